This design comes from an exercise in tuning for small area and a short achievable clock period on the open sky130 flow, not from production work. The RTL was checked by simulation tests, not by an equivalence proof against the original design. Runs are listed by start time; runs that overlapped did not see each other's results, and the first one shown may already differ from the original design. The series may have gaps, and a smaller design here may also do less where the tests do not look.

--- design/flow/run.sh ---
#!/bin/bash
# synth_recipe.tcl (not shown) runs the flow's synth.tcl, then flattens the netlist and writes it again
# the make line also repeats each setting of config.mk as NAME=value (left out here)
make -C /OpenROAD-flow-scripts/flow DESIGN_CONFIG=/design/flow/config.mk WORK_HOME=/design/flow/orfs CLKGATE_MAP_FILE= SYNTH_SCRIPT=/design/flow/synth_recipe.tcl finish
--- design/flow/design.v ---
package lsu_pkg;
    localparam int DATA_W = 32;
    typedef struct packed {
        logic [11:0] imm;
        logic [4:0]  rs1;
        logic [2:0]  funct3;
        logic [4:0]  rd;
        logic [6:0]  opcode;
    } i_fmt_t;
    typedef struct packed {
        logic [6:0] imm_hi;
        logic [4:0] rs2;
        logic [4:0] rs1;
        logic [2:0] funct3;
        logic [4:0] imm_lo;
        logic [6:0] opcode;
    } s_fmt_t;
    typedef union packed {
        i_fmt_t i;
        s_fmt_t s;
    } instr_t;
    localparam logic [6:0] OPC_LOAD  = 7'b0000011;
    localparam logic [6:0] OPC_STORE = 7'b0100011;
    localparam logic [2:0] F3_LB  = 3'b000;
    localparam logic [2:0] F3_LH  = 3'b001;
    localparam logic [2:0] F3_LW  = 3'b010;
    localparam logic [2:0] F3_LBU = 3'b100;
    localparam logic [2:0] F3_LHU = 3'b101;
    localparam logic [2:0] F3_SB  = 3'b000;
    localparam logic [2:0] F3_SH  = 3'b001;
    localparam logic [2:0] F3_SW  = 3'b010;
    typedef enum logic [1:0] {
        SIZE_BYTE = 2'b00,
        SIZE_HALF = 2'b01,
        SIZE_WORD = 2'b10
    } mem_size_t;
    localparam logic [4:0] REG_INSTR  = 5'h00;
    localparam logic [4:0] REG_BASE   = 5'h04;
    localparam logic [4:0] REG_WDATA  = 5'h08;
    localparam logic [4:0] REG_RESULT = 5'h0C;
    localparam logic [4:0] REG_STATUS = 5'h10;
endpackage
`timescale 1ns/1ps
module lsu_decoder #(
    parameter int ADDR_W = 10
) (
    input  logic                         launch,
    input  lsu_pkg::instr_t              instr,
    input  logic [lsu_pkg::DATA_W-1:0]   base,
    output logic [ADDR_W-1:0]            byte_address,
    output logic                         write_enable,
    output lsu_pkg::mem_size_t           mem_size,
    output logic                         mem_sign,
    output logic                         load_ok,
    output logic                         misaligned,
    output logic                         illegal
);
    logic                       is_load;
    logic                       is_store;
    logic [2:0]                 funct3;
    logic [11:0]                imm;
    logic [lsu_pkg::DATA_W-1:0] eff_addr;
    logic                       funct3_ok;
    assign is_load  = (instr.i.opcode == lsu_pkg::OPC_LOAD);
    assign is_store = (instr.s.opcode == lsu_pkg::OPC_STORE);
    assign funct3 = instr.i.funct3;
    assign imm    = is_store ? {instr.s.imm_hi, instr.s.imm_lo} : instr.i.imm;
    assign eff_addr     = base + {{(lsu_pkg::DATA_W - 12){imm[11]}}, imm};
    assign byte_address = eff_addr[ADDR_W-1:0];
    always_comb begin
        funct3_ok = 1'b0;
        if (is_load) begin
            case (funct3)
                lsu_pkg::F3_LB,
                lsu_pkg::F3_LH,
                lsu_pkg::F3_LW,
                lsu_pkg::F3_LBU,
                lsu_pkg::F3_LHU: funct3_ok = 1'b1;
                default:         funct3_ok = 1'b0;
            endcase
        end else if (is_store) begin
            case (funct3)
                lsu_pkg::F3_SB,
                lsu_pkg::F3_SH,
                lsu_pkg::F3_SW: funct3_ok = 1'b1;
                default:        funct3_ok = 1'b0;
            endcase
        end
    end
    assign illegal  = !funct3_ok;
    assign mem_size = lsu_pkg::mem_size_t'(funct3[1:0]);
    assign mem_sign = !funct3[2];
    always_comb begin
        misaligned = 1'b0;
        if (!illegal) begin
            case (mem_size)
                lsu_pkg::SIZE_HALF: misaligned = byte_address[0];
                lsu_pkg::SIZE_WORD: misaligned = (byte_address[1:0] != 2'b00);
                default:            misaligned = 1'b0;
            endcase
        end
    end
    assign write_enable = launch && is_store && !illegal && !misaligned;
    assign load_ok      = is_load && !illegal && !misaligned;
endmodule
`timescale 1ns/1ps
module data_memory #(
    parameter int ADDR_W = 10
) (
    input  logic                       clk,
    input  logic [ADDR_W-1:0]          byte_address,
    input  logic                       write_enable,
    input  logic [lsu_pkg::DATA_W-1:0] write_data,
    input  lsu_pkg::mem_size_t         mem_size,
    input  logic                       mem_sign,
    output logic [lsu_pkg::DATA_W-1:0] read_data
);
    localparam int DEPTH = 2 ** (ADDR_W - 2);
    logic [lsu_pkg::DATA_W-1:0] ram [DEPTH];
    logic [ADDR_W-3:0]          word_address;
    logic [1:0]                 byte_offset;
    logic [3:0]                 lane_mask;
    logic [lsu_pkg::DATA_W-1:0] lane_data;
    logic [lsu_pkg::DATA_W-1:0] word;
    logic [7:0]                 byte_lane;
    logic [15:0]                half_lane;
    assign word_address = byte_address[ADDR_W-1:2];
    assign byte_offset  = byte_address[1:0];
    always_comb begin
        case (mem_size)
            lsu_pkg::SIZE_BYTE: begin
                lane_mask = 4'b0001 << byte_offset;
                lane_data = {4{write_data[7:0]}};
            end
            lsu_pkg::SIZE_HALF: begin
                lane_mask = byte_offset[1] ? 4'b1100 : 4'b0011;
                lane_data = {2{write_data[15:0]}};
            end
            lsu_pkg::SIZE_WORD: begin
                lane_mask = 4'b1111;
                lane_data = write_data;
            end
            default: begin
                lane_mask = 4'b0000;
                lane_data = write_data;
            end
        endcase
    end
    always_ff @(posedge clk) begin
        if (write_enable) begin
            for (int i = 0; i < 4; i++) begin
                if (lane_mask[i]) begin
                    ram[word_address][8*i +: 8] <= lane_data[8*i +: 8];
                end
            end
        end
    end
    assign word      = ram[word_address];
    assign byte_lane = word[8*byte_offset +: 8];
    assign half_lane = word[16*byte_offset[1] +: 16];
    always_comb begin
        case (mem_size)
            lsu_pkg::SIZE_BYTE: begin
                read_data = mem_sign ? {{24{byte_lane[7]}}, byte_lane} : {24'b0, byte_lane};
            end
            lsu_pkg::SIZE_HALF: begin
                read_data = mem_sign ? {{16{half_lane[15]}}, half_lane} : {16'b0, half_lane};
            end
            default: begin
                read_data = word;
            end
        endcase
    end
endmodule
`timescale 1ns/1ps
module lsu_apb_regs (
    input  logic                       clk,
    input  logic                       rst,
    input  logic [4:0]                 paddr,
    input  logic                       psel,
    input  logic                       penable,
    input  logic                       pwrite,
    input  logic [lsu_pkg::DATA_W-1:0] pwdata,
    output logic [lsu_pkg::DATA_W-1:0] prdata,
    output logic                       pready,
    output logic                       pslverr,
    output logic                       launch,
    output lsu_pkg::instr_t            instr,
    output logic [lsu_pkg::DATA_W-1:0] base,
    output logic [lsu_pkg::DATA_W-1:0] wdata,
    input  logic                       load_ok,
    input  logic                       misaligned,
    input  logic                       illegal,
    input  logic [lsu_pkg::DATA_W-1:0] read_data
);
    logic                       access;
    logic                       instr_wr;
    logic                       map_err;
    logic [lsu_pkg::DATA_W-1:0] result;
    logic [1:0]                 status;
    assign access   = psel && penable;
    assign instr_wr = access && pwrite && (paddr == lsu_pkg::REG_INSTR);
    assign pready  = access && (!instr_wr || launch);
    assign pslverr = pready && (instr_wr ? (misaligned || illegal) : map_err);
    always_comb begin
        prdata  = '0;
        map_err = 1'b0;
        case (paddr)
            lsu_pkg::REG_INSTR: begin
                map_err = !pwrite;
            end
            lsu_pkg::REG_BASE: begin
                prdata = base;
            end
            lsu_pkg::REG_WDATA: begin
                prdata = wdata;
            end
            lsu_pkg::REG_RESULT: begin
                prdata  = result;
                map_err = pwrite;
            end
            lsu_pkg::REG_STATUS: begin
                prdata  = {{(lsu_pkg::DATA_W - 2){1'b0}}, status};
                map_err = pwrite;
            end
            default: begin
                map_err = 1'b1;
            end
        endcase
    end
    always_ff @(posedge clk) begin
        if (rst) begin
            launch <= 1'b0;
            base   <= '0;
            wdata  <= '0;
            result <= '0;
            status <= '0;
        end else begin
            launch <= instr_wr && !launch;
            if (access && pwrite && (paddr == lsu_pkg::REG_BASE)) begin
                base <= pwdata;
            end
            if (access && pwrite && (paddr == lsu_pkg::REG_WDATA)) begin
                wdata <= pwdata;
            end
            if (launch) begin
                status <= {illegal, misaligned};
                if (load_ok) begin
                    result <= read_data;
                end
            end
        end
    end
    always_ff @(posedge clk) begin
        if (instr_wr && !launch) begin
            instr <= pwdata;
        end
    end
endmodule
`timescale 1ns/1ps
module lsu_top #(
    parameter int ADDR_W = 8
) (
    input  logic        clk,
    input  logic        rst,
    input  logic [4:0]  paddr,
    input  logic        psel,
    input  logic        penable,
    input  logic        pwrite,
    input  logic [31:0] pwdata,
    output logic [31:0] prdata,
    output logic        pready,
    output logic        pslverr
);
    logic                       launch;
    lsu_pkg::instr_t            instr;
    logic [lsu_pkg::DATA_W-1:0] base;
    logic [lsu_pkg::DATA_W-1:0] wdata;
    logic [lsu_pkg::DATA_W-1:0] read_data;
    logic [ADDR_W-1:0]          byte_address;
    logic                       write_enable;
    lsu_pkg::mem_size_t         mem_size;
    logic                       mem_sign;
    logic                       load_ok;
    logic                       misaligned;
    logic                       illegal;
    lsu_apb_regs i_regs (
        .clk        (clk),
        .rst        (rst),
        .paddr      (paddr),
        .psel       (psel),
        .penable    (penable),
        .pwrite     (pwrite),
        .pwdata     (pwdata),
        .prdata     (prdata),
        .pready     (pready),
        .pslverr    (pslverr),
        .launch     (launch),
        .instr      (instr),
        .base       (base),
        .wdata      (wdata),
        .load_ok    (load_ok),
        .misaligned (misaligned),
        .illegal    (illegal),
        .read_data  (read_data)
    );
    lsu_decoder #(
        .ADDR_W (ADDR_W)
    ) i_decoder (
        .launch       (launch),
        .instr        (instr),
        .base         (base),
        .byte_address (byte_address),
        .write_enable (write_enable),
        .mem_size     (mem_size),
        .mem_sign     (mem_sign),
        .load_ok      (load_ok),
        .misaligned   (misaligned),
        .illegal      (illegal)
    );
    data_memory #(
        .ADDR_W (ADDR_W)
    ) i_memory (
        .clk          (clk),
        .byte_address (byte_address),
        .write_enable (write_enable),
        .write_data   (wdata),
        .mem_size     (mem_size),
        .mem_sign     (mem_sign),
        .read_data    (read_data)
    );
endmodule
--- design/flow/config.mk ---
export PLATFORM = sky130hd
export DESIGN_NAME = lsu_top
export DESIGN_NICKNAME = lsu_top
export VERILOG_FILES = /design/flow/design.v
export SDC_FILE = /design/flow/constraint.sdc
export NUM_CORES = 4
export LEC_CHECK = 0
export CAP_MARGIN = 20
export CORE_MARGIN = 2
export CORE_UTILIZATION = 40
export SLEW_MARGIN = 20
export SYNTH_MEMORY_MAX_BITS = 16384
--- design/flow/constraint.sdc ---
create_clock -name core_clock -period 7.5 [get_ports {clk}]
set_input_delay 1.5000 -clock core_clock [delete_from_list [all_inputs] [get_ports {clk}]]
set_output_delay 1.5000 -clock core_clock [all_outputs]
set_load 0.01 [all_outputs]
==> results of run 1 <==
## flip-flops by register name, summed over array words and instances, names as in the netlist
| name | count |
|---|---|
| i_regs.instr | 23 |
| i_regs.wdata | 32 |
| i_regs.status | 2 |
| i_regs.result | 32 |
| i_regs.launch | 1 |
| i_regs.base | 32 |
| i_memory.ram | 2048 |
## cells in the mapped netlist (all sizes together), types with 43 or more instances
library cell / instances / area (um^2)
a22oi: 74 / 556
a21oi: 147 / 739
nand2: 736 / 2770
nand3: 132 / 666
mux4: 117 / 2640
edfxtp: 2071 / 62200
buf: 228 / 1180
a31oi: 43 / 269
o21ai: 136 / 699
o221ai: 112 / 981
clkbuf: 166 / 623
dfxtp: 99 / 1980
mux2i: 100 / 1000
a211oi: 64 / 531
nor2: 528 / 1980
nor3: 62 / 315
o22ai: 267 / 1670
mux2: 82 / 923
## worst min-delay path by stage
stage / from / to / depth (start not counted) / slack (ns)
3_3_place_gp: i_regs.base[26]$_SDFFE_PP0P_ / i_regs.base[26]$_SDFFE_PP0P_ / 2 / 0.44
5_1_grt: i_regs.base[28]$_SDFFE_PP0P_ / i_regs.base[28]$_SDFFE_PP0P_ / 2 / 0.47
3_5_place_dp: i_regs.base[25]$_SDFFE_PP0P_ / i_regs.base[25]$_SDFFE_PP0P_ / 2 / 0.45
6_report: i_regs.base[19]$_SDFFE_PP0P_ / i_regs.base[19]$_SDFFE_PP0P_ / 2 / 0.46
4_1_cts: i_regs.base[25]$_SDFFE_PP0P_ / i_regs.base[25]$_SDFFE_PP0P_ / 2 / 0.46
2_1_floorplan: i_regs.result[2]$_SDFFE_PP0P_ / i_regs.result[2]$_SDFFE_PP0P_ / 2 / 0.43
## cell families (layout without fill, tap and decap cells)
| family | count (synthesis) | in the layout |
|---|---|---|
| other cells | 0 | 12 |
| compound gates | 1150 | 1150 |
| mux | 299 | 299 |
| xor+xnor | 6 | 6 |
| flops | 2170 | 2170 |
| fa+ha+maj | 14 | 14 |
| buf+inv | 412 | 848 |
| simple gates | 1645 | 1645 |
## worst min-delay path, stage by stage, from the launching register on
cell and delay, ns:
sky130_fd_sc_hd__dfxtp_1 0.31, sky130_fd_sc_hd__nand2_1 0.05, sky130_fd_sc_hd__a21oi_1 0.05
## layout make-up
cell class / count / area, um^2
fillers: 18271 / 115000
flip-flops and latches: 2170 / 64200
multi-input cells: 3114 / 20300
clock buffers: 257 / 5490
repair buffers: 444 / 3830
well taps: 2838 / 3550
clock inverters: 129 / 1450
inverters: 18 / 67.6
diodes: 12 / 30.0
## metal layers
layer / up-vias / part of all wire [%] / global-route usage [%]
li1: 22884 / - / -
met1: 28813 / 39 / 36.6
met2: 4156 / 44 / 39.0
met3: 696 / 12 / 6.60
met4: 4 / 4.9 / 11.6
met5: - / 0.012 / 0
## per-stage QoR
stage                     area [um^2]  cells  hold slack, ns
after floorplan                 86000   5696           0.431
after global placement          91900   8584           0.442
after detailed placement        91900   8584           0.447
after CTS                       98900   8970           0.456
after global routing            98900   8970           0.472
final                           98900   8982           0.456
==> impl_metrics.sql, run 1 <==
INSERT INTO impl_metrics (metric_group, metric, value, unit) VALUES
('run_status', 'run_status', 'complete, no violations', ''),
('synth', 'synth_edf_count', '2071', ''),
('global_route', 'grt_use_total', '26.3', '%'),
('critical_path', 'path_class', 'register to register', ''),
('cts', 'tritoncts_clock_tree', 'done', ''),
('critical_path', 'crit_arrival', '7.92', 'ns'),
('sta', 'fmax', '140', 'MHz'),
('cts', 'clock_insertion_delay_worst_skew', '0.89', 'ns'),
('run', 'drv.max_cap_violation_count', '0', ''),
('synth', 'syn_area_per_cell', '15.1', 'um^2'),
('critical_path', 'worst-r2r-cell-count', '20', ''),
('cts', 'setup_bufs_post_cts', '0', ''),
('cts', 'cts_num_sinks', '2170', ''),
('global_route', 'antenna_found_initial', '5', ''),
('synth', 'synth_simple_gate_area_share', '8.11', '%'),
('synth', 'syn_nets', '5752', ''),
('sta', 'grt_setup_unrepaired', 'false', ''),
('final_layout', 'layout_common_cells', 'sky130_fd_sc_hd__edfxtp_1, sky130_fd_sc_hd__nand2_1, sky130_fd_sc_hd__nor2_1, sky130_fd_sc_hd__buf_4, sky130_fd_sc_hd__o22ai_1', ''),
('synth', 'syn-instance-count', '5696', ''),
('sta', 'period_minus_slack', '7.13', 'ns'),
('floorplan', 'rows', '170', ''),
('route', 'viasPerCell', '6.30', ''),
('route', 'firstDrtPassIters', '6', ''),
('critical_path', 'buf_inv_on_cp', '3', ''),
('placement', 'preCtsSetupSlack', '0.603', 'ns'),
('synth', 'netlist-cell-type-count', '96', ''),
('critical_path', 'crit_chain', 'nor4_1 -> and3_1 -> nand2_1 -> mux2_2 -> ha_1 -> inv_1 -> fa_1 -> nor2b_1 -> o21ai_4 -> xnor2_2 -> buf_12 -> nand2_2 -> o22ai_1 -> o31a_1 -> or4_1 -> nor4_1 -> buf_4 -> mux2_2 -> a22oi_1 -> a211oi_1', ''),
('floorplan', 'design.core.area', '214000', 'um^2'),
('critical_path', 'crit_path_end', 'i_regs.result[11]$_SDFFE_PP0P_', ''),
('synth', 'share_of_synthesized_cell_area_in_full_adder_half_adder_and_majority_cells', '0.212', '%'),
('critical_path', 'timing.critical_path.required', '8.29', 'ns'),
('route', 'detailroute.via_count', '56553', ''),
('sta', 'final-max-slew-violation-count', '0', ''),
('global_route', 'grt-ovfl-total', '0', ''),
('final_layout', 'fin_util', '46.2', '%'),
('floorplan', 'floorplan_die_area', '219000', 'um^2'),
('critical_path', 'r2r_start', 'i_regs.instr[3]$_DFFE_PP_', ''),
('synth', 'combinational_family_with_the_most_area_after_synthesis', 'compound AO/OA/AOI/OAI gates', ''),
('sta', 'timing.final.ws_setup', '0.370', 'ns'),
('critical_path', 'slowest_library_cell_on_the_worst_path', 'sky130_fd_sc_hd__nor4_1', ''),
('cts', 'cts_resized', '0', ''),
('global_route', 'maximum_number_of_pins_on_one_net_before_global_route_repair', '92', ''),
('route', 'total_routed_wirelength', '294000', 'um'),
('critical_path', 'timing.reg2reg.setup_slack', '0.37', 'ns'),
('final_layout', 'layout-area-overhead-vs-synth', '15.1', '%'),
('sta', 'timing.final.hold_violations', '0', ''),
('sta', 'setup_total_negative_slack', '0', 'ns'),
('sta', 'slew_headroom', '14.8', '%'),
('route', 'detail-route-antenna-nets', '0', ''),
('cts', 'clockRootBuffer', 'sky130_fd_sc_hd__clkbuf_16', ''),
('critical_path', 'critical-path-max-stage-delay', '0.75', 'ns'),
('critical_path', 'critical_path.top_delay_family', 'simple AND/OR/NAND/NOR gates', ''),
('sta', 'timing_worst_slew_pin_value', '1.28', 'ns'),
('floorplan', 'fp.dieW', '468', 'um'),
('floorplan', 'dieHeight', '468', 'um'),
('critical_path', 'cp.depth', '20', ''),
('synth', 'async_flop_share', '0', '%'),
('cts', 'clock_tree.htree_level_count', '4', ''),
('critical_path', 'crit-reg2reg-capture', 'i_regs.result[11]$_SDFFE_PP0P_', ''),
('floorplan', 'boundaryPins', '76', ''),
('critical_path', 'startpoint', 'i_regs.instr[3]$_DFFE_PP_', ''),
('min_path', 'hold_path.class', 'register to register', ''),
('final_layout', 'post_route_cells_drive_above_1_share', '16.2', '%'),
('synth', 'ys_seq_elements', '2170', ''),
('critical_path', 'critPathCaptureType', 'register', ''),
('route', 'drcViolationCount', '0', ''),
('placement', 'place.detailed.hpwl', '182000', 'um'),
('critical_path', 'critical_path.startpoint_type', 'register', ''),
('synth', 'synth_compound_gate_area_share', '9.47', '%'),
('sta', 'setup_viol', '0', ''),
('cts', 'clock_tree.buffer_depth', '3', '');
Power of run 1 is not shown: the default activity estimate is doubtful for this run.
==> run 2: changes to the inputs <==
==> design/flow/design.v (replaced) <==
package lsu_pkg;
    localparam int DATA_W = 32;
    localparam logic [6:0] OPC_LOAD  = 7'b0000011;
    localparam logic [6:0] OPC_STORE = 7'b0100011;
    localparam logic [4:0] REG_INSTR  = 5'h00;
    localparam logic [4:0] REG_BASE   = 5'h04;
    localparam logic [4:0] REG_WDATA  = 5'h08;
    localparam logic [4:0] REG_RESULT = 5'h0C;
    localparam logic [4:0] REG_STATUS = 5'h10;
endpackage
`timescale 1ns/1ps
module lsu_decoder (
    input  logic [31:0] instr,
    input  logic [7:0]  base_lo,
    output logic [7:0]  byte_address,
    output logic [1:0]  mem_size,
    output logic        mem_sign,
    output logic        load_ok,
    output logic        store_ok,
    output logic        misaligned,
    output logic        illegal
);
    logic       is_load;
    logic       is_store;
    logic [2:0] funct3;
    logic [7:0] imm_lo;
    logic       legal_load;
    logic       legal_store;
    assign is_load  = (instr[6:0] == lsu_pkg::OPC_LOAD);
    assign is_store = (instr[6:0] == lsu_pkg::OPC_STORE);
    assign funct3   = instr[14:12];
    assign imm_lo       = is_store ? {instr[27:25], instr[11:7]} : instr[27:20];
    assign byte_address = base_lo + imm_lo;
    assign legal_load  = is_load  && !(funct3[1] && funct3[0]) && !(funct3[2] && funct3[1]);
    assign legal_store = is_store && !(funct3[1] && funct3[0]) && !funct3[2];
    assign illegal     = !(legal_load || legal_store);
    assign mem_size = funct3[1:0];
    assign mem_sign = !funct3[2];
    assign misaligned = !illegal && ((funct3[1:0] == 2'b01 && byte_address[0]) ||
                                     (funct3[1:0] == 2'b10 && byte_address[1:0] != 2'b00));
    assign load_ok  = legal_load  && !misaligned;
    assign store_ok = legal_store && !misaligned;
endmodule
`timescale 1ns/1ps
module data_memory (
    input  logic        clk,
    input  logic [7:0]  byte_address,
    input  logic        write_enable,
    input  logic [1:0]  mem_size,
    input  logic [31:0] write_data,
    output logic [31:0] read_word
);
    logic [31:0] ram [64];
    logic [63:0] word_sel;
    logic [3:0]  lane_mask;
    logic [31:0] lane_data;
    logic [1:0]  offset;
    assign offset = byte_address[1:0];
    always_comb begin
        for (int w = 0; w < 64; w++) begin
            word_sel[w] = (byte_address[7:2] == w[5:0]);
        end
    end
    always_comb begin
        case (mem_size)
            2'b00:   lane_mask = 4'b0001 << offset;
            2'b01:   lane_mask = offset[1] ? 4'b1100 : 4'b0011;
            default: lane_mask = 4'b1111;
        endcase
        lane_data[7:0]   = write_data[7:0];
        lane_data[15:8]  = (mem_size == 2'b00) ? write_data[7:0] : write_data[15:8];
        lane_data[23:16] = mem_size[1] ? write_data[23:16] : write_data[7:0];
        lane_data[31:24] = mem_size[1] ? write_data[31:24] :
                           mem_size[0] ? write_data[15:8]  : write_data[7:0];
    end
    always_ff @(posedge clk) begin
        for (int w = 0; w < 64; w++) begin
            for (int l = 0; l < 4; l++) begin
                if (write_enable && word_sel[w] && lane_mask[l]) begin
                    ram[w][8*l +: 8] <= lane_data[8*l +: 8];
                end
            end
        end
    end
    always_comb begin
        read_word = '0;
        for (int w = 0; w < 64; w++) begin
            read_word = read_word | (ram[w] & {32{word_sel[w]}});
        end
    end
endmodule
`timescale 1ns/1ps
module lsu_apb_regs (
    input  logic        clk,
    input  logic        rst,
    input  logic [4:0]  paddr,
    input  logic        psel,
    input  logic        penable,
    input  logic        pwrite,
    input  logic [31:0] pwdata,
    output logic [31:0] prdata,
    output logic        pready,
    output logic        pslverr,
    output logic [7:0]  base_lo,
    output logic [31:0] wdata,
    input  logic [7:0]  byte_address,
    input  logic [1:0]  mem_size,
    input  logic        mem_sign,
    input  logic        load_ok,
    input  logic        store_ok,
    input  logic        misaligned,
    input  logic        illegal,
    output logic [7:0]  mem_address,
    output logic [1:0]  mem_size_q,
    output logic        mem_write,
    input  logic [31:0] read_word
);
    logic        setup;
    logic        access;
    logic        instr_sel;
    logic        map_err;
    logic [31:0] base;
    logic [31:0] result;
    logic [1:0]  status;
    logic        sign_q;
    logic        load_read;
    logic        load_align;
    logic [7:0]  byte_lane;
    logic [15:0] half_lane;
    logic [31:0] aligned;
    assign setup     = psel && !penable;
    assign access    = psel && penable;
    assign instr_sel = pwrite && (paddr == lsu_pkg::REG_INSTR);
    assign base_lo   = base[7:0];
    always_comb begin
        case (paddr)
            lsu_pkg::REG_INSTR:  map_err = !pwrite;
            lsu_pkg::REG_BASE,
            lsu_pkg::REG_WDATA:  map_err = 1'b0;
            lsu_pkg::REG_RESULT,
            lsu_pkg::REG_STATUS: map_err = pwrite;
            default:             map_err = 1'b1;
        endcase
    end
    always_ff @(posedge clk) begin
        pready  <= !(setup && instr_sel);
        pslverr <= instr_sel ? (illegal || misaligned) : map_err;
        if (paddr[4]) begin
            prdata <= {30'b0, status};
        end else begin
            case (paddr[3:2])
                2'b01:   prdata <= base;
                2'b10:   prdata <= wdata;
                default: prdata <= result;
            endcase
        end
    end
    always_ff @(posedge clk) begin
        mem_address <= byte_address;
        mem_size_q  <= mem_size;
        sign_q      <= mem_sign;
        mem_write   <= setup && instr_sel && store_ok;
        load_read   <= setup && instr_sel && load_ok;
        load_align  <= load_read;
    end
    assign byte_lane = result[8*mem_address[1:0] +: 8];
    assign half_lane = mem_address[1] ? result[31:16] : result[15:0];
    always_comb begin
        case (mem_size_q)
            2'b00:   aligned = {{24{sign_q && byte_lane[7]}}, byte_lane};
            2'b01:   aligned = {{16{sign_q && half_lane[15]}}, half_lane};
            default: aligned = result;
        endcase
    end
    always_ff @(posedge clk) begin
        if (rst) begin
            base   <= '0;
            wdata  <= '0;
            result <= '0;
            status <= '0;
        end else begin
            if (access && pwrite && (paddr == lsu_pkg::REG_BASE)) begin
                base <= pwdata;
            end
            if (access && pwrite && (paddr == lsu_pkg::REG_WDATA)) begin
                wdata <= pwdata;
            end
            if (setup && instr_sel) begin
                status <= {illegal, misaligned};
            end
            if (load_read) begin
                result <= read_word;
            end else if (load_align) begin
                result <= aligned;
            end
        end
    end
endmodule
`timescale 1ns/1ps
module lsu_top #(
    parameter int ADDR_W = 8
) (
    input  logic        clk,
    input  logic        rst,
    input  logic [4:0]  paddr,
    input  logic        psel,
    input  logic        penable,
    input  logic        pwrite,
    input  logic [31:0] pwdata,
    output logic [31:0] prdata,
    output logic        pready,
    output logic        pslverr
);
    logic [7:0]  base_lo;
    logic [31:0] wdata;
    logic [7:0]  byte_address;
    logic [1:0]  mem_size;
    logic        mem_sign;
    logic        load_ok;
    logic        store_ok;
    logic        misaligned;
    logic        illegal;
    logic [7:0]  mem_address;
    logic [1:0]  mem_size_q;
    logic        mem_write;
    logic [31:0] read_word;
    lsu_apb_regs i_regs (
        .clk          (clk),
        .rst          (rst),
        .paddr        (paddr),
        .psel         (psel),
        .penable      (penable),
        .pwrite       (pwrite),
        .pwdata       (pwdata),
        .prdata       (prdata),
        .pready       (pready),
        .pslverr      (pslverr),
        .base_lo      (base_lo),
        .wdata        (wdata),
        .byte_address (byte_address),
        .mem_size     (mem_size),
        .mem_sign     (mem_sign),
        .load_ok      (load_ok),
        .store_ok     (store_ok),
        .misaligned   (misaligned),
        .illegal      (illegal),
        .mem_address  (mem_address),
        .mem_size_q   (mem_size_q),
        .mem_write    (mem_write),
        .read_word    (read_word)
    );
    lsu_decoder i_decoder (
        .instr        (pwdata),
        .base_lo      (base_lo),
        .byte_address (byte_address),
        .mem_size     (mem_size),
        .mem_sign     (mem_sign),
        .load_ok      (load_ok),
        .store_ok     (store_ok),
        .misaligned   (misaligned),
        .illegal      (illegal)
    );
    data_memory i_memory (
        .clk          (clk),
        .byte_address (mem_address),
        .write_enable (mem_write),
        .mem_size     (mem_size_q),
        .write_data   (wdata),
        .read_word    (read_word)
    );
endmodule
==> run 2 against run 1 <==
  * First-iteration DRC count up 18%
  * Worst setup slack better by 2.1 ns
  * Die area down 5.7%
  * Cell count down 11%
  * Via count down 4.1%
  * Core utilization up 0.14 points
  * Critical path type unchanged
  * Largest cell class unchanged
==> impl_metrics.sql, run 2 <==
INSERT INTO impl_metrics (metric_group, metric, value, unit) VALUES
('run_status', 'run_status', 'complete, no violations', ''),
('placement', 'place.detailed.hpwl', '204000', 'um'),
('cts', 'clock_tree.buffer_depth', '3', ''),
('floorplan', 'dieHeight', '454', 'um'),
('synth', 'syn_area', '81000', 'um^2'),
('synth', 'share_of_synthesized_cell_area_in_full_adder_half_adder_and_majority_cells', '0.195', '%'),
('sta', 'setup_viol', '0', ''),
('route', 'detail_route.wl_per_cell', '42.4', 'um'),
('synth', 'synthXorXnorAreaFrac', '0.0757', '%'),
('synth', 'synth_top_area_share', '75.9', '%'),
('sta', 'period_minus_slack', '5.02', 'ns'),
('final_layout', 'design.final.nets', '5169', ''),
('synth', 'synth.cells.most_frequent', 'sky130_fd_sc_hd__edfxtp_1, sky130_fd_sc_hd__a22oi_1, sky130_fd_sc_hd__nor2_1', ''),
('cts', 'cts_resized', '0', ''),
('synth', 'synth-seq-area-share', '79.5', '%'),
('sta', 'setup_total_negative_slack', '0', 'ns'),
('critical_path', 'r2r_start', 'i_regs.mem_address[3]$_DFF_P_', ''),
('sta', 'timing.clock.skew', '0.0395', 'ns'),
('synth', 'async_flop_share', '0', '%'),
('cts', 'setup_bufs_post_cts', '0', ''),
('global_route', 'antenna_found_initial', '15', ''),
('synth', 'netlist-cell-type-count', '67', ''),
('route', 'total_routed_wirelength', '338000', 'um'),
('critical_path', 'critical_path.top_delay_family', 'simple AND/OR/NAND/NOR gates', ''),
('synth', 'synth_simple_gate_area_share', '6.01', '%'),
('sta', 'timing_worst_slew_pin_value', '1.29', 'ns'),
('critical_path', 'slowest_library_cell_on_the_worst_path', 'sky130_fd_sc_hd__o41ai_1', ''),
('route', 'detail-route-antenna-nets', '0', ''),
('critical_path', 'timing.critical_path.required', '8.22', 'ns'),
('sta', 'timing.final.hold_violations', '0', ''),
('final_layout', 'largest_register_ffs', '2048', ''),
('route', 'detailedRoute.firstIterationViolations', '11060', ''),
('critical_path', 'buf_inv_on_cp', '1', ''),
('floorplan', 'rows', '165', ''),
('synth', 'synth_edf_count', '2048', ''),
('synth', 'synthMostInstantiatedCell', 'sky130_fd_sc_hd__edfxtp_1', ''),
('synth', 'ys_seq_elements', '2194', ''),
('route', 'detailroute.via_count', '54211', ''),
('floorplan', 'design.core.area', '202000', 'um^2'),
('cts', 'cts_num_sinks', '2194', ''),
('critical_path', 'critical-path-max-stage-delay', '1.08', 'ns'),
('final_layout', 'filler_cell_count', '17099', ''),
('synth', 'syn_area_per_cell', '16.7', 'um^2'),
('sta', 'fin_crit_sh', '66.9', '%'),
('min_path', 'hold_path.class', 'register to register', ''),
('critical_path', 'cp_max_fo', '24', ''),
('synth', 'synth_compound_gate_area_share', '11.9', '%'),
('critical_path', 'startpoint', 'i_regs.mem_address[3]$_DFF_P_', ''),
('final_layout', 'layout.cells.most_common', 'sky130_fd_sc_hd__edfxtp_1', ''),
('route', 'firstDrtPassIters', '6', ''),
('run', 'drv.max_cap_violation_count', '0', ''),
('synth', 'synth_top_area_cell', 'sky130_fd_sc_hd__edfxtp_1', ''),
('synth', 'combinational_family_with_the_most_area_after_synthesis', 'compound AO/OA/AOI/OAI gates', ''),
('global_route', 'grt_first_pass_wirelength', '442000', 'um'),
('sta', 'grt_setup_unrepaired', 'false', ''),
('global_route', 'grt_use_total', '32.1', '%'),
('sta', 'final-max-slew-violation-count', '0', ''),
('cts', 'clock_tree.htree_level_count', '4', ''),
('final_layout', 'registers.top_by_ff_count', 'i_memory.ram', ''),
('cts', 'clock_insertion_delay_worst_skew', '0.90', 'ns'),
('cts', 'tritoncts_clock_tree', 'done', ''),
('cts', 'numCtsBuffers', '210', ''),
('floorplan', 'initial_utilization', '40.2', '%'),
('synth', 'synth_top_flop_cell', 'sky130_fd_sc_hd__edfxtp_1', ''),
('route', 'drcViolationCount', '0', ''),
('cts', 'clockRootBuffer', 'sky130_fd_sc_hd__clkbuf_16', ''),
('critical_path', 'critPathCaptureType', 'register', ''),
('synth', 'syn_nets', '4906', ''),
('final_layout', 'layout-area-overhead-vs-synth', '15.3', '%'),
('min_path', 'min_from', 'i_regs.base[13]$_SDFFE_PP0P_', ''),
('floorplan', 'floorplan_die_area', '206000', 'um^2'),
('sta', 'fmax', '199', 'MHz'),
('global_route', 'maximum_number_of_pins_on_one_net_before_global_route_repair', '70', ''),
('floorplan', 'boundaryPins', '76', ''),
('floorplan', 'fp.dieW', '454', 'um'),
('placement', 'placement.io_buffers', '75', ''),
('critical_path', 'crit_arrival', '5.74', 'ns'),
('final_layout', 'layout_common_cells', 'sky130_fd_sc_hd__edfxtp_1, sky130_fd_sc_hd__a22oi_1, sky130_fd_sc_hd__buf_4, sky130_fd_sc_hd__nand2_1, sky130_fd_sc_hd__a22o_1', ''),
('cts', 'cts.clk_slew.worst_paths', '0.06', 'ns'),
('global_route', 'grt-ovfl-total', '0', ''),
('sta', 'slew_headroom', '14.2', '%'),
('global_route', 'grt_pass1_vias', '49363', ''),
('cts', 'hold_buffers', '0', ''),
('placement', 'gp_routability_congestion', '1.00', ''),
('synth', 'ys_warn_count', '3', ''),
('synth', 'post_synth_mux_area_share', '0.565', '%'),
('synth', 'synth_area_leaders', 'sky130_fd_sc_hd__edfxtp_1, sky130_fd_sc_hd__a22oi_1, sky130_fd_sc_hd__dfxtp_1', ''),
('route', 'viasPerCell', '6.80', ''),
('synth', 'syn-instance-count', '4852', ''),
('critical_path', 'critical_path.startpoint_type', 'register', ''),
('critical_path', 'path_class', 'register to register', ''),
('final_layout', 'post_route_cells_drive_above_1_share', '15.4', '%'),
('critical_path', 'crit_chain', 'nand2b_2 -> nor2_4 -> buf_4 -> a221oi_2 -> nand3_1 -> or4_1 -> o41ai_1 -> a21oi_1', '');
## run 2: tightest hold or removal path, delay by kind of cell (launching register included)
kind / cells / cell delay (ns)
compound gates: 1 / 0.05
flops: 1 / 0.31
simple gates: 1 / 0.05
## run 2: cell type report
class / instances / area, um^2 / share of cell area (%)
Inverter: 13 / 48.8 / 0.0522
Multi-Input combinational cell: 2336 / 16200 / 17.3
Timing Repair Buffer: 360 / 2900 / 3.10
Antenna cell: 8 / 20.0 / 0.0214
Tap cell: 2672 / 3340 / 3.58
Clock inverter: 108 / 800 / 0.856
Clock buffer: 284 / 5710 / 6.11
Sequential cell: 2194 / 64400 / 69.0
## run 2: kinds of logic (layout without fill, tap and decap cells)
family | count (synthesis) | count (layout)
muxes | 41 | 41
buffers and inverters | 322 | 765
AOI/OAI and AO/OA | 1242 | 1242
xor gates and xnor gates | 7 | 7
adders and majority gates | 12 | 12
other | 0 | 8
DFF | 2194 | 2194
and+or+nand+nor | 1034 | 1034
## run 2: final timing paths
path              slack (ns)                              to  cells past startpoint
setup / recovery        2.48  i_regs.result[28]$_SDFFE_PP0P_                      8
hold / removal          0.46    i_regs.base[13]$_SDFFE_PP0P_                      2
setup reg to reg        2.48  i_regs.result[28]$_SDFFE_PP0P_                      8
hold reg to reg         0.46    i_regs.base[13]$_SDFFE_PP0P_                      2
## run 2: per-layer routing
layer,GRT usage (%),part of all wire (%),vias to the layer above,routed length (um)
li1,-,-,20377,-
met1,42.1,35,27346,117000
met2,46.4,42,5418,143000
met3,10.9,16,1060,53900
met4,18.5,6.8,10,23000
met5,0.630,0.072,-,244
## run 2: metrics by stage
step | cells | util (%) | setup slack (ns) | hold WS (ns) | instance area (um^2)
2_1_floorplan | 4852 | - | 2.95 | 0.384 | 81000
3_3_place_gp | 7571 | 43.0 | 2.31 | 0.442 | 86700
3_5_place_dp | 7575 | 43.1 | 2.31 | 0.446 | 86900
4_1_cts | 7967 | 46.3 | 2.73 | 0.455 | 93400
5_1_grt | 7967 | 46.3 | 2.67 | 0.472 | 93400
6_report | 7975 | 46.3 | 2.48 | 0.456 | 93400
Power of run 2 is not shown: the default activity estimate is doubtful for this run.
==> run 3: changes to the inputs <==
--- a/design/flow/config.mk
+++ b/design/flow/config.mk
@@ -5,8 +5,10 @@
 export SDC_FILE = /design/flow/constraint.sdc
 export NUM_CORES = 4
 export LEC_CHECK = 0
+export ABC_CLOCK_PERIOD_IN_PS = 2500
 export CAP_MARGIN = 20
 export CORE_MARGIN = 2
-export CORE_UTILIZATION = 40
+export CORE_UTILIZATION = 50
+export SETUP_SLACK_MARGIN = 4.5
 export SLEW_MARGIN = 20
 export SYNTH_MEMORY_MAX_BITS = 16384
==> run 3 against run 2 <==
  * Still clean
  * Area after synthesis did not move
  * Worst setup slack improved by 1.9 ns
  * Synthesized cell count did not move
  * Clock skew fell by 0.0038 ns
==> impl_metrics.sql, run 3 <==
INSERT INTO impl_metrics (metric_group, metric, value, unit) VALUES
('synth', 'netlist-cell-type-count', '67', ''),
('final_layout', 'layout.cell_area.non_filler', '95900', 'um^2'),
('synth', 'async_flop_share', '0', '%'),
('synth', 'synth_top_flop_cell', 'sky130_fd_sc_hd__edfxtp_1', ''),
('global_route', 'grt_pass1_vias', '50034', ''),
('critical_path', 'crit_arrival', '3.88', 'ns'),
('min_path', 'min_from', 'i_regs.base[9]$_SDFFE_PP0P_', ''),
('cts', 'cts_num_sinks', '2194', ''),
('sta', 'timing_worst_slew_pin_value', '1.33', 'ns'),
('min_path', 'whs_endpoint', 'i_regs.base[9]$_SDFFE_PP0P_', ''),
('sta', 'setup_total_negative_slack', '0', 'ns'),
('synth', 'synth_simple_gate_area_share', '6.01', '%'),
('sta', 'timing.final.ws_setup', '4.33', 'ns'),
('critical_path', 'crit-reg2reg-capture', 'i_regs.result[15]$_SDFFE_PP0P_', ''),
('synth', 'synth_compound_gate_area_share', '11.9', '%'),
('floorplan', 'fp.dieW', '406', 'um'),
('floorplan', 'initial_utilization', '50.4', '%'),
('synth', 'synth-seq-area-share', '79.5', '%'),
('cts', 'clock_tree.htree_level_count', '4', ''),
('critical_path', 'critical_path.startpoint_type', 'register', ''),
('sta', 'slew_headroom', '11.4', '%'),
('route', 'detailroute.via_count', '55659', ''),
('sta', 'fin_crit_sh', '42.2', '%'),
('synth', 'synth.cells.most_frequent', 'sky130_fd_sc_hd__edfxtp_1, sky130_fd_sc_hd__a22oi_1, sky130_fd_sc_hd__nor2_1', ''),
('route', 'total_routed_wirelength', '347000', 'um'),
('synth', 'synth_top_area_share', '75.9', '%'),
('synth', 'syn-instance-count', '4852', ''),
('critical_path', 'worst-r2r-cell-count', '8', ''),
('synth', 'synthXorXnorAreaFrac', '0.0757', '%'),
('cts', 'clockRootBuffer', 'sky130_fd_sc_hd__clkbuf_16', ''),
('placement', 'gp_routability_congestion', '1.04', ''),
('cts', 'tritoncts_clock_tree', 'done', ''),
('cts', 'clock_tree.buffer_depth', '3', ''),
('sta', 'period_minus_slack', '3.17', 'ns'),
('min_path', 'timing.hold.worst_path_depth', '2', ''),
('run_status', 'run_status', 'complete, no violations', ''),
('placement', 'preCtsSetupSlack', '2.91', 'ns'),
('synth', 'syn_area', '81000', 'um^2'),
('placement', 'dpl-instance-area', '86200', 'um^2'),
('final_layout', 'post_route_cells_drive_above_1_share', '20.2', '%'),
('route', 'drcViolationCount', '0', ''),
('synth', 'syn_area_per_cell', '16.7', 'um^2'),
('synth', 'syn_nets', '4906', ''),
('min_path', 'hold_path.class', 'register to register', ''),
('sta', 'fmax', '316', 'MHz'),
('cts', 'clock_insertion_delay_worst_skew', '0.89', 'ns'),
('global_route', 'grt_use_total', '41.7', '%'),
('final_layout', 'largest_register_ffs', '2048', ''),
('synth', 'synthMostInstantiatedCell', 'sky130_fd_sc_hd__edfxtp_1', ''),
('critical_path', 'r2r_start', 'i_regs.mem_address[2]$_DFF_P_', ''),
('final_layout', 'layout_common_cells', 'sky130_fd_sc_hd__edfxtp_1, sky130_fd_sc_hd__a22oi_1, sky130_fd_sc_hd__buf_4, sky130_fd_sc_hd__nand2_1, sky130_fd_sc_hd__a22o_1', ''),
('sta', 'timing.final.hold_violations', '0', ''),
('route', 'firstDrtPassIters', '9', ''),
('final_layout', 'fin_util', '59.7', '%'),
('synth', 'synth_top_area_cell', 'sky130_fd_sc_hd__edfxtp_1', ''),
('sta', 'setup_viol', '0', ''),
('synth', 'synth_area_leaders', 'sky130_fd_sc_hd__edfxtp_1, sky130_fd_sc_hd__a22oi_1, sky130_fd_sc_hd__dfxtp_1', ''),
('floorplan', 'floorplan_die_area', '165000', 'um^2'),
('critical_path', 'timing.reg2reg.setup_slack', '4.33', 'ns'),
('floorplan', 'rows', '147', ''),
('cts', 'cts.clk_slew.worst_paths', '0.06', 'ns'),
('synth', 'ys_seq_elements', '2194', ''),
('sta', 'grt_setup_unrepaired', 'true', ''),
('route', 'detail-route-antenna-nets', '0', ''),
('route', 'detailedRoute.firstIterationViolations', '12204', ''),
('floorplan', 'dieHeight', '406', 'um'),
('floorplan', 'design.core.area', '161000', 'um^2'),
('global_route', 'antenna_found_initial', '25', ''),
('final_layout', 'layout-area-overhead-vs-synth', '18.4', '%'),
('global_route', 'grt-ovfl-total', '0', ''),
('final_layout', 'design.final.nets', '5303', ''),
('critical_path', 'cp_max_fo', '33', ''),
('final_layout', 'layout.cells.most_common', 'sky130_fd_sc_hd__edfxtp_1', ''),
('cts', 'numCtsBuffers', '211', ''),
('floorplan', 'boundaryPins', '76', ''),
('critical_path', 'path_class', 'register to register', ''),
('synth', 'post_synth_mux_area_share', '0.565', '%'),
('placement', 'place.detailed.hpwl', '209000', 'um'),
('global_route', 'grt_first_pass_wirelength', '453000', 'um'),
('synth', 'synth_edf_count', '2048', ''),
('sta', 'timing.clock.skew', '0.0357', 'ns'),
('critical_path', 'timing.critical_path.required', '8.22', 'ns'),
('route', 'viasPerCell', '7.32', ''),
('route', 'detail_route.wl_per_cell', '45.7', 'um'),
('global_route', 'maximum_number_of_pins_on_one_net_before_global_route_repair', '70', ''),
('critical_path', 'critPathCaptureType', 'register', ''),
('run', 'drv.max_cap_violation_count', '0', ''),
('synth', 'ys_warn_count', '3', ''),
('final_layout', 'registers.top_by_ff_count', 'i_memory.ram', ''),
('placement', 'placement.io_buffers', '75', ''),
('synth', 'combinational_family_with_the_most_area_after_synthesis', 'compound AO/OA/AOI/OAI gates', ''),
('synth', 'share_of_synthesized_cell_area_in_full_adder_half_adder_and_majority_cells', '0.195', '%'),
('sta', 'final-max-slew-violation-count', '0', '');
==> run 3: repair_timing <==
item                                    4_1_cts  5_1_grt
pin swaps                                    73       34
endpoints found under the setup margin     1162      490
gates resized for setup                     279      124
hold buffers                                  0        0
cloned                                        1        2
setup buffers                               111       22
==> run 3: worst max path at each step <==
stage,start,to,cells after the start
floorplan,pwdata[6],i_regs.mem_write$_DFF_P_,12
global placement,pwdata[6],i_regs.mem_write$_DFF_P_,13
detailed placement,pwdata[6],i_regs.mem_write$_DFF_P_,13
CTS,i_regs.mem_address[2]$_DFF_P_,i_regs.result[23]$_SDFFE_PP0P_,9
global route,pwdata[3],i_regs.status[0]$_SDFFE_PP0P_,15
finish,i_regs.mem_address[2]$_DFF_P_,i_regs.result[15]$_SDFFE_PP0P_,8
==> run 3: cells by family (layout without fill, tap and decap cells) <==
family                     after synthesis  after routing
DFF                                   2194           2194
AOI/OAI and AO/OA                     1242           1242
muxes                                   41             41
adders and majority gates               12             12
buffers and inverters                  322            902
other                                    0             16
xor gates and xnor gates                 7              7
and+or+nand+nor                       1034           1034
==> run 3: layout make-up <==
cell class	count	area, um^2
antenna	16	40.0
clock buffer	268	5590
clock inverter	128	1260
fill	11936	64800
inverter	13	48.8
multi-input combinational	2336	17300
sequential	2194	64500
tap	2160	2700
timing repair buffer	493	4490
==> run 3: critical path: stages (launching register included) <==
cell                      delay (ns)
sky130_fd_sc_hd__dfxtp_4        0.37
sky130_fd_sc_hd__buf_2          0.18
sky130_fd_sc_hd__nor2b_2        0.17
sky130_fd_sc_hd__buf_6          0.20
sky130_fd_sc_hd__a41oi_2        0.51
sky130_fd_sc_hd__and3_1         0.27
sky130_fd_sc_hd__nand4_1        0.40
sky130_fd_sc_hd__nor4_4         0.82
sky130_fd_sc_hd__nor4_2         0.06
==> run 3: layer usage <==
| layer | track usage, % | wire length (um) |
|---|---|---|
| met5 | 0.357 | 218 |
| met4 | 26.7 | 27500 |
| met3 | 16.5 | 58700 |
| met2 | 58.8 | 145000 |
| met1 | 53.7 | 116000 |
==> run 3: stage by stage <==
step           cells  hold WS [ns]
6_report        7608         0.455
5_1_grt         7592         0.470
4_1_cts         7568         0.454
3_5_place_dp    7060         0.446
3_3_place_gp    7058         0.441
2_1_floorplan   4852         0.384
Power of run 3 is not shown: the default activity estimate is doubtful for this run.
==> run 4: changes to the inputs <==
--- a/design/flow/design.v
+++ b/design/flow/design.v
@@ -12,7 +12,10 @@
 module lsu_decoder (
     input  logic [31:0] instr,
     input  logic [7:0]  base_lo,
-    output logic [7:0]  byte_address,
+    output logic [1:0]  offset,
+    output logic [7:0]  word_hi,
+    output logic [7:0]  word_lo,
+    output logic [3:0]  lane_mask,
     output logic [1:0]  mem_size,
     output logic        mem_sign,
     output logic        load_ok,
@@ -23,50 +26,60 @@
     logic       is_load;
     logic       is_store;
     logic [2:0] funct3;
-    logic [7:0] imm_lo;
+    logic [7:0] imm;
+    logic [7:0] byte_address;
+    logic       funct3_ok;
     logic       legal_load;
     logic       legal_store;
     assign is_load  = (instr[6:0] == lsu_pkg::OPC_LOAD);
     assign is_store = (instr[6:0] == lsu_pkg::OPC_STORE);
     assign funct3   = instr[14:12];
-    assign imm_lo       = is_store ? {instr[27:25], instr[11:7]} : instr[27:20];
-    assign byte_address = base_lo + imm_lo;
-    assign legal_load  = is_load  && !(funct3[1] && funct3[0]) && !(funct3[2] && funct3[1]);
-    assign legal_store = is_store && !(funct3[1] && funct3[0]) && !funct3[2];
+    assign imm          = instr[5] ? {instr[27:25], instr[11:7]} : instr[27:20];
+    assign byte_address = base_lo + imm;
+    assign offset       = byte_address[1:0];
+    always_comb begin
+        for (int i = 0; i < 8; i++) begin
+            word_hi[i] = (byte_address[7:5] == i[2:0]);
+            word_lo[i] = (byte_address[4:2] == i[2:0]);
+        end
+    end
+    assign funct3_ok   = !(funct3[1] && funct3[0]) && !(funct3[2] && funct3[1]);
+    assign legal_load  = is_load  && funct3_ok;
+    assign legal_store = is_store && funct3_ok && !funct3[2];
     assign illegal     = !(legal_load || legal_store);
     assign mem_size = funct3[1:0];
     assign mem_sign = !funct3[2];
-    assign misaligned = !illegal && ((funct3[1:0] == 2'b01 && byte_address[0]) ||
-                                     (funct3[1:0] == 2'b10 && byte_address[1:0] != 2'b00));
+    assign misaligned = !illegal && ((funct3[1:0] == 2'b01 && offset[0]) ||
+                                     (funct3[1:0] == 2'b10 && offset != 2'b00));
     assign load_ok  = legal_load  && !misaligned;
     assign store_ok = legal_store && !misaligned;
+    always_comb begin
+        case (funct3[1:0])
+            2'b00:   lane_mask = 4'b0001 << offset;
+            2'b01:   lane_mask = offset[1] ? 4'b1100 : 4'b0011;
+            default: lane_mask = 4'b1111;
+        endcase
+    end
 endmodule
 `timescale 1ns/1ps
 module data_memory (
     input  logic        clk,
-    input  logic [7:0]  byte_address,
-    input  logic        write_enable,
+    input  logic [7:0]  word_hi,
+    input  logic [7:0]  word_lo,
+    input  logic [3:0]  lane_we,
     input  logic [1:0]  mem_size,
     input  logic [31:0] write_data,
     output logic [31:0] read_word
 );
     logic [31:0] ram [64];
     logic [63:0] word_sel;
-    logic [3:0]  lane_mask;
     logic [31:0] lane_data;
-    logic [1:0]  offset;
-    assign offset = byte_address[1:0];
     always_comb begin
         for (int w = 0; w < 64; w++) begin
-            word_sel[w] = (byte_address[7:2] == w[5:0]);
-        end
-    end
-    always_comb begin
-        case (mem_size)
-            2'b00:   lane_mask = 4'b0001 << offset;
-            2'b01:   lane_mask = offset[1] ? 4'b1100 : 4'b0011;
-            default: lane_mask = 4'b1111;
-        endcase
+            word_sel[w] = word_hi[w / 8] && word_lo[w % 8];
+        end
+    end
+    always_comb begin
         lane_data[7:0]   = write_data[7:0];
         lane_data[15:8]  = (mem_size == 2'b00) ? write_data[7:0] : write_data[15:8];
         lane_data[23:16] = mem_size[1] ? write_data[23:16] : write_data[7:0];
@@ -76,7 +89,7 @@
     always_ff @(posedge clk) begin
         for (int w = 0; w < 64; w++) begin
             for (int l = 0; l < 4; l++) begin
-                if (write_enable && word_sel[w] && lane_mask[l]) begin
+                if (word_sel[w] && lane_we[l]) begin
                     ram[w][8*l +: 8] <= lane_data[8*l +: 8];
                 end
             end
@@ -103,16 +116,20 @@
     output logic        pslverr,
     output logic [7:0]  base_lo,
     output logic [31:0] wdata,
-    input  logic [7:0]  byte_address,
+    input  logic [1:0]  offset,
+    input  logic [7:0]  word_hi,
+    input  logic [7:0]  word_lo,
+    input  logic [3:0]  lane_mask,
     input  logic [1:0]  mem_size,
     input  logic        mem_sign,
     input  logic        load_ok,
     input  logic        store_ok,
     input  logic        misaligned,
     input  logic        illegal,
-    output logic [7:0]  mem_address,
+    output logic [7:0]  word_hi_q,
+    output logic [7:0]  word_lo_q,
+    output logic [3:0]  lane_we,
     output logic [1:0]  mem_size_q,
-    output logic        mem_write,
     input  logic [31:0] read_word
 );
     logic        setup;
@@ -122,6 +139,7 @@
     logic [31:0] base;
     logic [31:0] result;
     logic [1:0]  status;
+    logic [1:0]  offset_q;
     logic        sign_q;
     logic        load_read;
     logic        load_align;
@@ -156,15 +174,17 @@
         end
     end
     always_ff @(posedge clk) begin
-        mem_address <= byte_address;
-        mem_size_q  <= mem_size;
-        sign_q      <= mem_sign;
-        mem_write   <= setup && instr_sel && store_ok;
-        load_read   <= setup && instr_sel && load_ok;
-        load_align  <= load_read;
-    end
-    assign byte_lane = result[8*mem_address[1:0] +: 8];
-    assign half_lane = mem_address[1] ? result[31:16] : result[15:0];
+        word_hi_q  <= word_hi;
+        word_lo_q  <= word_lo;
+        offset_q   <= offset;
+        mem_size_q <= mem_size;
+        sign_q     <= mem_sign;
+        lane_we    <= lane_mask & {4{setup && instr_sel && store_ok}};
+        load_read  <= setup && instr_sel && load_ok;
+        load_align <= load_read;
+    end
+    assign byte_lane = result[8*offset_q +: 8];
+    assign half_lane = offset_q[1] ? result[31:16] : result[15:0];
     always_comb begin
         case (mem_size_q)
             2'b00:   aligned = {{24{sign_q && byte_lane[7]}}, byte_lane};
@@ -213,59 +233,71 @@
 );
     logic [7:0]  base_lo;
     logic [31:0] wdata;
-    logic [7:0]  byte_address;
+    logic [1:0]  offset;
+    logic [7:0]  word_hi;
+    logic [7:0]  word_lo;
+    logic [3:0]  lane_mask;
     logic [1:0]  mem_size;
     logic        mem_sign;
     logic        load_ok;
     logic        store_ok;
     logic        misaligned;
     logic        illegal;
-    logic [7:0]  mem_address;
+    logic [7:0]  word_hi_q;
+    logic [7:0]  word_lo_q;
+    logic [3:0]  lane_we;
     logic [1:0]  mem_size_q;
-    logic        mem_write;
     logic [31:0] read_word;
     lsu_apb_regs i_regs (
-        .clk          (clk),
-        .rst          (rst),
-        .paddr        (paddr),
-        .psel         (psel),
-        .penable      (penable),
-        .pwrite       (pwrite),
-        .pwdata       (pwdata),
-        .prdata       (prdata),
-        .pready       (pready),
-        .pslverr      (pslverr),
-        .base_lo      (base_lo),
-        .wdata        (wdata),
-        .byte_address (byte_address),
-        .mem_size     (mem_size),
-        .mem_sign     (mem_sign),
-        .load_ok      (load_ok),
-        .store_ok     (store_ok),
-        .misaligned   (misaligned),
-        .illegal      (illegal),
-        .mem_address  (mem_address),
-        .mem_size_q   (mem_size_q),
-        .mem_write    (mem_write),
-        .read_word    (read_word)
+        .clk        (clk),
+        .rst        (rst),
+        .paddr      (paddr),
+        .psel       (psel),
+        .penable    (penable),
+        .pwrite     (pwrite),
+        .pwdata     (pwdata),
+        .prdata     (prdata),
+        .pready     (pready),
+        .pslverr    (pslverr),
+        .base_lo    (base_lo),
+        .wdata      (wdata),
+        .offset     (offset),
+        .word_hi    (word_hi),
+        .word_lo    (word_lo),
+        .lane_mask  (lane_mask),
+        .mem_size   (mem_size),
+        .mem_sign   (mem_sign),
+        .load_ok    (load_ok),
+        .store_ok   (store_ok),
+        .misaligned (misaligned),
+        .illegal    (illegal),
+        .word_hi_q  (word_hi_q),
+        .word_lo_q  (word_lo_q),
+        .lane_we    (lane_we),
+        .mem_size_q (mem_size_q),
+        .read_word  (read_word)
     );
     lsu_decoder i_decoder (
-        .instr        (pwdata),
-        .base_lo      (base_lo),
-        .byte_address (byte_address),
-        .mem_size     (mem_size),
-        .mem_sign     (mem_sign),
-        .load_ok      (load_ok),
-        .store_ok     (store_ok),
-        .misaligned   (misaligned),
-        .illegal      (illegal)
+        .instr      (pwdata),
+        .base_lo    (base_lo),
+        .offset     (offset),
+        .word_hi    (word_hi),
+        .word_lo    (word_lo),
+        .lane_mask  (lane_mask),
+        .mem_size   (mem_size),
+        .mem_sign   (mem_sign),
+        .load_ok    (load_ok),
+        .store_ok   (store_ok),
+        .misaligned (misaligned),
+        .illegal    (illegal)
     );
     data_memory i_memory (
-        .clk          (clk),
-        .byte_address (mem_address),
-        .write_enable (mem_write),
-        .mem_size     (mem_size_q),
-        .write_data   (wdata),
-        .read_word    (read_word)
+        .clk        (clk),
+        .word_hi    (word_hi_q),
+        .word_lo    (word_lo_q),
+        .lane_we    (lane_we),
+        .mem_size   (mem_size_q),
+        .write_data (wdata),
+        .read_word  (read_word)
     );
 endmodule
==> design/flow/config.mk (replaced) <==
export PLATFORM = sky130hd
export DESIGN_NAME = lsu_top
export DESIGN_NICKNAME = lsu_top
export VERILOG_FILES = /design/flow/design.v
export SDC_FILE = /design/flow/constraint.sdc
export NUM_CORES = 4
export LEC_CHECK = 0
export CAP_MARGIN = 20
export CORE_MARGIN = 2
export CORE_UTILIZATION = 55
export CTS_CLUSTER_DIAMETER = 80
export CTS_CLUSTER_SIZE = 24
export SETUP_SLACK_MARGIN = 4.5
export SLEW_MARGIN = 20
export SYNTH_MEMORY_MAX_BITS = 16384
==> run 4 against run 3 <==
  * Worst setup slack lost 0.0091 ns
  * Hold slack gained 0.0045 ns
  * Via count shrank 1.8%
  * Register-to-register slack is essentially flat
  * Wire length shrank 8.8%
  * Critical endpoint is now i_regs.result[27]$_SDFFE_PP0P_
  * Highest routed layer unchanged
==> impl_metrics.sql, run 4 <==
INSERT INTO impl_metrics (metric_group, metric, value, unit) VALUES
('cts', 'clockRootBuffer', 'sky130_fd_sc_hd__clkbuf_16', ''),
('cts', 'hold_buffers', '0', ''),
('synth', 'synthMostInstantiatedCell', 'sky130_fd_sc_hd__edfxtp_1', ''),
('global_route', 'antenna_found_initial', '11', ''),
('sta', 'fmax', '315', 'MHz'),
('critical_path', 'timing.critical_path.required', '8.13', 'ns'),
('route', 'viasPerCell', '7.63', ''),
('sta', 'timing.clock.skew', '0.0347', 'ns'),
('final_layout', 'design.final.nets', '5111', ''),
('critical_path', 'timing.reg2reg.setup_slack', '4.32', 'ns'),
('route', 'detailroute.via_count', '54660', ''),
('global_route', 'grt_pass1_vias', '50054', ''),
('placement', 'place.detailed.hpwl', '189000', 'um'),
('floorplan', 'dieHeight', '393', 'um'),
('synth', 'synth.cells.most_frequent', 'sky130_fd_sc_hd__edfxtp_1, sky130_fd_sc_hd__a22oi_1, sky130_fd_sc_hd__and3_1', ''),
('critical_path', 'cp_max_fo', '32', ''),
('cts', 'clock_tree.htree_level_count', '3', ''),
('placement', 'preCtsSetupSlack', '3.12', 'ns'),
('cts', 'clock_tree.buffer_depth', '3', ''),
('final_layout', 'layout_common_cells', 'sky130_fd_sc_hd__edfxtp_1, sky130_fd_sc_hd__a22oi_1, sky130_fd_sc_hd__and3_1, sky130_fd_sc_hd__a21oi_1, sky130_fd_sc_hd__nand2_1', ''),
('critical_path', 'worst-r2r-cell-count', '7', ''),
('floorplan', 'initial_utilization', '55.5', '%'),
('cts', 'clock_insertion_delay_worst_skew', '0.78', 'ns'),
('global_route', 'grt_first_pass_wirelength', '425000', 'um'),
('sta', 'timing_worst_slew_pin_value', '1.22', 'ns'),
('route', 'detailedRoute.firstIterationViolations', '10446', ''),
('synth', 'synth-seq-area-share', '77.6', '%'),
('synth', 'syn-instance-count', '5122', ''),
('sta', 'grt_setup_unrepaired', 'true', ''),
('critical_path', 'crit-reg2reg-capture', 'i_regs.result[27]$_SDFFE_PP0P_', ''),
('synth', 'ys_warn_count', '4', ''),
('synth', 'netlist-cell-type-count', '74', ''),
('global_route', 'grt-ovfl-total', '0', ''),
('synth', 'syn_nets', '5176', ''),
('synth', 'async_flop_share', '0', '%'),
('critical_path', 'path_class', 'register to register', ''),
('synth', 'ys_seq_elements', '2207', ''),
('placement', 'gp_routability_congestion', '0.935', ''),
('floorplan', 'floorplan_die_area', '155000', 'um^2'),
('critical_path', 'r2r_start', 'i_regs.word_hi_q[0]$_DFF_P_', ''),
('route', 'total_routed_wirelength', '317000', 'um'),
('global_route', 'maximum_number_of_pins_on_one_net_before_global_route_repair', '82', ''),
('placement', 'dp.cells', '6925', ''),
('final_layout', 'post_route_cells_drive_above_1_share', '9.82', '%'),
('cts', 'cts.clk_slew.worst_paths', '0.09', 'ns'),
('critical_path', 'startpoint', 'i_regs.word_hi_q[0]$_DFF_P_', ''),
('run_status', 'run_status', 'complete, no violations', ''),
('synth', 'synth_top_area_share', '73.8', '%'),
('floorplan', 'design.core.area', '150000', 'um^2'),
('final_layout', 'layout.cells.most_common', 'sky130_fd_sc_hd__edfxtp_1', ''),
('cts', 'numCtsBuffers', '111', ''),
('critical_path', 'critPathCaptureType', 'register', ''),
('route', 'detail_route.wl_per_cell', '44.2', 'um'),
('critical_path', 'crit_arrival', '3.80', 'ns'),
('synth', 'synth_area_leaders', 'sky130_fd_sc_hd__edfxtp_1, sky130_fd_sc_hd__a22oi_1, sky130_fd_sc_hd__dfxtp_1', ''),
('final_layout', 'registers.top_by_ff_count', 'i_memory.ram', ''),
('global_route', 'grt_use_total', '40.6', '%'),
('sta', 'timing.final.ws_setup', '4.32', 'ns'),
('min_path', 'hold_path.class', 'register to register', ''),
('sta', 'setup_viol', '0', ''),
('final_layout', 'largest_register_ffs', '2048', ''),
('sta', 'final-max-slew-violation-count', '0', ''),
('floorplan', 'boundaryPins', '76', ''),
('critical_path', 'critical_path.startpoint_type', 'register', ''),
('sta', 'timing.final.hold_violations', '0', ''),
('route', 'drcViolationCount', '0', ''),
('synth', 'syn_area', '83300', 'um^2'),
('final_layout', 'finalNonFillerCells', '7167', ''),
('sta', 'setup_total_negative_slack', '0', 'ns'),
('critical_path', 'crit_path_end', 'i_regs.result[27]$_SDFFE_PP0P_', ''),
('sta', 'period_minus_slack', '3.18', 'ns'),
('cts', 'tritoncts_clock_tree', 'done', ''),
('sta', 'fin_crit_sh', '42.3', '%'),
('synth', 'syn_area_per_cell', '16.3', 'um^2'),
('synth', 'synth_edf_count', '2048', ''),
('run', 'drv.max_cap_violation_count', '0', ''),
('route', 'firstDrtPassIters', '6', ''),
('floorplan', 'rows', '142', ''),
('synth', 'synth_top_flop_cell', 'sky130_fd_sc_hd__edfxtp_1', ''),
('placement', 'placement.io_buffers', '75', ''),
('synth', 'synth_top_area_cell', 'sky130_fd_sc_hd__edfxtp_1', ''),
('cts', 'cts_num_sinks', '2207', ''),
('route', 'detail-route-antenna-nets', '0', ''),
('floorplan', 'fp.dieW', '393', 'um'),
('final_layout', 'layout-area-overhead-vs-synth', '9.03', '%'),
('sta', 'slew_headroom', '18.9', '%');
run 4: changes by cell type in the layout (fill, tap and decap cells not counted), moves of 108 or more:
cell	change
sky130_fd_sc_hd__buf_4	-205
sky130_fd_sc_hd__o22ai_1	+130
sky130_fd_sc_hd__nor2_4	-140
sky130_fd_sc_hd__a221oi_1	-130
sky130_fd_sc_hd__a22o_1	-132
sky130_fd_sc_hd__a222oi_1	+114
sky130_fd_sc_hd__nand4_1	-108
sky130_fd_sc_hd__a21oi_1	+135
sky130_fd_sc_hd__and3_1	+234
run 4: worst min-delay path by stage:
stage / from / to / cells after the start
3_3_place_gp: i_regs.base[16]$_SDFFE_PP0P_ / i_regs.base[16]$_SDFFE_PP0P_ / 2
4_1_cts: i_regs.base[19]$_SDFFE_PP0P_ / i_regs.base[19]$_SDFFE_PP0P_ / 2
3_5_place_dp: i_regs.base[19]$_SDFFE_PP0P_ / i_regs.base[19]$_SDFFE_PP0P_ / 2
2_1_floorplan: i_regs.load_read$_DFF_P_ / i_regs.load_align$_DFF_P_ / 0
6_report: i_regs.base[19]$_SDFFE_PP0P_ / i_regs.base[19]$_SDFFE_PP0P_ / 2
5_1_grt: i_regs.base[12]$_SDFFE_PP0P_ / i_regs.base[12]$_SDFFE_PP0P_ / 2
run 4: area by class of cell:
type | count | area (um^2)
flip-flops and latches | 2207 | 64800
clock buffers | 158 | 3040
multi-input cells | 2448 | 17300
clock inverters | 41 | 475
repair buffers | 262 | 2610
fillers | 11237 | 59300
inverters | 27 | 135
diodes | 8 | 20.0
well taps | 2016 | 2520
run 4: layer usage:
layer,share of wire [%],routed length (um),global-route usage [%],vias up
met5,0.012,39,0,-
met4,5.7,18000,18.3,6
met3,14,44800,10.3,825
met2,44,139000,60.1,4841
met1,36,115000,57.1,28047
li1,-,-,-,20941
run 4: kinds of logic (layout without fill, tap and decap cells):
group                      count (synthesis)  count (layout)  share of synthesized area [%]
AOI/OAI and AO/OA                       1566            1566                           14.0
xor gates and xnor gates                   9               9                         0.0946
adders and majority gates                 12              12                          0.189
buffers and inverters                    467             488                           2.30
DFF                                     2207            2207                           77.6
muxes                                     41              41                          0.551
other                                      0               8                              0
and+or+nand+nor                          820             820                           5.25
run 4: what timing repair did:
action / 4_1_cts / 5_1_grt
gates resized for setup: 144 / 53
setup buffers: 11 / 22
pin swaps: 14 / 18
setup endpoints to repair: 217 / 67
gates cloned: 2 / 0
run 4: per-stage QoR:
stage / util (%) / instance area (um^2) / hold slack [ns]
after floorplan: - / 83400 / 0.350
after global placement: 57.5 / 86300 / 0.442
after detailed placement: 57.5 / 86300 / 0.448
after CTS: 60.2 / 90400 / 0.461
after global routing: 60.5 / 90800 / 0.479
final: 60.5 / 90800 / 0.460
run 4: worst max-delay path: stages, from the launching register on:
cell and delay, ns:
sky130_fd_sc_hd__dfxtp_4 0.54, sky130_fd_sc_hd__buf_6 0.33, sky130_fd_sc_hd__a22oi_1 0.25, sky130_fd_sc_hd__o22ai_1 0.12, sky130_fd_sc_hd__nand4b_1 0.42, sky130_fd_sc_hd__or4_1 0.62, sky130_fd_sc_hd__nor4_4 0.54, sky130_fd_sc_hd__a311oi_1 0.09
Power of run 4 is not shown: the default activity estimate is doubtful for this run.
==> run 5: changes to the inputs <==
--- a/design/flow/design.v
+++ b/design/flow/design.v
@@ -13,8 +13,7 @@
     input  logic [31:0] instr,
     input  logic [7:0]  base_lo,
     output logic [1:0]  offset,
-    output logic [7:0]  word_hi,
-    output logic [7:0]  word_lo,
+    output logic [63:0] word_sel,
     output logic [3:0]  lane_mask,
     output logic [1:0]  mem_size,
     output logic        mem_sign,
@@ -38,9 +37,8 @@
     assign byte_address = base_lo + imm;
     assign offset       = byte_address[1:0];
     always_comb begin
-        for (int i = 0; i < 8; i++) begin
-            word_hi[i] = (byte_address[7:5] == i[2:0]);
-            word_lo[i] = (byte_address[4:2] == i[2:0]);
+        for (int i = 0; i < 64; i++) begin
+            word_sel[i] = (byte_address[7:2] == i[5:0]);
         end
     end
     assign funct3_ok   = !(funct3[1] && funct3[0]) && !(funct3[2] && funct3[1]);
@@ -64,21 +62,14 @@
 `timescale 1ns/1ps
 module data_memory (
     input  logic        clk,
-    input  logic [7:0]  word_hi,
-    input  logic [7:0]  word_lo,
+    input  logic [63:0] word_sel,
     input  logic [3:0]  lane_we,
     input  logic [1:0]  mem_size,
     input  logic [31:0] write_data,
     output logic [31:0] read_word
 );
     logic [31:0] ram [64];
-    logic [63:0] word_sel;
     logic [31:0] lane_data;
-    always_comb begin
-        for (int w = 0; w < 64; w++) begin
-            word_sel[w] = word_hi[w / 8] && word_lo[w % 8];
-        end
-    end
     always_comb begin
         lane_data[7:0]   = write_data[7:0];
         lane_data[15:8]  = (mem_size == 2'b00) ? write_data[7:0] : write_data[15:8];
@@ -117,8 +108,7 @@
     output logic [7:0]  base_lo,
     output logic [31:0] wdata,
     input  logic [1:0]  offset,
-    input  logic [7:0]  word_hi,
-    input  logic [7:0]  word_lo,
+    input  logic [63:0] word_sel,
     input  logic [3:0]  lane_mask,
     input  logic [1:0]  mem_size,
     input  logic        mem_sign,
@@ -126,14 +116,12 @@
     input  logic        store_ok,
     input  logic        misaligned,
     input  logic        illegal,
-    output logic [7:0]  word_hi_q,
-    output logic [7:0]  word_lo_q,
+    output logic [63:0] word_sel_q,
     output logic [3:0]  lane_we,
     output logic [1:0]  mem_size_q,
     input  logic [31:0] read_word
 );
     logic        setup;
-    logic        access;
     logic        instr_sel;
     logic        map_err;
     logic [31:0] base;
@@ -143,11 +131,12 @@
     logic        sign_q;
     logic        load_read;
     logic        load_align;
+    logic        base_wr;
+    logic        wdata_wr;
     logic [7:0]  byte_lane;
     logic [15:0] half_lane;
     logic [31:0] aligned;
     assign setup     = psel && !penable;
-    assign access    = psel && penable;
     assign instr_sel = pwrite && (paddr == lsu_pkg::REG_INSTR);
     assign base_lo   = base[7:0];
     always_comb begin
@@ -174,11 +163,12 @@
         end
     end
     always_ff @(posedge clk) begin
-        word_hi_q  <= word_hi;
-        word_lo_q  <= word_lo;
+        word_sel_q <= word_sel;
         offset_q   <= offset;
         mem_size_q <= mem_size;
         sign_q     <= mem_sign;
+        base_wr    <= setup && pwrite && (paddr == lsu_pkg::REG_BASE);
+        wdata_wr   <= setup && pwrite && (paddr == lsu_pkg::REG_WDATA);
         lane_we    <= lane_mask & {4{setup && instr_sel && store_ok}};
         load_read  <= setup && instr_sel && load_ok;
         load_align <= load_read;
@@ -199,10 +189,10 @@
             result <= '0;
             status <= '0;
         end else begin
-            if (access && pwrite && (paddr == lsu_pkg::REG_BASE)) begin
+            if (base_wr) begin
                 base <= pwdata;
             end
-            if (access && pwrite && (paddr == lsu_pkg::REG_WDATA)) begin
+            if (wdata_wr) begin
                 wdata <= pwdata;
             end
             if (setup && instr_sel) begin
@@ -234,8 +224,7 @@
     logic [7:0]  base_lo;
     logic [31:0] wdata;
     logic [1:0]  offset;
-    logic [7:0]  word_hi;
-    logic [7:0]  word_lo;
+    logic [63:0] word_sel;
     logic [3:0]  lane_mask;
     logic [1:0]  mem_size;
     logic        mem_sign;
@@ -243,8 +232,7 @@
     logic        store_ok;
     logic        misaligned;
     logic        illegal;
-    logic [7:0]  word_hi_q;
-    logic [7:0]  word_lo_q;
+    logic [63:0] word_sel_q;
     logic [3:0]  lane_we;
     logic [1:0]  mem_size_q;
     logic [31:0] read_word;
@@ -262,8 +250,7 @@
         .base_lo    (base_lo),
         .wdata      (wdata),
         .offset     (offset),
-        .word_hi    (word_hi),
-        .word_lo    (word_lo),
+        .word_sel   (word_sel),
         .lane_mask  (lane_mask),
         .mem_size   (mem_size),
         .mem_sign   (mem_sign),
@@ -271,8 +258,7 @@
         .store_ok   (store_ok),
         .misaligned (misaligned),
         .illegal    (illegal),
-        .word_hi_q  (word_hi_q),
-        .word_lo_q  (word_lo_q),
+        .word_sel_q (word_sel_q),
         .lane_we    (lane_we),
         .mem_size_q (mem_size_q),
         .read_word  (read_word)
@@ -281,8 +267,7 @@
         .instr      (pwdata),
         .base_lo    (base_lo),
         .offset     (offset),
-        .word_hi    (word_hi),
-        .word_lo    (word_lo),
+        .word_sel   (word_sel),
         .lane_mask  (lane_mask),
         .mem_size   (mem_size),
         .mem_sign   (mem_sign),
@@ -293,8 +278,7 @@
     );
     data_memory i_memory (
         .clk        (clk),
-        .word_hi    (word_hi_q),
-        .word_lo    (word_lo_q),
+        .word_sel   (word_sel_q),
         .lane_we    (lane_we),
         .mem_size   (mem_size_q),
         .write_data (wdata),
==> run 5 against run 4 <==
  * Flip-flop and latch count increased by 50
  * Highest routed layer unchanged
  * Hold slack improved by 0.0053 ns
  * Critical path type unchanged
  * Synthesized cell count decreased by 7.8%
  * Register-to-register slack improved by 0.07 ns
  * Count of clock-buffer cells in the layout decreased by 16
  * Largest cell class unchanged
  * Core utilization decreased by 0.24 points
  * Die area decreased by 0.97%
==> impl_metrics.sql, run 5 <==
INSERT INTO impl_metrics (metric_group, metric, value, unit) VALUES
('critical_path', 'crit_chain', 'buf_4 -> a22o_1 -> a221oi_1 -> nand4_1 -> nor4_4 -> o22ai_1', ''),
('sta', 'grt_setup_unrepaired', 'true', ''),
('critical_path', 'path_class', 'register to register', ''),
('critical_path', 'timing.reg2reg.setup_slack', '4.39', 'ns'),
('floorplan', 'dieHeight', '391', 'um'),
('global_route', 'maximum_number_of_pins_on_one_net_before_global_route_repair', '74', ''),
('final_layout', 'registers.top_by_ff_count', 'i_memory.ram', ''),
('final_layout', 'layout_common_cells', 'sky130_fd_sc_hd__edfxtp_1, sky130_fd_sc_hd__a22o_1, sky130_fd_sc_hd__a221oi_1, sky130_fd_sc_hd__a22oi_1, sky130_fd_sc_hd__and2_1', ''),
('synth', 'synth_top_area_share', '74.5', '%'),
('critical_path', 'timing.critical_path.required', '8.12', 'ns'),
('cts', 'clock_tree.htree_level_count', '3', ''),
('final_layout', 'layout.cell_area.non_filler', '90100', 'um^2'),
('global_route', 'grt_pass1_vias', '46589', ''),
('min_path', 'whs_endpoint', 'i_regs.prdata[1]$_DFF_P_', ''),
('synth', 'synth_top_area_cell', 'sky130_fd_sc_hd__edfxtp_1', ''),
('floorplan', 'initial_utilization', '55.2', '%'),
('sta', 'final-max-slew-violation-count', '0', ''),
('route', 'viasPerCell', '7.45', ''),
('synth', 'syn_area_per_cell', '17.5', 'um^2'),
('placement', 'dp.cells', '6601', ''),
('cts', 'tritoncts_clock_tree', 'done', ''),
('floorplan', 'fp.dieW', '391', 'um'),
('synth', 'synth_edf_count', '2048', ''),
('synth', 'synth_top_flop_cell', 'sky130_fd_sc_hd__edfxtp_1', ''),
('sta', 'hold-worst-slack', '0.465', 'ns'),
('synth', 'netlist-cell-type-count', '59', ''),
('route', 'drcViolationCount', '0', ''),
('cts', 'clockRootBuffer', 'sky130_fd_sc_hd__clkbuf_16', ''),
('final_layout', 'multiInputGateArea', '16300', 'um^2'),
('final_layout', 'layout.area.seq', '65800', 'um^2'),
('route', 'detail-route-antenna-nets', '0', ''),
('global_route', 'grt-ovfl-total', '0', ''),
('sta', 'timing.final.hold_violations', '0', ''),
('sta', 'period_minus_slack', '3.11', 'ns'),
('min_path', 'min_from', 'i_regs.status[1]$_SDFFE_PP0P_', ''),
('route', 'detail_route.wl_per_cell', '45.2', 'um'),
('floorplan', 'floorplan_die_area', '153000', 'um^2'),
('floorplan', 'design.core.area', '149000', 'um^2'),
('synth', 'ys_seq_elements', '2257', ''),
('route', 'total_routed_wirelength', '308000', 'um'),
('sta', 'setup_viol', '0', ''),
('floorplan', 'rows', '142', ''),
('final_layout', 'design.final.nets', '4780', ''),
('sta', 'slew_headroom', '20.1', '%'),
('critical_path', 'crit-reg2reg-capture', 'i_regs.result[31]$_SDFFE_PP0P_', ''),
('critical_path', 'critPathCaptureType', 'register', ''),
('sta', 'fin_crit_sh', '41.4', '%'),
('final_layout', 'post_route_cells_drive_above_1_share', '11.2', '%'),
('critical_path', 'crit_arrival', '3.73', 'ns'),
('sta', 'setup_total_negative_slack', '0', 'ns'),
('synth', 'async_flop_share', '0', '%'),
('cts', 'cts_num_sinks', '2257', ''),
('global_route', 'grt_first_pass_wirelength', '410000', 'um'),
('run_status', 'run_status', 'complete, no violations', ''),
('final_layout', 'layout-area-overhead-vs-synth', '9.16', '%'),
('synth', 'syn-instance-count', '4721', ''),
('synth', 'syn_nets', '4775', ''),
('final_layout', 'filler_cell_count', '11002', ''),
('min_path', 'timing.hold.worst_path_depth', '2', ''),
('min_path', 'hold_path.class', 'register to register', ''),
('synth', 'synthMostInstantiatedCell', 'sky130_fd_sc_hd__edfxtp_1', ''),
('placement', 'placement.io_buffers', '75', ''),
('synth', 'syn_area', '82500', 'um^2'),
('route', 'detailroute.via_count', '50673', ''),
('critical_path', 'slowest_library_cell_on_the_worst_path', 'sky130_fd_sc_hd__nor4_4', ''),
('critical_path', 'r2r_start', 'i_regs.word_sel_q[43]$_DFF_P_', ''),
('synth', 'synth.cells.most_frequent', 'sky130_fd_sc_hd__edfxtp_1, sky130_fd_sc_hd__a22o_1, sky130_fd_sc_hd__a221oi_1', ''),
('global_route', 'grt_use_total', '40.0', '%'),
('placement', 'dpl-instance-area', '85800', 'um^2'),
('critical_path', 'critical-path-max-stage-delay', '0.68', 'ns'),
('final_layout', 'finalNonFillerCells', '6802', ''),
('critical_path', 'critical_path.startpoint_type', 'register', ''),
('route', 'detailedRoute.firstIterationViolations', '9330', ''),
('global_route', 'antenna_found_initial', '15', ''),
('cts', 'numCtsBuffers', '110', ''),
('synth', 'synth-seq-area-share', '79.6', '%'),
('placement', 'place.detailed.hpwl', '186000', 'um'),
('final_layout', 'largest_registers', 'i_memory.ram (2048), i_regs.word_sel_q (64)', ''),
('floorplan', 'boundaryPins', '76', ''),
('synth', 'synth_area_leaders', 'sky130_fd_sc_hd__edfxtp_1, sky130_fd_sc_hd__dfxtp_1, sky130_fd_sc_hd__a22o_1', ''),
('sta', 'timing_worst_slew_pin_value', '1.20', 'ns'),
('synth', 'ys_warn_count', '4', ''),
('cts', 'cts.clk_slew.worst_paths', '0.09', 'ns'),
('sta', 'timing.clock.skew', '0.0329', 'ns'),
('placement', 'gp_routability_congestion', '0.909', ''),
('cts', 'clock_tree.buffer_depth', '3', ''),
('sta', 'fmax', '322', 'MHz'),
('critical_path', 'cp_max_fo', '23', ''),
('cts', 'hold_buffers', '0', ''),
('route', 'firstDrtPassIters', '8', ''),
('run', 'drv.max_cap_violation_count', '0', ''),
('critical_path', 'worst-r2r-cell-count', '6', ''),
('final_layout', 'largest_register_ffs', '2048', ''),
('cts', 'clock_insertion_delay_worst_skew', '0.78', 'ns'),
('final_layout', 'layout.cells.most_common', 'sky130_fd_sc_hd__edfxtp_1', '');
==> run 5: cell types whose count changed in the layout (fill, tap and decap cells not counted), moves of 197 or more <==
cell                       before  now
sky130_fd_sc_hd__a21oi_1      231   34
sky130_fd_sc_hd__a221oi_1      83  364
sky130_fd_sc_hd__a22o_1        94  379
sky130_fd_sc_hd__a22oi_1      649  276
sky130_fd_sc_hd__and2_1        29  260
sky130_fd_sc_hd__and3_1       268    5
==> run 5: cell families (layout without fill, tap and decap cells) <==
group,Yosys count,count (layout),share of synthesized area [%]
flops,2257,2257,79.6
mux,106,106,1.33
xor+xnor,12,12,0.127
other cells,0,3,0
buf+inv,359,420,1.72
compound gates,1193,1194,11.9
fa+ha+maj,12,12,0.191
simple gates,782,782,5.11
==> run 5: worst max-delay path by stage <==
stage	start	endpoint	slack [ns]
floorplan	pwdata[5]	i_regs.word_sel_q[25]$_DFF_P_	3.81
global placement	pwdata[5]	i_regs.word_sel_q[26]$_DFF_P_	2.53
detailed placement	pwdata[5]	i_regs.word_sel_q[31]$_DFF_P_	2.48
CTS	i_regs.word_sel_q[16]$_DFF_P_	i_regs.result[17]$_SDFFE_PP0P_	4.49
global route	pwdata[5]	i_regs.word_sel_q[1]$_DFF_P_	4.39
finish	i_regs.word_sel_q[43]$_DFF_P_	i_regs.result[31]$_SDFFE_PP0P_	4.39
==> run 5: through the flow <==
step           setup WS, ns  util [%]
5_1_grt                4.39      60.3
2_1_floorplan          3.81         -
6_report               4.39      60.3
3_5_place_dp           2.48      57.4
4_1_cts                4.49      60.1
3_3_place_gp           2.53      57.4
==> run 5: layer usage <==
metal  track usage, %  vias to the layer above  wire [um]
met3             10.2                      734      43000
met5            0.128                        -         97
met1             55.4                    26322     111000
met2             60.2                     4245     137000
li1                 -                    19364          -
met4             17.9                        8      16600
==> run 5: cell type report <==
class                      instances  share of cell area [%]
multi-input combinational       2106                    18.1
sequential                      2257                    73.1
inverter                           9                  0.0375
clock buffer                     142                    3.33
tap                             2016                    2.80
timing repair buffer             242                    2.32
clock inverter                    27                   0.342
antenna                            3                 0.00834
==> run 5: repair_timing <==
action	in CTS	in global routing
cloned	3	1
pin swaps	19	36
setup endpoints to repair	128	89
setup buffers	20	5
gates resized for setup	142	61
==> run 5: worst max-delay path: cells and delay by family, from the launching register on <==
kind	cells	cell delay [ns]
flops	1	0.60
buf+inv	1	0.42
simple gates	2	0.98
compound gates	3	0.92
Power of run 5 is not shown: the default activity estimate is doubtful for this run.
==> run 6: changes to the inputs <==
--- a/design/flow/design.v
+++ b/design/flow/design.v
@@ -12,9 +12,7 @@
 module lsu_decoder (
     input  logic [31:0] instr,
     input  logic [7:0]  base_lo,
-    output logic [1:0]  offset,
-    output logic [63:0] word_sel,
-    output logic [3:0]  lane_mask,
+    output logic [7:0]  byte_address,
     output logic [1:0]  mem_size,
     output logic        mem_sign,
     output logic        load_ok,
@@ -26,7 +24,7 @@
     logic       is_store;
     logic [2:0] funct3;
     logic [7:0] imm;
-    logic [7:0] byte_address;
+    logic [1:0] offset;
     logic       funct3_ok;
     logic       legal_load;
     logic       legal_store;
@@ -36,11 +34,6 @@
     assign imm          = instr[5] ? {instr[27:25], instr[11:7]} : instr[27:20];
     assign byte_address = base_lo + imm;
     assign offset       = byte_address[1:0];
-    always_comb begin
-        for (int i = 0; i < 64; i++) begin
-            word_sel[i] = (byte_address[7:2] == i[5:0]);
-        end
-    end
     assign funct3_ok   = !(funct3[1] && funct3[0]) && !(funct3[2] && funct3[1]);
     assign legal_load  = is_load  && funct3_ok;
     assign legal_store = is_store && funct3_ok && !funct3[2];
@@ -51,13 +44,6 @@
                                      (funct3[1:0] == 2'b10 && offset != 2'b00));
     assign load_ok  = legal_load  && !misaligned;
     assign store_ok = legal_store && !misaligned;
-    always_comb begin
-        case (funct3[1:0])
-            2'b00:   lane_mask = 4'b0001 << offset;
-            2'b01:   lane_mask = offset[1] ? 4'b1100 : 4'b0011;
-            default: lane_mask = 4'b1111;
-        endcase
-    end
 endmodule
 `timescale 1ns/1ps
 module data_memory (
@@ -107,9 +93,7 @@
     output logic        pslverr,
     output logic [7:0]  base_lo,
     output logic [31:0] wdata,
-    input  logic [1:0]  offset,
-    input  logic [63:0] word_sel,
-    input  logic [3:0]  lane_mask,
+    input  logic [7:0]  byte_address,
     input  logic [1:0]  mem_size,
     input  logic        mem_sign,
     input  logic        load_ok,
@@ -125,17 +109,22 @@
     logic        instr_sel;
     logic        map_err;
     logic [31:0] base;
-    logic [31:0] result;
     logic [1:0]  status;
-    logic [1:0]  offset_q;
-    logic        sign_q;
-    logic        load_read;
-    logic        load_align;
     logic        base_wr;
     logic        wdata_wr;
+    logic [7:0]  addr_q;
+    logic        sign_q;
+    logic        store_go;
+    logic        load_go;
+    logic        load_read;
+    logic [3:0]  lane_mask;
+    logic [31:0] result;
+    logic [1:0]  result_offset;
+    logic [1:0]  result_size;
+    logic        result_sign;
     logic [7:0]  byte_lane;
     logic [15:0] half_lane;
-    logic [31:0] aligned;
+    logic [31:0] result_view;
     assign setup     = psel && !penable;
     assign instr_sel = pwrite && (paddr == lsu_pkg::REG_INSTR);
     assign base_lo   = base[7:0];
@@ -149,6 +138,15 @@
             default:             map_err = 1'b1;
         endcase
     end
+    assign byte_lane = result[8*result_offset +: 8];
+    assign half_lane = result_offset[1] ? result[31:16] : result[15:0];
+    always_comb begin
+        case (result_size)
+            2'b00:   result_view = {{24{result_sign && byte_lane[7]}}, byte_lane};
+            2'b01:   result_view = {{16{result_sign && half_lane[15]}}, half_lane};
+            default: result_view = result;
+        endcase
+    end
     always_ff @(posedge clk) begin
         pready  <= !(setup && instr_sel);
         pslverr <= instr_sel ? (illegal || misaligned) : map_err;
@@ -158,36 +156,40 @@
             case (paddr[3:2])
                 2'b01:   prdata <= base;
                 2'b10:   prdata <= wdata;
-                default: prdata <= result;
+                default: prdata <= result_view;
             endcase
         end
     end
-    always_ff @(posedge clk) begin
-        word_sel_q <= word_sel;
-        offset_q   <= offset;
+    always_comb begin
+        case (mem_size_q)
+            2'b00:   lane_mask = 4'b0001 << addr_q[1:0];
+            2'b01:   lane_mask = addr_q[1] ? 4'b1100 : 4'b0011;
+            default: lane_mask = 4'b1111;
+        endcase
+    end
+    always_ff @(posedge clk) begin
+        addr_q     <= byte_address;
         mem_size_q <= mem_size;
         sign_q     <= mem_sign;
         base_wr    <= setup && pwrite && (paddr == lsu_pkg::REG_BASE);
         wdata_wr   <= setup && pwrite && (paddr == lsu_pkg::REG_WDATA);
-        lane_we    <= lane_mask & {4{setup && instr_sel && store_ok}};
-        load_read  <= setup && instr_sel && load_ok;
-        load_align <= load_read;
-    end
-    assign byte_lane = result[8*offset_q +: 8];
-    assign half_lane = offset_q[1] ? result[31:16] : result[15:0];
-    always_comb begin
-        case (mem_size_q)
-            2'b00:   aligned = {{24{sign_q && byte_lane[7]}}, byte_lane};
-            2'b01:   aligned = {{16{sign_q && half_lane[15]}}, half_lane};
-            default: aligned = result;
-        endcase
+        store_go   <= setup && instr_sel && store_ok;
+        load_go    <= setup && instr_sel && load_ok;
+        for (int w = 0; w < 64; w++) begin
+            word_sel_q[w] <= (addr_q[7:2] == w[5:0]);
+        end
+        lane_we    <= lane_mask & {4{store_go}};
+        load_read  <= load_go;
     end
     always_ff @(posedge clk) begin
         if (rst) begin
-            base   <= '0;
-            wdata  <= '0;
-            result <= '0;
-            status <= '0;
+            base          <= '0;
+            wdata         <= '0;
+            status        <= '0;
+            result        <= '0;
+            result_offset <= '0;
+            result_size   <= '0;
+            result_sign   <= 1'b0;
         end else begin
             if (base_wr) begin
                 base <= pwdata;
@@ -199,9 +201,10 @@
                 status <= {illegal, misaligned};
             end
             if (load_read) begin
-                result <= read_word;
-            end else if (load_align) begin
-                result <= aligned;
+                result        <= read_word;
+                result_offset <= addr_q[1:0];
+                result_size   <= mem_size_q;
+                result_sign   <= sign_q;
             end
         end
     end
@@ -223,9 +226,7 @@
 );
     logic [7:0]  base_lo;
     logic [31:0] wdata;
-    logic [1:0]  offset;
-    logic [63:0] word_sel;
-    logic [3:0]  lane_mask;
+    logic [7:0]  byte_address;
     logic [1:0]  mem_size;
     logic        mem_sign;
     logic        load_ok;
@@ -237,44 +238,40 @@
     logic [1:0]  mem_size_q;
     logic [31:0] read_word;
     lsu_apb_regs i_regs (
-        .clk        (clk),
-        .rst        (rst),
-        .paddr      (paddr),
-        .psel       (psel),
-        .penable    (penable),
-        .pwrite     (pwrite),
-        .pwdata     (pwdata),
-        .prdata     (prdata),
-        .pready     (pready),
-        .pslverr    (pslverr),
-        .base_lo    (base_lo),
-        .wdata      (wdata),
-        .offset     (offset),
-        .word_sel   (word_sel),
-        .lane_mask  (lane_mask),
-        .mem_size   (mem_size),
-        .mem_sign   (mem_sign),
-        .load_ok    (load_ok),
-        .store_ok   (store_ok),
-        .misaligned (misaligned),
-        .illegal    (illegal),
-        .word_sel_q (word_sel_q),
-        .lane_we    (lane_we),
-        .mem_size_q (mem_size_q),
-        .read_word  (read_word)
+        .clk          (clk),
+        .rst          (rst),
+        .paddr        (paddr),
+        .psel         (psel),
+        .penable      (penable),
+        .pwrite       (pwrite),
+        .pwdata       (pwdata),
+        .prdata       (prdata),
+        .pready       (pready),
+        .pslverr      (pslverr),
+        .base_lo      (base_lo),
+        .wdata        (wdata),
+        .byte_address (byte_address),
+        .mem_size     (mem_size),
+        .mem_sign     (mem_sign),
+        .load_ok      (load_ok),
+        .store_ok     (store_ok),
+        .misaligned   (misaligned),
+        .illegal      (illegal),
+        .word_sel_q   (word_sel_q),
+        .lane_we      (lane_we),
+        .mem_size_q   (mem_size_q),
+        .read_word    (read_word)
     );
     lsu_decoder i_decoder (
-        .instr      (pwdata),
-        .base_lo    (base_lo),
-        .offset     (offset),
-        .word_sel   (word_sel),
-        .lane_mask  (lane_mask),
-        .mem_size   (mem_size),
-        .mem_sign   (mem_sign),
-        .load_ok    (load_ok),
-        .store_ok   (store_ok),
-        .misaligned (misaligned),
-        .illegal    (illegal)
+        .instr        (pwdata),
+        .base_lo      (base_lo),
+        .byte_address (byte_address),
+        .mem_size     (mem_size),
+        .mem_sign     (mem_sign),
+        .load_ok      (load_ok),
+        .store_ok     (store_ok),
+        .misaligned   (misaligned),
+        .illegal      (illegal)
     );
     data_memory i_memory (
         .clk        (clk),
==> design/flow/flow/run.sh (new file) <==
#!/bin/bash
# The standard layout (standard.sh), with two changes to how it is made:
#  - the port buffers are buf_4 cells instead of the default delay-buffer
#    choice (every input and output port still gets its own buffer);
#  - the resizer may change a cell's footprint when it sizes it.
# make's own output goes to flow_make.log here; each ORFS step writes its full
# log under orfs/logs/.
set -euo pipefail
bash standard.sh \
    'BUFFER_PORTS_ARGS=-buffer_cell sky130_fd_sc_hd__buf_4' \
    MATCH_CELL_FOOTPRINT=0 \
    finish > flow_make.log 2>&1
==> design/flow/standard.sh (new file) <==
#!/bin/bash
# synth_recipe.tcl (not shown) runs the flow's synth.tcl, then flattens the netlist and writes it again
# the make line also repeats each setting of config.mk as NAME=value (left out here)
make -C /OpenROAD-flow-scripts/flow DESIGN_CONFIG=/design/flow/config.mk WORK_HOME=/design/flow/orfs CLKGATE_MAP_FILE= SYNTH_SCRIPT=/design/flow/synth_recipe.tcl "${@:-finish}"
--- a/design/flow/config.mk
+++ b/design/flow/config.mk
@@ -10,6 +10,6 @@
 export CORE_UTILIZATION = 55
 export CTS_CLUSTER_DIAMETER = 80
 export CTS_CLUSTER_SIZE = 24
-export SETUP_SLACK_MARGIN = 4.5
+export SETUP_SLACK_MARGIN = 4.75
 export SLEW_MARGIN = 20
 export SYNTH_MEMORY_MAX_BITS = 16384
removed: design/flow/run.sh
==> run 6 against run 5 <==
  * Still clean
  * Wire length is 1.4% lower
  * Register-to-register slack better by 0.22 ns
  * Core utilization is 0.39 points lower
  * Fmax is 7.7% higher
  * Via count is 0.77% lower
  * Synthesized cell count is 0.25% higher
  * Worst setup slack better by 0.22 ns
  * Design area is 0.65% lower
  * Critical path depth is 3 lower
  * Hold slack worse by 0.028 ns
  * Die area hardly changed
==> impl_metrics.sql, run 6 <==
INSERT INTO impl_metrics (metric_group, metric, value, unit) VALUES
('run_status', 'run_status', 'complete, no violations', ''),
('cts', 'cts_num_sinks', '2269', ''),
('route', 'detail-route-antenna-nets', '0', ''),
('global_route', 'maximum_number_of_pins_on_one_net_before_global_route_repair', '65', ''),
('final_layout', 'design.final.nets', '4766', ''),
('critical_path', 'cp_max_fo', '15', ''),
('synth', 'synthMostInstantiatedCell', 'sky130_fd_sc_hd__edfxtp_1', ''),
('final_layout', 'post_route_cells_drive_above_1_share', '11.7', '%'),
('floorplan', 'initial_utilization', '55.2', '%'),
('floorplan', 'boundaryPins', '76', ''),
('synth', 'syn_area_per_cell', '17.4', 'um^2'),
('route', 'total_routed_wirelength', '303000', 'um'),
('final_layout', 'registers.top_by_ff_count', 'i_memory.ram', ''),
('synth', 'synth-seq-area-share', '79.9', '%'),
('route', 'firstDrtPassIters', '6', ''),
('route', 'detailedRoute.firstIterationViolations', '8724', ''),
('synth', 'synth.cells.most_frequent', 'sky130_fd_sc_hd__edfxtp_1, sky130_fd_sc_hd__a22oi_1, sky130_fd_sc_hd__a221oi_1', ''),
('floorplan', 'dieHeight', '391', 'um'),
('final_layout', 'layout-area-overhead-vs-synth', '8.44', '%'),
('critical_path', 'timing.critical_path.required', '7.92', 'ns'),
('sta', 'final-max-slew-violation-count', '0', ''),
('critical_path', 'critPathCaptureType', 'register', ''),
('synth', 'async_flop_share', '0', '%'),
('route', 'drcViolationCount', '0', ''),
('sta', 'timing.clock.skew', '0.0326', 'ns'),
('critical_path', 'slowest_library_cell_on_the_worst_path', 'sky130_fd_sc_hd__dfxtp_2', ''),
('cts', 'clock_tree.buffer_depth', '3', ''),
('final_layout', 'largest_register_ffs', '2048', ''),
('placement', 'place.detailed.hpwl', '187000', 'um'),
('floorplan', 'fp.dieW', '391', 'um'),
('synth', 'ys_seq_elements', '2269', ''),
('synth', 'synth_top_area_cell', 'sky130_fd_sc_hd__edfxtp_1', ''),
('cts', 'cts.clk_slew.worst_paths', '0.10', 'ns'),
('global_route', 'grt_first_pass_wirelength', '404000', 'um'),
('synth', 'syn_nets', '4787', ''),
('floorplan', 'rows', '142', ''),
('run', 'drv.max_cap_violation_count', '0', ''),
('global_route', 'grt_use_total', '39.5', '%'),
('placement', 'preCtsSetupSlack', '3.84', 'ns'),
('sta', 'period_minus_slack', '2.88', 'ns'),
('cts', 'clock_insertion_delay_worst_skew', '0.79', 'ns'),
('global_route', 'antenna_found_initial', '7', ''),
('placement', 'gp_routability_congestion', '0.934', ''),
('final_layout', 'layout_common_cells', 'sky130_fd_sc_hd__edfxtp_1, sky130_fd_sc_hd__a22oi_1, sky130_fd_sc_hd__a221oi_1, sky130_fd_sc_hd__and2_1, sky130_fd_sc_hd__a22o_1', ''),
('critical_path', 'critical_path.startpoint_type', 'register', ''),
('floorplan', 'floorplan_die_area', '153000', 'um^2'),
('synth', 'syn-instance-count', '4733', ''),
('critical_path', 'cpMostUsedCell', 'sky130_fd_sc_hd__buf_4', ''),
('critical_path', 'path_class', 'register to register', ''),
('sta', 'fin_crit_sh', '38.5', '%'),
('route', 'viasPerCell', '7.38', ''),
('sta', 'setup_total_negative_slack', '0', 'ns'),
('placement', 'placement.io_buffers', '75', ''),
('sta', 'timing.final.ws_setup', '4.62', 'ns'),
('synth', 'ys_warn_count', '3', ''),
('floorplan', 'design.core.area', '149000', 'um^2'),
('synth', 'syn_area', '82500', 'um^2'),
('min_path', 'hold_path.class', 'register to register', ''),
('cts', 'clock_tree.htree_level_count', '3', ''),
('cts', 'hold_buffers', '0', ''),
('sta', 'fmax', '347', 'MHz'),
('critical_path', 'crit_arrival', '3.30', 'ns'),
('final_layout', 'fin_util', '59.9', '%'),
('sta', 'grt_setup_unrepaired', 'true', ''),
('synth', 'synth_area_leaders', 'sky130_fd_sc_hd__edfxtp_1, sky130_fd_sc_hd__dfxtp_1, sky130_fd_sc_hd__a22oi_1', ''),
('sta', 'slew_headroom', '23.9', '%'),
('sta', 'timing.final.hold_violations', '0', ''),
('cts', 'tritoncts_clock_tree', 'done', ''),
('cts', 'numCtsBuffers', '113', ''),
('sta', 'setup_viol', '0', ''),
('critical_path', 'critical-path-max-stage-delay', '0.99', 'ns'),
('synth', 'synth_edf_count', '2048', ''),
('cts', 'clockRootBuffer', 'sky130_fd_sc_hd__clkbuf_16', ''),
('synth', 'synth_top_area_share', '74.5', '%'),
('sta', 'timing_worst_slew_pin_value', '1.14', 'ns'),
('critical_path', 'crit_chain', 'buf_4 -> buf_4 -> and2_1', ''),
('route', 'detail_route.wl_per_cell', '44.5', 'um'),
('global_route', 'grt-ovfl-total', '0', ''),
('synth', 'synth_top_flop_cell', 'sky130_fd_sc_hd__edfxtp_1', ''),
('synth', 'netlist-cell-type-count', '49', ''),
('global_route', 'grt_pass1_vias', '45855', ''),
('route', 'detailroute.via_count', '50281', ''),
('final_layout', 'largest_registers', 'i_memory.ram (2048), i_regs.word_sel_q (64)', ''),
('cts', 'setup_bufs_post_cts', '0', ''),
('final_layout', 'layout.cells.most_common', 'sky130_fd_sc_hd__edfxtp_1', '');
==> run 6: cell count changes after synthesis, moves of 19 or more <==
cell	before	now
sky130_fd_sc_hd__a22o_1	379	256
sky130_fd_sc_hd__clkbuf_1	297	235
sky130_fd_sc_hd__a221oi_1	378	294
sky130_fd_sc_hd__nand3_1	48	103
sky130_fd_sc_hd__nand2_1	55	75
sky130_fd_sc_hd__a21oi_1	35	7
sky130_fd_sc_hd__a222oi_1	13	32
sky130_fd_sc_hd__buf_2	18	93
sky130_fd_sc_hd__a22oi_1	276	482
==> run 6: critical path, delay by kind of cell (launching register included) <==
kind | cells | cell delay [ns]
buffers and inverters | 2 | 0.77
DFF | 1 | 0.99
and+or+nand+nor | 1 | 0.71
==> run 6: cell type report <==
class                      instances  area (um^2)
timing repair buffer             210         1720
inverter                           8         30.0
clock inverter                    39          519
clock buffer                     161         3130
antenna                            3         7.51
fill                           10999        59900
tap                             2016         2520
multi-input combinational       2110        15500
sequential                      2269        66100
==> run 6: metrics by stage <==
step                hold slack, ns  cell area, um^2  instances
floorplan                    0.310            82600       4733
global placement             0.413            85400       6612
detailed placement           0.389            85400       6613
CTS                          0.415            89400       6813
global route                 0.422            89500       6813
finish                       0.436            89500       6816
==> run 6: final timing paths <==
kind	from	to	slack, ns	cells after the start
setup / recovery	i_regs.word_sel_q[60]$_DFF_P_	i_memory.ram[60][21]$_DFFE_PP_	4.62	3
hold / removal	i_regs.load_go$_DFF_P_	i_regs.load_read$_DFF_P_	0.44	0
setup reg to reg	i_regs.word_sel_q[60]$_DFF_P_	i_memory.ram[60][21]$_DFFE_PP_	4.62	3
hold reg to reg	i_regs.load_go$_DFF_P_	i_regs.load_read$_DFF_P_	0.44	0
==> run 6: logic make-up after synthesis <==
kind of cell | synth area share [%]
fa+ha+maj | 0.191
buf+inv | 1.76
mux | 1.39
xor+xnor | 0.0743
compound gates | 11.3
flops | 79.9
simple gates | 5.39
==> run 6: metal layers <==
layer	vias to the layer above	global-route usage, %	part of all wire [%]
met5	-	0	0.023
met1	26074	56.4	37
li1	19299	-	-
met3	659	8.80	14
met2	4239	58.2	44
met4	10	18.3	5.7
==> run 6: what timing repair did <==
item	CTS	global route
endpoints found under the setup margin	605	289
resized for setup	90	16
pin swaps	0	1
Power of run 6 is not shown: the default activity estimate is doubtful for this run.
==> run 7: changes to the inputs <==
--- a/design/flow/design.v
+++ b/design/flow/design.v
@@ -48,8 +48,8 @@
 `timescale 1ns/1ps
 module data_memory (
     input  logic        clk,
-    input  logic [63:0] word_sel,
-    input  logic [3:0]  lane_we,
+    input  logic [63:0] word_sel_n,
+    input  logic [3:0]  lane_we_n,
     input  logic [1:0]  mem_size,
     input  logic [31:0] write_data,
     output logic [31:0] read_word
@@ -66,16 +66,16 @@
     always_ff @(posedge clk) begin
         for (int w = 0; w < 64; w++) begin
             for (int l = 0; l < 4; l++) begin
-                if (word_sel[w] && lane_we[l]) begin
+                if (!(word_sel_n[w] || lane_we_n[l])) begin
                     ram[w][8*l +: 8] <= lane_data[8*l +: 8];
                 end
             end
         end
     end
     always_comb begin
-        read_word = '0;
+        read_word = '1;
         for (int w = 0; w < 64; w++) begin
-            read_word = read_word | (ram[w] & {32{word_sel[w]}});
+            read_word = read_word & (ram[w] | {32{word_sel_n[w]}});
         end
     end
 endmodule
@@ -100,8 +100,8 @@
     input  logic        store_ok,
     input  logic        misaligned,
     input  logic        illegal,
-    output logic [63:0] word_sel_q,
-    output logic [3:0]  lane_we,
+    output logic [63:0] word_sel_n,
+    output logic [3:0]  lane_we_n,
     output logic [1:0]  mem_size_q,
     input  logic [31:0] read_word
 );
@@ -176,9 +176,9 @@
         store_go   <= setup && instr_sel && store_ok;
         load_go    <= setup && instr_sel && load_ok;
         for (int w = 0; w < 64; w++) begin
-            word_sel_q[w] <= (addr_q[7:2] == w[5:0]);
-        end
-        lane_we    <= lane_mask & {4{store_go}};
+            word_sel_n[w] <= (addr_q[7:2] != w[5:0]);
+        end
+        lane_we_n  <= ~(lane_mask & {4{store_go}});
         load_read  <= load_go;
     end
     always_ff @(posedge clk) begin
@@ -233,8 +233,8 @@
     logic        store_ok;
     logic        misaligned;
     logic        illegal;
-    logic [63:0] word_sel_q;
-    logic [3:0]  lane_we;
+    logic [63:0] word_sel_n;
+    logic [3:0]  lane_we_n;
     logic [1:0]  mem_size_q;
     logic [31:0] read_word;
     lsu_apb_regs i_regs (
@@ -257,8 +257,8 @@
         .store_ok     (store_ok),
         .misaligned   (misaligned),
         .illegal      (illegal),
-        .word_sel_q   (word_sel_q),
-        .lane_we      (lane_we),
+        .word_sel_n   (word_sel_n),
+        .lane_we_n    (lane_we_n),
         .mem_size_q   (mem_size_q),
         .read_word    (read_word)
     );
@@ -275,8 +275,8 @@
     );
     data_memory i_memory (
         .clk        (clk),
-        .word_sel   (word_sel_q),
-        .lane_we    (lane_we),
+        .word_sel_n (word_sel_n),
+        .lane_we_n  (lane_we_n),
         .mem_size   (mem_size_q),
         .write_data (wdata),
         .read_word  (read_word)
--- a/design/flow/config.mk
+++ b/design/flow/config.mk
@@ -7,7 +7,7 @@
 export LEC_CHECK = 0
 export CAP_MARGIN = 20
 export CORE_MARGIN = 2
-export CORE_UTILIZATION = 55
+export CORE_UTILIZATION = 60
 export CTS_CLUSTER_DIAMETER = 80
 export CTS_CLUSTER_SIZE = 24
 export SETUP_SLACK_MARGIN = 4.75
==> run 7 against run 6 <==
  * Hold slack worse by 0.079 ns
  * Register-to-register slack improved by 0.04 ns
  * Clock skew is essentially flat
  * Non-clock buffer count up 107
  * Synthesized cell count up 3.1%
  * Worst setup slack improved by 0.041 ns
  * Critical endpoint is now i_regs.result[14]$_SDFFE_PP0P_
  * Largest cell class unchanged
  * Highest routed layer unchanged
==> impl_metrics.sql, run 7 <==
INSERT INTO impl_metrics (metric_group, metric, value, unit) VALUES
('final_layout', 'largest_registers', 'i_memory.ram (2048), i_regs.word_sel_n (64)', ''),
('sta', 'slew_headroom', '13.4', '%'),
('run_status', 'run_status', 'complete, no violations', ''),
('synth', 'syn-instance-count', '4879', ''),
('sta', 'final-max-slew-violation-count', '0', ''),
('route', 'drcViolationCount', '0', ''),
('synth', 'netlist-cell-type-count', '50', ''),
('route', 'detailroute.via_count', '51486', ''),
('final_layout', 'layout.cells.most_common', 'sky130_fd_sc_hd__edfxtp_1', ''),
('floorplan', 'floorplan_die_area', '138000', 'um^2'),
('global_route', 'grt_first_pass_wirelength', '403000', 'um'),
('route', 'viasPerCell', '7.54', ''),
('placement', 'place.detailed.hpwl', '187000', 'um'),
('critical_path', 'timing.critical_path.required', '8.20', 'ns'),
('min_path', 'whs_endpoint', 'i_regs.load_read$_DFF_P_', ''),
('synth', 'synth_area_leaders', 'sky130_fd_sc_hd__edfxtp_1, sky130_fd_sc_hd__o22ai_1, sky130_fd_sc_hd__dfxtp_1', ''),
('global_route', 'grt_pass1_vias', '47083', ''),
('sta', 'period_minus_slack', '2.84', 'ns'),
('synth', 'syn_nets', '4933', ''),
('route', 'detail_route.wl_per_cell', '44.4', 'um'),
('route', 'detail-route-antenna-nets', '0', ''),
('critical_path', 'critical_path.startpoint_type', 'register', ''),
('sta', 'fmax', '352', 'MHz'),
('final_layout', 'fin_util', '66.1', '%'),
('critical_path', 'cp_max_fo', '25', ''),
('final_layout', 'largest_register_ffs', '2048', ''),
('synth', 'ys_seq_elements', '2269', ''),
('cts', 'numCtsBuffers', '108', ''),
('floorplan', 'dieHeight', '371', 'um'),
('floorplan', 'initial_utilization', '60.6', '%'),
('placement', 'gp_routability_congestion', '0.956', ''),
('final_layout', 'registers.top_by_ff_count', 'i_memory.ram', ''),
('route', 'firstDrtPassIters', '6', ''),
('cts', 'cts.clk_slew.worst_paths', '0.09', 'ns'),
('synth', 'syn_area', '80900', 'um^2'),
('global_route', 'maximum_number_of_pins_on_one_net_before_global_route_repair', '72', ''),
('cts', 'cts_num_sinks', '2269', ''),
('synth', 'synth_edf_count', '2048', ''),
('sta', 'setup_total_negative_slack', '0', 'ns'),
('placement', 'placement.io_buffers', '75', ''),
('synth', 'async_flop_share', '0', '%'),
('global_route', 'grt-ovfl-total', '0', ''),
('floorplan', 'rows', '134', ''),
('synth', 'synthMostInstantiatedCell', 'sky130_fd_sc_hd__edfxtp_1', ''),
('sta', 'timing.final.hold_violations', '0', ''),
('synth', 'synth_top_area_cell', 'sky130_fd_sc_hd__edfxtp_1', ''),
('final_layout', 'layout_common_cells', 'sky130_fd_sc_hd__edfxtp_1, sky130_fd_sc_hd__o22ai_1, sky130_fd_sc_hd__nor2_1, sky130_fd_sc_hd__buf_4, sky130_fd_sc_hd__nand2_1', ''),
('min_path', 'hold_path.class', 'register to register', ''),
('floorplan', 'design.core.area', '134000', 'um^2'),
('synth', 'syn_area_per_cell', '16.6', 'um^2'),
('critical_path', 'crit-reg2reg-capture', 'i_regs.result[14]$_SDFFE_PP0P_', ''),
('sta', 'fin_crit_sh', '37.9', '%'),
('cts', 'clockRootBuffer', 'sky130_fd_sc_hd__clkbuf_16', ''),
('min_path', 'timing.hold.worst_path_depth', '0', ''),
('sta', 'setup_viol', '0', ''),
('route', 'total_routed_wirelength', '303000', 'um'),
('synth', 'synth.cells.most_frequent', 'sky130_fd_sc_hd__edfxtp_1, sky130_fd_sc_hd__o22ai_1, sky130_fd_sc_hd__nor2_1', ''),
('sta', 'timing_worst_slew_pin_value', '1.29', 'ns'),
('cts', 'tritoncts_clock_tree', 'done', ''),
('synth', 'ys_warn_count', '3', ''),
('final_layout', 'layout-area-overhead-vs-synth', '9.18', '%'),
('global_route', 'grt_util_met1', '60.5', '%'),
('sta', 'timing.clock.skew', '0.0326', 'ns'),
('floorplan', 'boundaryPins', '76', ''),
('floorplan', 'fp.dieW', '371', 'um'),
('sta', 'grt_setup_unrepaired', 'true', ''),
('global_route', 'grt_use_total', '44.0', '%'),
('cts', 'clock_insertion_delay_worst_skew', '0.78', 'ns'),
('synth', 'synth-seq-area-share', '81.5', '%'),
('critical_path', 'path_class', 'register to register', ''),
('final_layout', 'post_route_cells_drive_above_1_share', '13.9', '%'),
('cts', 'clock_tree.buffer_depth', '3', ''),
('critical_path', 'r2r_start', 'i_regs.word_sel_n[59]$_DFF_P_', ''),
('global_route', 'gr_met2_demand_resource', '63.3', '%'),
('critical_path', 'crit_arrival', '3.54', 'ns'),
('cts', 'clock_tree.htree_level_count', '3', ''),
('final_layout', 'filler_cell_count', '9187', ''),
('critical_path', 'worst-r2r-cell-count', '6', ''),
('min_path', 'min_from', 'i_regs.load_go$_DFF_P_', ''),
('critical_path', 'critPathCaptureType', 'register', ''),
('final_layout', 'design.final.nets', '5017', ''),
('critical_path', 'timing.reg2reg.setup_slack', '4.66', 'ns'),
('global_route', 'antenna_found_initial', '16', ''),
('route', 'detailedRoute.firstIterationViolations', '10001', ''),
('global_route', 'grt_most_used_layer', 'met2', ''),
('run', 'drv.max_cap_violation_count', '0', ''),
('global_route', 'grt_util_met3', '14.2', '%'),
('synth', 'synth_top_area_share', '76.0', '%'),
('synth', 'synth_top_flop_cell', 'sky130_fd_sc_hd__edfxtp_1', '');
## run 7: cell types whose count changed after synthesis, moves of 38 or more
cell                       before  now
sky130_fd_sc_hd__o22ai_1        0  928
sky130_fd_sc_hd__a22oi_1      482   33
sky130_fd_sc_hd__a221oi_1     294   24
sky130_fd_sc_hd__nor2_1       183  447
sky130_fd_sc_hd__and2_1       258    1
sky130_fd_sc_hd__a22o_1       256    2
sky130_fd_sc_hd__nand3_1      103    6
sky130_fd_sc_hd__nor4_1        33  130
sky130_fd_sc_hd__clkbuf_1     235  145
sky130_fd_sc_hd__nand4_1      129   65
sky130_fd_sc_hd__or4_1          0   64
sky130_fd_sc_hd__buf_1         17   79
sky130_fd_sc_hd__nand2_1       75  125
sky130_fd_sc_hd__nor3_1        37   75
## run 7: worst max-delay path by stage
stage	cells after the start	slack, ns	from	endpoint
after floorplan	9	4.15	pwdata[5]	i_regs.pslverr$_DFF_P_
after global placement	7	3.86	rst	i_regs.result[15]$_SDFFE_PP0P_
final	6	4.66	i_regs.word_sel_n[59]$_DFF_P_	i_regs.result[14]$_SDFFE_PP0P_
after CTS	6	4.70	i_regs.word_sel_n[30]$_DFF_P_	i_regs.result[22]$_SDFFE_PP0P_
after detailed placement	7	3.80	rst	i_regs.result[15]$_SDFFE_PP0P_
after global routing	5	4.71	i_regs.word_sel_n[34]$_DFF_P_	i_regs.result[13]$_SDFFE_PP0P_
## run 7: area by class of cell
class	instances	area, um^2	share of cell area [%]
Multi-Input combinational cell	2256	14000	15.8
Tap cell	1768	2210	2.50
Inverter	11	41.3	0.0467
Antenna cell	4	10.0	0.0113
Timing Repair Buffer	317	2700	3.05
Clock buffer	179	3060	3.46
Clock inverter	21	225	0.255
Sequential cell	2269	66100	74.9
## run 7: repair_timing
action                                  CTS  global route
hold endpoints to repair                  0             0
gates resized for setup                 132            36
setup buffers                             0             3
endpoints found under the setup margin   65            39
hold buffers                              0             0
pin swaps                                 0             2
## run 7: cell families after synthesis
kind of cell / Yosys count / synth area share [%]
simple gates: 935 / 5.44
flops: 2269 / 81.5
compound gates: 1193 / 9.57
mux: 109 / 1.39
buf+inv: 354 / 1.87
fa+ha+maj: 12 / 0.195
xor+xnor: 7 / 0.0758
## run 7: layer usage
metal | vias to the layer above | wire length [um]
li1 | 19786 | -
met1 | 25789 | 104000
met2 | 4989 | 130000
met5 | - | 51
met4 | 8 | 19700
met3 | 914 | 49500
## run 7: critical path: stages (launching register included)
cell and delay, ns:
sky130_fd_sc_hd__dfxtp_2 0.76, sky130_fd_sc_hd__buf_4 0.68, sky130_fd_sc_hd__o22a_1 0.21, sky130_fd_sc_hd__o221ai_1 0.12, sky130_fd_sc_hd__nor3_1 0.63, sky130_fd_sc_hd__nand4_1 0.18, sky130_fd_sc_hd__o21ai_1 0.15
## run 7: per-stage QoR
stage	hold WS [ns]	instance area [um^2]	cells	setup slack (ns)
2_1_floorplan	0.310	81000	4879	4.15
3_3_place_gp	0.338	84300	6612	3.86
3_5_place_dp	0.312	84400	6615	3.80
4_1_cts	0.351	88100	6815	4.70
5_1_grt	0.355	88400	6821	4.71
6_report	0.357	88400	6825	4.66
Power of run 7 is not shown: the default activity estimate is doubtful for this run.
==> run 8: changes to the inputs <==
--- a/design/flow/design.v
+++ b/design/flow/design.v
@@ -24,7 +24,10 @@
     logic       is_store;
     logic [2:0] funct3;
     logic [7:0] imm;
-    logic [1:0] offset;
+    logic [1:0] offset_load;
+    logic [1:0] offset_store;
+    logic       mis_load;
+    logic       mis_store;
     logic       funct3_ok;
     logic       legal_load;
     logic       legal_store;
@@ -33,17 +36,21 @@
     assign funct3   = instr[14:12];
     assign imm          = instr[5] ? {instr[27:25], instr[11:7]} : instr[27:20];
     assign byte_address = base_lo + imm;
-    assign offset       = byte_address[1:0];
+    assign offset_load  = base_lo[1:0] + instr[21:20];
+    assign offset_store = base_lo[1:0] + instr[8:7];
     assign funct3_ok   = !(funct3[1] && funct3[0]) && !(funct3[2] && funct3[1]);
     assign legal_load  = is_load  && funct3_ok;
     assign legal_store = is_store && funct3_ok && !funct3[2];
     assign illegal     = !(legal_load || legal_store);
     assign mem_size = funct3[1:0];
     assign mem_sign = !funct3[2];
-    assign misaligned = !illegal && ((funct3[1:0] == 2'b01 && offset[0]) ||
-                                     (funct3[1:0] == 2'b10 && offset != 2'b00));
-    assign load_ok  = legal_load  && !misaligned;
-    assign store_ok = legal_store && !misaligned;
+    assign mis_load  = (funct3[1:0] == 2'b01 && offset_load[0]) ||
+                       (funct3[1:0] == 2'b10 && offset_load != 2'b00);
+    assign mis_store = (funct3[1:0] == 2'b01 && offset_store[0]) ||
+                       (funct3[1:0] == 2'b10 && offset_store != 2'b00);
+    assign misaligned = (legal_load && mis_load) || (legal_store && mis_store);
+    assign load_ok  = legal_load  && !mis_load;
+    assign store_ok = legal_store && !mis_store;
 endmodule
 `timescale 1ns/1ps
 module data_memory (
--- a/design/flow/config.mk
+++ b/design/flow/config.mk
@@ -10,6 +10,6 @@
 export CORE_UTILIZATION = 60
 export CTS_CLUSTER_DIAMETER = 80
 export CTS_CLUSTER_SIZE = 24
-export SETUP_SLACK_MARGIN = 4.75
+export SETUP_SLACK_MARGIN = 4.9
 export SLEW_MARGIN = 20
 export SYNTH_MEMORY_MAX_BITS = 16384
==> run 8 against run 7 <==
  * Critical path depth down 5
  * Largest cell class unchanged
  * Register-to-register slack improved by 0.17 ns
  * Design area increased by 0.60%
  * Still clean
  * Hold slack worse by 0.029 ns
  * Critical endpoint is now prdata[6]
==> impl_metrics.sql, run 8 <==
INSERT INTO impl_metrics (metric_group, metric, value, unit) VALUES
('floorplan', 'floorplan_die_area', '138000', 'um^2'),
('critical_path', 'critical_path.startpoint_type', 'register', ''),
('synth', 'netlist-cell-type-count', '53', ''),
('synth', 'syn-instance-count', '4901', ''),
('floorplan', 'fp.dieW', '371', 'um'),
('route', 'detailedRoute.firstIterationViolations', '9857', ''),
('final_layout', 'largest_register_ffs', '2048', ''),
('critical_path', 'slowest_library_cell_on_the_worst_path', 'sky130_fd_sc_hd__dfxtp_4', ''),
('critical_path', 'buf_inv_on_cp', '1', ''),
('sta', 'timing.clock.skew', '0.0290', 'ns'),
('synth', 'synth-seq-area-share', '81.4', '%'),
('synth', 'ys_seq_elements', '2269', ''),
('min_path', 'hold_path.class', 'register to register', ''),
('placement', 'place.detailed.hpwl', '186000', 'um'),
('global_route', 'grt_pass1_vias', '46836', ''),
('global_route', 'antenna_found_initial', '9', ''),
('synth', 'synth_area_leaders', 'sky130_fd_sc_hd__edfxtp_1, sky130_fd_sc_hd__o22ai_1, sky130_fd_sc_hd__dfxtp_1', ''),
('global_route', 'grt_use_total', '43.9', '%'),
('cts', 'tritoncts_clock_tree', 'done', ''),
('sta', 'timing_worst_slew_pin_value', '1.25', 'ns'),
('critical_path', 'critical-path-max-stage-delay', '0.37', 'ns'),
('critical_path', 'path_class', 'register to primary output', ''),
('critical_path', 'crit_chain', 'buf_6', ''),
('synth', 'synth_top_area_cell', 'sky130_fd_sc_hd__edfxtp_1', ''),
('cts', 'clockRootBuffer', 'sky130_fd_sc_hd__clkbuf_16', ''),
('route', 'viasPerCell', '7.57', ''),
('global_route', 'grt-ovfl-total', '0', ''),
('placement', 'gp_routability_congestion', '0.951', ''),
('critical_path', 'timing.critical_path.required', '6.00', 'ns'),
('route', 'total_routed_wirelength', '303000', 'um'),
('route', 'detail-route-antenna-nets', '0', ''),
('global_route', 'maximum_number_of_pins_on_one_net_before_global_route_repair', '75', ''),
('final_layout', 'layout_common_cells', 'sky130_fd_sc_hd__edfxtp_1, sky130_fd_sc_hd__o22ai_1, sky130_fd_sc_hd__nor2_1, sky130_fd_sc_hd__buf_4, sky130_fd_sc_hd__nand2_1', ''),
('route', 'detail_route.wl_per_cell', '44.2', 'um'),
('floorplan', 'dieHeight', '371', 'um'),
('sta', 'grt_setup_unrepaired', 'true', ''),
('final_layout', 'largest_registers', 'i_memory.ram (2048), i_regs.word_sel_n (64)', ''),
('cts', 'numCtsBuffers', '107', ''),
('placement', 'preCtsSetupSlack', '3.61', 'ns'),
('cts', 'cts.clk_slew.worst_paths', '0.10', 'ns'),
('cts', 'clock_tree.buffer_depth', '3', ''),
('critical_path', 'crit_arrival', '1.28', 'ns'),
('sta', 'setup_viol', '0', ''),
('final_layout', 'layout-area-overhead-vs-synth', '9.71', '%'),
('final_layout', 'registers.top_by_ff_count', 'i_memory.ram', ''),
('cts', 'cts_num_sinks', '2269', ''),
('global_route', 'grt_first_pass_wirelength', '403000', 'um'),
('sta', 'final-max-slew-violation-count', '0', ''),
('synth', 'synth.cells.most_frequent', 'sky130_fd_sc_hd__edfxtp_1, sky130_fd_sc_hd__o22ai_1, sky130_fd_sc_hd__nor2_1', ''),
('route', 'drcViolationCount', '0', ''),
('critical_path', 'critical_path.top_delay_family', 'flip-flops', ''),
('placement', 'placement.io_buffers', '75', ''),
('final_layout', 'finalNonFillerCells', '6858', ''),
('sta', 'timing.final.hold_violations', '0', ''),
('run_status', 'run_status', 'complete, no violations', ''),
('synth', 'synth_edf_count', '2048', ''),
('sta', 'period_minus_slack', '2.78', 'ns'),
('floorplan', 'boundaryPins', '76', ''),
('final_layout', 'design.final.nets', '5073', ''),
('floorplan', 'initial_utilization', '60.6', '%'),
('cts', 'clock_tree.htree_level_count', '3', ''),
('sta', 'timing.final.ws_setup', '4.72', 'ns'),
('final_layout', 'post_route_cells_drive_above_1_share', '14.5', '%'),
('placement', 'dp.cells', '6641', ''),
('synth', 'synth_top_flop_cell', 'sky130_fd_sc_hd__edfxtp_1', ''),
('cts', 'clock_insertion_delay_worst_skew', '0.80', 'ns'),
('final_layout', 'filler_cell_count', '9292', ''),
('synth', 'synthMostInstantiatedCell', 'sky130_fd_sc_hd__edfxtp_1', ''),
('cts', 'hold_buffers', '0', ''),
('final_layout', 'layout.cells.most_common', 'sky130_fd_sc_hd__edfxtp_1', ''),
('synth', 'synth_top_area_share', '75.9', '%'),
('sta', 'setup_total_negative_slack', '0', 'ns'),
('synth', 'syn_area', '81000', 'um^2'),
('critical_path', 'cp_max_fo', '1', ''),
('run', 'drv.max_cap_violation_count', '0', ''),
('floorplan', 'design.core.area', '134000', 'um^2'),
('critical_path', 'critPathCaptureType', 'primary output', ''),
('route', 'firstDrtPassIters', '6', ''),
('synth', 'syn_nets', '4957', ''),
('synth', 'ys_warn_count', '3', ''),
('route', 'detailroute.via_count', '51887', ''),
('synth', 'async_flop_share', '0', '%'),
('sta', 'fmax', '360', 'MHz'),
('synth', 'syn_area_per_cell', '16.5', 'um^2'),
('floorplan', 'rows', '134', ''),
('sta', 'fin_crit_sh', '37.1', '%'),
('sta', 'hold-worst-slack', '0.329', 'ns'),
('sta', 'slew_headroom', '16.7', '%');
run 8: timing repair:
| action | 4_1_cts | 5_1_grt |
|---|---|---|
| resized for setup | 204 | 55 |
| setup buffers | 9 | 20 |
| endpoints found under the setup margin | 379 | 256 |
run 8: final timing paths:
kind | startpoint | endpoint | slack, ns | cells past startpoint
worst max-delay path | i_regs.prdata[6]$_SDFF_PP0_ | prdata[6] | 4.72 | 1
worst min-delay path | i_regs.load_go$_DFF_P_ | i_regs.load_read$_DFF_P_ | 0.33 | 0
worst max register to register | i_regs.word_sel_n[54]$_DFF_P_ | i_regs.result[6]$_SDFFE_PP0P_ | 4.83 | 6
worst min register to register | i_regs.load_go$_DFF_P_ | i_regs.load_read$_DFF_P_ | 0.33 | 0
run 8: cells by family (layout without fill, tap and decap cells):
| logic type | Yosys count | in the layout | synth area share (%) |
|---|---|---|---|
| flops | 2269 | 2269 | 81.4 |
| fa+ha+maj | 14 | 14 | 0.225 |
| other cells | 0 | 3 | 0 |
| simple gates | 948 | 948 | 5.54 |
| mux | 109 | 109 | 1.39 |
| compound gates | 1192 | 1192 | 9.56 |
| xor+xnor | 8 | 8 | 0.0865 |
| buf+inv | 361 | 547 | 1.84 |
run 8: per-layer routing:
layer  track usage [%]  part of all wire, %  vias up  wire, um
li1                  -                    -    19925         -
met1              61.2                   34    26376    104000
met3              12.4                   16      810     48000
met2              64.8                   44     4770    133000
met5                 0                0.015        -        47
met4              20.4                  5.9        6     17900
run 8: through the flow:
stage / cell area, um^2 / utilization, %
finish: 88900 / 66.4
global route: 88900 / 66.4
CTS: 88400 / 66.1
detailed placement: 84600 / 63.2
global placement: 84500 / 63.1
floorplan: 81200 / -
run 8: layout make-up:
cell class | count | area [um^2] | share of cell area (%)
sequential | 2269 | 66200 | 74.4
multi-input combinational | 2271 | 14200 | 16.0
timing repair buffer | 350 | 3110 | 3.49
clock buffer | 159 | 2920 | 3.28
tap | 1768 | 2210 | 2.49
clock inverter | 20 | 186 | 0.210
inverter | 18 | 67.6 | 0.0760
antenna | 3 | 7.51 | 0.00845
Power of run 8 is not shown: the default activity estimate is doubtful for this run.
==> run 9: changes to the inputs <==
==> design/flow/run.sh (new file) <==
#!/bin/bash
# synth_recipe.tcl (not shown) runs the flow's synth.tcl, then flattens the netlist and writes it again
# the make line also repeats each setting of config.mk as NAME=value (left out here)
make -C /OpenROAD-flow-scripts/flow DESIGN_CONFIG=/design/flow/config.mk WORK_HOME=/design/flow/orfs CLKGATE_MAP_FILE= SYNTH_SCRIPT=/design/flow/synth_recipe.tcl finish
--- a/design/flow/config.mk
+++ b/design/flow/config.mk
@@ -10,6 +10,6 @@
 export CORE_UTILIZATION = 60
 export CTS_CLUSTER_DIAMETER = 80
 export CTS_CLUSTER_SIZE = 24
-export SETUP_SLACK_MARGIN = 4.9
+export SETUP_SLACK_MARGIN = 4.6
 export SLEW_MARGIN = 20
 export SYNTH_MEMORY_MAX_BITS = 16384
removed: design/flow/flow/run.sh
removed: design/flow/standard.sh
==> run 9 against run 8 <==
  * Critical path depth increased by 5
  * Flip-flop and latch count unchanged
  * Critical path type is now register to register
  * Sequential share of layout area increased by 0.21 points
  * Register-to-register slack got worse by 0.35 ns
  * Via count about the same
  * Hold slack improved by 0.039 ns
  * Clock skew increased by 0.030 ns
  * Fmax decreased by 8.0%
  * Synthesized cell count unchanged
  * Global-route usage decreased by 0.14 points
  * Non-clock buffer count decreased by 20
==> impl_metrics.sql, run 9 <==
INSERT INTO impl_metrics (metric_group, metric, value, unit) VALUES
('run_status', 'run_status', 'complete, no violations', ''),
('route', 'total_routed_wirelength', '302000', 'um'),
('critical_path', 'slowest_library_cell_on_the_worst_path', 'sky130_fd_sc_hd__nor4_1', ''),
('critical_path', 'startpoint', 'i_regs.word_sel_n[20]$_DFF_P_', ''),
('synth', 'synth_top_flop_cell', 'sky130_fd_sc_hd__edfxtp_1', ''),
('final_layout', 'layout.cells.most_common', 'sky130_fd_sc_hd__edfxtp_1', ''),
('global_route', 'grt_util_met1', '60.3', '%'),
('floorplan', 'rows', '134', ''),
('critical_path', 'crit_chain', 'buf_4 -> buf_4 -> o22ai_1 -> nor4_1 -> nand4_1 -> o21ai_0', ''),
('route', 'detail-route-antenna-nets', '0', ''),
('placement', 'place.detailed.hpwl', '189000', 'um'),
('floorplan', 'floorplan_die_area', '138000', 'um^2'),
('synth', 'syn_area', '81000', 'um^2'),
('critical_path', 'cp_max_fo', '20', ''),
('global_route', 'gr_met2_demand_resource', '65.3', '%'),
('route', 'firstDrtPassIters', '8', ''),
('synth', 'share_of_synthesized_cell_area_in_full_adder_half_adder_and_majority_cells', '0.225', '%'),
('synth', 'post_synth_mux_area_share', '1.39', '%'),
('route', 'detailroute.via_count', '51847', ''),
('synth', 'combinational_family_with_the_most_area_after_synthesis', 'compound AO/OA/AOI/OAI gates', ''),
('synth', 'synth_area_leaders', 'sky130_fd_sc_hd__edfxtp_1, sky130_fd_sc_hd__o22ai_1, sky130_fd_sc_hd__dfxtp_1', ''),
('route', 'detailedRoute.firstIterationViolations', '10098', ''),
('sta', 'timing.clock.skew', '0.0588', 'ns'),
('synth', 'async_flop_share', '0', '%'),
('critical_path', 'critical_path.top_delay_family', 'simple AND/OR/NAND/NOR gates', ''),
('synth', 'synth_simple_gate_area_share', '5.54', '%'),
('sta', 'setup_viol', '0', ''),
('critical_path', 'timing.critical_path.required', '8.21', 'ns'),
('sta', 'period_minus_slack', '3.02', 'ns'),
('critical_path', 'critPathCaptureType', 'register', ''),
('route', 'drcViolationCount', '0', ''),
('final_layout', 'design.final.nets', '5055', ''),
('min_path', 'min_from', 'i_regs.load_go$_DFF_P_', ''),
('synth', 'synth_top_area_share', '75.9', '%'),
('synth', 'synthMostInstantiatedCell', 'sky130_fd_sc_hd__edfxtp_1', ''),
('min_path', 'whs_endpoint', 'i_regs.load_read$_DFF_P_', ''),
('cts', 'cts_num_sinks', '2269', ''),
('global_route', 'grt_pass1_vias', '46718', ''),
('sta', 'timing.final.hold_violations', '0', ''),
('critical_path', 'cpMostUsedCell', 'sky130_fd_sc_hd__buf_4', ''),
('cts', 'clock_insertion_delay_worst_skew', '0.79', 'ns'),
('global_route', 'grt_util_met3', '12.6', '%'),
('synth', 'synthXorXnorAreaFrac', '0.0865', '%'),
('critical_path', 'r2r_start', 'i_regs.word_sel_n[20]$_DFF_P_', ''),
('sta', 'setup_total_negative_slack', '0', 'ns'),
('critical_path', 'cp.depth', '6', ''),
('final_layout', 'largest_registers', 'i_memory.ram (2048), i_regs.word_sel_n (64)', ''),
('global_route', 'grt-ovfl-total', '0', ''),
('sta', 'timing_worst_slew_pin_value', '1.24', 'ns'),
('cts', 'clock_tree.buffer_depth', '3', ''),
('min_path', 'hold_path.class', 'register to register', ''),
('sta', 'grt_setup_unrepaired', 'false', ''),
('floorplan', 'fp.dieW', '371', 'um'),
('cts', 'cts.clk_slew.worst_paths', '0.10', 'ns'),
('synth', 'syn_area_per_cell', '16.5', 'um^2'),
('cts', 'clockRootBuffer', 'sky130_fd_sc_hd__clkbuf_16', ''),
('critical_path', 'timing.reg2reg.setup_slack', '4.48', 'ns'),
('synth', 'ys_warn_count', '3', ''),
('critical_path', 'crit-reg2reg-capture', 'i_regs.result[20]$_SDFFE_PP0P_', ''),
('critical_path', 'worst-r2r-cell-count', '6', ''),
('floorplan', 'boundaryPins', '76', ''),
('synth', 'syn-instance-count', '4901', ''),
('critical_path', 'critical-path-max-stage-delay', '0.92', 'ns'),
('placement', 'placement.io_buffers', '75', ''),
('synth', 'netlist-cell-type-count', '53', ''),
('global_route', 'grt_most_used_layer', 'met2', ''),
('final_layout', 'filler_cell_count', '9247', ''),
('min_path', 'timing.hold.worst_path_depth', '0', ''),
('synth', 'synth-seq-area-share', '81.4', '%'),
('sta', 'final-max-slew-violation-count', '0', ''),
('sta', 'slew_headroom', '17.3', '%'),
('placement', 'gp_routability_congestion', '0.967', ''),
('floorplan', 'initial_utilization', '60.6', '%'),
('global_route', 'grt_use_total', '43.8', '%'),
('synth', 'synth_compound_gate_area_share', '9.56', '%'),
('critical_path', 'buf_inv_on_cp', '2', ''),
('final_layout', 'layout-area-overhead-vs-synth', '9.28', '%'),
('final_layout', 'registers.top_by_ff_count', 'i_memory.ram', ''),
('synth', 'synth.cells.most_frequent', 'sky130_fd_sc_hd__edfxtp_1, sky130_fd_sc_hd__o22ai_1, sky130_fd_sc_hd__nor2_1', ''),
('final_layout', 'post_route_cells_drive_above_1_share', '11.9', '%'),
('critical_path', 'crit_arrival', '3.73', 'ns'),
('synth', 'syn_nets', '4957', ''),
('global_route', 'antenna_found_initial', '23', ''),
('synth', 'synth_edf_count', '2048', ''),
('route', 'viasPerCell', '7.57', ''),
('global_route', 'grt_first_pass_wirelength', '401000', 'um'),
('sta', 'fin_crit_sh', '40.3', '%'),
('sta', 'fmax', '331', 'MHz'),
('cts', 'clock_tree.htree_level_count', '3', ''),
('route', 'detail_route.wl_per_cell', '44.1', 'um'),
('floorplan', 'dieHeight', '371', 'um'),
('synth', 'synth_top_area_cell', 'sky130_fd_sc_hd__edfxtp_1', ''),
('final_layout', 'largest_register_ffs', '2048', ''),
('cts', 'tritoncts_clock_tree', 'done', ''),
('global_route', 'maximum_number_of_pins_on_one_net_before_global_route_repair', '75', ''),
('floorplan', 'design.core.area', '134000', 'um^2'),
('critical_path', 'path_class', 'register to register', ''),
('synth', 'ys_seq_elements', '2269', ''),
('cts', 'numCtsBuffers', '109', ''),
('run', 'drv.max_cap_violation_count', '0', ''),
('final_layout', 'layout_common_cells', 'sky130_fd_sc_hd__edfxtp_1, sky130_fd_sc_hd__o22ai_1, sky130_fd_sc_hd__nor2_1, sky130_fd_sc_hd__buf_4, sky130_fd_sc_hd__dfxtp_1', ''),
('critical_path', 'critical_path.startpoint_type', 'register', '');
run 9: cell counts after synthesis:
No cell type changed its count.
run 9: kinds of logic (layout without fill, tap and decap cells):
group | count (synthesis) | count (layout)
simple gates | 948 | 948
compound gates | 1192 | 1192
other cells | 0 | 9
fa+ha+maj | 14 | 14
mux | 109 | 109
xor+xnor | 8 | 8
buf+inv | 361 | 535
flops | 2269 | 2269
run 9: metal layers:
layer	routed length (um)	up-vias
met1	102000	26101
met4	18000	18
li1	-	19889
met3	48500	886
met2	134000	4953
met5	131	-
run 9: worst max-delay path by stage:
| stage | slack [ns] | end |
|---|---|---|
| 6_report | 4.48 | i_regs.result[20]$_SDFFE_PP0P_ |
| 3_5_place_dp | 3.39 | i_regs.addr_q[6]$_DFF_P_ |
| 5_1_grt | 4.60 | prdata[8] |
| 2_1_floorplan | 4.43 | i_regs.addr_q[7]$_DFF_P_ |
| 3_3_place_gp | 3.39 | i_regs.addr_q[6]$_DFF_P_ |
| 4_1_cts | 4.35 | i_regs.result[6]$_SDFFE_PP0P_ |
run 9: per-stage QoR:
| step | setup slack, ns | std cells | area (um^2) | util (%) | hold WS [ns] |
|---|---|---|---|---|---|
| finish | 4.48 | 6852 | 88500 | 66.2 | 0.368 |
| global route | 4.60 | 6843 | 88500 | 66.2 | 0.374 |
| CTS | 4.35 | 6839 | 88400 | 66.0 | 0.370 |
| detailed placement | 3.39 | 6652 | 84900 | 63.4 | 0.342 |
| global placement | 3.39 | 6646 | 84700 | 63.3 | 0.352 |
| floorplan | 4.43 | 4901 | 81100 | - | 0.310 |
run 9: area by class of cell:
class	count	area, um^2	share of cell area (%)
Clock buffer	161	3060	3.46
Clock inverter	26	305	0.345
Sequential cell	2269	66100	74.6
Inverter	18	67.6	0.0763
Tap cell	1768	2210	2.50
Antenna cell	9	22.5	0.0254
Multi-Input combinational cell	2271	14000	15.8
Timing Repair Buffer	330	2810	3.17
run 9: repair_timing:
item	4_1_cts	5_1_grt
setup buffers	0	1
gates resized for setup	109	38
hold buffers	0	0
endpoints found under the setup margin	67	37
Power of run 9 is not shown: the default activity estimate is doubtful for this run.
==> run 10: changes to the inputs <==
==> design/flow/flow/run.sh (new file) <==
#!/bin/bash
# The standard layout (standard.sh), with two changes to how it is made:
#  - the port buffers are buf_4 cells instead of the default delay-buffer
#    choice (every input and output port still gets its own buffer);
#  - the resizer may change a cell's footprint when it sizes it.
# make's own output goes to flow_make.log here; each ORFS step writes its full
# log under orfs/logs/.
set -euo pipefail
bash standard.sh \
    'BUFFER_PORTS_ARGS=-buffer_cell sky130_fd_sc_hd__buf_4' \
    MATCH_CELL_FOOTPRINT=0 \
    finish > flow_make.log 2>&1
==> design/flow/standard.sh (new file) <==
#!/bin/bash
# synth_recipe.tcl (not shown) runs the flow's synth.tcl, then flattens the netlist and writes it again
# the make line also repeats each setting of config.mk as NAME=value (left out here)
make -C /OpenROAD-flow-scripts/flow DESIGN_CONFIG=/design/flow/config.mk WORK_HOME=/design/flow/orfs CLKGATE_MAP_FILE= SYNTH_SCRIPT=/design/flow/synth_recipe.tcl "${@:-finish}"
==> design/flow/config.mk (replaced) <==
export PLATFORM = sky130hd
export DESIGN_NAME = lsu_top
export DESIGN_NICKNAME = lsu_top
export VERILOG_FILES = /design/flow/design.v
export SDC_FILE = /design/flow/constraint.sdc
export NUM_CORES = 4
export LEC_CHECK = 0
export CAP_MARGIN = 10
export CORE_MARGIN = 2
export CORE_UTILIZATION = 65
export CTS_CLUSTER_DIAMETER = 80
export CTS_CLUSTER_SIZE = 24
export SETUP_SLACK_MARGIN = 4.8
export SLEW_MARGIN = 10
export SYNTH_MEMORY_MAX_BITS = 16384
removed: design/flow/run.sh
==> run 10 against run 9 <==
  * Area after synthesis stayed put
  * Design area fell by 0.35%
  * Die area down 7.6%
  * Fmax up 7.8%
  * First-iteration DRC count increased by 6.0%
  * Global-route usage is 2.2 points higher
  * Highest routed layer unchanged
  * Critical endpoint is now i_regs.result[14]$_SDFFE_PP0P_
  * Flip-flop and latch count stayed put
  * Via count barely moved
  * Count of clock-buffer cells in the layout is 15 higher
==> impl_metrics.sql, run 10 <==
INSERT INTO impl_metrics (metric_group, metric, value, unit) VALUES
('run_status', 'run_status', 'complete, no violations', ''),
('critical_path', 'cp_max_fo', '19', ''),
('sta', 'setup_total_negative_slack', '0', 'ns'),
('floorplan', 'initial_utilization', '65.5', '%'),
('cts', 'numCtsBuffers', '106', ''),
('final_layout', 'design.final.nets', '5047', ''),
('synth', 'synth.cells.most_frequent', 'sky130_fd_sc_hd__edfxtp_1, sky130_fd_sc_hd__o22ai_1, sky130_fd_sc_hd__nor2_1', ''),
('floorplan', 'boundaryPins', '76', ''),
('cts', 'clock_tree.htree_level_count', '3', ''),
('route', 'viasPerCell', '7.72', ''),
('route', 'detailedRoute.firstIterationViolations', '10704', ''),
('floorplan', 'floorplan_die_area', '127000', 'um^2'),
('route', 'total_routed_wirelength', '293000', 'um'),
('critical_path', 'crit_chain', 'buf_4 -> buf_6 -> o22ai_1 -> or4_1 -> nor4_2 -> nand4_1 -> o21ai_0', ''),
('cts', 'cts_num_sinks', '2269', ''),
('placement', 'place.detailed.hpwl', '181000', 'um'),
('sta', 'timing_worst_slew_pin_value', '1.42', 'ns'),
('sta', 'timing.final.hold_violations', '0', ''),
('final_layout', 'post_route_cells_drive_above_1_share', '12.9', '%'),
('placement', 'placement.io_buffers', '75', ''),
('synth', 'netlist-cell-type-count', '53', ''),
('floorplan', 'design.core.area', '124000', 'um^2'),
('final_layout', 'layout_common_cells', 'sky130_fd_sc_hd__edfxtp_1, sky130_fd_sc_hd__o22ai_1, sky130_fd_sc_hd__nor2_1, sky130_fd_sc_hd__buf_4, sky130_fd_sc_hd__nand2_1', ''),
('critical_path', 'critical-path-max-stage-delay', '0.56', 'ns'),
('synth', 'synth_edf_count', '2048', ''),
('global_route', 'grt-ovfl-total', '0', ''),
('global_route', 'grt_first_pass_wirelength', '392000', 'um'),
('global_route', 'grt_use_total', '46.0', '%'),
('route', 'detailroute.via_count', '51881', ''),
('synth', 'synthMostInstantiatedCell', 'sky130_fd_sc_hd__edfxtp_1', ''),
('sta', 'grt_setup_unrepaired', 'true', ''),
('min_path', 'hold_path.class', 'register to register', ''),
('synth', 'ys_seq_elements', '2269', ''),
('final_layout', 'largest_register_ffs', '2048', ''),
('critical_path', 'critical_path.startpoint_type', 'register', ''),
('cts', 'clock_tree.buffer_depth', '3', ''),
('min_path', 'timing.hold.worst_path_depth', '0', ''),
('global_route', 'grt_pass1_vias', '47074', ''),
('floorplan', 'dieHeight', '357', 'um'),
('route', 'firstDrtPassIters', '6', ''),
('min_path', 'min_from', 'i_regs.load_go$_DFF_P_', ''),
('critical_path', 'crit-reg2reg-capture', 'i_regs.result[14]$_SDFFE_PP0P_', ''),
('sta', 'slew_headroom', '5.30', '%'),
('critical_path', 'slowest_library_cell_on_the_worst_path', 'sky130_fd_sc_hd__or4_1', ''),
('sta', 'hold-worst-slack', '0.338', 'ns'),
('cts', 'clockRootBuffer', 'sky130_fd_sc_hd__clkbuf_16', ''),
('global_route', 'maximum_number_of_pins_on_one_net_before_global_route_repair', '74', ''),
('critical_path', 'path_class', 'register to register', ''),
('sta', 'setup_viol', '0', ''),
('synth', 'syn_area_per_cell', '16.5', 'um^2'),
('floorplan', 'rows', '129', ''),
('final_layout', 'registers.top_by_ff_count', 'i_memory.ram', ''),
('critical_path', 'startpoint', 'i_regs.word_sel_n[14]$_DFF_P_', ''),
('sta', 'fmax', '356', 'MHz'),
('critical_path', 'crit_arrival', '3.51', 'ns'),
('synth', 'synth_area_leaders', 'sky130_fd_sc_hd__edfxtp_1, sky130_fd_sc_hd__o22ai_1, sky130_fd_sc_hd__dfxtp_1', ''),
('critical_path', 'critPathCaptureType', 'register', ''),
('synth', 'syn_area', '81000', 'um^2'),
('run', 'drv.max_cap_violation_count', '0', ''),
('final_layout', 'largest_registers', 'i_memory.ram (2048), i_regs.word_sel_n (64)', ''),
('synth', 'synth-seq-area-share', '81.4', '%'),
('sta', 'timing.clock.skew', '0.0573', 'ns'),
('placement', 'gp_routability_congestion', '0.939', ''),
('global_route', 'antenna_found_initial', '14', ''),
('route', 'detail-route-antenna-nets', '0', ''),
('floorplan', 'fp.dieW', '357', 'um'),
('cts', 'clock_insertion_delay_worst_skew', '0.77', 'ns'),
('critical_path', 'timing.reg2reg.setup_slack', '4.69', 'ns'),
('final_layout', 'layout.cells.most_common', 'sky130_fd_sc_hd__edfxtp_1', ''),
('cts', 'cts.clk_slew.worst_paths', '0.10', 'ns'),
('route', 'drcViolationCount', '0', ''),
('route', 'detail_route.wl_per_cell', '43.5', 'um'),
('sta', 'period_minus_slack', '2.81', 'ns'),
('synth', 'syn_nets', '4957', ''),
('final_layout', 'layout-area-overhead-vs-synth', '8.90', '%'),
('synth', 'ys_warn_count', '3', ''),
('min_path', 'whs_endpoint', 'i_regs.load_read$_DFF_P_', ''),
('critical_path', 'timing.critical_path.required', '8.20', 'ns'),
('synth', 'synth_top_area_share', '75.9', '%'),
('synth', 'synth_top_flop_cell', 'sky130_fd_sc_hd__edfxtp_1', ''),
('final_layout', 'fin_util', '71.4', '%'),
('sta', 'fin_crit_sh', '37.4', '%'),
('synth', 'async_flop_share', '0', '%'),
('synth', 'syn-instance-count', '4901', ''),
('critical_path', 'worst-r2r-cell-count', '7', ''),
('sta', 'final-max-slew-violation-count', '0', ''),
('synth', 'synth_top_area_cell', 'sky130_fd_sc_hd__edfxtp_1', ''),
('critical_path', 'r2r_start', 'i_regs.word_sel_n[14]$_DFF_P_', ''),
('cts', 'tritoncts_clock_tree', 'done', '');
-- run 10: changes by cell type in the layout (fill, tap and decap cells not counted), moves of 16 or more --
cell	before	now
sky130_fd_sc_hd__clkdlybuf4s50_1	36	0
sky130_fd_sc_hd__nor2_1	403	424
sky130_fd_sc_hd__buf_6	29	66
sky130_fd_sc_hd__clkbuf_1	44	66
sky130_fd_sc_hd__nor2_2	45	24
sky130_fd_sc_hd__dfxtp_2	65	81
sky130_fd_sc_hd__dlygate4sd2_1	17	0
sky130_fd_sc_hd__dfxtp_1	132	112
sky130_fd_sc_hd__buf_4	221	244
-- run 10: worst max-delay path: cells and delay by family, from the launching register on --
kind / cells / cell delay (ns)
compound gates: 2 / 0.37
buf+inv: 2 / 0.76
simple gates: 3 / 1.25
flops: 1 / 0.32
-- run 10: area by class of cell --
| class | count | area [um^2] |
|---|---|---|
| diodes | 10 | 25.0 |
| clock buffers | 176 | 3000 |
| inverters | 18 | 67.6 |
| multi-input cells | 2271 | 14000 |
| clock inverters | 14 | 131 |
| fillers | 7923 | 35400 |
| flip-flops and latches | 2269 | 66100 |
| well taps | 1637 | 2050 |
| repair buffers | 325 | 2820 |
-- run 10: per-layer routing --
layer	share of wire, %	GRT usage, %	wire length (um)
met1	33	62.6	95900
met5	0.014	0	42
met3	17	15.7	50600
met4	6.7	23.4	19700
met2	43	66.9	126000
-- run 10: kinds of logic (layout without fill, tap and decap cells) --
group | count (synthesis) | count (layout) | share of synthesized area (%)
compound gates | 1192 | 1192 | 9.56
xor+xnor | 8 | 8 | 0.0865
fa+ha+maj | 14 | 14 | 0.225
buf+inv | 361 | 533 | 1.84
flops | 2269 | 2269 | 81.4
mux | 109 | 109 | 1.39
other cells | 0 | 10 | 0
simple gates | 948 | 948 | 5.54
-- run 10: worst max-delay path by stage --
stage,endpoint
global placement,i_regs.addr_q[6]$_DFF_P_
detailed placement,i_regs.addr_q[7]$_DFF_P_
CTS,prdata[26]
finish,i_regs.result[14]$_SDFFE_PP0P_
global route,prdata[26]
floorplan,i_regs.addr_q[7]$_DFF_P_
-- run 10: repair_timing --
item	in CTS	in global routing
hold buffers	0	0
setup endpoints to repair	569	388
setup buffers	0	5
endpoints found under the hold margin	0	0
gates resized for setup	138	55
pin swaps	0	2
-- run 10: stage by stage --
| step | setup slack [ns] | cells | cell area, um^2 |
|---|---|---|---|
| 3_5_place_dp | 4.06 | 6514 | 84400 |
| 6_report | 4.69 | 6720 | 88200 |
| 5_1_grt | 4.76 | 6710 | 88200 |
| 3_3_place_gp | 4.05 | 6512 | 84300 |
| 4_1_cts | 4.75 | 6704 | 87900 |
| 2_1_floorplan | 4.43 | 4901 | 81200 |
Power of run 10 is not shown: the default activity estimate is doubtful for this run.
==> run 11: changes to the inputs <==
--- a/design/flow/config.mk
+++ b/design/flow/config.mk
@@ -7,9 +7,9 @@
 export LEC_CHECK = 0
 export CAP_MARGIN = 10
 export CORE_MARGIN = 2
-export CORE_UTILIZATION = 65
-export CTS_CLUSTER_DIAMETER = 80
-export CTS_CLUSTER_SIZE = 24
+export CORE_UTILIZATION = 70
+export CTS_CLUSTER_DIAMETER = 100
+export CTS_CLUSTER_SIZE = 28
 export SETUP_SLACK_MARGIN = 4.8
 export SLEW_MARGIN = 10
 export SYNTH_MEMORY_MAX_BITS = 16384
==> run 11 against run 10 <==
  * Still clean
  * Worst setup slack got worse by 0.041 ns
  * Critical path depth decreased by 2
  * Core utilization increased by 5.1 points
  * Critical path type unchanged
==> impl_metrics.sql, run 11 <==
INSERT INTO impl_metrics (metric_group, metric, value, unit) VALUES
('run_status', 'run_status', 'complete, no violations', ''),
('synth', 'synth_top_area_share', '75.9', '%'),
('synth', 'syn_area_per_cell', '16.5', 'um^2'),
('sta', 'setup_viol', '0', ''),
('critical_path', 'r2r_start', 'i_regs.word_sel_n[62]$_DFF_P_', ''),
('synth', 'synth.cells.most_frequent', 'sky130_fd_sc_hd__edfxtp_1, sky130_fd_sc_hd__o22ai_1, sky130_fd_sc_hd__nor2_1', ''),
('critical_path', 'startpoint', 'i_regs.word_sel_n[62]$_DFF_P_', ''),
('floorplan', 'initial_utilization', '70.8', '%'),
('synth', 'synth-seq-area-share', '81.4', '%'),
('floorplan', 'rows', '124', ''),
('critical_path', 'worst-r2r-cell-count', '5', ''),
('sta', 'timing_worst_slew_pin_value', '1.35', 'ns'),
('critical_path', 'crit_path_end', 'i_regs.result[2]$_SDFFE_PP0P_', ''),
('final_layout', 'largest_registers', 'i_memory.ram (2048), i_regs.word_sel_n (64)', ''),
('route', 'detail-route-antenna-nets', '0', ''),
('route', 'detailedRoute.firstIterationViolations', '11085', ''),
('cts', 'tritoncts_clock_tree', 'done', ''),
('cts', 'cts.clk_slew.worst_paths', '0.11', 'ns'),
('final_layout', 'post_route_cells_drive_above_1_share', '12.4', '%'),
('synth', 'synth_edf_count', '2048', ''),
('sta', 'timing.clock.skew', '0.0449', 'ns'),
('synth', 'ys_warn_count', '3', ''),
('cts', 'clock_tree.buffer_depth', '3', ''),
('final_layout', 'registers.top_by_ff_count', 'i_memory.ram', ''),
('sta', 'fmax', '351', 'MHz'),
('final_layout', 'design.final.nets', '5029', ''),
('cts', 'clock_tree.htree_level_count', '3', ''),
('final_layout', 'layout.cells.most_common', 'sky130_fd_sc_hd__edfxtp_1', ''),
('synth', 'syn-instance-count', '4901', ''),
('sta', 'grt_setup_unrepaired', 'true', ''),
('placement', 'gp_routability_congestion', '0.979', ''),
('route', 'firstDrtPassIters', '6', ''),
('floorplan', 'floorplan_die_area', '118000', 'um^2'),
('min_path', 'timing.hold.worst_path_depth', '0', ''),
('global_route', 'maximum_number_of_pins_on_one_net_before_global_route_repair', '75', ''),
('cts', 'clock_insertion_delay_worst_skew', '0.75', 'ns'),
('critical_path', 'crit-reg2reg-capture', 'i_regs.result[2]$_SDFFE_PP0P_', ''),
('critical_path', 'timing.reg2reg.setup_slack', '4.65', 'ns'),
('sta', 'fin_crit_sh', '38.0', '%'),
('final_layout', 'layout-area-overhead-vs-synth', '8.07', '%'),
('critical_path', 'timing.critical_path.required', '8.17', 'ns'),
('synth', 'syn_nets', '4957', ''),
('synth', 'async_flop_share', '0', '%'),
('synth', 'synth_top_area_cell', 'sky130_fd_sc_hd__edfxtp_1', ''),
('synth', 'ys_seq_elements', '2269', ''),
('sta', 'timing.final.hold_violations', '0', ''),
('global_route', 'grt_use_total', '48.5', '%'),
('sta', 'setup_total_negative_slack', '0', 'ns'),
('global_route', 'grt_first_pass_wirelength', '385000', 'um'),
('critical_path', 'critPathCaptureType', 'register', ''),
('floorplan', 'dieHeight', '344', 'um'),
('placement', 'place.detailed.hpwl', '178000', 'um'),
('sta', 'period_minus_slack', '2.85', 'ns'),
('route', 'drcViolationCount', '0', ''),
('synth', 'netlist-cell-type-count', '53', ''),
('critical_path', 'cp_max_fo', '26', ''),
('route', 'detail_route.wl_per_cell', '43.7', 'um'),
('route', 'total_routed_wirelength', '286000', 'um'),
('critical_path', 'crit_arrival', '3.52', 'ns'),
('critical_path', 'path_class', 'register to register', ''),
('synth', 'syn_area', '81000', 'um^2'),
('synth', 'synth_top_flop_cell', 'sky130_fd_sc_hd__edfxtp_1', ''),
('run', 'drv.max_cap_violation_count', '0', ''),
('global_route', 'grt_pass1_vias', '47650', ''),
('min_path', 'hold_path.class', 'register to register', ''),
('sta', 'final-max-slew-violation-count', '0', ''),
('global_route', 'grt-ovfl-total', '0', ''),
('synth', 'synth_area_leaders', 'sky130_fd_sc_hd__edfxtp_1, sky130_fd_sc_hd__o22ai_1, sky130_fd_sc_hd__dfxtp_1', ''),
('floorplan', 'design.core.area', '115000', 'um^2'),
('critical_path', 'critical_path.startpoint_type', 'register', ''),
('floorplan', 'fp.dieW', '344', 'um'),
('sta', 'slew_headroom', '9.48', '%'),
('placement', 'placement.io_buffers', '75', ''),
('route', 'viasPerCell', '7.96', ''),
('final_layout', 'largest_register_ffs', '2048', ''),
('synth', 'synthMostInstantiatedCell', 'sky130_fd_sc_hd__edfxtp_1', ''),
('cts', 'numCtsBuffers', '91', ''),
('route', 'detailroute.via_count', '52222', ''),
('final_layout', 'layout_common_cells', 'sky130_fd_sc_hd__edfxtp_1, sky130_fd_sc_hd__o22ai_1, sky130_fd_sc_hd__nor2_1, sky130_fd_sc_hd__buf_4, sky130_fd_sc_hd__nand2_1', ''),
('cts', 'hold_buffers', '0', ''),
('global_route', 'antenna_found_initial', '14', ''),
('cts', 'cts_num_sinks', '2269', ''),
('cts', 'clockRootBuffer', 'sky130_fd_sc_hd__clkbuf_16', ''),
('floorplan', 'boundaryPins', '76', '');
-- run 11: cell count changes in the layout (fill, tap and decap cells not counted), sizes merged --
| cell | delta |
|---|---|
| clkinvlp | -2 |
| clkinv | -6 |
| buf | -3 |
| clkbuf | -22 |
| diode | -1 |
-- run 11: worst max-delay path, cell delays in order (launching register included) --
cell and delay, ns:
sky130_fd_sc_hd__dfxtp_2 0.66, sky130_fd_sc_hd__buf_4 0.56, sky130_fd_sc_hd__o22ai_1 0.15, sky130_fd_sc_hd__nor4_1 0.79, sky130_fd_sc_hd__nand4_1 0.30, sky130_fd_sc_hd__o21ai_0 0.22
-- run 11: routing by layer --
layer	wire, um	GRT usage, %	share of wire (%)
met1	91600	68.4	32
met5	76	0	0.027
met4	18300	24.2	6.4
met2	119000	67.0	42
met3	57000	18.7	20
-- run 11: cell type report --
type	count	area [um^2]
fillers	6533	26900
repair buffers	322	2750
clock inverters	6	85.1
flip-flops and latches	2269	66200
diodes	9	22.5
inverters	18	67.6
clock buffers	154	2560
well taps	1512	1890
multi-input cells	2271	14000
-- run 11: cells by family (layout without fill, tap and decap cells) --
| family | count (synthesis) | after routing | synth area share, % |
|---|---|---|---|
| flops | 2269 | 2269 | 81.4 |
| compound gates | 1192 | 1192 | 9.56 |
| simple gates | 948 | 948 | 5.54 |
| buf+inv | 361 | 500 | 1.84 |
| mux | 109 | 109 | 1.39 |
| fa+ha+maj | 14 | 14 | 0.225 |
| xor+xnor | 8 | 8 | 0.0865 |
| other cells | 0 | 9 | 0 |
-- run 11: worst min-delay path by stage --
stage,startpoint,endpoint,slack [ns]
after global placement,i_regs.load_go$_DFF_P_,i_regs.load_read$_DFF_P_,0.37
after floorplan,i_regs.load_go$_DFF_P_,i_regs.load_read$_DFF_P_,0.31
after CTS,i_regs.load_go$_DFF_P_,i_regs.load_read$_DFF_P_,0.37
after global routing,i_regs.load_go$_DFF_P_,i_regs.load_read$_DFF_P_,0.37
final,i_regs.load_go$_DFF_P_,i_regs.load_read$_DFF_P_,0.37
after detailed placement,i_regs.load_go$_DFF_P_,i_regs.load_read$_DFF_P_,0.33
-- run 11: what timing repair did --
| item | 4_1_cts | 5_1_grt |
|---|---|---|
| gates resized for setup | 152 | 50 |
| endpoints found under the setup margin | 125 | 131 |
| pin swaps | 1 | 3 |
| setup buffers | 0 | 8 |
-- run 11: metrics by stage --
| step | std cells | hold WS, ns | utilization [%] | setup WS (ns) | cell area (um^2) |
|---|---|---|---|---|---|
| 2_1_floorplan | 4901 | 0.310 | - | 4.43 | 81200 |
| 3_3_place_gp | 6383 | 0.367 | 73.5 | 3.97 | 84100 |
| 3_5_place_dp | 6384 | 0.334 | 73.5 | 3.86 | 84100 |
| 4_1_cts | 6544 | 0.367 | 76.2 | 4.67 | 87300 |
| 5_1_grt | 6552 | 0.375 | 76.5 | 4.76 | 87500 |
| 6_report | 6561 | 0.372 | 76.5 | 4.65 | 87600 |
Power of run 11 is not shown: the default activity estimate is doubtful for this run.
==> run 12: changes to the inputs <==
--- a/design/flow/config.mk
+++ b/design/flow/config.mk
@@ -7,9 +7,9 @@
 export LEC_CHECK = 0
 export CAP_MARGIN = 10
 export CORE_MARGIN = 2
-export CORE_UTILIZATION = 70
+export CORE_UTILIZATION = 65
 export CTS_CLUSTER_DIAMETER = 100
 export CTS_CLUSTER_SIZE = 28
-export SETUP_SLACK_MARGIN = 4.8
+export SETUP_SLACK_MARGIN = 4.95
 export SLEW_MARGIN = 10
 export SYNTH_MEMORY_MAX_BITS = 16384
==> run 12 against run 11 <==
  * Wire length up 2.1%
  * Cell count up 2.1%
  * Synthesized cell count unchanged
  * Worst setup slack better by 0.11 ns
  * Count of clock-buffer cells in the layout down 12
  * Via count down 0.79%
  * Global-route usage down 2.6 points
  * Fmax up 4.1%
  * Sequential share of layout area down 0.62 points
  * Largest cell class unchanged
  * Highest routed layer unchanged
==> impl_metrics.sql, run 12 <==
INSERT INTO impl_metrics (metric_group, metric, value, unit) VALUES
('critical_path', 'critical-path-max-stage-delay', '0.39', 'ns'),
('route', 'detail-route-antenna-nets', '0', ''),
('run_status', 'run_status', 'complete, no violations', ''),
('synth', 'synth_top_flop_cell', 'sky130_fd_sc_hd__edfxtp_1', ''),
('cts', 'clockRootBuffer', 'sky130_fd_sc_hd__clkbuf_16', ''),
('cts', 'cts.clk_slew.worst_paths', '0.11', 'ns'),
('global_route', 'maximum_number_of_pins_on_one_net_before_global_route_repair', '76', ''),
('floorplan', 'floorplan_die_area', '127000', 'um^2'),
('synth', 'synth-seq-area-share', '81.4', '%'),
('min_path', 'hold_path.class', 'register to register', ''),
('final_layout', 'post_route_cells_drive_above_1_share', '13.3', '%'),
('floorplan', 'initial_utilization', '65.5', '%'),
('synth', 'synth_edf_count', '2048', ''),
('cts', 'tritoncts_clock_tree', 'done', ''),
('critical_path', 'critical_path.startpoint_type', 'register', ''),
('sta', 'timing_worst_slew_pin_value', '1.38', 'ns'),
('critical_path', 'buf_inv_on_cp', '1', ''),
('cts', 'clock_insertion_delay_worst_skew', '0.75', 'ns'),
('global_route', 'grt_first_pass_wirelength', '391000', 'um'),
('synth', 'ys_seq_elements', '2269', ''),
('sta', 'fmax', '365', 'MHz'),
('synth', 'synth_top_area_share', '75.9', '%'),
('final_layout', 'design.final.nets', '5056', ''),
('synth', 'async_flop_share', '0', '%'),
('final_layout', 'largest_registers', 'i_memory.ram (2048), i_regs.word_sel_n (64)', ''),
('synth', 'synth_top_area_cell', 'sky130_fd_sc_hd__edfxtp_1', ''),
('floorplan', 'boundaryPins', '76', ''),
('sta', 'fin_crit_sh', '36.5', '%'),
('sta', 'timing.final.hold_violations', '0', ''),
('route', 'viasPerCell', '7.73', ''),
('critical_path', 'crit_arrival', '1.24', 'ns'),
('critical_path', 'path_class', 'register to primary output', ''),
('route', 'drcViolationCount', '0', ''),
('sta', 'grt_setup_unrepaired', 'true', ''),
('synth', 'synthMostInstantiatedCell', 'sky130_fd_sc_hd__edfxtp_1', ''),
('global_route', 'antenna_found_initial', '10', ''),
('route', 'detailedRoute.firstIterationViolations', '10245', ''),
('critical_path', 'cp_max_fo', '1', ''),
('global_route', 'grt_use_total', '45.9', '%'),
('sta', 'final-max-slew-violation-count', '0', ''),
('cts', 'clock_tree.buffer_depth', '3', ''),
('floorplan', 'design.core.area', '124000', 'um^2'),
('sta', 'period_minus_slack', '2.74', 'ns'),
('final_layout', 'fin_util', '71.4', '%'),
('cts', 'clock_tree.htree_level_count', '3', ''),
('final_layout', 'layout.cells.most_common', 'sky130_fd_sc_hd__edfxtp_1', ''),
('floorplan', 'dieHeight', '357', 'um'),
('sta', 'setup_viol', '0', ''),
('critical_path', 'worst-r2r-cell-count', '6', ''),
('final_layout', 'layout_common_cells', 'sky130_fd_sc_hd__edfxtp_1, sky130_fd_sc_hd__o22ai_1, sky130_fd_sc_hd__nor2_1, sky130_fd_sc_hd__buf_4, sky130_fd_sc_hd__nand2_1', ''),
('global_route', 'grt_pass1_vias', '46701', ''),
('critical_path', 'timing.critical_path.required', '6.00', 'ns'),
('placement', 'gp_routability_congestion', '0.983', ''),
('synth', 'syn_area_per_cell', '16.5', 'um^2'),
('route', 'total_routed_wirelength', '293000', 'um'),
('synth', 'syn-instance-count', '4901', ''),
('final_layout', 'layout-area-overhead-vs-synth', '9.00', '%'),
('final_layout', 'registers.top_by_ff_count', 'i_memory.ram', ''),
('cts', 'cts_num_sinks', '2269', ''),
('run', 'drv.max_cap_violation_count', '0', ''),
('sta', 'setup_total_negative_slack', '0', 'ns'),
('synth', 'netlist-cell-type-count', '53', ''),
('critical_path', 'crit_chain', 'buf_6', ''),
('critical_path', 'slowest_library_cell_on_the_worst_path', 'sky130_fd_sc_hd__dfxtp_2', ''),
('synth', 'ys_warn_count', '3', ''),
('critical_path', 'cp.depth', '1', ''),
('global_route', 'grt-ovfl-total', '0', ''),
('route', 'firstDrtPassIters', '8', ''),
('floorplan', 'rows', '129', ''),
('cts', 'numCtsBuffers', '91', ''),
('synth', 'synth_area_leaders', 'sky130_fd_sc_hd__edfxtp_1, sky130_fd_sc_hd__o22ai_1, sky130_fd_sc_hd__dfxtp_1', ''),
('cts', 'hold_buffers', '0', ''),
('synth', 'syn_nets', '4957', ''),
('route', 'detail_route.wl_per_cell', '43.7', 'um'),
('critical_path', 'critical_path.top_delay_family', 'flip-flops', ''),
('synth', 'syn_area', '81000', 'um^2'),
('sta', 'timing.clock.skew', '0.0251', 'ns'),
('floorplan', 'fp.dieW', '357', 'um'),
('final_layout', 'largest_register_ffs', '2048', ''),
('synth', 'synth.cells.most_frequent', 'sky130_fd_sc_hd__edfxtp_1, sky130_fd_sc_hd__o22ai_1, sky130_fd_sc_hd__nor2_1', ''),
('critical_path', 'critPathCaptureType', 'primary output', ''),
('placement', 'placement.io_buffers', '75', ''),
('sta', 'slew_headroom', '7.67', '%'),
('route', 'detailroute.via_count', '51810', ''),
('placement', 'place.detailed.hpwl', '179000', 'um'),
('min_path', 'timing.hold.worst_path_depth', '0', '');
## run 12: cell types whose count changed in the layout (fill, tap and decap cells not counted), moves of 6 or more
cell                       previous run  this run
sky130_fd_sc_hd__dfxtp_1            114       107
sky130_fd_sc_hd__buf_12               1        13
sky130_fd_sc_hd__buf_8                8        17
sky130_fd_sc_hd__nor3_1              69        63
sky130_fd_sc_hd__clkbuf_1            61        48
sky130_fd_sc_hd__nor4_4               1         7
## run 12: stage by stage
step | instance area (um^2) | std cells | worst slack (ns) | hold slack [ns]
5_1_grt | 88300 | 6694 | 4.74 | 0.384
3_3_place_gp | 84300 | 6507 | 3.68 | 0.361
4_1_cts | 87800 | 6672 | 4.75 | 0.374
2_1_floorplan | 81300 | 4901 | 4.43 | 0.310
6_report | 88300 | 6702 | 4.76 | 0.373
3_5_place_dp | 84300 | 6508 | 3.68 | 0.342
## run 12: what timing repair did
item,4_1_cts,5_1_grt
endpoints found under the setup margin,260,563
pin swaps,0,4
cloned,1,0
setup buffers,15,20
resized for setup,225,62
endpoints found under the hold margin,0,0
## run 12: routing by layer
layer | up-vias | global-route usage, % | routed length (um)
li1 | 19868 | - | -
met1 | 25637 | 62.7 | 95100
met2 | 5325 | 66.5 | 127000
met3 | 970 | 16.1 | 51800
met4 | 10 | 22.9 | 19000
met5 | - | 0 | 66
## run 12: kinds of logic after synthesis
| family | after synthesis | share of synthesized area [%] |
|---|---|---|
| AO/OA/AOI/OAI | 1192 | 9.56 |
| XOR/XNOR | 8 | 0.0865 |
| adder cells (fa/ha/maj) | 14 | 0.225 |
| buffers and inverters | 361 | 1.84 |
| flip-flops | 2269 | 81.4 |
| multiplexers | 109 | 1.39 |
| AND/OR/NAND/NOR | 948 | 5.54 |
## run 12: area by class of cell
| type | count | area [um^2] |
|---|---|---|
| clock inverters | 6 | 82.6 |
| repair buffers | 348 | 3190 |
| inverters | 18 | 67.6 |
| multi-input cells | 2272 | 14200 |
| flip-flops and latches | 2269 | 66200 |
| clock buffers | 142 | 2530 |
| well taps | 1637 | 2050 |
| fillers | 7936 | 35300 |
| diodes | 10 | 25.0 |
## run 12: final timing paths
| check | from | end | slack, ns |
|---|---|---|---|
| max | i_regs.prdata[11]$_SDFF_PP0_ | prdata[11] | 4.76 |
| min | i_regs.load_go$_DFF_P_ | i_regs.load_read$_DFF_P_ | 0.37 |
| max reg2reg | i_regs.word_sel_n[49]$_DFF_P_ | i_regs.result[26]$_SDFFE_PP0P_ | 4.89 |
| min reg2reg | i_regs.load_go$_DFF_P_ | i_regs.load_read$_DFF_P_ | 0.37 |
Power of run 12 is not shown: the default activity estimate is doubtful for this run.
==> run 13: changes to the inputs <==
--- a/design/flow/design.v
+++ b/design/flow/design.v
@@ -124,6 +124,9 @@
     logic        store_go;
     logic        load_go;
     logic        load_read;
+    logic        load_done;
+    logic [31:0] read_q;
+    logic [31:0] result_word;
     logic [3:0]  lane_mask;
     logic [31:0] result;
     logic [1:0]  result_offset;
@@ -145,13 +148,14 @@
             default:             map_err = 1'b1;
         endcase
     end
-    assign byte_lane = result[8*result_offset +: 8];
-    assign half_lane = result_offset[1] ? result[31:16] : result[15:0];
+    assign result_word = load_done ? read_q : result;
+    assign byte_lane   = result_word[8*result_offset +: 8];
+    assign half_lane   = result_offset[1] ? result_word[31:16] : result_word[15:0];
     always_comb begin
         case (result_size)
             2'b00:   result_view = {{24{result_sign && byte_lane[7]}}, byte_lane};
             2'b01:   result_view = {{16{result_sign && half_lane[15]}}, half_lane};
-            default: result_view = result;
+            default: result_view = result_word;
         endcase
     end
     always_ff @(posedge clk) begin
@@ -187,6 +191,8 @@
         end
         lane_we_n  <= ~(lane_mask & {4{store_go}});
         load_read  <= load_go;
+        load_done  <= load_read;
+        read_q     <= read_word;
     end
     always_ff @(posedge clk) begin
         if (rst) begin
@@ -207,8 +213,10 @@
             if (setup && instr_sel) begin
                 status <= {illegal, misaligned};
             end
+            if (load_done) begin
+                result        <= read_q;
+            end
             if (load_read) begin
-                result        <= read_word;
                 result_offset <= addr_q[1:0];
                 result_size   <= mem_size_q;
                 result_sign   <= sign_q;
--- a/design/flow/config.mk
+++ b/design/flow/config.mk
@@ -10,6 +10,6 @@
 export CORE_UTILIZATION = 65
 export CTS_CLUSTER_DIAMETER = 100
 export CTS_CLUSTER_SIZE = 28
-export SETUP_SLACK_MARGIN = 4.95
+export SETUP_SLACK_MARGIN = 4.9
 export SLEW_MARGIN = 10
 export SYNTH_MEMORY_MAX_BITS = 16384
==> run 13 against run 12 <==
  * Worst setup slack got worse by 0.035 ns
  * Hold slack improved by 0.017 ns
  * Clock skew rose by 0.0054 ns
  * Area after synthesis rose by 1.4%
  * Design area fell by 0.21%
  * Die area rose by 1.4%
  * Cell count rose by 2.7%
  * Global-route usage fell by 1.7 points
  * Critical endpoint is now prdata[17]
==> impl_metrics.sql, run 13 <==
INSERT INTO impl_metrics (metric_group, metric, value, unit) VALUES
('floorplan', 'fp.dieW', '360', 'um'),
('run', 'drv.max_cap_violation_count', '0', ''),
('synth', 'synth_edf_count', '2048', ''),
('placement', 'placement.io_buffers', '75', ''),
('final_layout', 'largest_register_ffs', '2048', ''),
('synth', 'synth-seq-area-share', '81.1', '%'),
('synth', 'synth.cells.most_frequent', 'sky130_fd_sc_hd__edfxtp_1, sky130_fd_sc_hd__o22ai_1, sky130_fd_sc_hd__nor2_1', ''),
('critical_path', 'critical_path.startpoint_type', 'register', ''),
('route', 'detail-route-antenna-nets', '0', ''),
('sta', 'fin_crit_sh', '36.9', '%'),
('synth', 'synth_top_area_share', '74.9', '%'),
('cts', 'numCtsBuffers', '92', ''),
('placement', 'gp_routability_congestion', '0.980', ''),
('cts', 'clock_insertion_delay_worst_skew', '0.77', 'ns'),
('floorplan', 'boundaryPins', '76', ''),
('floorplan', 'floorplan_die_area', '129000', 'um^2'),
('run_status', 'run_status', 'complete, no violations', ''),
('synth', 'syn_nets', '5211', ''),
('global_route', 'grt_pass1_vias', '47216', ''),
('route', 'total_routed_wirelength', '287000', 'um'),
('global_route', 'grt_use_total', '44.2', '%'),
('floorplan', 'design.core.area', '126000', 'um^2'),
('final_layout', 'design.final.nets', '5211', ''),
('sta', 'setup_viol', '0', ''),
('final_layout', 'largest_registers', 'i_memory.ram (2048), i_regs.word_sel_n (64)', ''),
('route', 'detailroute.via_count', '51622', ''),
('critical_path', 'crit_chain', 'buf_6', ''),
('synth', 'synth_top_area_cell', 'sky130_fd_sc_hd__edfxtp_1', ''),
('sta', 'setup_total_negative_slack', '0', 'ns'),
('floorplan', 'rows', '130', ''),
('cts', 'cts.clk_slew.worst_paths', '0.11', 'ns'),
('cts', 'clock_tree.buffer_depth', '3', ''),
('synth', 'syn_area', '82200', 'um^2'),
('synth', 'synthMostInstantiatedCell', 'sky130_fd_sc_hd__edfxtp_1', ''),
('critical_path', 'crit_arrival', '1.27', 'ns'),
('synth', 'ys_warn_count', '3', ''),
('route', 'viasPerCell', '7.50', ''),
('critical_path', 'critPathCaptureType', 'primary output', ''),
('final_layout', 'registers.top_by_ff_count', 'i_memory.ram', ''),
('sta', 'slew_headroom', '8.29', '%'),
('global_route', 'antenna_found_initial', '10', ''),
('global_route', 'grt_first_pass_wirelength', '387000', 'um'),
('global_route', 'grt-ovfl-total', '0', ''),
('sta', 'grt_setup_unrepaired', 'true', ''),
('floorplan', 'initial_utilization', '65.4', '%'),
('sta', 'timing.final.hold_violations', '0', ''),
('cts', 'clock_tree.htree_level_count', '3', ''),
('cts', 'hold_buffers', '0', ''),
('route', 'firstDrtPassIters', '5', ''),
('min_path', 'hold_path.class', 'register to register', ''),
('critical_path', 'slowest_library_cell_on_the_worst_path', 'sky130_fd_sc_hd__dfxtp_4', ''),
('synth', 'synth_top_flop_cell', 'sky130_fd_sc_hd__edfxtp_1', ''),
('critical_path', 'critical_path.top_delay_family', 'flip-flops', ''),
('synth', 'async_flop_share', '0', '%'),
('placement', 'place.detailed.hpwl', '179000', 'um'),
('sta', 'period_minus_slack', '2.77', 'ns'),
('sta', 'fmax', '361', 'MHz'),
('final_layout', 'layout.cells.most_common', 'sky130_fd_sc_hd__edfxtp_1', ''),
('final_layout', 'layout-area-overhead-vs-synth', '7.27', '%'),
('min_path', 'min_from', 'i_regs.load_go$_DFF_P_', ''),
('final_layout', 'layout_common_cells', 'sky130_fd_sc_hd__edfxtp_1, sky130_fd_sc_hd__o22ai_1, sky130_fd_sc_hd__nor2_1, sky130_fd_sc_hd__buf_4, sky130_fd_sc_hd__dfxtp_1', ''),
('cts', 'cts_num_sinks', '2302', ''),
('final_layout', 'post_route_cells_drive_above_1_share', '10.4', '%'),
('critical_path', 'path_class', 'register to primary output', ''),
('synth', 'synth_area_leaders', 'sky130_fd_sc_hd__edfxtp_1, sky130_fd_sc_hd__o22ai_1, sky130_fd_sc_hd__dfxtp_1', ''),
('critical_path', 'startpoint', 'i_regs.prdata[17]$_SDFF_PP0_', ''),
('critical_path', 'cp_max_fo', '1', ''),
('sta', 'final-max-slew-violation-count', '0', ''),
('synth', 'ys_seq_elements', '2302', ''),
('synth', 'syn_area_per_cell', '15.9', 'um^2'),
('critical_path', 'timing.critical_path.required', '6.00', 'ns'),
('cts', 'clockRootBuffer', 'sky130_fd_sc_hd__clkbuf_16', ''),
('cts', 'tritoncts_clock_tree', 'done', ''),
('route', 'drcViolationCount', '0', ''),
('sta', 'timing.clock.skew', '0.0305', 'ns'),
('critical_path', 'r2r_start', 'i_regs.word_sel_n[29]$_DFF_P_', ''),
('critical_path', 'critical-path-max-stage-delay', '0.41', 'ns'),
('sta', 'timing_worst_slew_pin_value', '1.37', 'ns'),
('synth', 'netlist-cell-type-count', '57', ''),
('synth', 'syn-instance-count', '5155', ''),
('route', 'detail_route.wl_per_cell', '41.6', 'um'),
('route', 'detailedRoute.firstIterationViolations', '10027', ''),
('floorplan', 'dieHeight', '360', 'um'),
('global_route', 'maximum_number_of_pins_on_one_net_before_global_route_repair', '96', ''),
('critical_path', 'buf_inv_on_cp', '1', '');
==> run 13: final timing paths <==
| check | end | slack, ns | cells past startpoint |
|---|---|---|---|
| setup / recovery | prdata[17] | 4.73 | 1 |
| hold / removal | i_regs.load_read$_DFF_P_ | 0.39 | 0 |
| setup reg to reg | i_regs.read_q[12]$_DFF_P_ | 4.78 | 5 |
| hold reg to reg | i_regs.load_read$_DFF_P_ | 0.39 | 0 |
==> run 13: layer usage <==
| layer | GRT usage [%] | vias to the layer above | wire length, um |
|---|---|---|---|
| met5 | 0 | - | 90 |
| met1 | 60.7 | 25580 | 95200 |
| met4 | 24.0 | 12 | 19600 |
| met2 | 65.0 | 4959 | 125000 |
| li1 | - | 20201 | - |
| met3 | 12.2 | 870 | 46500 |
==> run 13: final cells by class <==
type,instances,area (um^2)
diodes,3,7.51
clock buffers,164,2590
clock inverters,7,86.3
fillers,8267,37400
inverters,15,56.3
multi-input cells,2495,14400
flip-flops and latches,2302,66800
well taps,1650,2060
repair buffers,249,2090
==> run 13: cell families after synthesis <==
kind of cell | count (synthesis) | synth area share [%]
fa+ha+maj | 14 | 0.222
mux | 140 | 1.80
xor+xnor | 10 | 0.107
simple gates | 1175 | 6.10
buf+inv | 358 | 1.70
compound gates | 1156 | 9.03
flops | 2302 | 81.1
==> run 13: timing repair <==
action,4_1_cts,5_1_grt
setup endpoints to repair,303,244
cloned,0,0
resized for setup,106,23
endpoints found under the hold margin,0,0
pin swaps,0,2
setup buffers,0,1
==> run 13: metrics by stage <==
step	utilization, %	cell area, um^2	worst slack (ns)	hold WS, ns	cells
global route	70.2	88100	4.72	0.384	6883
global placement	67.7	85000	4.12	0.379	6707
finish	70.2	88100	4.73	0.390	6885
detailed placement	67.7	85000	4.10	0.365	6709
floorplan	-	82400	4.37	0.310	5155
CTS	70.1	88000	4.70	0.388	6880
Power of run 13 is not shown: the default activity estimate is doubtful for this run.
==> run 14: changes to the inputs <==
--- a/design/flow/design.v
+++ b/design/flow/design.v
@@ -124,9 +124,6 @@
     logic        store_go;
     logic        load_go;
     logic        load_read;
-    logic        load_done;
-    logic [31:0] read_q;
-    logic [31:0] result_word;
     logic [3:0]  lane_mask;
     logic [31:0] result;
     logic [1:0]  result_offset;
@@ -148,14 +145,13 @@
             default:             map_err = 1'b1;
         endcase
     end
-    assign result_word = load_done ? read_q : result;
-    assign byte_lane   = result_word[8*result_offset +: 8];
-    assign half_lane   = result_offset[1] ? result_word[31:16] : result_word[15:0];
+    assign byte_lane = result[8*result_offset +: 8];
+    assign half_lane = result_offset[1] ? result[31:16] : result[15:0];
     always_comb begin
         case (result_size)
             2'b00:   result_view = {{24{result_sign && byte_lane[7]}}, byte_lane};
             2'b01:   result_view = {{16{result_sign && half_lane[15]}}, half_lane};
-            default: result_view = result_word;
+            default: result_view = result;
         endcase
     end
     always_ff @(posedge clk) begin
@@ -191,8 +187,6 @@
         end
         lane_we_n  <= ~(lane_mask & {4{store_go}});
         load_read  <= load_go;
-        load_done  <= load_read;
-        read_q     <= read_word;
     end
     always_ff @(posedge clk) begin
         if (rst) begin
@@ -213,10 +207,8 @@
             if (setup && instr_sel) begin
                 status <= {illegal, misaligned};
             end
-            if (load_done) begin
-                result        <= read_q;
-            end
             if (load_read) begin
+                result        <= read_word;
                 result_offset <= addr_q[1:0];
                 result_size   <= mem_size_q;
                 result_sign   <= sign_q;
--- a/design/flow/config.mk
+++ b/design/flow/config.mk
@@ -9,7 +9,7 @@
 export CORE_MARGIN = 2
 export CORE_UTILIZATION = 65
 export CTS_CLUSTER_DIAMETER = 100
-export CTS_CLUSTER_SIZE = 28
-export SETUP_SLACK_MARGIN = 4.9
+export CTS_CLUSTER_SIZE = 30
+export SETUP_SLACK_MARGIN = 4.95
 export SLEW_MARGIN = 10
 export SYNTH_MEMORY_MAX_BITS = 16384
==> run 14 against run 13 <==
  * Global-route usage is 1.7 points higher
  * Cell count is 2.6% lower
  * Fmax is 1.3% higher
  * Via count hardly changed
  * Synthesized cell count is 4.9% lower
  * Die area is 1.4% lower
  * First-iteration DRC count is 2.3% higher
  * Count of clock-buffer cells in the layout is 21 lower
  * Worst setup slack better by 0.037 ns
  * Highest routed layer unchanged
==> impl_metrics.sql, run 14 <==
INSERT INTO impl_metrics (metric_group, metric, value, unit) VALUES
('run_status', 'run_status', 'complete, no violations', ''),
('final_layout', 'largest_registers', 'i_memory.ram (2048), i_regs.word_sel_n (64)', ''),
('route', 'drcViolationCount', '0', ''),
('synth', 'ys_seq_elements', '2269', ''),
('floorplan', 'dieHeight', '357', 'um'),
('global_route', 'grt-ovfl-total', '0', ''),
('synth', 'synthMostInstantiatedCell', 'sky130_fd_sc_hd__edfxtp_1', ''),
('sta', 'grt_setup_unrepaired', 'true', ''),
('final_layout', 'fin_util', '71.3', '%'),
('placement', 'place.detailed.hpwl', '179000', 'um'),
('final_layout', 'layout.cells.most_common', 'sky130_fd_sc_hd__edfxtp_1', ''),
('global_route', 'grt_first_pass_wirelength', '390000', 'um'),
('synth', 'post_synth_mux_area_share', '1.39', '%'),
('critical_path', 'crit_chain', 'buf_6', ''),
('synth', 'synth_area_leaders', 'sky130_fd_sc_hd__edfxtp_1, sky130_fd_sc_hd__o22ai_1, sky130_fd_sc_hd__dfxtp_1', ''),
('cts', 'clock_tree.buffer_depth', '3', ''),
('route', 'viasPerCell', '7.71', ''),
('route', 'detail-route-antenna-nets', '0', ''),
('final_layout', 'registers.top_by_ff_count', 'i_memory.ram', ''),
('route', 'met3WireLength', '52200', 'um'),
('global_route', 'grt_use_total', '45.8', '%'),
('synth', 'synth_edf_count', '2048', ''),
('critical_path', 'critical_path.top_delay_family', 'flip-flops', ''),
('synth', 'ys_warn_count', '3', ''),
('placement', 'gp_routability_congestion', '0.983', ''),
('synth', 'share_of_synthesized_cell_area_in_full_adder_half_adder_and_majority_cells', '0.225', '%'),
('placement', 'placement.io_buffers', '75', ''),
('global_route', 'maximum_number_of_pins_on_one_net_before_global_route_repair', '76', ''),
('global_route', 'antenna_found_initial', '11', ''),
('cts', 'clockRootBuffer', 'sky130_fd_sc_hd__clkbuf_16', ''),
('sta', 'fmax', '366', 'MHz'),
('route', 'detailroute.via_count', '51648', ''),
('final_layout', 'filler_cell_count', '7962', ''),
('cts', 'clock_insertion_delay_worst_skew', '0.75', 'ns'),
('cts', 'tritoncts_clock_tree', 'done', ''),
('final_layout', 'layout_common_cells', 'sky130_fd_sc_hd__edfxtp_1, sky130_fd_sc_hd__o22ai_1, sky130_fd_sc_hd__nor2_1, sky130_fd_sc_hd__buf_4, sky130_fd_sc_hd__nand2_1', ''),
('critical_path', 'critical_path.startpoint_type', 'register', ''),
('cts', 'cts_num_sinks', '2269', ''),
('cts', 'cts.clk_slew.worst_paths', '0.12', 'ns'),
('sta', 'timing.clock.skew', '0.0246', 'ns'),
('critical_path', 'slowest_library_cell_on_the_worst_path', 'sky130_fd_sc_hd__dfxtp_2', ''),
('cts', 'hold_buffers', '0', ''),
('synth', 'combinational_family_with_the_most_area_after_synthesis', 'compound AO/OA/AOI/OAI gates', ''),
('cts', 'clock_tree.htree_level_count', '3', ''),
('synth', 'synth_simple_gate_area_share', '5.54', '%'),
('synth', 'syn_nets', '4957', ''),
('critical_path', 'path_class', 'register to primary output', ''),
('min_path', 'hold_path.class', 'register to register', ''),
('sta', 'timing_worst_slew_pin_value', '1.39', 'ns'),
('synth', 'netlist-cell-type-count', '53', ''),
('synth', 'synth_top_flop_cell', 'sky130_fd_sc_hd__edfxtp_1', ''),
('floorplan', 'initial_utilization', '65.5', '%'),
('critical_path', 'cp_max_fo', '1', ''),
('critical_path', 'crit_arrival', '1.23', 'ns'),
('sta', 'timing.final.hold_violations', '0', ''),
('critical_path', 'buf_inv_on_cp', '1', ''),
('final_layout', 'design.final.nets', '5055', ''),
('sta', 'setup_total_negative_slack', '0', 'ns'),
('floorplan', 'design.core.area', '124000', 'um^2'),
('sta', 'period_minus_slack', '2.73', 'ns'),
('sta', 'final-max-slew-violation-count', '0', ''),
('synth', 'syn_area', '81000', 'um^2'),
('synth', 'synth_compound_gate_area_share', '9.56', '%'),
('synth', 'synth.cells.most_frequent', 'sky130_fd_sc_hd__edfxtp_1, sky130_fd_sc_hd__o22ai_1, sky130_fd_sc_hd__nor2_1', ''),
('cts', 'numCtsBuffers', '85', ''),
('sta', 'setup_viol', '0', ''),
('final_layout', 'layout-area-overhead-vs-synth', '8.81', '%'),
('synth', 'synth_top_area_cell', 'sky130_fd_sc_hd__edfxtp_1', ''),
('floorplan', 'fp.dieW', '357', 'um'),
('synth', 'syn_area_per_cell', '16.5', 'um^2'),
('route', 'firstDrtPassIters', '6', ''),
('run', 'drv.max_cap_violation_count', '0', ''),
('floorplan', 'rows', '129', ''),
('synth', 'synth_top_area_share', '75.9', '%'),
('synth', 'syn-instance-count', '4901', ''),
('critical_path', 'timing.critical_path.required', '6.00', 'ns'),
('route', 'detailedRoute.firstIterationViolations', '10258', ''),
('route', 'total_routed_wirelength', '292000', 'um'),
('route', 'met2_wirelength', '126000', 'um'),
('final_layout', 'largest_register_ffs', '2048', ''),
('final_layout', 'post_route_cells_drive_above_1_share', '13.3', '%'),
('route', 'detail_route.wl_per_cell', '43.6', 'um'),
('floorplan', 'boundaryPins', '76', ''),
('global_route', 'grt_pass1_vias', '46799', ''),
('synth', 'synthXorXnorAreaFrac', '0.0865', '%'),
('route', 'dr.max_layer_used', 'met5', ''),
('sta', 'slew_headroom', '6.82', '%'),
('floorplan', 'floorplan_die_area', '127000', 'um^2'),
('synth', 'synth-seq-area-share', '81.4', '%'),
('synth', 'async_flop_share', '0', '%'),
('critical_path', 'critPathCaptureType', 'primary output', ''),
('critical_path', 'critical-path-max-stage-delay', '0.39', 'ns'),
('route', 'm1WireLength', '94800', 'um'),
('sta', 'fin_crit_sh', '36.5', '%');
[run 14: cell count changes after synthesis, sizes merged, moves of 33 or more]
| cell | before | now |
|---|---|---|
| nor2 | 829 | 449 |
| buf | 45 | 196 |
| clkbuf | 295 | 147 |
| o22ai | 1026 | 928 |
| nor3 | 11 | 78 |
| nor4 | 66 | 130 |
| or4 | 1 | 65 |
| o21ai | 18 | 52 |
| dfxtp | 254 | 221 |
[run 14: through the flow]
step                hold slack (ns)  setup slack, ns  std cells  instance area [um^2]
finish                        0.371             4.77       6703                 88200
detailed placement            0.342             3.68       6508                 84300
floorplan                     0.310             4.43       4901                 81300
global placement              0.361             3.68       6507                 84300
global route                  0.385             4.75       6698                 88100
CTS                           0.374             4.75       6674                 87700
[run 14: cells by family after synthesis]
group | Yosys count
fa+ha+maj | 14
buf+inv | 361
xor+xnor | 8
mux | 109
flops | 2269
compound gates | 1192
simple gates | 948
[run 14: cell type report]
| type | instances | area (um^2) | share of cell area (%) |
|---|---|---|---|
| Sequential cell | 2269 | 66200 | 75.1 |
| Multi-Input combinational cell | 2272 | 14200 | 16.1 |
| Tap cell | 1637 | 2050 | 2.32 |
| Timing Repair Buffer | 353 | 3230 | 3.66 |
| Antenna cell | 5 | 12.5 | 0.0142 |
| Inverter | 18 | 67.6 | 0.0766 |
| Clock buffer | 143 | 2410 | 2.73 |
| Clock inverter | 6 | 56.3 | 0.0639 |
[run 14: path summary, 6_finish.rpt]
kind	endpoint	slack (ns)	cells past startpoint	start
worst min-delay path	i_regs.load_read$_DFF_P_	0.37	0	i_regs.load_go$_DFF_P_
worst min register to register	i_regs.load_read$_DFF_P_	0.37	0	i_regs.load_go$_DFF_P_
worst max register to register	i_regs.result[26]$_SDFFE_PP0P_	4.82	6	i_regs.word_sel_n[28]$_DFF_P_
worst max-delay path	prdata[11]	4.77	1	i_regs.prdata[11]$_SDFF_PP0_
[run 14: layer usage]
layer / vias to the layer above / track usage (%)
met1: 25556 / 62.1
met5: - / 0
li1: 19865 / -
met4: 16 / 24.0
met2: 5241 / 65.9
met3: 970 / 16.7
[run 14: timing repair]
item / in CTS / in global routing
endpoints found under the setup margin: 260 / 578
pin swaps: 0 / 4
setup buffers: 16 / 24
cloned: 1 / 0
resized for setup: 223 / 59
Power of run 14 is not shown: the default activity estimate is doubtful for this run.

## static timing again, ports no longer ideal
The results above use ideal ports. As a check the final layouts listed here were re-extracted and re-timed, cells and wires unchanged. Step 1: set_driving_cell puts a clkbuf_16 on clk and a buf_2 on each other input, an assumption about the parent block. Step 2, shift: input delay + t, output delay - t, t = (earliest + latest rising clock arrival at the registers) / 2. This alone moves slack from input paths to output paths. Slacks: ideal ports / drivers / drivers and shift; pairs: ideal ports / drivers.
run	t (ns)	setup WS [ns]	clock arrival spread, ns
run 1	0.970	0.370 / 0.370 / 0.370	0.055 / 0.055
run 2	0.969	2.482 / 2.482 / 2.447	0.043 / 0.042
run 3	0.956	4.334 / 4.334 / 3.520	0.043 / 0.042
run 4	0.847	4.325 / 4.325 / 3.787	0.045 / 0.045
run 5	0.843	4.393 / 4.387 / 3.544	0.034 / 0.034
run 6	0.859	4.615 / 4.615 / 4.026	0.037 / 0.037
run 7	0.848	4.656 / 4.656 / 3.909	0.037 / 0.036
run 8	0.865	4.719 / 4.633 / 4.143	0.037 / 0.037
run 9	0.839	4.477 / 4.477 / 3.851	0.060 / 0.059
run 10	0.818	4.694 / 4.694 / 4.053	0.057 / 0.057
run 11	0.806	4.653 / 4.653 / 4.020	0.046 / 0.046
run 12	0.812	4.764 / 4.689 / 4.220	0.030 / 0.031
run 13	0.836	4.729 / 4.643 / 4.204	0.036 / 0.036
run 14	0.819	4.766 / 4.681 / 4.229	0.029 / 0.029
After both steps setup and hold are still met in every run listed. The setup slack of run 5, which loses most, moves by -0.006 ns with the drivers and by -0.849 ns with both steps.
